From an optimization exercise on the open Yosys and OpenROAD flow, aimed at small area; shortcuts taken in it are not production practice. Where RTL was checked, it was by simulation tests only, not by an equivalence proof against the original. Runs are listed by start time; runs that overlapped did not see each other's results, and the first one shown may already differ from the original design. The series may have gaps, and a smaller design here may also do less where the tests do not look. Function not checked in runs 7, 8, 10 and 12: the RTL went through the layout flow alone. The flow treats the clock pin as an ideal source, which a real chip does not have.

[flow/config.mk]
export PLATFORM = sky130hd
export DESIGN_NAME = cpu_top
export DESIGN_NICKNAME = cpu_top
export VERILOG_FILES = /design/flow/design.v
export SDC_FILE = /design/flow/constraint.sdc
export NUM_CORES = 4
export LEC_CHECK = 0
export CAP_MARGIN = 20
export CORE_MARGIN = 2
export CORE_UTILIZATION = 40
export SLEW_MARGIN = 20
[flow/constraint.sdc]
create_clock -name core_clock -period 10.0 [get_ports {clk}]
set_input_delay 2.0000 -clock core_clock [delete_from_list [all_inputs] [get_ports {clk}]]
set_output_delay 2.0000 -clock core_clock [all_outputs]
set_load 0.01 [all_outputs]
[flow/design.v]
package cpu_types_pkg;
   typedef logic [31:0] word_t;
   typedef logic [4:0]  reg_addr_t;
   typedef logic [4:0]  alu_op_t;    
   typedef logic [1:0]  wd_sel_t;
   localparam wd_sel_t wd_alu  = 2'd0;
   localparam wd_sel_t wd_pc4  = 2'd1;
   localparam wd_sel_t wd_load = 2'd3;
   typedef enum logic [1:0] {
      step_fetch  = 2'd0,
      step_decode = 2'd1,
      step_mem    = 2'd2,
      step_write  = 2'd3
   } step_t;
   typedef struct packed {
      logic    pc_enable;
      logic    pc_load;
      logic    reg_re1;
      logic    reg_re2;
      logic    reg_we;
      logic    alu_sel1;       
      logic    alu_sel2;       
      alu_op_t alu_op;
      logic    target_load;
      wd_sel_t wd_sel;
      logic    ram_addr_sel;   
      logic    inst_load;
      logic    inst_mux_sel;   
   } ctrl_t;
   typedef struct packed {
      logic [6:0] opcode;
      logic [2:0] funct3;
      logic       bit20;
      logic       bit30;
      logic       cmp_out;
   } decode_t;
endpackage
package isa_pkg;
   typedef enum logic [6:0] {
      OP_IMM   = 7'b0010011,
      LUI      = 7'b0110111,
      AUIPC    = 7'b0010111,
      OP       = 7'b0110011,
      JAL      = 7'b1101111,
      JALR     = 7'b1100111,
      BRANCH   = 7'b1100011,
      LOAD     = 7'b0000011,
      STORE    = 7'b0100011,
      MISC_MEM = 7'b0001111,
      SYSTEM   = 7'b1110011
   } opcode_t;
   localparam logic [2:0] f3_add_sub = 3'b000;
   localparam logic [2:0] f3_sll     = 3'b001;
   localparam logic [2:0] f3_slt     = 3'b010;
   localparam logic [2:0] f3_sltu    = 3'b011;
   localparam logic [2:0] f3_xor     = 3'b100;
   localparam logic [2:0] f3_srl_sra = 3'b101;
   localparam logic [2:0] f3_or      = 3'b110;
   localparam logic [2:0] f3_and     = 3'b111;
   localparam logic [2:0] f3_beq  = 3'b000;
   localparam logic [2:0] f3_bne  = 3'b001;
   localparam logic [2:0] f3_blt  = 3'b100;
   localparam logic [2:0] f3_bge  = 3'b101;
   localparam logic [2:0] f3_bltu = 3'b110;
   localparam logic [2:0] f3_bgeu = 3'b111;
endpackage
`timescale 1ns/1ps
module alu (
   input  cpu_types_pkg::word_t   a,
   input  cpu_types_pkg::word_t   b,
   input  cpu_types_pkg::alu_op_t op,
   output cpu_types_pkg::word_t   result,
   output logic                   cmp_out
);
   logic       alt;
   logic [2:0] funct3;
   logic       cond;
   assign alt    = op[3];
   assign funct3 = op[2:0];
   always_comb begin
      case (funct3)
         isa_pkg::f3_add_sub: result = alt ? a - b : a + b;
         isa_pkg::f3_sll:     result = a << b[4:0];
         isa_pkg::f3_slt:     result = {31'b0, $signed(a) < $signed(b)};
         isa_pkg::f3_sltu:    result = {31'b0, a < b};
         isa_pkg::f3_xor:     result = a ^ b;
         isa_pkg::f3_srl_sra: begin
            if (alt) begin
               result = $signed(a) >>> b[4:0];
            end else begin
               result = a >> b[4:0];
            end
         end
         isa_pkg::f3_or:      result = a | b;
         default:             result = a & b;
      endcase
   end
   always_comb begin
      case (funct3)
         isa_pkg::f3_beq:  cond = a == b;
         isa_pkg::f3_bne:  cond = a != b;
         isa_pkg::f3_blt:  cond = $signed(a) < $signed(b);
         isa_pkg::f3_bge:  cond = $signed(a) >= $signed(b);
         isa_pkg::f3_bltu: cond = a < b;
         isa_pkg::f3_bgeu: cond = a >= b;
         default:          cond = 1'b0;
      endcase
   end
   assign cmp_out = op[4] && cond;   
endmodule
`timescale 1ns/1ps
module reg_file (
   input  logic                     clk,
   input  logic                     re1,
   input  logic                     re2,
   input  logic                     we,
   input  cpu_types_pkg::reg_addr_t ra1,
   input  cpu_types_pkg::reg_addr_t ra2,
   input  cpu_types_pkg::reg_addr_t wa,
   input  cpu_types_pkg::word_t     wd,
   output cpu_types_pkg::word_t     rd1,
   output cpu_types_pkg::word_t     rd2
);
   cpu_types_pkg::word_t regs [32];
   always_ff @(posedge clk) begin
      if (we && wa != 5'd0) begin
         regs[wa] <= wd;
      end
      if (re1) begin
         rd1 <= (ra1 == 5'd0) ? '0 : regs[ra1];
      end
      if (re2) begin
         rd2 <= (ra2 == 5'd0) ? '0 : regs[ra2];
      end
   end
endmodule
`timescale 1ns/1ps
module control (
   input  logic                   clk,
   input  logic                   reset,
   input  cpu_types_pkg::decode_t dec,
   output cpu_types_pkg::ctrl_t   ctrl,
   output logic                   ram_re,
   output logic                   ram_we,
   output logic                   halt,
   output cpu_types_pkg::step_t   step
);
   logic is_lui, is_auipc, is_op, is_op_imm, is_jal, is_jalr;
   logic is_branch, is_load, is_store, is_system;
   logic fetch, decode, mem, write;
   always_ff @(posedge clk) begin
      if (reset) begin
         step <= cpu_types_pkg::step_fetch;
      end else begin
         step <= cpu_types_pkg::step_t'(step + 2'd1);   
      end
   end
   assign fetch  = step == cpu_types_pkg::step_fetch;
   assign decode = step == cpu_types_pkg::step_decode;
   assign mem    = step == cpu_types_pkg::step_mem;
   assign write  = step == cpu_types_pkg::step_write;
   assign is_lui    = dec.opcode == isa_pkg::LUI;
   assign is_auipc  = dec.opcode == isa_pkg::AUIPC;
   assign is_op     = dec.opcode == isa_pkg::OP;
   assign is_op_imm = dec.opcode == isa_pkg::OP_IMM;
   assign is_jal    = dec.opcode == isa_pkg::JAL;
   assign is_jalr   = dec.opcode == isa_pkg::JALR;
   assign is_branch = dec.opcode == isa_pkg::BRANCH;
   assign is_load   = dec.opcode == isa_pkg::LOAD;
   assign is_store  = dec.opcode == isa_pkg::STORE;
   assign is_system = dec.opcode == isa_pkg::SYSTEM;
   assign halt   = is_system && dec.bit20;   
   assign ram_re = fetch || (mem && is_load);
   assign ram_we = mem && is_store;
   always_comb begin
      ctrl = '0;
      ctrl.pc_enable = write && !halt;
      ctrl.pc_load   = write && ((is_branch && dec.cmp_out) || is_jal || is_jalr);
      ctrl.reg_re1 = decode;
      ctrl.reg_re2 = decode;
      ctrl.reg_we  = write && (is_op || is_op_imm || is_lui || is_auipc ||
                               is_jal || is_jalr || is_load);
      if (decode || (write && is_auipc)) begin
         ctrl.alu_sel1 = 1'b1;
         ctrl.alu_sel2 = 1'b1;
      end else if ((write && (is_op_imm || is_lui)) ||
                   (mem && (is_load || is_store || is_jalr))) begin
         ctrl.alu_sel2 = 1'b1;
      end
      if (write && is_op) begin
         ctrl.alu_op = {1'b0, dec.bit30, dec.funct3};
      end else if (write && is_op_imm) begin
         ctrl.alu_op = {1'b0, dec.bit30 && dec.funct3 == isa_pkg::f3_srl_sra, dec.funct3};
      end else if (write && is_branch) begin
         ctrl.alu_op = {1'b1, 1'b0, dec.funct3};
      end
      ctrl.target_load = decode || (mem && is_jalr);
      if (is_jal || is_jalr) begin
         ctrl.wd_sel = cpu_types_pkg::wd_pc4;
      end else if (is_load) begin
         ctrl.wd_sel = cpu_types_pkg::wd_load;
      end else begin
         ctrl.wd_sel = cpu_types_pkg::wd_alu;
      end
      ctrl.ram_addr_sel = mem;
      ctrl.inst_load    = decode;
      ctrl.inst_mux_sel = !decode;   
   end
endmodule
`timescale 1ns/1ps
module datapath (
   input  logic                   clk,
   input  logic                   reset,
   input  cpu_types_pkg::ctrl_t   ctrl,
   input  cpu_types_pkg::word_t   ram_rdata,
   output cpu_types_pkg::decode_t dec,
   output cpu_types_pkg::word_t   ram_addr,
   output cpu_types_pkg::word_t   ram_wdata
);
   localparam int unsigned addr_bits = $clog2(1024) + 2;
   cpu_types_pkg::word_t      pc, pc_plus4, target, inst_reg, inst;
   cpu_types_pkg::word_t      imm, rd1, rd2, alu_a, alu_b, alu_result, wd, addr;
   cpu_types_pkg::reg_addr_t  ra1;
   logic                      cmp_out;
   assign pc_plus4 = pc + 32'd4;
   always_ff @(posedge clk) begin
      if (reset) begin
         pc       <= 32'h0000_0000;
         inst_reg <= 32'h0000_0013;   
      end else begin
         if (ctrl.pc_enable) begin
            pc <= ctrl.pc_load ? target : pc_plus4;
         end
         if (ctrl.inst_load) begin
            inst_reg <= ram_rdata;
         end
      end
   end
   always_ff @(posedge clk) begin
      if (ctrl.target_load) begin
         target <= {alu_result[31:1], 1'b0};
      end
   end
   assign inst = ctrl.inst_mux_sel ? inst_reg : ram_rdata;
   always_comb begin
      case (inst[6:0])
         isa_pkg::STORE:             imm = {{20{inst[31]}}, inst[31:25], inst[11:7]};
         isa_pkg::BRANCH:            imm = {{19{inst[31]}}, inst[31], inst[7],
                                            inst[30:25], inst[11:8], 1'b0};
         isa_pkg::LUI, isa_pkg::AUIPC: imm = {inst[31:12], 12'b0};
         isa_pkg::JAL:               imm = {{11{inst[31]}}, inst[31], inst[19:12],
                                            inst[20], inst[30:21], 1'b0};
         default:                    imm = {{20{inst[31]}}, inst[31:20]};
      endcase
   end
   assign ra1 = (inst[6:0] == isa_pkg::LUI) ? 5'd0 : inst[19:15];
   reg_file u_reg_file (
      .clk (clk),
      .re1 (ctrl.reg_re1),
      .re2 (ctrl.reg_re2),
      .we  (ctrl.reg_we),
      .ra1 (ra1),
      .ra2 (inst[24:20]),
      .wa  (inst[11:7]),
      .wd  (wd),
      .rd1 (rd1),
      .rd2 (rd2)
   );
   assign alu_a = ctrl.alu_sel1 ? pc : rd1;
   assign alu_b = ctrl.alu_sel2 ? imm : rd2;
   alu u_alu (
      .a       (alu_a),
      .b       (alu_b),
      .op      (ctrl.alu_op),
      .result  (alu_result),
      .cmp_out (cmp_out)
   );
   always_comb begin
      case (ctrl.wd_sel)
         cpu_types_pkg::wd_pc4:  wd = pc_plus4;
         cpu_types_pkg::wd_load: wd = ram_rdata;
         default:                wd = alu_result;
      endcase
   end
   assign addr      = ctrl.ram_addr_sel ? alu_result : pc;
   assign ram_addr  = {{(32 - addr_bits){1'b0}}, addr[addr_bits-1:0]};
   assign ram_wdata = rd2;
   assign dec.opcode  = inst[6:0];
   assign dec.funct3  = inst[14:12];
   assign dec.bit20   = inst[20];
   assign dec.bit30   = inst[30];
   assign dec.cmp_out = cmp_out;
endmodule
`timescale 1ns/1ps
module cpu_top (
   input  logic                 clk,
   input  logic                 reset,
   input  cpu_types_pkg::word_t ram_rdata,
   output cpu_types_pkg::word_t ram_addr,
   output cpu_types_pkg::word_t ram_wdata,
   output logic                 ram_re,
   output logic                 ram_we,
   output logic                 halt
);
   cpu_types_pkg::ctrl_t   ctrl;
   cpu_types_pkg::decode_t dec;
   control u_control (
      .clk    (clk),
      .reset  (reset),
      .dec    (dec),
      .ctrl   (ctrl),
      .ram_re (ram_re),
      .ram_we (ram_we),
      .halt   (halt),
      .step   ()
   );
   datapath u_datapath (
      .clk       (clk),
      .reset     (reset),
      .ctrl      (ctrl),
      .ram_rdata (ram_rdata),
      .dec       (dec),
      .ram_addr  (ram_addr),
      .ram_wdata (ram_wdata)
   );
endmodule
[flow/run.sh]
#!/bin/bash
# synth_recipe.tcl (not shown) runs the flow's synth.tcl, then flattens the netlist and writes it again
# the make line also repeats each setting of config.mk as NAME=value (left out here)
make -C /OpenROAD-flow-scripts/flow DESIGN_CONFIG=/design/flow/config.mk WORK_HOME=/design/flow/orfs CLKGATE_MAP_FILE= SYNTH_SCRIPT=/design/flow/synth_recipe.tcl finish
==> summary.md, run 1 <==
A synthesized cell averages 11.0 µm². Wires add up to 343000 µm. The transition time of the tightest slew-check pin was 1200 ps. The number of antenna violations at the first check in global routing was 24; the count of antenna-violating nets left after detailed routing was 0. The number of flip-flops in the largest register was 1024. The initial standard-cell utilization of the core was 40.3%. The setup violation total in the final timing report was 0; the area growth from synthesis to layout was 15.3%. Once the clock tree was built, the setup fixing pass inserted 0 buffers. Clock skew on the completed layout was measured at 34.5 ps. The finished cells cover 0.0768 mm². In this run the number of H-tree levels came out at 4. STA classifies the critical path startpoint as an input pin.

After floorplanning, the core was divided into 149 placement rows. The tools report the data required time of the critical path as 8000 ps. The tools report the share of the yosys chip area belonging to registers as 52.4%. In the synthesized netlist the dominant register cell turns out to be edfxtp_1. The final cell count without fillers is 8535, and the largest driver fanout on the critical path is 38.

Yosys warning count: 4. Once detailed placement completed, the half-perimeter wirelength came to 230000 µm. The count of final hold-check violations is 0, and the number of flops mapped to enable cells by yosys is 1119. The number of I/O pins was 101; the number of storage elements in the synthesis netlist was 1184. Headroom to the max-slew limit came out at 18.9%. The run gives 9089 as the number of DRC violations after detailed-routing iteration 0. Largest register by flop count: u_datapath.u_reg_file.regs.

Measured along the y axis, the die boundary spans 412 µm. In this run, CTS created clock tree buffers numbering 134. The logs give 6374 for the post-layout net count and 8 for the length of the first detailed-routing pass in iterations. Of all flip-flops after synthesis, the portion carrying an async set or reset was 0%. The count of unique library cells instantiated by Yosys is 102. The die is 412 µm wide. The logs give 0 ps for the post-route setup TNS and 0.170 mm² for the overall die area. The via count of the first global-routing pass came out at 55351. Derived from the worst setup path, the maximum achievable clock frequency is 101 MHz. TritonCTS built the clock tree. Global routing consumed, over all layers together, 39.6% of the routing resources.

The minimum period implied by the final worst setup slack was 9890 ps; the part of the cycle the worst path needs was 98.9%. The synthesized netlist occupies a cell area of 0.0666 mm². The tool flagged a number of max-cap violations equal to 0. The number of vias per cell after detailed routing was 6.90. Setup repair after global routing left no endpoint under its margin.

The final route contains 58904 vias. The maximum number of pins on one net before global-route repair was 143; the number of filler instances in the final layout was 15264. The share of layout cells above drive strength 1 was 15.1%. Global routing finished with a remaining overflow of 0.

After technology mapping, the gate count stands at 6067. CTS placed an instance of clkbuf_16 at the clock tree root. The setup path with the least slack is of type in2out.

The residual DRC count came out at 0. The logs give 0.0725 mm² for the post-detailed-placement cell area and 3 for the deepest clock path buffer count. The clock network latency to the later pin of the worst-skew pair is 810 ps. The first global-routing pass estimated 464000 µm of wire. Port buffering added 80 buffers. The clock transition time at the flip-flop clock pins of the worst setup and hold paths is 60 ps. The run gives 1.07 as the routability congestion estimate from global placement.

The run finished with no timing, DRC or antenna violations. The path class of the tightest hold or removal check is reg2reg. At the worst endpoint, the arrival time is 7890 ps.

The number of sinks driven by the clock tree is 1184, and the routed length per instance is 40.2 µm. The core footprint is 0.165 mm², and the number of pins exceeding their max-slew limit in the final report is 0. The kind of capture point of the worst setup path is a primary output. After detailed placement, the design holds a cell count of 8289.
## synth_stat cells, types with 13 or more instances
cell type  instances  area, µm²
buf_4             25        188
buf_1             51        191
o21bai_1          18        135
and3_1           128        801
a211o_1           18        158
a221o_1           14        140
a31oi_1          105        657
nand2_1          904       3390
ha_1             101       1260
a22oi_1           85        638
o2111ai_1         13        114
nor2_1           318       1190
nand3_1          310       1550
nor4_1            35        219
a21o_1            60        450
a21oi_1          197        986
mux2_2            56        631
edfxtp_1        1119      33600
o21ai_0          208       1040
o211ai_1         162       1220
a32oi_1           75        657
and2_1            22        138
inv_1            112        420
buf_2             34        170
xor2_1            22        193
a211oi_1          65        488
mux4_2           137       3090
o22ai_1          148        926
o221ai_1         209       1830
mux2i_1          327       3270
nand2b_1          17        106
nor3_1            55        275
dfxtp_1           65       1300
a311oi_1          73        639
nand4_1           17        106
or3_1             15       93.8
clkbuf_1         427       1600
nand3b_1          13       97.6
o31ai_1           29        218
o21a_1            14        105
xnor2_1           46        403
## cell type report
class / instances / area (µm²) / share of cell area (%)
sequential: 1184 / 34900 / 45.4
multi-input combinational: 4278 / 30100 / 39.1
timing repair buffer: 523 / 4410 / 5.74
clock buffer: 160 / 3480 / 4.53
tap: 2189 / 2740 / 3.56
clock inverter: 77 / 774 / 1.01
inverter: 116 / 435 / 0.567
antenna: 8 / 20.0 / 0.0261
## kinds of logic after synthesis
logic type,share of synthesized area [%]
DFF,52.4
buffers and inverters,3.93
muxes,10.5
xor gates and xnor gates,0.894
other,0.00563
and+or+nand+nor,13.0
adders and majority gates,1.96
AOI/OAI and AO/OA,17.4
## what timing repair did
item / CTS / global route
gates resized for setup: 0 / 8
hold buffers: 0 / 0
setup endpoints to repair: 0 / 9
endpoints found under the hold margin: 0 / 0
## path summary, 6_finish.rpt
check | from | endpoint | depth (start not counted) | slack, ps
worst max-delay path | ram_rdata[0] | ram_addr[2] | 18 | 110
worst min-delay path | u_datapath.inst_reg[1]$_SDFF_PP1_ | u_datapath.inst_reg[1]$_SDFF_PP1_ | 2 | 500
worst max register to register | u_control.step[1]$_SDFF_PP0_ | u_datapath.pc[11]$_SDFFE_PP0P_ | 28 | 1880
worst min register to register | u_datapath.inst_reg[1]$_SDFF_PP1_ | u_datapath.inst_reg[1]$_SDFF_PP1_ | 2 | 500
## routing by layer
layer	vias up	share of wire [%]	GRT usage, %
met5	-	0.025	0
met4	14	7.0	23.4
met3	974	11	9.37
met2	4103	43	58.5
met1	29825	39	52.8
li1	23988	-	-
## per-stage QoR
stage | util (%) | hold WS [ps] | worst slack [ps]
final | 46.5 | 497 | 110
after global routing | 46.5 | 525 | 37.3
after CTS | 46.5 | 496 | 84.9
after detailed placement | 43.9 | 472 | 115
after global placement | 43.9 | 473 | 69.0
after floorplan | - | 433 | 340
## critical path, cell delays in order
cell             delay, ps
clkdlybuf4s50_1        620
nand4b_1               240
a222oi_1               760
buf_4                  230
a21oi_1                110
nor2_2                 350
o21ai_4                100
nand2_1                110
buf_4                  500
a311oi_1               310
a2111oi_0              480
buf_4                  180
a31oi_1                120
o211a_1                350
a21oi_1                420
buf_4                  230
mux2_2                 150
clkdlybuf4s50_1        540
## placed cells by master, fill, tap and decap left out, drive strengths merged, types with 75 or more instances in the layout
master / count
a21oi: 197
a22oi: 85
a31oi: 105
a32oi: 75
and3: 128
buf: 444
clkbuf: 160
clkdlybuf4s50: 79
edfxtp: 1119
ha: 101
inv: 122
mux2i: 327
mux4: 137
nand2: 905
nand3: 311
nor2: 320
o211ai: 162
o21ai: 214
o221ai: 209
o22ai: 149
Power of run 1 is not shown: the default activity estimate is doubtful for this run.
==> run 2, diff against run 1 <==
==> flow/design.v (replaced) <==
package cpu_types_pkg;
   typedef logic [31:0] word_t;
   typedef logic [4:0]  reg_addr_t;
   typedef logic [4:0]  alu_op_t;    
   typedef logic [1:0]  wd_sel_t;
   localparam wd_sel_t wd_alu  = 2'd0;
   localparam wd_sel_t wd_pc4  = 2'd1;
   localparam wd_sel_t wd_load = 2'd3;
   typedef enum logic [1:0] {
      step_fetch  = 2'd0,
      step_decode = 2'd1,
      step_mem    = 2'd2,
      step_write  = 2'd3
   } step_t;
   typedef struct packed {
      logic    pc_enable;
      logic    pc_load;
      logic    reg_re1;
      logic    reg_re2;
      logic    reg_we;
      logic    alu_sel1;       
      logic    alu_sel2;       
      alu_op_t alu_op;
      logic    target_load;
      wd_sel_t wd_sel;
      logic    ram_addr_sel;   
      logic    inst_load;
      logic    inst_mux_sel;   
   } ctrl_t;
   typedef struct packed {
      logic [6:0] opcode;
      logic [2:0] funct3;
      logic       bit20;
      logic       bit30;
      logic       cmp_out;
   } decode_t;
endpackage
package isa_pkg;
   typedef enum logic [6:0] {
      OP_IMM   = 7'b0010011,
      LUI      = 7'b0110111,
      AUIPC    = 7'b0010111,
      OP       = 7'b0110011,
      JAL      = 7'b1101111,
      JALR     = 7'b1100111,
      BRANCH   = 7'b1100011,
      LOAD     = 7'b0000011,
      STORE    = 7'b0100011,
      MISC_MEM = 7'b0001111,
      SYSTEM   = 7'b1110011
   } opcode_t;
   localparam logic [2:0] f3_add_sub = 3'b000;
   localparam logic [2:0] f3_sll     = 3'b001;
   localparam logic [2:0] f3_slt     = 3'b010;
   localparam logic [2:0] f3_sltu    = 3'b011;
   localparam logic [2:0] f3_xor     = 3'b100;
   localparam logic [2:0] f3_srl_sra = 3'b101;
   localparam logic [2:0] f3_or      = 3'b110;
   localparam logic [2:0] f3_and     = 3'b111;
   localparam logic [2:0] f3_beq  = 3'b000;
   localparam logic [2:0] f3_bne  = 3'b001;
   localparam logic [2:0] f3_blt  = 3'b100;
   localparam logic [2:0] f3_bge  = 3'b101;
   localparam logic [2:0] f3_bltu = 3'b110;
   localparam logic [2:0] f3_bgeu = 3'b111;
endpackage
`timescale 1ns/1ps
module cpu_top (
   input  logic        clk,
   input  logic        reset,
   input  logic [31:0] ram_rdata,
   output logic [31:0] ram_addr,
   output logic [31:0] ram_wdata,
   output logic        ram_re,
   output logic        ram_we,
   output logic        halt
);
   logic [3:0]  c;
   logic        run;        
   logic [31:2] ir;
   logic [31:0] pc;         
   logic [31:0] sd;         
   logic [11:0] ea;         
   logic        alc;        
   logic        pcc;        
   logic        eq;         
   logic        cond;       
   logic [2:0]  ph;
   logic        f2;
   assign ph = c[2:0];
   assign f2 = c[3];
   logic [4:0] rs1, rs2, rd;
   logic [2:0] f3;
   logic i6, i5, i4, i3, i2;
   assign rs1 = ir[19:15];
   assign rs2 = ir[24:20];
   assign rd  = ir[11:7];
   assign f3  = ir[14:12];
   assign {i6, i5, i4, i3, i2} = ir[6:2];
   logic is_sys, is_jal, is_jalr, is_branch, is_lui, is_auipc;
   logic is_load, is_store, is_alu, is_op, is_shift, is_slt;
   assign is_sys    = i6 & i4;
   assign is_jal    = i3;
   assign is_jalr   = i6 & i2 & ~i3;
   assign is_branch = i6 & ~i4 & ~i2;
   assign is_lui    = ~i6 & i2 & i5;
   assign is_auipc  = ~i6 & i2 & ~i5;
   assign is_load   = ~i6 & ~i4 & ~i2 & ~i5;
   assign is_store  = ~i6 & ~i4 & ~i2 & i5;
   assign is_alu    = ~i6 & i4 & ~i2;
   assign is_op     = is_alu & i5;
   assign is_shift  = is_alu & (f3[1:0] == 2'b01);
   assign is_slt    = is_alu & (f3[2:1] == 2'b01);
   logic [31:0] imm;
   always_comb begin
      if (~i6 & i2)
         imm = {ir[31:12], 12'b0};
      else if (i3)
         imm = {{12{ir[31]}}, ir[19:12], ir[20], ir[30:21], 1'b0};
      else if (i6 & ~i2)
         imm = {{20{ir[31]}}, ir[7], ir[30:25], ir[11:8], 1'b0};
      else if (~i6 & i5)
         imm = {{21{ir[31]}}, ir[30:25], ir[11:7]};
      else
         imm = {{21{ir[31]}}, ir[30:20]};
   end
   logic [3:0] imm_d;
   assign imm_d = imm[4*ph +: 4];
   logic [127:0] taps;
   logic [3:0]   wd;
   logic         wen;
   assign taps[3:0] = 4'b0;
   for (genvar k = 1; k < 32; k++) begin : g_rf
      logic [31:0] r;
      always_ff @(posedge clk) begin
         r <= {(wen && rd == k) ? wd : r[3:0], r[31:4]};
      end
      assign taps[4*k +: 4] = r[3:0];
   end
   logic [3:0] pa, pb, pct;
   assign pa  = taps[4*rs1 +: 4];
   assign pb  = taps[4*rs2 +: 4];
   assign pct = pc[3:0];
   logic       a_zero, a_pc, b_rs2, sub;
   logic [3:0] a, b, bx, logic_r, alu_out;
   logic [4:0] sum;
   logic       cin;
   assign a_zero = ~f2 & (is_lui | is_shift);
   assign a_pc   = f2 ? (is_jal | is_branch) : is_auipc;
   assign b_rs2  = ~f2 & (is_op | is_branch);
   assign sub    = ~f2 & (is_branch | is_slt | (is_op & f3 == 3'b000 & ir[30]));
   assign a  = a_zero ? 4'b0 : a_pc ? pct : pa;
   assign b  = b_rs2 ? pb : imm_d;
   assign bx = b ^ {4{sub}};
   assign cin = (ph == 3'd0) ? sub : alc;
   assign sum = {1'b0, a} + {1'b0, bx} + {4'b0, cin};
   always_comb begin
      case (f3[1:0])
         2'b10:   logic_r = a | b;
         2'b11:   logic_r = a & b;
         default: logic_r = a ^ b;
      endcase
   end
   assign alu_out = (is_alu & f3[2]) ? logic_r : sum[3:0];
   logic lt, cmp, eq_now;
   assign eq_now = (a == b) & (ph == 3'd0 | eq);
   assign lt  = ~sum[4] ^ ((is_branch ? ~f3[1] : ~f3[0]) & (a[3] ^ b[3]));
   assign cmp = is_branch ? ((f3[2] ? lt : eq_now) ^ f3[0]) : lt;
   logic [4:0] pca;
   logic       tgt;
   logic [3:0] pc_in;
   assign pca = {1'b0, pct} + {2'b0, f2 & ph == 3'd0, 2'b0} + {4'b0, ph != 3'd0 & pcc};
   assign tgt = is_jal | is_jalr | (is_branch & cond);
   always_comb begin
      if (!run)
         pc_in = 4'b0;
      else if (f2 & tgt)
         pc_in = {alu_out[3:1], alu_out[0] & (ph != 3'd0)};
      else
         pc_in = pca[3:0];
   end
   logic [2:0] q, ia, ib;
   logic [1:0] sr;
   logic       right, va, vb;
   logic [3:0] ta, tb, fa, fb, fill, shd;
   logic [7:0] fun;
   assign q     = ea[4:2];
   assign sr    = ea[1:0];
   assign right = f3[2];
   assign ia    = right ? q : 3'd0 - q;
   assign ib    = right ? q + 3'd1 : 3'd7 - q;
   assign ta    = sd[4*ia +: 4];
   assign tb    = sd[4*ib +: 4];
   assign va    = right ? ({1'b0, ph} + {1'b0, q} <= 4'd7) : (ph >= q);
   assign vb    = right ? ({1'b0, ph} + {1'b0, q} <= 4'd6) : ({1'b0, ph} >= {1'b0, q} + 4'd1);
   assign fill  = {4{right & ir[30] & cond}};
   assign fa    = va ? ta : fill;
   assign fb    = vb ? tb : fill;
   always_comb begin
      if (right) begin
         fun = {fb, fa} >> sr;
         shd = fun[3:0];
      end else begin
         fun = {fa, fb} << sr;
         shd = fun[7:4];
      end
   end
   logic [3:0] loadd;
   assign loadd = (ph == 3'd7) ? sd[31:28] : ram_rdata[4*ph +: 4];
   always_comb begin
      if (!f2)
         wd = alu_out;
      else if (is_jal | is_jalr)
         wd = pca[3:0];
      else if (is_load)
         wd = loadd;
      else if (is_slt)
         wd = {3'b0, cond & (ph == 3'd0)};
      else
         wd = shd;
   end
   logic w1, w2;
   assign w1  = (is_alu & ~is_shift & ~is_slt) | is_lui | is_auipc;
   assign w2  = is_jal | is_jalr | is_load | is_shift | is_slt;
   assign wen = run & (f2 ? w2 : w1);
   logic [3:0] sd_in;
   always_comb begin
      if (!f2)
         sd_in = is_store ? pb : pa;
      else if (is_load)
         sd_in = ram_rdata[31:28];
      else
         sd_in = sd[3:0];
   end
   always_ff @(posedge clk) begin
      pc  <= {pc_in, pc[31:4]};
      sd  <= {sd_in, sd[31:4]};
      alc <= sum[4];
      pcc <= pca[4];
      eq  <= eq_now;
      if (c == 4'd7) cond <= is_shift ? pa[3] : cmp;
      if (c == 4'd0) ea[3:0]  <= alu_out;
      if (c == 4'd1) ea[7:4]  <= alu_out;
      if (c == 4'd2) ea[11:8] <= alu_out;
      if (c == 4'd15 && !halt) ir <= ram_rdata[31:2];
      if (reset) begin
         c   <= 4'd8;
         run <= 1'b0;
      end else begin
         c <= c + 4'd1;
         if (c == 4'd15) run <= 1'b1;
      end
   end
   assign halt      = run & is_sys;
   assign ram_we    = run & is_store & (c == 4'd7);
   assign ram_re    = ~ram_we;
   assign ram_addr  = {20'b0, (c == 4'd14) ? {pc[19:12], pc[11:10]} : ea[11:2], 2'b0};
   assign ram_wdata = {pb, sd[31:4]};
endmodule
==> run 2 against run 1 <==
Effect of this change:
- die area is 53% lower
- wire length is 80% lower
- sequential share of layout area is 17 points higher
- register-to-register slack better by 2500 ps
- cell count is 59% lower
- first-iteration DRC count is 84% lower
- clock-buffer cell count is 17 lower
- synthesized area is 53% lower
- clock skew is 16 ps higher
==> summary.md, run 2 <==
Routed length per instance: 19.6 µm (-51%). The transition time of the tightest slew-check pin is 1090 ps (-109 ps). The post-route setup TNS was 0 ps (unchanged). The data required time of the critical path came out at 8000 ps (about the same). Yosys instantiated no cell more often than dfxtp_1. The H-tree depth reported by CTS was 3 (-1). The run gives 6744 (-56%) as the number of filler instances in the final layout. The primary flip-flop cell chosen by synthesis mapping was dfxtp_1. The commonest cells after synthesis are 1064 x dfxtp_1, 181 x nand2_1, 90 x mux4_2, 85 x nor2_1, 65 x o21ai_1. The chip width is 283 µm (-31%).

The count of input and output buffers was 78 (-2.5%); the core footprint was 0.0773 mm² (-53%). The signal on the critical path passes through buf_4 -> mux2_2 -> a22o_1 -> mux4_2 -> mux2i_1 -> inv_1 -> clkdlybuf4s50_1. The tree is rooted in a clkbuf_16. The largest registers in the layout are g_rf.r (992), pc (32), sd (32).

The post-CTS repair timing setup buffer count is 0 (unchanged). The total global routing overflow was 0 (unchanged). The proportion of register bits with asynchronous set or reset after synthesis works out to 0% (unchanged). The cell family contributing the most delay on the critical path is multiplexers. The run gives 0 (unchanged) as the residual DRC count. The instance count of the mapped netlist came out at 2251 (-63%). The top cell types in the final layout, fill and taps aside, are 1064 x dfxtp_1, 181 x nand2_1, 101 x clkbuf_16, 90 x mux4_2, 84 x nor2_1. The tools report the first-pass GRT wire length as 102000 µm (-78%). The synthesized area divided by synthesized cell count was 13.8 µm² (+26%). The fmax is 173 MHz (+71%).

Ranked by flip-flop count, first place goes to g_rf.r. The run gives 3457 (-59%) as the final cell count without fillers. The largest driver fanout on the critical path was 35 (-7.9%); the area growth from synthesis to layout was 15.6%.

The clock transition time at the flip-flop clock pins of the worst setup and hold paths was 70 ps (about the same). The tools report the post-detailed-placement cell area as 0.0327 mm² (-55%). The share of layout cells above drive strength 1 is 16.3% (+1.2 points). The number of flops mapped to enable cells by yosys was 43 (-96%).

The highest cell delay on the worst timing path came out at 530 ps (-230 ps). The run finished with no timing, DRC or antenna violations. The utilization of the core after routing came out at 46.6% (+0.054 points).

Kind of capture point of the worst setup path: a primary output. The count of antenna-violating nets left after detailed routing came out at 0 (unchanged). The total area of multi-input combinational cells was 0.00768 mm² (-74%); the total global-route track usage was 16.7% (-23 points). The number of antenna violations at the first check in global routing is 2 (-92%), and the part of the cycle the worst path needs is 57.8% (-41 points). The deepest clock path buffer count was 3 (unchanged); the setup violation total in the final timing report was 0 (unchanged).

The area share of the largest cell type after synthesis was 68.4% (+18 points); the share of the yosys chip area belonging to registers was 72.5% (+20 points). The number of flip-flops in the largest register came out at 992 (-3.1%). The routability congestion estimate from global placement was 0.943 (-12%); the length in cells of the worst reg-to-reg path was 17 (-39%). For the number of maximum-capacitance constraint violations, the log shows 0 (unchanged). The number of cells traversed by the worst hold path works out to 0 (-2).

The tools report the final instance area as 0.0360 mm² (-53%). The count of final hold-check violations was 0 (unchanged); the count of unique library cells instantiated by Yosys was 79 (-23%). The die extent in y came out at 283 µm (-31%).

The logs give 3780 ps (-4110 ps) for the arrival time of the worst setup path and 16533 (-70%) for the via count of the first global-routing pass. The tools report the number of clock buffers inserted by TritonCTS as 98 (-27%). The minimum period implied by the final worst setup slack works out to 5780 ps (-4110 ps). The number of I/O pins was 101 (unchanged).

The number of pins exceeding their max-slew limit in the final report is 0 (unchanged), and the number of vias after detailed routing is 16692 (-72%). Leading cell type in the layout, fill and taps excluded: dfxtp_1. The critical path buffer and inverter count is 3 (-3). For the length of the first detailed-routing pass in iterations, the log shows 5 (-3).

For the clock skew after layout, the log shows 50.2 ps (+15.7 ps). The run gives 45700 µm (-80%) as the half-perimeter wire length after detailed placement. The run gives 1 (-3) as the Yosys warning count. The slowest cell on the critical path was mux4_2.

For the overall die area, the log shows 0.0801 mm² (-53%). Setup repair after global routing left no endpoint under its margin. Type of the tightest min-delay check: reg2reg.

The maximum number of pins on one net before global-route repair came out at 63 (-56%). The mapped cell area is 0.0312 mm² (-53%). Of all cell types, the one taking the most synthesized area is dfxtp_1. The tools report the initial standard-cell utilization of the core as 40.3% (-0.054 points).

The number of cells on the critical path was 7 (-11). The run gives 26.4% (+7.5 points) as the relative max-transition margin. TritonCTS built the clock tree.

The number of storage elements in the synthesis netlist was 1107 (-6.5%); the post-layout net count was 2407 (-62%). The number of vias per cell after detailed routing is 4.83 (-30%), and the total wire length after detailed routing is 67900 µm (-80%). The number of sinks driven by the clock tree is 1107 (-6.5%). Nature of the critical path startpoint: a flip-flop. The total area of sequential cells came out at 0.0226 mm² (-35%).

The logs give 0 (-8) for the antenna cell count and 3279 (-60%) for the total placed cells including tap cells. The run gives 0 (unchanged) as the number of gates given a new drive strength after cts. The critical path is of the reg2out type. The number of DRC violations after detailed-routing iteration 0 is 1413 (-84%).

After synthesis, the cell types taking the most area are dfxtp_1 68%, mux4_2 6.5%, edfxtp_1 4.1%. The clock network latency to the later pin of the worst-skew pair came out at 670 ps (-140 ps). For the standard-cell row count, the log shows 102 (-32%). The hold buffer count at CTS is 0 (unchanged).
==> run 2: cell types whose count changed in the layout (fill, tap and decap cells not counted), sizes merged, moves of 94 or more <==
cell / change
a21oi: -123
a31oi: -94
buf: -416
dfxtp: +999
edfxtp: -1076
mux2i: -282
nand2: -721
nand3: -257
nor2: -233
o211ai: -152
o221ai: -209
o22ai: -148
==> run 2: cell families (layout without fill, tap and decap cells) <==
logic type | after synthesis | after routing | share of synthesized area [%]
compound gates | 312 | 312 | 6.89
xor+xnor | 13 | 13 | 0.365
fa+ha+maj | 33 | 33 | 1.40
buf+inv | 177 | 322 | 3.23
flops | 1107 | 1107 | 72.5
mux | 160 | 160 | 8.87
other cells | 1 | 22 | 0.0120
simple gates | 448 | 448 | 6.73
==> run 2: path summary, 6_finish.rpt <==
check                           slack, ps                  start                    end
worst max-delay path                 4220       ir[21]$_DFFE_PP_          ram_wdata[31]
worst min-delay path                  300  g_rf[9].r[17]$_DFF_P_  g_rf[9].r[13]$_DFF_P_
worst max register to register       4330       ir[21]$_DFFE_PP_  g_rf[1].r[30]$_DFF_P_
worst min register to register        300  g_rf[9].r[17]$_DFF_P_  g_rf[9].r[13]$_DFF_P_
==> run 2: metal layers <==
layer	global-route usage (%)	wire length (µm)	vias up	part of all wire [%]
li1	-	-	7826	-
met1	23.4	31600	8095	46
met2	25.4	29700	642	44
met3	3.19	4260	129	6.3
met4	7.25	2360	0	3.5
met5	0	0	-	0
==> run 2: through the flow <==
step | setup WS [ps] | hold slack [ps]
after detailed placement | 4410 | 312
after floorplan | 5410 | 310
final | 4220 | 299
after global routing | 3980 | 306
after CTS | 4260 | 300
after global placement | 4360 | 310
==> run 2: final cells by class <==
type | instances | area share [%]
sequential | 1107 | 62.7
multi-input combinational | 988 | 21.3
clock buffer | 143 | 7.93
tap | 1040 | 3.61
timing repair buffer | 106 | 2.75
clock inverter | 34 | 1.25
inverter | 39 | 0.406
Power of run 2 is not shown: the default activity estimate is doubtful for this run.
==> run 3, diff against run 2 <==
--- a/flow/config.mk
+++ b/flow/config.mk
@@ -7,2 +7,3 @@
 export LEC_CHECK = 0
+export ABC_AREA = 1
 export CAP_MARGIN = 20
@@ -10,2 +11,3 @@
 export CORE_UTILIZATION = 40
+export CTS_BUF_LIST = sky130_fd_sc_hd__clkbuf_4 sky130_fd_sc_hd__clkbuf_8
 export SLEW_MARGIN = 20
==> run 3 against run 2 <==
Effect of this change:
- utilization is 0.29 points higher
- critical path depth is 2 higher
- non-clock buffer count is 15 lower
- sequential cell count stayed put
- synthesized area is 0.12% lower
- hold slack better by 3.4 ps
- critical path type unchanged
- global-route usage is 0.70 points higher
- wire length is 3.3% higher
- sequential share of layout area is 0.29 points lower
==> summary.md, run 3 <==
The flow ran to the end and the layout has no timing, DRC or antenna violations. The count of input and output buffers is 78 (unchanged), and the total wire length after detailed routing is 70100 µm (+3.3%). The residual DRC count came out at 0 (unchanged). The path class of the tightest hold or removal check is reg2reg. The routed length per instance works out to 16.7 µm (-15%). The tree is rooted in a clkbuf_8.

The overall die area is 0.0800 mm² (-0.12%). By area the synthesized netlist is led by dfxtp_1 68%, nand2_1 8.1%, edfxtp_1 4.1%. The largest driver fanout on the critical path works out to 34 (-2.9%).

Broken down by cell family, the worst path's largest delay share belongs to buffers and inverters. The worst register-to-register path ends at g_rf[23].r[30]$_DFF_P_. Number of flip-flops in the largest register: 992 (unchanged). Traced cell by cell, the critical path runs through inv_2 -> a21oi_1 -> o21ai_0 -> nand3_1 -> nand3_1 -> nand3_1 -> nand2_1 -> inv_1 -> clkdlybuf4s50_1.

The number of I/O pins came out at 101 (unchanged). The critical path is of the reg2out type. The run gives 6 (+1) as the length of the first detailed-routing pass in iterations. The setup violation total in the final timing report is 0 (unchanged). The tools report the kind of capture point of the worst setup path as a primary output.

The run gives 0 (unchanged) as the count of antenna-violating nets left after detailed routing. The number of pins exceeding their max-slew limit in the final report came out at 0 (unchanged). The minimum period implied by the final worst setup slack came out at 6240 ps (+458 ps).

Hold buffer count at CTS: 0 (unchanged). Setup repair after global routing left no endpoint under its margin. Deepest clock path buffer count: 3 (unchanged). Number of DRC violations after detailed-routing iteration 0: 1418 (+0.35%).

The proportion of register bits with asynchronous set or reset after synthesis is 0% (unchanged). The number of storage elements in the synthesis netlist is 1107 (unchanged). The data required time of the critical path was 8000 ps (about the same). The chip width came out at 283 µm (about the same). The largest register by flop count was g_rf.r.

By instance count, the cell type seen most on the critical path is nand3_1. The run gives 3340 ps (-1070 ps) as the pre-CTS setup slack. Number of vias per cell after detailed routing: 4.51 (-6.5%). The setup slack of the worst register-to-register path was 4130 ps (-200 ps). The startpoint identified for the worst register-to-register timing path is ir[21]$_DFFE_PP_.

Nature of the critical path startpoint: a flip-flop. The logs give 82 (+30%) for the maximum number of pins on one net before global-route repair and 0 (unchanged) for the count of final hold-check violations. From synthesis to final layout, the design area changed by 16.3%. The first-pass GRT wire length is 106000 µm (+3.6%), and the relative max-transition margin is 23.8% (-2.6 points). The tools report the half-perimeter wire length after detailed placement as 46900 µm (+2.7%). For the total global-route track usage, the log shows 17.4% (+0.70 points). The number of vias after detailed routing was 18952 (+14%). Total global routing overflow: 0 (unchanged). The primary flip-flop cell chosen by synthesis mapping is dfxtp_1. The synthesized area divided by synthesized cell count is 10.8 µm² (-22%).

The length in cells of the worst reg-to-reg path is 18 (+1), and the post-layout net count is 3093 (+29%). For the clock skew after layout, the log shows 50.8 ps (+0.665 ps). The instance count of the mapped netlist is 2889 (+28%). The slowest stage of the critical path is the edfxtp_1 cell. TritonCTS built the clock tree. The die extent in y works out to 283 µm (about the same). For the standard-cell row count, the log shows 102 (unchanged).

The number of gates given a new drive strength after cts is 0 (unchanged), and the number of cells traversed by the worst hold path is 0 (unchanged). The initial standard-cell utilization of the core is 40.3% (about the same), and the number of flops mapped to enable cells by yosys is 43 (unchanged). The worst hold path terminates at g_rf[1].r[27]$_DFF_P_. The most area-hungry cell type in the Yosys netlist is dfxtp_1. For the arrival time of the worst setup path, the log shows 4240 ps (+460 ps). Ranked by instance count, the synthesized netlist is headed by 1064 x dfxtp_1, 675 x nand2_1, 190 x inv_1, 172 x o21ai_0, 161 x nand3_1. The run gives 810 ps (+140 ps) as the clock network latency to the later pin of the worst-skew pair. For the fmax, the log shows 160 MHz (-7.3%). The highest cell delay on the worst timing path was 1110 ps (+580 ps).

The tools report the number of sinks driven by the clock tree as 1107 (unchanged). Critical hold path startpoint: g_rf[1].r[31]$_DFF_P_. The H-tree depth reported by CTS is 4 (+1). The clock transition time at the flip-flop clock pins of the worst setup and hold paths was 70 ps (about the same); the via count of the first global-routing pass was 17914 (+8.4%). The number of antenna violations at the first check in global routing was 1 (-1); the Yosys warning count was 1 (unchanged). The area share of the largest cell type after synthesis works out to 68.5% (+0.085 points).

The critical path buffer and inverter count was 3 (unchanged); the count of unique library cells instantiated by Yosys was 48 (-39%). The leading cell type in the layout, fill and taps excluded was dfxtp_1. The mapped cell area is 0.0311 mm² (-0.12%).

The run gives 0 (unchanged) as the post-CTS repair timing setup buffer count. The routability congestion estimate from global placement was 0.934 (-1.0%); the number of clock buffers inserted by TritonCTS was 163 (+66%). The post-route setup TNS is 0 ps (unchanged), and the share of the yosys chip area belonging to registers is 72.6% (+0.090 points). The library cells used most frequently in the layout, excluding fill and tap cells, are 1064 x dfxtp_1, 675 x nand2_1, 205 x clkbuf_8, 189 x inv_1, 172 x o21ai_0.

The run gives 0.0772 mm² (-0.16%) as the core footprint. Yosys instantiated no cell more often than dfxtp_1. The final worst-path setup slack was 3760 ps (-458 ps). The largest registers in the layout are g_rf.r (992), pc (32), sd (32). The part of the cycle the worst path needs was 62.4% (+4.6 points). The number of maximum-capacitance constraint violations was 0 (unchanged); the transition time of the tightest slew-check pin was 1140 ps (+49.0 ps). The share of layout cells above drive strength 1 is 12.1% (-4.2 points).
[run 3: changes by cell type in the layout (fill, tap and decap cells not counted), moves of 59 or more]
cell and delta:
o21ai_0 +138, inv_1 +152, mux4_2 -90, clkbuf_8 +188, a21oi_1 +59, o21ai_1 -59, nand3_1 +107, clkbuf_16 -101
nand2_1 +494
[run 3: final cells by class]
| class | count | area (µm²) |
|---|---|---|
| diodes | 1 | 2.50 |
| clock buffers | 251 | 3170 |
| clock inverters | 46 | 498 |
| fillers | 7067 | 41000 |
| inverters | 217 | 818 |
| multi-input cells | 1446 | 6920 |
| flip-flops and latches | 1107 | 22600 |
| well taps | 1040 | 1300 |
| repair buffers | 91 | 891 |
[run 3: cell families (layout without fill, tap and decap cells)]
group,after synthesis,in the layout,share of synthesized area [%]
adders and majority gates,33,33,1.40
muxes,8,8,0.285
DFF,1107,1107,72.6
other,1,23,0.0121
and+or+nand+nor,1001,1001,13.3
buffers and inverters,357,605,5.43
xor gates and xnor gates,12,12,0.338
AOI/OAI and AO/OA,370,370,6.59
[run 3: layer usage]
metal	wire length (µm)	up-vias	global-route usage (%)
met1	33100	8787	23.7
met4	2280	0	7.90
met5	0	-	0
li1	-	9454	-
met3	4070	115	4.12
met2	30700	596	26.4
[run 3: how the worst max path moves through the flow]
stage / startpoint / end / slack [ps] / cells past startpoint
finish: ir[21]$_DFFE_PP_ / ram_wdata[29] / 3760 / 9
global route: ir[21]$_DFFE_PP_ / ram_wdata[31] / 3600 / 9
CTS: ir[21]$_DFFE_PP_ / ram_wdata[31] / 2940 / 9
detailed placement: ir[21]$_DFFE_PP_ / g_rf[26].r[30]$_DFF_P_ / 3340 / 18
global placement: ir[21]$_DFFE_PP_ / g_rf[9].r[30]$_DFF_P_ / 3570 / 18
floorplan: c[0]$_SDFF_PP0_ / ram_addr[10] / 6080 / 7
[run 3: metrics by stage]
step	cells	utilization, %	hold WS (ps)	instance area, µm²
after floorplan	2910	-	310	31200
after global placement	3900	42.1	309	32500
after detailed placement	3900	42.1	312	32500
after CTS	4197	46.8	294	36200
after global routing	4199	46.9	305	36200
final	4199	46.9	302	36200
Power of run 3 is not shown: the default activity estimate is doubtful for this run.
==> run 4, diff against run 3 <==
--- a/flow/design.v
+++ b/flow/design.v
@@ -87,2 +87,3 @@
    logic        cond;       
+   logic [3:0]  sd_in;      
    logic [2:0]  ph;
@@ -181,28 +182,28 @@
    end
-   logic [2:0] q, ia, ib;
-   logic [1:0] sr;
-   logic       right, va, vb;
-   logic [3:0] ta, tb, fa, fb, fill, shd;
+   logic [2:0] q, ia;
+   logic       right, vh;
+   logic [3:0] s0, ta, hv, shp, shd;
+   logic [2:0] m;
    logic [7:0] fun;
    assign q     = ea[4:2];
-   assign sr    = ea[1:0];
    assign right = f3[2];
-   assign ia    = right ? q : 3'd0 - q;
-   assign ib    = right ? q + 3'd1 : 3'd7 - q;
-   assign ta    = sd[4*ia +: 4];
-   assign tb    = sd[4*ib +: 4];
-   assign va    = right ? ({1'b0, ph} + {1'b0, q} <= 4'd7) : (ph >= q);
-   assign vb    = right ? ({1'b0, ph} + {1'b0, q} <= 4'd6) : ({1'b0, ph} >= {1'b0, q} + 4'd1);
-   assign fill  = {4{right & ir[30] & cond}};
-   assign fa    = va ? ta : fill;
-   assign fb    = vb ? tb : fill;
-   always_comb begin
-      if (right) begin
-         fun = {fb, fa} >> sr;
-         shd = fun[3:0];
-      end else begin
-         fun = {fa, fb} << sr;
-         shd = fun[7:4];
-      end
-   end
+   assign ia    = right ? q + 3'd1 : 3'd0 - q;
+   assign s0    = f2 ? sd[3:0] : sd_in;
+   always_comb begin
+      case (ia)
+         3'd0:    ta = s0;
+         3'd1:    ta = sd[7:4];
+         3'd2:    ta = sd[11:8];
+         3'd3:    ta = sd[15:12];
+         3'd4:    ta = sd[19:16];
+         3'd5:    ta = sd[23:20];
+         3'd6:    ta = sd[27:24];
+         default: ta = sd[31:28];
+      endcase
+   end
+   assign vh  = right ? (~f2 | ({1'b0, ph} + {1'b0, q} <= 4'd6)) : (f2 & (ph >= q));
+   assign hv  = vh ? ta : {4{right & ir[30] & cond}};
+   assign m   = right ? {1'b0, ea[1:0]} : 3'd4 - {1'b0, ea[1:0]};
+   assign fun = {hv, shp} >> m;
+   assign shd = fun[3:0];
    logic [3:0] loadd;
@@ -225,3 +226,2 @@
    assign wen = run & (f2 ? w2 : w1);
-   logic [3:0] sd_in;
    always_comb begin
@@ -240,2 +240,3 @@
       eq  <= eq_now;
+      shp <= hv;
       if (c == 4'd7) cond <= is_shift ? pa[3] : cmp;
--- a/flow/config.mk
+++ b/flow/config.mk
@@ -7,3 +7,2 @@
 export LEC_CHECK = 0
-export ABC_AREA = 1
 export CAP_MARGIN = 20
@@ -11,3 +10,5 @@
 export CORE_UTILIZATION = 40
-export CTS_BUF_LIST = sky130_fd_sc_hd__clkbuf_4 sky130_fd_sc_hd__clkbuf_8
+export CTS_BUF_LIST = sky130_fd_sc_hd__clkbuf_8
+export CTS_CLUSTER_DIAMETER = 40
+export CTS_CLUSTER_SIZE = 15
 export SLEW_MARGIN = 20
==> run 4 against run 3 <==
Effect of this change:
- sequential share of layout area grew 3.1 points
- cell count shrank 20%
- via count shrank 16%
- cell area is 4.4% lower
- synthesized area decreased by 1.3%
- clock skew is 4.0 ps lower
- wire length is 5.9% lower
- critical path depth shrank 3
- critical endpoint is now ram_wdata[31]
==> summary.md, run 4 <==
The type of the tightest min-delay check is reg2reg. The number of gates given a new drive strength after cts is 0 (unchanged). The total wire length after detailed routing is 66000 µm (-5.9%). The critical path's top delay family is buffers and inverters. The tools report the setup slack of the worst register-to-register path as 4210 ps (+80 ps). The number of vias after detailed routing is 16013 (-16%). The minimum period implied by the final worst setup slack is 6100 ps (-138 ps), and the routability congestion estimate from global placement is 0.923 (-1.1%).

The logs give 0.0759 mm² (-1.6%) for the core footprint and 26.5% (+2.7 points) for the relative max-transition margin. The largest driver fanout on the critical path was 38 (+12%). The run gives 1 (unchanged) as the Yosys warning count. The tools report the kind of capture point of the worst setup path as a primary output.

The count of final hold-check violations was 0 (unchanged); the standard-cell row count was 101 (-0.98%). The deepest clock path buffer count is 3 (unchanged). In the synthesized netlist the dominant register cell turns out to be dfxtp_1. After synthesis, the most frequently instantiated cells are 1068 x dfxtp_1, 132 x mux2_2, 93 x nand2_1, 82 x mux2i_1, 79 x nor2_1.

The end of the worst register-to-register path is g_rf[29].r[31]$_DFF_P_. The number of maximum-capacitance constraint violations was 0 (unchanged); the post-layout net count was 2322 (-25%). Post-route setup TNS: 0 ps (unchanged). The run finished with no timing, DRC or antenna violations. The library cells used most frequently in the layout, excluding fill and tap cells, are 1068 x dfxtp_1, 132 x mux2_2, 119 x clkbuf_8, 93 x nand2_1, 82 x mux2i_1. The transition time of the tightest slew-check pin is 1090 ps (-52.2 ps). The routed length per instance is 19.7 µm (+18%), and the synthesized-area fraction occupied by xor and xnor cells is 0.485% (+0.15 points).

The total global routing overflow is 0 (unchanged). The critical path buffer and inverter count was 2 (-1); the count of input and output buffers was 78 (unchanged). The number of sinks driven by the clock tree was 1111 (+0.36%). The clock skew after layout came out at 46.9 ps (-3.98 ps).

The arrival time of the worst setup path is 4100 ps (-140 ps), and the mapped cell area is 0.0307 mm² (-1.3%). The utilization of the core after routing was 45.6% (-1.3 points). The number of antenna violations at the first check in global routing is 1 (unchanged).

The critical path is of the reg2out type. The tools report the share of the yosys chip area belonging to registers as 73.9% (+1.3 points). Traced cell by cell, the critical path runs through buf_4 -> mux4_2 -> and2_0 -> o21ai_0 -> o2111ai_1 -> clkdlybuf4s50_1. The highest cell delay on the worst timing path was 720 ps (-390 ps).

Number of I/O pins: 101 (unchanged). Total global-route track usage: 16.9% (-0.54 points). Leading cell type by number of instances after synthesis: dfxtp_1. The number of flip-flops in the largest register came out at 992 (unchanged). The area share of the largest cell type after synthesis is 69.6% (+1.2 points), and the number of flops mapped to enable cells by yosys is 43 (unchanged). Clock transition time at the flip-flop clock pins of the worst setup and hold paths: 90 ps (+20 ps).

The number of pins exceeding their max-slew limit in the final report is 0 (unchanged). Nature of the critical path startpoint: a flip-flop. The run gives 8000 ps (about the same) as the data required time of the critical path.

The chip width is 281 µm (-0.67%), and the basic-gate share of the synthesized area counting and, or, nand and nor cells is 5.56% (-7.8 points). The area growth from synthesis to layout works out to 12.7%. The number of cells on the critical path came out at 6 (-3).

The fmax is 164 MHz (+2.3%), and the number of vias per cell after detailed routing is 4.77 (+5.6%). The tools report the H-tree depth reported by CTS as 3 (-1). Tracing the worst setup path back leads to its startpoint at ir[21]$_DFFE_PP_.

The number of DRC violations after detailed-routing iteration 0 is 1013 (-29%), and the die extent in y is 281 µm (-0.67%). The part of the cycle the worst path needs was 61.0% (-1.4 points). The post-synthesis share of cell area spent on full adders, half adders and majority gates came out at 1.34% (-0.062 points). The count of unique library cells instantiated by Yosys is 75 (+56%). The library cell used most frequently in the layout, excluding fill and tap cells, is dfxtp_1.

Post-CTS repair timing setup buffer count: 0 (unchanged). The via count of the first global-routing pass is 15924 (-11%), and the worst hold slack is 301 ps (-1.22 ps). The share of layout cells above drive strength 1 works out to 16.5% (+4.4 points). Setup repair after global routing left no endpoint under its margin. The number of clock buffers inserted by TritonCTS was 111 (-32%); the length of the first detailed-routing pass in iterations was 5 (-1).

The mux cell area share after synthesis is 11.1% (+11 points), and the overall die area is 0.0790 mm² (-1.3%). The proportion of register bits with asynchronous set or reset after synthesis came out at 0% (unchanged). The tools report the half-perimeter wire length after detailed placement as 45500 µm (-2.9%).

By area the synthesized netlist is led by dfxtp_1 70%, mux2_2 4.8%, edfxtp_1 4.2%. The slowest cell on the critical path is edfxtp_1. The reg-to-reg startpoint is ir[21]$_DFFE_PP_. The synthesized-area fraction occupied by ao, oa, aoi and oai cells came out at 4.92% (-1.7 points). TritonCTS built the clock tree. The first-pass GRT wire length was 100000 µm (-5.7%).

The count of antenna-violating nets left after detailed routing was 0 (unchanged); the residual DRC count was 0 (unchanged). The maximum number of pins on one net before global-route repair was 55 (-33%); the length in cells of the worst reg-to-reg path was 18 (unchanged). The most area-hungry cell type in the Yosys netlist is dfxtp_1.

In this run the worst setup path terminates at ram_wdata[31]. The initial standard-cell utilization of the core is 40.4% (+0.12 points). The combinational family with the most area after synthesis was multiplexers.

The number of storage elements in the synthesis netlist was 1111 (+0.36%); the hold buffer count at CTS was 0 (unchanged). The largest registers in the layout are g_rf.r (992), pc (32), sd (32). The run gives 2151 (-26%) as the instance count of the mapped netlist. Setup violation total in the final timing report: 0 (unchanged). The root buffer cell chosen for the clock tree is clkbuf_8. Largest register by flop count: g_rf.r.

The synthesized area divided by synthesized cell count came out at 14.3 µm² (+33%). The clock network latency to the later pin of the worst-skew pair was 740 ps (-70 ps).
## run 4: kinds of logic after synthesis
group | count (synthesis)
AOI/OAI and AO/OA | 227
xor gates and xnor gates | 17
adders and majority gates | 31
buffers and inverters | 150
DFF | 1111
muxes | 267
other | 1
and+or+nand+nor | 347
## run 4: worst min-delay path by stage
stage,from,endpoint,slack (ps),cells after the start
6_report,g_rf[2].r[19]$_DFF_P_,g_rf[2].r[15]$_DFF_P_,300,0
5_1_grt,g_rf[30].r[19]$_DFF_P_,g_rf[30].r[15]$_DFF_P_,300,0
4_1_cts,g_rf[2].r[19]$_DFF_P_,g_rf[2].r[15]$_DFF_P_,290,0
3_5_place_dp,g_rf[10].r[19]$_DFF_P_,g_rf[10].r[15]$_DFF_P_,310,0
3_3_place_gp,g_rf[12].r[16]$_DFF_P_,g_rf[12].r[12]$_DFF_P_,310,0
2_1_floorplan,g_rf[10].r[4]$_DFF_P_,g_rf[10].r[0]$_DFF_P_,310,0
## run 4: worst register-to-register path, cell delays in order (launching register included)
cell	delay (ps)
edfxtp_1	720
buf_4	540
mux4_2	580
nor2_1	110
nor4_1	80
or4_4	560
o21ai_0	410
xnor2_1	170
fa_1	500
inv_1	80
a21o_1	100
a21oi_1	70
xnor2_1	120
nand2_1	60
o21ai_0	390
o21ai_0	460
o21ai_2	90
buf_4	280
mux2_2	370
## run 4: metrics by stage
step	setup slack [ps]	cell area, µm²	std cells
floorplan	5490	30800	2172
global placement	4260	32300	3174
detailed placement	4130	32300	3174
CTS	3820	34600	3357
global route	3690	34600	3360
finish	3900	34600	3360
## run 4: layout make-up
| cell class | count | area, µm² |
|---|---|---|
| Multi-Input combinational cell | 911 | 7280 |
| Timing Repair Buffer | 96 | 916 |
| Fill cell | 6679 | 41300 |
| Clock inverter | 64 | 712 |
| Antenna cell | 3 | 7.51 |
| Clock buffer | 119 | 1640 |
| Tap cell | 1030 | 1290 |
| Inverter | 26 | 97.6 |
| Sequential cell | 1111 | 22700 |
## run 4: metal layers
metal  share of wire [%]  GRT usage (%)
met5                   0              0
met4                 4.0           6.92
met3                 5.3           3.46
met2                  42           24.8
met1                  49           24.2
Power of run 4 is not shown: the default activity estimate is doubtful for this run.
==> run 5, diff against run 4 <==
--- a/flow/config.mk
+++ b/flow/config.mk
@@ -10,5 +10,5 @@
 export CORE_UTILIZATION = 40
-export CTS_BUF_LIST = sky130_fd_sc_hd__clkbuf_8
-export CTS_CLUSTER_DIAMETER = 40
-export CTS_CLUSTER_SIZE = 15
+export CTS_BUF_LIST = sky130_fd_sc_hd__clkbuf_16
+export CTS_CLUSTER_DIAMETER = 60
+export CTS_CLUSTER_SIZE = 30
 export SLEW_MARGIN = 20
==> run 5 against run 4 <==
Effect of this change:
- sequential share of layout area increased by 0.61 points
- still clean
- critical path depth unchanged
- via count down 2.4%
- cell area down 0.92%
- wire length decreased by 1.0%
- non-clock buffer count stayed put
- global-route usage decreased by 0.36 points
- hold slack better by 11 ps
- clock skew decreased by 11 ps
- fmax grew 0.89%
- sequential cell count did not move
- first-iteration DRC count is 8.8% higher
==> summary.md, run 5 <==
The setup violation total in the final timing report is 0 (unchanged), and the post-CTS repair timing setup buffer count is 0 (unchanged). Yosys attributes the largest share of cell area to dfxtp_1 70%, mux2_2 4.8%, edfxtp_1 4.2%. Setup repair after global routing left no endpoint under its margin. From synthesis to final layout, the design area changed by 11.7%.

The part of the cycle the worst path needs works out to 60.5% (-0.54 points). For the number of filler instances in the final layout, the log shows 6666 (-0.19%). The leading cell type by number of instances after synthesis is dfxtp_1. The share of layout cells above drive strength 1 was 13.3% (-3.2 points); the total global routing overflow was 0 (unchanged). The number of DRC violations after detailed-routing iteration 0 is 1102 (+8.8%). The standard-cell row count was 101 (unchanged); the synthesized-area fraction occupied by xor and xnor cells was 0.485% (unchanged).

The number of I/O pins was 101 (unchanged); the core footprint was 0.0759 mm² (unchanged). Transition time of the tightest slew-check pin: 1130 ps (+35.3 ps). The library cell used most frequently in the layout, excluding fill and tap cells, is dfxtp_1.

For the clock network latency to the later pin of the worst-skew pair, the log shows 650 ps (-90 ps). The tools report the cell at the root of the clock tree as clkbuf_16. The synthesized-area fraction occupied by ao, oa, aoi and oai cells works out to 4.92% (unchanged). The worst hold path belongs to the class reg2reg.

The half-perimeter wire length after detailed placement is 45500 µm (unchanged), and the area share of the largest cell type after synthesis is 69.6% (unchanged). The relative max-transition margin was 24.1% (-2.4 points); the overall die area was 0.0790 mm² (unchanged). The run gives 0 (-3) as the antenna cell count.

The tools report the number of clock buffers inserted by TritonCTS as 55 (-50%). The via count of the first global-routing pass was 15270 (-4.1%). The count of antenna-violating nets left after detailed routing is 0 (unchanged). The largest registers in the layout are g_rf.r (992), pc (32), sd (32).

Leaving out fill and tap cells, the most frequent cells in the layout are 1068 x dfxtp_1, 132 x mux2_2, 93 x nand2_1, 82 x mux2i_1. The deepest clock path buffer count was 3 (unchanged). The post-synthesis share of cell area spent on full adders, half adders and majority gates was 1.34% (unchanged). The startpoint-to-endpoint class of the critical path is reg2out. The minimum period implied by the final worst setup slack is 6050 ps (-53.7 ps), and the number of maximum-capacitance constraint violations is 0 (unchanged). The total global-route track usage was 16.5% (-0.36 points).

Walking the worst path, the cells encountered are buf_4 -> mux4_2 -> and2_0 -> o21ai_0 -> o2111ai_1 -> clkdlybuf4s50_1. The number of flip-flops in the largest register was 992 (unchanged); the count of unique library cells instantiated by Yosys was 75 (unchanged). The count of final hold-check violations was 0 (unchanged). The number of antenna violations at the first check in global routing is 0 (-1). The register with the most flip-flops in the final layout is g_rf.r. The flow ran to the end and the layout has no timing, DRC or antenna violations. The number of flops mapped to enable cells by yosys works out to 43 (unchanged). The proportion of register bits with asynchronous set or reset after synthesis was 0% (unchanged); the first-pass GRT wire length was 98100 µm (-1.9%).

Fmax: 165 MHz (+0.89%). The clock skew after layout was 36.3 ps (-10.6 ps); the die extent in y was 281 µm (unchanged). By area, the combinational part of the netlist is dominated by multiplexers. The mux cell area share after synthesis was 11.1% (unchanged). The number of vias after detailed routing was 15629 (-2.4%); the Yosys warning count was 1 (unchanged). The tools report the kind of capture point of the worst setup path as a primary output. The run gives 0.923 (unchanged) as the routability congestion estimate from global placement. The utilization of the core after routing came out at 45.2% (-0.42 points). TritonCTS built the clock tree. The basic-gate share of the synthesized area counting and, or, nand and nor cells works out to 5.56% (unchanged). The critical path buffer and inverter count was 2 (unchanged); the share of the yosys chip area belonging to registers was 73.9% (unchanged). For the initial standard-cell utilization of the core, the log shows 40.4% (unchanged). The tools report the number of gates given a new drive strength after cts as 0 (unchanged). The routed length per instance is 20.0 µm (+1.9%).

Post-route setup TNS: 0 ps (unchanged). The tools report the maximum number of pins on one net before global-route repair as 55 (unchanged). The nature of the critical path startpoint was a flip-flop. The critical path's top delay family was buffers and inverters. The clock transition time at the flip-flop clock pins of the worst setup and hold paths came out at 110 ps (+20 ps). By count the netlist is led by 1068 x dfxtp_1, 132 x mux2_2, 93 x nand2_1, 82 x mux2i_1, 79 x nor2_1. The largest driver fanout on the critical path was 38 (unchanged); the data required time of the critical path was 8000 ps (about the same). The chip width was 281 µm (unchanged).

The highest cell delay on the worst timing path is 730 ps (about the same), and the count of input and output buffers is 78 (unchanged). The tools report the total wire length after detailed routing as 65400 µm (-1.0%). The tools report the length of the first detailed-routing pass in iterations as 5 (unchanged). The number of pins exceeding their max-slew limit in the final report was 0 (unchanged); the number of storage elements in the synthesis netlist was 1111 (unchanged).

The number of vias per cell after detailed routing was 4.79 (+0.44%). The synthesized design spends more area on one cell type than any other, namely dfxtp_1. The post-layout net count is 2266 (-2.4%). The hold buffer count at CTS is 0 (unchanged), and the mapped cell area is 0.0307 mm² (unchanged). Among all stages on the critical path, the largest delay is contributed by edfxtp_1.

The arrival time of the worst setup path is 4050 ps (-50 ps), and the H-tree depth reported by CTS is 2 (-1). The run gives 2151 (unchanged) as the instance count of the mapped netlist. The residual DRC count is 0 (unchanged), and the synthesized area divided by synthesized cell count is 14.3 µm² (unchanged). Number of sinks driven by the clock tree: 1111 (unchanged). In the synthesized netlist the dominant register cell turns out to be dfxtp_1.
[run 5: area by class of cell]
type                       instances  area (µm²)  area share (%)
tap                             1030        1290            3.76
timing repair buffer              96         916            2.67
clock buffer                      57        1430            4.16
sequential                      1111       22700            66.1
inverter                          26        97.6           0.285
clock inverter                    34         613            1.79
multi-input combinational        911        7280            21.2
[run 5: cells by family after synthesis]
| logic type | count (synthesis) |
|---|---|
| other cells | 1 |
| flops | 1111 |
| compound gates | 227 |
| buf+inv | 150 |
| mux | 267 |
| simple gates | 347 |
| fa+ha+maj | 31 |
| xor+xnor | 17 |
[run 5: layer usage]
metal / global-route usage [%] / vias up / part of all wire, % / routed length [µm]
met5: 0 / - / 0 / 0
met4: 5.58 / 0 / 2.9 / 1910
met3: 2.54 / 111 / 5.3 / 3470
met2: 24.7 / 456 / 42 / 27700
met1: 24.4 / 7659 / 49 / 32300
li1: - / 7403 / - / -
[run 5: stage by stage]
stage	hold slack [ps]	area, µm²	instances	setup slack [ps]
2_1_floorplan	310	30800	2172	5490
3_3_place_gp	310	32300	3174	4260
3_5_place_dp	312	32300	3174	4130
4_1_cts	312	34300	3265	3940
5_1_grt	330	34300	3265	3810
6_report	312	34300	3265	3950
[run 5: worst paths after layout]
path,end,slack [ps],cells past startpoint,start
worst max register to register,g_rf[14].r[29]$_DFF_P_,4090,14,ir[21]$_DFFE_PP_
worst min register to register,g_rf[27].r[14]$_DFF_P_,310,0,g_rf[27].r[18]$_DFF_P_
worst min-delay path,g_rf[27].r[14]$_DFF_P_,310,0,g_rf[27].r[18]$_DFF_P_
worst max-delay path,ram_wdata[31],3950,6,ir[21]$_DFFE_PP_
[run 5: worst reg2reg max path: cells and delay by family, from the launching register on]
family,cells,cell delay [ps]
adder cells (fa/ha/maj),2,990
AND/OR/NAND/NOR,3,750
flip-flops,1,730
multiplexers,2,790
buffers and inverters,2,940
XOR/XNOR,1,170
AO/OA/AOI/OAI,4,1510
Power of run 5 is not shown: the default activity estimate is doubtful for this run.
==> run 6, diff against run 5 <==
==> flow/flow/run.sh (new file) <==
#!/bin/bash
# Own flow: the standard layout with port buffers of the smallest buffer and a
# clock tree without dummy loads. Each tool's output goes to its own log.
export BUFFER_PORTS_ARGS="-buffer_cell sky130_fd_sc_hd__buf_1"
export CTS_ARGS="-sink_clustering_enable -repair_clock_nets -dont_use_dummy_load -buf_list sky130_fd_sc_hd__clkbuf_16 -sink_clustering_size 36 -sink_clustering_max_diameter 70"
bash standard.sh > standard.log 2>&1
==> flow/standard.sh (new file) <==
#!/bin/bash
# synth_recipe.tcl (not shown) runs the flow's synth.tcl, then flattens the netlist and writes it again
# the make line also repeats each setting of config.mk as NAME=value (left out here)
make -C /OpenROAD-flow-scripts/flow DESIGN_CONFIG=/design/flow/config.mk WORK_HOME=/design/flow/orfs CLKGATE_MAP_FILE= SYNTH_SCRIPT=/design/flow/synth_recipe.tcl "${@:-finish}"
==> flow/config.mk (replaced) <==
export PLATFORM = sky130hd
export DESIGN_NAME = cpu_top
export DESIGN_NICKNAME = cpu_top
export VERILOG_FILES = /design/flow/design.v
export SDC_FILE = /design/flow/constraint.sdc
export NUM_CORES = 4
export LEC_CHECK = 0
export CAP_MARGIN = 0
export CORE_MARGIN = 2
export CORE_UTILIZATION = 60
export SLEW_MARGIN = 0
removed: flow/run.sh
==> run 6 against run 5 <==
Effect of this change:
- die area shrank 33%
- critical endpoint is now g_rf[3].r[30]$_DFF_P_
- cell area shrank 5.7%
- global-route usage grew 7.6 points
- utilization grew 19 points
- hold slack lost 47 ps
==> summary.md, run 6 <==
The minimum period implied by the final worst setup slack was 5580 ps (-463 ps). For the number of DRC violations after detailed-routing iteration 0, the log shows 1182 (+7.3%). The logs give 2 (unchanged) for the H-tree depth reported by CTS and 179 MHz (+8.3%) for the fmax. Total placed cells including tap cells: 2813 (-11%). Setup repair after global routing left no endpoint under its margin.

Post-route setup TNS: 0 ps (unchanged). For the post-CTS repair timing setup buffer count, the log shows 0 (unchanged). The total global routing overflow is 0 (unchanged).

The number of vias after detailed routing came out at 15572 (-0.36%). The run gives 0.0307 mm² (unchanged) as the mapped cell area. The area share of the largest cell type after synthesis was 69.6% (unchanged).

STA classifies the critical path startpoint as a flip-flop. By area the synthesized netlist is led by dfxtp_1 70%, mux2_2 4.8%, edfxtp_1 4.2%. The signal on the critical path passes through buf_4 -> mux4_2 -> nor2_1 -> nor4_1 -> or4_4 -> o21ai_0 -> xnor2_1 -> fa_1 -> fa_1 -> xnor2_1 -> nand2_1 -> o21ai_0 -> o221ai_1 -> a221oi_1 -> a41o_4 -> mux2_2. The worst hold path begins at g_rf[2].r[10]$_DFF_P_. By count the netlist is led by 1068 x dfxtp_1, 132 x mux2_2, 93 x nand2_1, 82 x mux2i_1, 79 x nor2_1.

The hold buffer count at CTS is 0 (unchanged). The first-pass GRT wire length was 95400 µm (-2.7%). Critical path buffer and inverter count: 1 (-1). The run finished with no timing, DRC or antenna violations. The startpoint-to-endpoint class of the critical path is reg2reg.

In this run the clock root is driven by a clkbuf_16. The number of gates given a new drive strength after cts is 0 (unchanged), and the highest cell delay on the worst timing path is 590 ps (-140 ps). The tools report the maximum number of pins on one net before global-route repair as 55 (unchanged). The tools report the Yosys warning count as 1 (unchanged).

In this design, the largest share of critical-path delay is due to compound AO/OA/AOI/OAI gates. Among all cell types in the netlist, the one instantiated most often is dfxtp_1. The largest registers in the layout are g_rf.r (992), pc (32), sd (32).

The transition time of the tightest slew-check pin came out at 1070 ps (-55.9 ps). The length in cells of the worst reg-to-reg path was 16 (+2); the number of flip-flops in the largest register was 992 (unchanged). The antenna cell count was 0 (unchanged); the part of the cycle the worst path needs was 55.8% (-4.6 points). The total area of sequential cells was 0.0227 mm² (unchanged). The setup violation total in the final timing report was 0 (unchanged); the die extent in y was 230 µm (-18%). The run gives 3796 (-43%) as the number of filler instances in the final layout. The run gives 1 (+1) as the number of antenna violations at the first check in global routing. The number of pins exceeding their max-slew limit in the final report is 0 (unchanged).

Number of flops mapped to enable cells by yosys: 43 (unchanged). The synthesized area divided by synthesized cell count came out at 14.3 µm² (unchanged). The primary flip-flop cell chosen by synthesis mapping is dfxtp_1.

TritonCTS built the clock tree. The arrival time of the worst setup path is 6080 ps (+2030 ps), and the number of cells traversed by the worst hold path is 0 (unchanged). Type of the tightest min-delay check: reg2reg.

The final cell count without fillers is 2855 (-13%), and the deepest clock path buffer count is 3 (unchanged). For the setup slack of the worst register-to-register path, the log shows 4420 ps (+330 ps). The clock network latency to the later pin of the worst-skew pair was 630 ps (-20 ps); the count of antenna-violating nets left after detailed routing was 0 (unchanged). The largest driver fanout on the critical path is 49 (+29%), and the number of storage elements in the synthesis netlist is 1111 (unchanged). The share of layout cells above drive strength 1 was 11.5% (-1.9 points); the clock skew after layout was 88.8 ps (+52.5 ps).

Leading cell type in the layout, fill and taps excluded: dfxtp_1. For the instance count of the mapped netlist, the log shows 2151 (unchanged). Of all cell types, the one taking the most synthesized area is dfxtp_1. The length of the first detailed-routing pass in iterations was 6 (+1); the count of unique library cells instantiated by Yosys was 75 (unchanged).

In this run the critical register-to-register path is captured at g_rf[3].r[30]$_DFF_P_. The run gives 0 (unchanged) as the number of maximum-capacitance constraint violations. The core footprint is 0.0504 mm² (-34%).

The number of I/O pins came out at 101 (unchanged). The worst hold path endpoint was g_rf[2].r[6]$_DFF_P_. Among all stages on the critical path, the largest delay is contributed by mux4_2. Post-layout net count: 2250 (-0.71%).

For the total global-route track usage, the log shows 24.1% (+7.6 points). Largest register by flop count: g_rf.r. The chip width works out to 230 µm (-18%). The number of sinks driven by the clock tree is 1111 (unchanged), and the area growth from synthesis to layout is 5.37%. The number of clock buffers inserted by TritonCTS was 42 (-24%); the number of vias per cell after detailed routing was 5.45 (+14%).

The count of input and output buffers was 78 (unchanged). The count of final hold-check violations was 0 (unchanged); the standard-cell row count was 82 (-19%). The proportion of register bits with asynchronous set or reset after synthesis works out to 0% (unchanged).

The routability congestion estimate from global placement was 0.952 (+3.1%); the via count of the first global-routing pass was 15117 (-1.0%). The run gives 60.9% (+21 points) as the initial standard-cell utilization of the core. The clock transition time at the flip-flop clock pins of the worst setup and hold paths came out at 110 ps (about the same). The relative max-transition margin is 28.4% (+4.3 points), and the routed length per instance is 22.3 µm (+11%). The data required time of the critical path was 10500 ps (+2500 ps).

The total area of multi-input combinational cells was 0.00728 mm² (unchanged); the total wire length after detailed routing was 63700 µm (-2.5%). The top cell types in the final layout, fill and taps aside, are 1068 x dfxtp_1, 132 x mux2_2, 93 x nand2_1, 82 x mux2i_1. STA classifies the critical path endpoint as a flip-flop. The tools report the half-perimeter wire length after detailed placement as 44100 µm (-3.1%).

The run gives 0.0530 mm² (-33%) as the overall die area. The tools report the reg-to-reg startpoint as ir[21]$_DFFE_PP_. The tools report the share of the yosys chip area belonging to registers as 73.9% (unchanged). For the residual DRC count, the log shows 0 (unchanged).
[run 6: cell counts after synthesis]
No cell type changed its count.
[run 6: layer usage]
layer  up-vias  global-route usage (%)  wire length, µm
met2       540                    37.0            28000
met4         0                    8.47             2200
li1       7344                       -                -
met5         -                       0                0
met3       113                    3.08             3450
met1      7575                    35.5            30100
[run 6: worst max path at each step]
stage,startpoint,to,slack (ps),cells past startpoint
3_3_place_gp,ir[20]$_DFFE_PP_,g_rf[17].r[30]$_DFF_P_,4590,16
5_1_grt,ir[21]$_DFFE_PP_,g_rf[3].r[30]$_DFF_P_,4010,16
4_1_cts,ir[20]$_DFFE_PP_,g_rf[3].r[30]$_DFF_P_,4440,16
6_report,ir[21]$_DFFE_PP_,g_rf[3].r[30]$_DFF_P_,4420,16
3_5_place_dp,ir[20]$_DFFE_PP_,g_rf[9].r[30]$_DFF_P_,4470,16
2_1_floorplan,ir[21]$_DFFE_PP_,g_rf[20].r[30]$_DFF_P_,5490,17
[run 6: area by class of cell]
cell class	instances	share of cell area, %
Tap cell	672	2.60
Multi-Input combinational cell	911	22.5
Timing Repair Buffer	93	1.25
Sequential cell	1111	70.1
Clock buffer	42	3.25
Inverter	26	0.302
[run 6: cell families (layout without fill, tap and decap cells)]
| kind of cell | Yosys count | in the layout | share of synthesized area (%) |
|---|---|---|---|
| flops | 1111 | 1111 | 73.9 |
| compound gates | 227 | 227 | 4.92 |
| fa+ha+maj | 31 | 31 | 1.34 |
| mux | 267 | 267 | 11.1 |
| other cells | 1 | 22 | 0.0122 |
| buf+inv | 150 | 161 | 2.76 |
| simple gates | 347 | 347 | 5.56 |
| xor+xnor | 17 | 17 | 0.485 |
[run 6: through the flow]
step	instance area, µm²	hold WS, ps	utilization, %	worst slack (ps)
after global routing	32300	253	64.2	4010
after floorplan	30800	310	-	5490
final	32300	266	64.2	4420
after CTS	32300	258	64.2	4440
after global placement	31300	310	62.1	4590
after detailed placement	31300	312	62.1	4470
Power of run 6 is not shown: the default activity estimate is doubtful for this run.
==> run 7, diff against run 6 <==
--- a/flow/design.v
+++ b/flow/design.v
@@ -114,17 +114,23 @@
    assign is_slt    = is_alu & (f3[2:1] == 2'b01);
-   logic [31:0] imm;
-   always_comb begin
-      if (~i6 & i2)
-         imm = {ir[31:12], 12'b0};
-      else if (i3)
-         imm = {{12{ir[31]}}, ir[19:12], ir[20], ir[30:21], 1'b0};
-      else if (i6 & ~i2)
-         imm = {{20{ir[31]}}, ir[7], ir[30:25], ir[11:8], 1'b0};
-      else if (~i6 & i5)
-         imm = {{21{ir[31]}}, ir[30:25], ir[11:7]};
-      else
-         imm = {{21{ir[31]}}, ir[30:20]};
-   end
+   logic       fu, fj, fb, fs, fsb, sg;
    logic [3:0] imm_d;
-   assign imm_d = imm[4*ph +: 4];
+   assign fu  = ~i6 & i2;           
+   assign fj  = i3;                 
+   assign fb  = i6 & ~i2;           
+   assign fs  = ~i6 & i5 & ~i2;     
+   assign fsb = fs | fb;
+   assign sg  = ir[31];
+   always_comb begin
+      case (ph)
+         3'd0:    imm_d = fu ? 4'b0 : {fsb ? ir[10:8] : ir[23:21],
+                                       fs ? ir[7] : ~fsb & ~fj & ir[20]};
+         3'd1:    imm_d = fu ? 4'b0 : fsb ? {ir[27:25], ir[11]} : ir[27:24];
+         3'd2:    imm_d = fu ? 4'b0 : {fj ? ir[20] : fb ? ir[7] : sg, ir[30:28]};
+         3'd3:    imm_d = (fu | fj) ? ir[15:12] : {4{sg}};
+         3'd4:    imm_d = (fu | fj) ? ir[19:16] : {4{sg}};
+         3'd5:    imm_d = fu ? ir[23:20] : {4{sg}};
+         3'd6:    imm_d = fu ? ir[27:24] : {4{sg}};
+         default: imm_d = fu ? ir[31:28] : {4{sg}};
+      endcase
+   end
    logic [127:0] taps;
@@ -141,4 +147,24 @@
    logic [3:0] pa, pb, pct;
-   assign pa  = taps[4*rs1 +: 4];
-   assign pb  = taps[4*rs2 +: 4];
+   logic [63:0] a1, b1;
+   logic [31:0] a2, b2;
+   logic [15:0] a3, b3;
+   logic [7:0]  a4, b4;
+   for (genvar i = 0; i < 16; i++) begin : g_m1
+      assign a1[4*i +: 4] = rs1[0] ? taps[8*i+4 +: 4] : taps[8*i +: 4];
+      assign b1[4*i +: 4] = rs2[0] ? taps[8*i+4 +: 4] : taps[8*i +: 4];
+   end
+   for (genvar i = 0; i < 8; i++) begin : g_m2
+      assign a2[4*i +: 4] = rs1[1] ? a1[8*i+4 +: 4] : a1[8*i +: 4];
+      assign b2[4*i +: 4] = rs2[1] ? b1[8*i+4 +: 4] : b1[8*i +: 4];
+   end
+   for (genvar i = 0; i < 4; i++) begin : g_m3
+      assign a3[4*i +: 4] = rs1[2] ? a2[8*i+4 +: 4] : a2[8*i +: 4];
+      assign b3[4*i +: 4] = rs2[2] ? b2[8*i+4 +: 4] : b2[8*i +: 4];
+   end
+   for (genvar i = 0; i < 2; i++) begin : g_m4
+      assign a4[4*i +: 4] = rs1[3] ? a3[8*i+4 +: 4] : a3[8*i +: 4];
+      assign b4[4*i +: 4] = rs2[3] ? b3[8*i+4 +: 4] : b3[8*i +: 4];
+   end
+   assign pa = rs1[4] ? a4[7:4] : a4[3:0];
+   assign pb = rs2[4] ? b4[7:4] : b4[3:0];
    assign pct = pc[3:0];
@@ -151,3 +177,4 @@
    assign b_rs2  = ~f2 & (is_op | is_branch);
-   assign sub    = ~f2 & (is_branch | is_slt | (is_op & f3 == 3'b000 & ir[30]));
+   assign sub    = ~f2 & (is_branch | is_slt | (is_op & f3 == 3'b000 & ir[30]) |
+                          (is_shift & ~f3[2]));
    assign a  = a_zero ? 4'b0 : a_pc ? pct : pa;
@@ -183,10 +210,9 @@
    logic [2:0] q, ia;
-   logic       right, vh;
+   logic       left, vh;
    logic [3:0] s0, ta, hv, shp, shd;
-   logic [2:0] m;
    logic [7:0] fun;
-   assign q     = ea[4:2];
-   assign right = f3[2];
-   assign ia    = right ? q + 3'd1 : 3'd0 - q;
-   assign s0    = f2 ? sd[3:0] : sd_in;
+   assign q    = ea[4:2];
+   assign left = ~f3[2] & (ea[4:0] != 5'd0);
+   assign ia   = q + 3'd1;
+   assign s0   = f2 ? sd[3:0] : sd_in;
    always_comb begin
@@ -203,6 +229,5 @@
    end
-   assign vh  = right ? (~f2 | ({1'b0, ph} + {1'b0, q} <= 4'd6)) : (f2 & (ph >= q));
-   assign hv  = vh ? ta : {4{right & ir[30] & cond}};
-   assign m   = right ? {1'b0, ea[1:0]} : 3'd4 - {1'b0, ea[1:0]};
-   assign fun = {hv, shp} >> m;
+   assign vh  = ({1'b0, c} + {2'b0, q} <= 5'd14) ^ left;
+   assign hv  = vh ? ta : {4{f3[2] & ir[30] & cond}};
+   assign fun = {hv, shp} >> ea[1:0];
    assign shd = fun[3:0];
==> run 7 against run 6 <==
Effect of this change:
- critical path type unchanged
- utilization decreased by 0.34 points
- first-iteration DRC count increased by 6.1%
- still clean
- clock skew increased by 1.6 ps
- clock-buffer cell count increased by 1
- cell area decreased by 1.5%
==> summary.md, run 7 <==
The critical path buffer and inverter count is 3 (+2), and the hold buffer count at CTS is 0 (unchanged). The part of the cycle the worst path needs works out to 54.9% (-0.94 points). For the length of the first detailed-routing pass in iterations, the log shows 6 (unchanged).

The tools report the via count of the first global-routing pass as 14825 (-1.9%). The proportion of register bits with asynchronous set or reset after synthesis is 0% (unchanged). The number of vias per cell after detailed routing came out at 5.41 (-0.79%). The run finished with no timing, DRC or antenna violations.

Standard-cell row count: 82 (unchanged). The total placed cells including tap cells is 2799 (-0.50%), and the highest cell delay on the worst timing path is 860 ps (+270 ps). Number of antenna violations at the first check in global routing: 3 (+2).

The worst setup path is launched from a flip-flop. The number of I/O pins was 101 (unchanged). The number of gates given a new drive strength after cts was 0 (unchanged); the number of storage elements in the synthesis netlist was 1111 (unchanged).

The minimum period implied by the final worst setup slack works out to 5490 ps (-93.8 ps). The tools report the Yosys warning count as 1 (unchanged). Leaving out fill and tap cells, the most frequent cells in the layout are 1068 x dfxtp_1, 150 x nand2_1, 98 x a21oi_1, 80 x nor2_1, 78 x buf_1. In the final layout, the registers with the most flip-flops are g_rf.r (992), pc (32), sd (32). The run gives 24.4% (+0.24 points) as the total global-route track usage.

Primary flip-flop cell chosen by synthesis mapping: dfxtp_1. The utilization of the core after routing was 63.9% (-0.34 points). Mapped cell area: 0.0302 mm² (-1.7%). The clock skew after layout came out at 90.4 ps (+1.61 ps).

Summed over all instances, the cell type with the most area after synthesis is dfxtp_1. The leading cell type by number of instances after synthesis is dfxtp_1. The number of sinks driven by the clock tree was 1111 (unchanged); the arrival time of the worst setup path was 5930 ps (-150 ps).

The initial standard-cell utilization of the core came out at 60.5% (-0.44 points). The fmax is 182 MHz (+1.7%), and the post-detailed-placement cell area is 0.0308 mm² (-1.7%). Number of flops mapped to enable cells by yosys: 43 (unchanged).

Number of filler instances in the final layout: 3810 (+0.37%). Number of pins exceeding their max-slew limit in the final report: 0 (unchanged). The maximum number of pins on one net before global-route repair was 45 (-18%). The run gives 2 (unchanged) as the H-tree depth reported by CTS. By area the synthesized netlist is led by dfxtp_1 71%, edfxtp_1 4.3%, mux4_2 3.7%.

Number of vias after detailed routing: 15378 (-1.2%). The run gives 0.0521 mm² (-1.7%) as the overall die area. The met2 wirelength from detailed routing is 26900 µm (-3.9%), and the routed length per instance is 22.2 µm (-0.71%). For the count of antenna-violating nets left after detailed routing, the log shows 0 (unchanged). The core footprint was 0.0499 mm² (-1.0%). The post-route met1 wirelength came out at 30500 µm (+1.4%). The tools report the routability congestion estimate from global placement as 0.857 (-9.9%). The data required time of the critical path came out at 10440 ps (-60 ps). The run gives 63000 µm (-1.2%) as the total wire length after detailed routing.

CTS placed an instance of clkbuf_16 at the clock tree root. The run gives 2137 (-0.65%) as the instance count of the mapped netlist. TritonCTS built the clock tree. Ranked by instance count, the synthesized netlist is headed by 1068 x dfxtp_1, 150 x nand2_1, 100 x a21oi_1, 82 x nor2_1, 59 x mux2_2. The post-layout net count was 2232 (-0.80%).

The relative max-transition margin was 17.1% (-11 points); the number of flip-flops in the largest register was 992 (unchanged). Post-CTS repair timing setup buffer count: 0 (unchanged). The count of unique library cells instantiated by Yosys is 81 (+8.0%).

STA classifies the critical path endpoint as a flip-flop. The chip width is 228 µm (-0.86%). The largest individual stage delay along the critical path comes from the cell dfxtp_1.

The type of the tightest min-delay check was reg2reg. The first-pass GRT wire length is 94600 µm (-0.85%). The tools report the setup violation total in the final timing report as 0 (unchanged). Leaving out fill and tap cells, the most frequent cell in the layout is dfxtp_1. The clock transition time at the flip-flop clock pins of the worst setup and hold paths works out to 120 ps (about the same).

Count of final hold-check violations: 0 (unchanged). The share of layout cells above drive strength 1 works out to 8.80% (-2.7 points). The routed wire length on met3 is 3860 µm (+12%), and the clock network latency to the later pin of the worst-skew pair is 620 ps (about the same).

Among the stages of the critical path, the cell type that occurs most often is o21ai_0. Setup repair after global routing left no endpoint under its margin. The critical path in this run is classified as reg2reg. For the number of clock buffers inserted by TritonCTS, the log shows 43 (+2.4%). The largest driver fanout on the critical path was 31 (-37%); the residual DRC count was 0 (unchanged).

The post-route setup TNS came out at 0 ps (unchanged). The highest routing layer actually used is met4. The tools report the final instance area as 0.0319 mm² (-1.5%). For the number of DRC violations after detailed-routing iteration 0, the log shows 1254 (+6.1%). The number of maximum-capacitance constraint violations was 0 (unchanged).

The die extent in y works out to 228 µm (-0.86%). The critical path's top delay family was compound AO/OA/AOI/OAI gates. The antenna cell count is 0 (unchanged), and the synthesized area divided by synthesized cell count is 14.1 µm² (-1.1%). Traced cell by cell, the critical path runs through inv_1 -> ha_1 -> o21ai_0 -> o21ai_0 -> a31oi_1 -> o21ai_0 -> a221o_1 -> o22ai_1 -> xor2_1 -> fa_1 -> inv_1 -> fa_1 -> xnor2_1 -> nand2_1 -> o21ai_0 -> nor2_1 -> a21oi_1 -> nor4b_4 -> buf_4 -> o31ai_1. The largest register by flop count was g_rf.r.

Count of input and output buffers: 78 (unchanged). The deepest clock path buffer count is 3 (unchanged). For the share of the yosys chip area belonging to registers, the log shows 75.2% (+1.3 points).

The half-perimeter wire length after detailed placement is 43900 µm (-0.46%), and the area share of the largest cell type after synthesis is 70.9% (+1.2 points). The final cell count without fillers was 2842 (-0.46%); the area growth from synthesis to layout was 5.59%. The transition time of the tightest slew-check pin is 1230 ps (+163 ps), and the total global routing overflow is 0 (unchanged).
[run 7: changes by cell type after synthesis, moves of 13 or more]
cell      before  now
mux4_2        34   49
o211ai_1      18    5
o31ai_1        4   36
nand2_1       93  150
nand3_1       44   19
mux2_2       132   59
mux2i_1       82   51
a21oi_1       53  100
[run 7: path summary, 6_finish.rpt]
kind                                       startpoint                endpoint  slack [ps]  cells past startpoint
worst max-delay path                  c[0]$_SDFF_PP0_  g_rf[17].r[30]$_DFF_P_        4510                     20
worst min-delay path            g_rf[7].r[28]$_DFF_P_   g_rf[7].r[24]$_DFF_P_         280                      0
worst max register to register        c[0]$_SDFF_PP0_  g_rf[17].r[30]$_DFF_P_        4510                     20
worst min register to register  g_rf[7].r[28]$_DFF_P_   g_rf[7].r[24]$_DFF_P_         280                      0
[run 7: metal layers]
metal,vias up,global-route usage [%]
li1,7288,-
met4,0,7.35
met2,481,36.3
met1,7519,37.0
met3,90,3.66
met5,-,0
[run 7: area by class of cell]
class / instances / area [µm²] / share of cell area [%]
sequential: 1111 / 22700 / 71.2
multi-input combinational: 887 / 6700 / 21.0
clock buffer: 43 / 1080 / 3.38
tap: 672 / 841 / 2.64
timing repair buffer: 98 / 443 / 1.39
inverter: 31 / 116 / 0.365
[run 7: cell families (layout without fill, tap and decap cells)]
kind of cell | after synthesis | after routing | share of synthesized area, %
XOR/XNOR | 10 | 10 | 0.290
adder cells (fa/ha/maj) | 26 | 26 | 1.15
multiplexers | 171 | 171 | 8.47
AO/OA/AOI/OAI | 303 | 303 | 6.37
AND/OR/NAND/NOR | 355 | 355 | 5.55
other | 1 | 22 | 0.0124
buffers and inverters | 160 | 172 | 2.99
flip-flops | 1111 | 1111 | 75.2
[run 7: worst reg2reg max path: cells and delay by family, from the launching register on]
kind	cells	cell delay, ps
fa+ha+maj	3	1110
xor+xnor	2	380
simple gates	3	490
buf+inv	3	630
compound gates	9	1860
flops	1	860
[run 7: metrics by stage]
stage	setup slack (ps)	hold WS, ps
2_1_floorplan	5560	310
6_report	4510	285
5_1_grt	4110	286
3_5_place_dp	4520	312
3_3_place_gp	4620	310
4_1_cts	4490	287
Power of run 7 is not shown: the default activity estimate is doubtful for this run.
==> run 8, diff against run 7 <==
==> flow/flow/run.sh (replaced) <==
#!/bin/bash
# Own flow: the standard layout with port buffers of the smallest buffer and a
# clock tree without dummy loads. Each tool's output goes to its own log.
export BUFFER_PORTS_ARGS="-buffer_cell sky130_fd_sc_hd__buf_1"
export CTS_ARGS="-sink_clustering_enable -repair_clock_nets -dont_use_dummy_load -buf_list sky130_fd_sc_hd__clkbuf_16 -sink_clustering_size 38 -sink_clustering_max_diameter 45"
bash standard.sh > standard.log 2>&1
--- a/flow/config.mk
+++ b/flow/config.mk
@@ -9,3 +9,4 @@
 export CORE_MARGIN = 2
-export CORE_UTILIZATION = 60
+export CORE_UTILIZATION = 75
+export PLACE_DENSITY = 0.85
 export SLEW_MARGIN = 0
==> run 8 against run 7 <==
Effect of this change:
- largest cell class unchanged
- critical endpoint is now g_rf[8].r[29]$_DFF_P_
- still clean
- register-to-register slack got worse by 440 ps
- fmax fell by 7.4%
- highest routed layer is now met5
- hold slack got worse by 1.8 ps
==> summary.md, run 8 <==
The flow ran to the end and the layout has no timing, DRC or antenna violations. The standard-cell row count was 73 (-11%); the number of storage elements in the synthesis netlist was 1111 (unchanged). The number of clock buffers inserted by TritonCTS was 61 (+42%). The largest driver fanout on the critical path is 35 (+13%).

The arrival time of the worst setup path is 6370 ps (+440 ps). Traced cell by cell, the critical path runs through buf_4 -> mux4_1 -> a22oi_1 -> nand4_1 -> o22ai_1 -> xor2_1 -> fa_1 -> inv_1 -> fa_1 -> a21o_1 -> o211ai_1 -> o21ai_4 -> o21ai_0. The part of the cycle the worst path needs was 59.3% (+4.4 points).

The kind of capture point of the worst setup path is a flip-flop. The logs give 680 ps (+60 ps) for the clock network latency to the later pin of the worst-skew pair and 0.0397 mm² (-20%) for the core footprint. The minimum period implied by the final worst setup slack works out to 5930 ps (+440 ps). In the post-synthesis netlist, the biggest area contributors are dfxtp_1 71%, edfxtp_1 4.3%, mux4_2 3.7%.

The number of pins exceeding their max-slew limit in the final report was 0 (unchanged); the overall die area was 0.0418 mm² (-20%). Post-route setup TNS: 0 ps (unchanged). For the total global-route track usage, the log shows 38.7% (+14 points). The number of vias after detailed routing is 17344 (+13%), and the count of final hold-check violations is 0 (unchanged). The tools report the initial standard-cell utilization of the core as 75.9% (+15 points). The routability congestion estimate from global placement came out at 0.907 (+5.8%).

For hold timing, the worst endpoint is g_rf[7].r[11]$_DFF_P_. By instance count, the cell type seen most on the critical path is fa_1. The die extent in y was 205 µm (-10%). The critical path's top delay family is compound AO/OA/AOI/OAI gates. The relative max-transition margin is 10.9% (-6.2 points). The slowest cell on the critical path was o21ai_4. For the number of antenna violations at the first check in global routing, the log shows 4 (+1). The total wire length after detailed routing came out at 79900 µm (+27%). The number of I/O pins was 101 (unchanged). The pre-CTS setup slack was 4320 ps (-196 ps).

TritonCTS built the clock tree. The number of flip-flops in the largest register is 992 (unchanged). The count of input and output buffers works out to 78 (unchanged). The synthesized area divided by synthesized cell count is 14.1 µm² (unchanged), and the Yosys warning count is 1 (unchanged). The H-tree depth reported by CTS is 2 (unchanged), and the number of maximum-capacitance constraint violations is 0 (unchanged). The clock skew after layout is 105 ps (+14.3 ps), and the number of sinks driven by the clock tree is 1111 (unchanged). The most common cell in the synthesized netlist is dfxtp_1. The setup violation total in the final timing report was 0 (unchanged); the critical path buffer and inverter count was 2 (-1). By startpoint and endpoint, the worst setup path is classified as reg2reg.

The largest registers in the layout are g_rf.r (992), pc (32), sd (32). Critical hold path startpoint: g_rf[7].r[15]$_DFF_P_. Length in cells of the worst reg-to-reg path: 13 (-35%). Cell at the root of the clock tree: clkbuf_16. The logs give 81 (unchanged) for the count of unique library cells instantiated by Yosys and 4070 ps (-440 ps) for the setup slack of the worst register-to-register path. The area growth from synthesis to layout is 6.49%. The chip width came out at 205 µm (-10%).

The deepest clock path buffer count is 3 (unchanged), and the number of vias per cell after detailed routing is 6.39 (+18%). For this run, the leading register cell type out of synthesis is dfxtp_1. For the length of the first detailed-routing pass in iterations, the log shows 8 (+2).

The startpoint identified for the worst register-to-register timing path is ir[20]$_DFFE_PP_. For the post-layout net count, the log shows 2249 (+0.76%). The via count of the first global-routing pass was 17730 (+20%); the number of cells traversed by the worst hold path was 0 (unchanged). The number of flops mapped to enable cells by yosys was 43 (unchanged); the final worst-path setup slack was 4070 ps (-440 ps). STA classifies the critical path startpoint as a flip-flop. The proportion of register bits with asynchronous set or reset after synthesis was 0% (unchanged). The highest cell delay on the worst timing path came out at 1000 ps (+140 ps). For the maximum number of pins on one net before global-route repair, the log shows 36 (-20%). The area share of the largest cell type after synthesis is 70.9% (unchanged), and the number of DRC violations after detailed-routing iteration 0 is 2416 (+93%). The logs give 1827 (-52%) for the number of filler instances in the final layout and 169 MHz (-7.4%) for the fmax.

The run gives 0.0302 mm² (unchanged) as the mapped cell area. For the first-pass GRT wire length, the log shows 116000 µm (+23%). End of the worst register-to-register path: g_rf[8].r[29]$_DFF_P_.

g_rf.r holds more flip-flops than any other register. The share of the yosys chip area belonging to registers is 75.2% (unchanged). Count of antenna-violating nets left after detailed routing: 0 (unchanged).

For the total global routing overflow, the log shows 0 (unchanged). The most area-hungry cell type in the Yosys netlist was dfxtp_1. The data required time of the critical path is 10440 ps (about the same). The residual DRC count was 0 (unchanged). The logs give 0 (unchanged) for the hold buffer count at CTS and 2137 (unchanged) for the instance count of the mapped netlist.

The half-perimeter wire length after detailed placement was 48700 µm (+11%). The post-CTS repair timing setup buffer count is 0 (unchanged). Setup repair after global routing left no endpoint under its margin. The share of layout cells above drive strength 1 is 9.47% (+0.66 points), and the clock transition time at the flip-flop clock pins of the worst setup and hold paths is 120 ps (about the same). The library cells used most frequently in the layout, excluding fill and tap cells, are 1068 x dfxtp_1, 150 x nand2_1, 98 x a21oi_1, 80 x nor2_1, 78 x buf_1. The transition time of the tightest slew-check pin was 1330 ps (+98.0 ps). The tools report the number of gates given a new drive strength after cts as 0 (unchanged).

Counting instances in the post-synthesis netlist gives the leading cell types as 1068 x dfxtp_1, 150 x nand2_1, 100 x a21oi_1, 82 x nor2_1, 59 x mux2_2. The type of the tightest min-delay check is reg2reg. The leading cell type in the layout, fill and taps excluded is dfxtp_1.

The routed length per instance was 29.5 µm (+33%).
run 8: cell counts after synthesis:
Identical to the previous run, type by type.
run 8: logic make-up after synthesis:
group	count (synthesis)	synth area share, %
simple gates	355	5.55
fa+ha+maj	26	1.15
compound gates	303	6.37
flops	1111	75.2
buf+inv	160	2.99
other cells	1	0.0124
xor+xnor	10	0.290
mux	171	8.47
run 8: per-stage QoR:
stage          util, %  hold slack (ps)  instance area [µm²]  instances
6_report          80.8              283                32100       2713
5_1_grt           80.8              288                32100       2712
4_1_cts           80.8              293                32100       2712
3_5_place_dp      77.0              312                30600       2651
3_3_place_gp      77.0              309                30600       2651
2_1_floorplan        -              310                30200       2158
run 8: worst max-delay path by stage:
stage	startpoint	end	slack, ps	depth (start not counted)
detailed placement	ir[20]$_DFFE_PP_	g_rf[8].r[29]$_DFF_P_	4320	13
finish	ir[20]$_DFFE_PP_	g_rf[8].r[29]$_DFF_P_	4070	13
floorplan	c[1]$_SDFF_PP0_	g_rf[10].r[30]$_DFF_P_	5560	22
global route	ir[20]$_DFFE_PP_	g_rf[6].r[30]$_DFF_P_	3790	17
global placement	ir[20]$_DFFE_PP_	g_rf[29].r[30]$_DFF_P_	4600	17
CTS	ir[20]$_DFFE_PP_	g_rf[8].r[29]$_DFF_P_	4240	13
run 8: routing by layer:
metal | global-route usage (%) | part of all wire [%] | vias to the layer above
met5 | 0 | 0.050 | -
met4 | 19.2 | 5.6 | 6
met3 | 9.00 | 10 | 373
met2 | 62.8 | 47 | 1333
met1 | 49.2 | 37 | 8319
li1 | - | - | 7313
run 8: final cells by class:
| type | count | area [µm²] | area share [%] |
|---|---|---|---|
| antenna | 1 | 2.50 | 0.00779 |
| clock buffer | 61 | 1530 | 4.75 |
| inverter | 31 | 116 | 0.362 |
| multi-input combinational | 887 | 6710 | 20.9 |
| sequential | 1111 | 22700 | 70.6 |
| tap | 525 | 657 | 2.04 |
| timing repair buffer | 97 | 435 | 1.36 |
Power of run 8 is not shown: the default activity estimate is doubtful for this run.
==> run 9, diff against run 8 <==
--- a/flow/design.v
+++ b/flow/design.v
@@ -114,23 +114,17 @@
    assign is_slt    = is_alu & (f3[2:1] == 2'b01);
-   logic       fu, fj, fb, fs, fsb, sg;
+   logic [31:0] imm;
+   always_comb begin
+      if (~i6 & i2)
+         imm = {ir[31:12], 12'b0};
+      else if (i3)
+         imm = {{12{ir[31]}}, ir[19:12], ir[20], ir[30:21], 1'b0};
+      else if (i6 & ~i2)
+         imm = {{20{ir[31]}}, ir[7], ir[30:25], ir[11:8], 1'b0};
+      else if (~i6 & i5)
+         imm = {{21{ir[31]}}, ir[30:25], ir[11:7]};
+      else
+         imm = {{21{ir[31]}}, ir[30:20]};
+   end
    logic [3:0] imm_d;
-   assign fu  = ~i6 & i2;           
-   assign fj  = i3;                 
-   assign fb  = i6 & ~i2;           
-   assign fs  = ~i6 & i5 & ~i2;     
-   assign fsb = fs | fb;
-   assign sg  = ir[31];
-   always_comb begin
-      case (ph)
-         3'd0:    imm_d = fu ? 4'b0 : {fsb ? ir[10:8] : ir[23:21],
-                                       fs ? ir[7] : ~fsb & ~fj & ir[20]};
-         3'd1:    imm_d = fu ? 4'b0 : fsb ? {ir[27:25], ir[11]} : ir[27:24];
-         3'd2:    imm_d = fu ? 4'b0 : {fj ? ir[20] : fb ? ir[7] : sg, ir[30:28]};
-         3'd3:    imm_d = (fu | fj) ? ir[15:12] : {4{sg}};
-         3'd4:    imm_d = (fu | fj) ? ir[19:16] : {4{sg}};
-         3'd5:    imm_d = fu ? ir[23:20] : {4{sg}};
-         3'd6:    imm_d = fu ? ir[27:24] : {4{sg}};
-         default: imm_d = fu ? ir[31:28] : {4{sg}};
-      endcase
-   end
+   assign imm_d = imm[4*ph +: 4];
    logic [127:0] taps;
==> flow/flow/run.sh (replaced) <==
#!/bin/bash
# Own flow: the standard layout with port buffers of the smallest buffer and a
# clock tree without dummy loads. Each tool's output goes to its own log.
export BUFFER_PORTS_ARGS="-buffer_cell sky130_fd_sc_hd__buf_1"
export CTS_ARGS="-sink_clustering_enable -repair_clock_nets -dont_use_dummy_load -buf_list sky130_fd_sc_hd__clkbuf_16 -sink_clustering_size 36 -sink_clustering_max_diameter 70"
bash standard.sh > standard.log 2>&1
--- a/flow/config.mk
+++ b/flow/config.mk
@@ -9,4 +9,3 @@
 export CORE_MARGIN = 2
-export CORE_UTILIZATION = 75
-export PLACE_DENSITY = 0.85
+export CORE_UTILIZATION = 60
 export SLEW_MARGIN = 0
==> run 9 against run 8 <==
Effect of this change:
- still clean
- global-route usage down 16 points
- utilization down 16 points
- die area up 24%
- register-to-register slack better by 390 ps
- first-iteration DRC count down 51%
- cell area down 1.3%
- cell count down 1.5%
- fmax up 7.1%
- setup slack better by 390 ps
- hold slack worse by 14 ps
- highest routed layer is now met4
==> summary.md, run 9 <==
The flow ran to the end and the layout has no timing, DRC or antenna violations. The number of flops mapped to enable cells by yosys was 43 (unchanged). By startpoint and endpoint, the worst setup path is classified as reg2reg.

The logs give 2 (unchanged) for the H-tree depth reported by CTS and 4460 ps (+394 ps) for the final worst-path setup slack. The clock skew after layout was 83.7 ps (-21.1 ps). The largest driver fanout on the critical path came out at 31 (-11%). The logs give 0 (unchanged) for the post-CTS repair timing setup buffer count and 181 MHz (+7.1%) for the fmax. For the number of DRC violations after detailed-routing iteration 0, the log shows 1192 (-51%).

The cell at the root of the clock tree is clkbuf_16. The tools report the number of antenna violations at the first check in global routing as 1 (-3). The maximum number of pins on one net before global-route repair is 43 (+19%), and the chip width is 228 µm (+11%). The count of antenna-violating nets left after detailed routing is 0 (unchanged), and the number of storage elements in the synthesis netlist is 1111 (unchanged). The number of cells traversed by the worst hold path was 0 (unchanged). Counting flops per register, the top entry is g_rf.r.

The length in cells of the worst reg-to-reg path was 17 (+4). The count of input and output buffers was 78 (unchanged); the residual DRC count was 0 (unchanged). The die extent in y came out at 228 µm (+11%). In this run the critical register-to-register path is captured at g_rf[2].r[30]$_DFF_P_. The leading cell type by number of instances after synthesis was dfxtp_1. The minimum period implied by the final worst setup slack came out at 5540 ps (-394 ps). The tools report the deepest clock path buffer count as 3 (unchanged). Hold buffer count at CTS: 0 (unchanged).

The leading cell type in the layout, fill and taps excluded was dfxtp_1. The count of final hold-check violations is 0 (unchanged), and the first-pass GRT wire length is 85600 µm (-27%). Setup repair after global routing left no endpoint under its margin. In the synthesized netlist, the cells that appear most often are 1068 x dfxtp_1, 146 x mux2_2, 68 x nand2_1, 65 x nor2_1, 57 x mux4_2. The area share of the largest cell type after synthesis was 71.2% (+0.34 points); the highest cell delay on the worst timing path was 860 ps (-140 ps). The run gives 42 (-31%) as the number of clock buffers inserted by TritonCTS.

The worst setup path is launched from a flip-flop. The slowest cell on the critical path is a31oi_4. The tools report the worst hold path endpoint as g_rf[3].r[14]$_DFF_P_. The data required time of the critical path was 10520 ps (+80 ps). For the number of vias after detailed routing, the log shows 14172 (-18%). Summed over all instances, the cell type with the most area after synthesis is dfxtp_1. Instance count of the mapped netlist: 1970 (-7.8%). TritonCTS built the clock tree.

Share of layout cells above drive strength 1: 13.9% (+4.4 points). By instance count, the cell type seen most on the critical path is o21ai_0. For the setup slack of the worst register-to-register path, the log shows 4460 ps (+390 ps).

The number of I/O pins came out at 101 (unchanged). The relative max-transition margin is 29.1% (+18 points). The library cells used most frequently in the layout, excluding fill and tap cells, are 1068 x dfxtp_1, 146 x mux2_2, 78 x buf_1, 68 x nand2_1, 64 x nor2_1. The total wire length after detailed routing came out at 58000 µm (-27%). The clock transition time at the flip-flop clock pins of the worst setup and hold paths is 120 ps (about the same). The clock network latency to the later pin of the worst-skew pair is 630 ps (-50 ps), and the length of the first detailed-routing pass in iterations is 5 (-3). The arrival time of the worst setup path was 6060 ps (-310 ps); the number of flip-flops in the largest register was 992 (unchanged).

After synthesis, the cell types taking the most area are dfxtp_1 71%, mux2_2 5.5%, edfxtp_1 4.3%. Number of maximum-capacitance constraint violations: 0 (unchanged). The critical hold path startpoint was g_rf[3].r[18]$_DFF_P_.

Reg-to-reg startpoint: ir[6]$_DFFE_PP_. The worst hold path belongs to the class reg2reg. Count of unique library cells instantiated by Yosys: 74 (-8.6%).

STA classifies the critical path endpoint as a flip-flop. The number of pins exceeding their max-slew limit in the final report was 0 (unchanged); the setup violation total in the final timing report was 0 (unchanged). The pre-CTS setup slack is 4440 ps (+119 ps), and the total global routing overflow is 0 (unchanged). For the mapped cell area, the log shows 0.0300 mm² (-0.47%). The core footprint was 0.0492 mm² (+24%); the antenna cell count was 0 (-1). The logs give 39800 µm (-18%) for the half-perimeter wire length after detailed placement and 1111 (unchanged) for the number of sinks driven by the clock tree. The part of the cycle the worst path needs works out to 55.4% (-3.9 points). Routability congestion estimate from global placement: 0.877 (-3.3%). From synthesis to final layout, the design area changed by 5.58%. The number of vias per cell after detailed routing was 5.30 (-17%). Traced cell by cell, the critical path runs through nor2b_1 -> nor3b_1 -> o21ai_0 -> o21ai_0 -> a221oi_1 -> a21oi_1 -> mux2_2 -> xor2_1 -> fa_1 -> inv_1 -> fa_1 -> xor2_1 -> nand2_1 -> o21ai_0 -> a21oi_1 -> a31oi_4 -> mux2_2. The largest registers in the layout are g_rf.r (992), pc (32), sd (32). The synthesized area divided by synthesized cell count is 15.2 µm² (+8.0%), and the share of the yosys chip area belonging to registers is 75.5% (+0.36 points). The transition time of the tightest slew-check pin came out at 1060 ps (-269 ps). The proportion of register bits with asynchronous set or reset after synthesis works out to 0% (unchanged). The primary flip-flop cell chosen by synthesis mapping is dfxtp_1. The number of gates given a new drive strength after cts is 0 (unchanged). The run gives 0 ps (unchanged) as the post-route setup TNS.

The logs give 22.6% (-16 points) for the total global-route track usage and 13558 (-24%) for the via count of the first global-routing pass. The post-layout net count came out at 2069 (-8.0%). The logs give 81 (+11%) for the standard-cell row count and 61.1% (-15 points) for the initial standard-cell utilization of the core.

For the Yosys warning count, the log shows 1 (unchanged). The routed length per instance is 21.7 µm (-26%), and the overall die area is 0.0518 mm² (+24%).
run 9: cell types whose count changed after synthesis, moves of 11 or more:
cell	before	now
nor2b_1	24	12
o21ai_1	16	0
nand2_1	150	68
nor2_1	82	65
mux2_2	59	146
clkbuf_1	49	38
o31ai_1	36	8
a21oi_1	100	38
run 9: layout make-up:
class	instances	area (µm²)
Clock buffer	42	1050
Fill cell	3621	17500
Sequential cell	1111	22700
Inverter	25	93.8
Timing Repair Buffer	94	413
Multi-Input combinational cell	736	6640
Tap cell	664	831
run 9: worst max-delay path by stage:
stage          cells past startpoint                      to  slack [ps]        startpoint
2_1_floorplan                      7           ram_wdata[31]        5690  ir[21]$_DFFE_PP_
3_3_place_gp                      17  g_rf[14].r[30]$_DFF_P_        4690   ir[6]$_DFFE_PP_
3_5_place_dp                      17  g_rf[29].r[30]$_DFF_P_        4440   ir[6]$_DFFE_PP_
4_1_cts                           17   g_rf[2].r[30]$_DFF_P_        4460   ir[6]$_DFFE_PP_
5_1_grt                           17   g_rf[3].r[30]$_DFF_P_        4000   ir[6]$_DFFE_PP_
6_report                          17   g_rf[2].r[30]$_DFF_P_        4460   ir[6]$_DFFE_PP_
run 9: cell families after synthesis:
family,after synthesis,synth area share [%]
AOI/OAI and AO/OA,184,4.15
xor gates and xnor gates,11,0.321
adders and majority gates,25,1.12
buffers and inverters,144,2.71
DFF,1111,75.5
muxes,265,12.4
other,1,0.0125
and+or+nand+nor,229,3.73
run 9: metrics by stage:
stage	cells	instance area [µm²]	hold WS, ps	util (%)
floorplan	1991	30100	310	-
global placement	2630	30600	309	62.3
detailed placement	2630	30600	312	62.3
CTS	2672	31700	271	64.5
global route	2672	31700	267	64.5
finish	2672	31700	269	64.5
run 9: worst max-delay path: cells and delay by family, from the launching register on:
| family | cells | cell delay, ps |
|---|---|---|
| adders and majority gates | 2 | 690 |
| xor gates and xnor gates | 2 | 380 |
| and+or+nand+nor | 3 | 1080 |
| DFF | 1 | 580 |
| muxes | 2 | 610 |
| buffers and inverters | 1 | 60 |
| AOI/OAI and AO/OA | 7 | 2070 |
run 9: routing by layer:
| layer | track usage (%) | vias up | wire length (µm) |
|---|---|---|---|
| met1 | 34.1 | 6984 | 28600 |
| met5 | 0 | - | 0 |
| li1 | - | 6713 | - |
| met4 | 7.13 | 0 | 1570 |
| met3 | 3.03 | 81 | 2880 |
| met2 | 34.2 | 394 | 25000 |
Power of run 9 is not shown: the default activity estimate is doubtful for this run.
==> run 10, diff against run 9 <==
--- a/flow/design.v
+++ b/flow/design.v
@@ -79,5 +79,9 @@
    logic        run;        
-   logic [31:2] ir;
+   logic [31:2] ir;         
+   logic [11:2] fa;         
+   logic        lm, sm;     
+   logic [4:0]  rdl;        
+   logic        v;          
    logic [31:0] pc;         
-   logic [31:0] sd;         
+   logic [27:0] sd;         
    logic [11:0] ea;         
@@ -92,2 +96,4 @@
    assign f2 = c[3];
+   assign ir = ram_rdata[31:2];
+   assign v  = ~(f2 & (lm | sm));
    logic [4:0] rs1, rs2, rd;
@@ -97,3 +103,3 @@
    assign rs2 = ir[24:20];
-   assign rd  = ir[11:7];
+   assign rd  = (f2 & lm) ? rdl : ir[11:7];
    assign f3  = ir[14:12];
@@ -194,3 +200,3 @@
    assign pca = {1'b0, pct} + {2'b0, f2 & ph == 3'd0, 2'b0} + {4'b0, ph != 3'd0 & pcc};
-   assign tgt = is_jal | is_jalr | (is_branch & cond);
+   assign tgt = v & (is_jal | is_jalr | (is_branch & cond));
    always_comb begin
@@ -205,3 +211,3 @@
    logic       left, vh;
-   logic [3:0] s0, ta, hv, shp, shd;
+   logic [3:0] ta, hv, shp, shd;
    logic [7:0] fun;
@@ -210,13 +216,12 @@
    assign ia   = q + 3'd1;
-   assign s0   = f2 ? sd[3:0] : sd_in;
    always_comb begin
       case (ia)
-         3'd0:    ta = s0;
-         3'd1:    ta = sd[7:4];
-         3'd2:    ta = sd[11:8];
-         3'd3:    ta = sd[15:12];
-         3'd4:    ta = sd[19:16];
-         3'd5:    ta = sd[23:20];
-         3'd6:    ta = sd[27:24];
-         default: ta = sd[31:28];
+         3'd0:    ta = pa;
+         3'd1:    ta = sd[3:0];
+         3'd2:    ta = sd[7:4];
+         3'd3:    ta = sd[11:8];
+         3'd4:    ta = sd[15:12];
+         3'd5:    ta = sd[19:16];
+         3'd6:    ta = sd[23:20];
+         default: ta = sd[27:24];
       endcase
@@ -228,3 +233,3 @@
    logic [3:0] loadd;
-   assign loadd = (ph == 3'd7) ? sd[31:28] : ram_rdata[4*ph +: 4];
+   assign loadd = ram_rdata[4*ph +: 4];
    always_comb begin
@@ -232,6 +237,6 @@
          wd = alu_out;
+      else if (lm)
+         wd = loadd;
       else if (is_jal | is_jalr)
          wd = pca[3:0];
-      else if (is_load)
-         wd = loadd;
       else if (is_slt)
@@ -243,3 +248,3 @@
    assign w1  = (is_alu & ~is_shift & ~is_slt) | is_lui | is_auipc;
-   assign w2  = is_jal | is_jalr | is_load | is_shift | is_slt;
+   assign w2  = lm | (v & (is_jal | is_jalr | is_shift | is_slt));
    assign wen = run & (f2 ? w2 : w1);
@@ -248,6 +253,4 @@
          sd_in = is_store ? pb : pa;
-      else if (is_load)
-         sd_in = ram_rdata[31:28];
-      else
-         sd_in = sd[3:0];
+      else
+         sd_in = pa;
    end
@@ -255,3 +258,3 @@
       pc  <= {pc_in, pc[31:4]};
-      sd  <= {sd_in, sd[31:4]};
+      sd  <= {sd_in, sd[27:4]};
       alc <= sum[4];
@@ -264,3 +267,8 @@
       if (c == 4'd2) ea[11:8] <= alu_out;
-      if (c == 4'd15 && !halt) ir <= ram_rdata[31:2];
+      if (c == 4'd7) begin
+         lm  <= is_load;
+         sm  <= is_store;
+         rdl <= ir[11:7];
+      end
+      if (c == 4'd15 && !halt) fa <= {pc[15:8], pc[7:6]};
       if (reset) begin
@@ -273,7 +281,16 @@
    end
-   assign halt      = run & is_sys;
+   assign halt      = run & v & is_sys;
    assign ram_we    = run & is_store & (c == 4'd7);
    assign ram_re    = ~ram_we;
-   assign ram_addr  = {20'b0, (c == 4'd14) ? {pc[19:12], pc[11:10]} : ea[11:2], 2'b0};
-   assign ram_wdata = {pb, sd[31:4]};
+   always_comb begin
+      if (c == 4'd15 && !halt)
+         ram_addr[11:2] = {pc[15:8], pc[7:6]};
+      else if ((c == 4'd7 & (is_load | is_store)) | (f2 & lm))
+         ram_addr[11:2] = ea[11:2];
+      else
+         ram_addr[11:2] = fa;
+   end
+   assign ram_addr[31:12] = 20'b0;
+   assign ram_addr[1:0]   = 2'b0;
+   assign ram_wdata = {pb, sd};
 endmodule
==> run 10 against run 9 <==
Effect of this change:
- fmax down 22%
- sequential cell count down 17
- largest cell class unchanged
- critical path type is now in2reg
- global-route usage up 0.92 points
- synthesized area down 1.1%
- highest routed layer unchanged
- sequential share of layout area down 1.2 points
- critical endpoint is now g_rf[4].r[30]$_DFF_P_
==> summary.md, run 10 <==
Routed length per instance: 21.6 µm (-0.33%). The leading cell type by number of instances after synthesis is dfxtp_1. The arrival time of the worst setup path was 7600 ps (+1540 ps); the via count of the first global-routing pass was 14560 (+7.4%). The flow ran to the end and the layout has no timing, DRC or antenna violations.

The logs give 0 (unchanged) for the hold buffer count at CTS and 74.8% (-0.71 points) for the share of the yosys chip area belonging to registers. The signal on the critical path passes through clkbuf_2 -> buf_4 -> mux4_2 -> mux4_2 -> mux2_2 -> nand2_1 -> o41ai_2 -> xnor2_1 -> fa_1 -> inv_1 -> fa_1 -> xor2_1 -> mux2i_1 -> nor2_1 -> nor4_1 -> a211oi_4 -> buf_4 -> mux2_2. The startpoint-to-endpoint class of the critical path is in2reg. For the post-CTS repair timing setup buffer count, the log shows 0 (unchanged). The count of final hold-check violations was 0 (unchanged). Mapped cell area: 0.0297 mm² (-1.1%). Clock transition time at the flip-flop clock pins of the worst setup and hold paths: 120 ps (about the same).

The run gives 0 ps (unchanged) as the post-route setup TNS. The core footprint is 0.0488 mm² (-0.62%). The number of maximum-capacitance constraint violations is 0 (unchanged), and the count of input and output buffers is 78 (unchanged). In this run the worst hold path is classified as reg2reg. The part of the cycle the worst path needs was 71.1% (+16 points). The tools report the standard-cell row count as 81 (unchanged). The transition time of the tightest slew-check pin came out at 1110 ps (+42.6 ps).

The number of flip-flops in the largest register is 992 (unchanged). The post-synthesis share of cell area spent on full adders, half adders and majority gates is 1.09% (-0.029 points). Number of clock buffers inserted by TritonCTS: 42 (unchanged). The run gives 89000 µm (+4.0%) as the first-pass GRT wire length. Leaving out fill and tap cells, the most frequent cell in the layout is dfxtp_1. The routability congestion estimate from global placement came out at 0.902 (+2.9%).

The setup slack of the worst register-to-register path is 4980 ps (+520 ps), and the proportion of register bits with asynchronous set or reset after synthesis is 0% (unchanged). For the half-perimeter wire length after detailed placement, the log shows 40400 µm (+1.4%). The run gives 78 (+5.4%) as the count of unique library cells instantiated by Yosys. The area growth from synthesis to layout is 6.38%.

Data required time of the critical path: 10480 ps (-40 ps). Number of flops mapped to enable cells by yosys: 30 (-30%). The synthesized area divided by synthesized cell count is 14.6 µm² (-4.5%), and the met2 wirelength from detailed routing is 25200 µm (+0.83%). The length of the first detailed-routing pass in iterations was 5 (unchanged).

The root buffer cell chosen for the clock tree is clkbuf_16. The tools report the number of DRC violations after detailed-routing iteration 0 as 1192 (unchanged). The number of pins exceeding their max-slew limit in the final report was 0 (unchanged); the instance count of the mapped netlist was 2039 (+3.5%). The tools report the relative max-transition margin as 26.3% (-2.8 points). The setup violation total in the final timing report is 0 (unchanged). Leaving out fill and tap cells, the most frequent cells in the layout are 1064 x dfxtp_1, 77 x o21ai_0, 75 x mux2_2, 73 x buf_1, 72 x a21oi_1. The post-layout net count was 2149 (+3.9%).

The number of vias after detailed routing is 14960 (+5.6%). The clock network latency to the later pin of the worst-skew pair was 620 ps (about the same). Number of antenna violations at the first check in global routing: 1 (unchanged). The total global routing overflow is 0 (unchanged).

The clock skew after layout came out at 93.0 ps (+9.35 ps). TritonCTS built the clock tree. Minimum period implied by the final worst setup slack: 7110 ps (+1580 ps). The highest cell delay on the worst timing path came out at 560 ps (-300 ps). The synthesized-area fraction occupied by xor and xnor cells works out to 0.354% (+0.033 points).

The post-route met1 wirelength is 28200 µm (-1.4%). The tools report the nature of the critical path startpoint as an input pin. The total wire length after detailed routing came out at 59600 µm (+2.7%). The number of I/O pins is 101 (unchanged). The highest routing layer actually used was met4. The synthesized-area fraction occupied by ao, oa, aoi and oai cells works out to 6.79% (+2.6 points).

The mux cell area share after synthesis is 9.84% (-2.6 points), and the number of vias per cell after detailed routing is 5.43 (+2.5%). The tools report the Yosys warning count as 3 (+2). The deepest clock path buffer count is 3 (unchanged). By count the netlist is led by 1064 x dfxtp_1, 77 x o21ai_0, 75 x mux2_2, 72 x a21oi_1, 70 x mux4_2. The fmax is 141 MHz (-22%). dfxtp_1 takes more of the synthesized area than any other cell.

Setup repair after global routing left no endpoint under its margin. By area the synthesized netlist is led by dfxtp_1 72%, mux4_2 5.3%, edfxtp_1 3.0%. The run gives 0 (unchanged) as the antenna cell count. The number of storage elements in the synthesis netlist was 1094 (-1.5%). The residual DRC count was 0 (unchanged); the largest driver fanout on the critical path was 31 (unchanged).

The number of gates given a new drive strength after cts is 0 (unchanged), and the count of antenna-violating nets left after detailed routing is 0 (unchanged). The die extent in y is 226 µm (-0.56%), and the maximum number of pins on one net before global-route repair is 37 (-14%). The area share of the largest cell type after synthesis was 71.8% (+0.56 points); the share of layout cells above drive strength 1 was 12.3% (-1.6 points). The total global-route track usage came out at 23.5% (+0.92 points). The basic-gate share of the synthesized area counting and, or, nand and nor cells came out at 4.71% (+0.98 points). The largest registers in the layout are g_rf.r (992), pc (32), sd (28).

The most used flip-flop cell after synthesis is dfxtp_1. The logs give 1094 (-1.5%) for the number of sinks driven by the clock tree and 4000 µm (+39%) for the routed wire length on met3. The slowest cell on the critical path was buf_4.

The worst setup path is captured at a flip-flop. The run gives 2 (unchanged) as the H-tree depth reported by CTS. The overall die area is 0.0513 mm² (-1.1%), and the chip width is 226 µm (-0.56%). The combinational family with the most area after synthesis was multiplexers.

Initial standard-cell utilization of the core: 60.8% (-0.32 points). The largest register by flop count was g_rf.r.
## run 10: changes by cell type in the layout (fill, tap and decap cells not counted), sizes merged, moves of 7 or more
cell / change
mux2: -73
a21oi: +34
nor3: +34
o21ai: +32
o41ai: +17
a2bb2oi: +16
edfxtp: -13
o31ai: +13
nand4: +8
nor2: -8
nand3b: -7
## run 10: area by class of cell
| class | instances | area, µm² |
|---|---|---|
| sequential | 1094 | 22200 |
| fill | 3619 | 17300 |
| multi-input combinational | 819 | 6880 |
| clock buffer | 42 | 1050 |
| tap | 664 | 831 |
| timing repair buffer | 105 | 502 |
| inverter | 29 | 109 |
## run 10: worst max-delay path: cells and delay by family
family | cells | cell delay (ps)
buffers and inverters | 4 | 1350
muxes | 5 | 2230
adders and majority gates | 2 | 690
xor gates and xnor gates | 2 | 400
and+or+nand+nor | 3 | 690
AOI/OAI and AO/OA | 2 | 210
## run 10: worst paths after layout
kind	endpoint	cells past startpoint	from
worst max-delay path	g_rf[4].r[30]$_DFF_P_	18	ram_rdata[20]
worst max register to register	g_rf[4].r[30]$_DFF_P_	16	g_rf[7].r[0]$_DFF_P_
worst min register to register	g_rf[24].r[25]$_DFF_P_	0	g_rf[24].r[29]$_DFF_P_
worst min-delay path	g_rf[24].r[25]$_DFF_P_	0	g_rf[24].r[29]$_DFF_P_
## run 10: per-layer routing
metal	up-vias	global-route usage [%]
met5	-	0
met4	0	9.34
met3	120	5.00
met2	466	34.8
met1	7285	34.0
li1	7089	-
## run 10: per-stage QoR
step                      util [%]  hold slack, ps  instances  cell area [µm²]  worst slack [ps]
final                         64.6             234       2753            31600              2890
after global routing          64.6             221       2753            31600              2520
after CTS                     64.6             225       2753            31600              2860
after detailed placement      62.5             312       2711            30500              2180
after global placement        62.5             309       2711            30500              2280
after floorplan                  -             310       2060            29800              3670
## run 10: cells by family after synthesis
kind of cell    Yosys count
compound gates          293
other cells               1
simple gates            273
buf+inv                 147
fa+ha+maj                24
flops                  1094
xor+xnor                 12
mux                     195
Power of run 10 is not shown: the default activity estimate is doubtful for this run.
==> run 11, diff against run 10 <==
--- a/flow/design.v
+++ b/flow/design.v
@@ -79,7 +79,3 @@
    logic        run;        
-   logic [31:2] ir;         
-   logic [11:2] fa;         
-   logic        lm, sm;     
-   logic [4:0]  rdl;        
-   logic        v;          
+   logic [31:2] ir;
    logic [31:0] pc;         
@@ -96,4 +92,2 @@
    assign f2 = c[3];
-   assign ir = ram_rdata[31:2];
-   assign v  = ~(f2 & (lm | sm));
    logic [4:0] rs1, rs2, rd;
@@ -103,3 +97,3 @@
    assign rs2 = ir[24:20];
-   assign rd  = (f2 & lm) ? rdl : ir[11:7];
+   assign rd  = ir[11:7];
    assign f3  = ir[14:12];
@@ -200,3 +194,3 @@
    assign pca = {1'b0, pct} + {2'b0, f2 & ph == 3'd0, 2'b0} + {4'b0, ph != 3'd0 & pcc};
-   assign tgt = v & (is_jal | is_jalr | (is_branch & cond));
+   assign tgt = is_jal | is_jalr | (is_branch & cond);
    always_comb begin
@@ -233,3 +227,3 @@
    logic [3:0] loadd;
-   assign loadd = ram_rdata[4*ph +: 4];
+   assign loadd = (ph == 3'd7) ? sd[27:24] : ram_rdata[4*ph +: 4];
    always_comb begin
@@ -237,6 +231,6 @@
          wd = alu_out;
-      else if (lm)
-         wd = loadd;
       else if (is_jal | is_jalr)
          wd = pca[3:0];
+      else if (is_load)
+         wd = loadd;
       else if (is_slt)
@@ -248,3 +242,3 @@
    assign w1  = (is_alu & ~is_shift & ~is_slt) | is_lui | is_auipc;
-   assign w2  = lm | (v & (is_jal | is_jalr | is_shift | is_slt));
+   assign w2  = is_jal | is_jalr | is_load | is_shift | is_slt;
    assign wen = run & (f2 ? w2 : w1);
@@ -253,2 +247,4 @@
          sd_in = is_store ? pb : pa;
+      else if (is_load)
+         sd_in = ram_rdata[31:28];
       else
@@ -267,8 +263,3 @@
       if (c == 4'd2) ea[11:8] <= alu_out;
-      if (c == 4'd7) begin
-         lm  <= is_load;
-         sm  <= is_store;
-         rdl <= ir[11:7];
-      end
-      if (c == 4'd15 && !halt) fa <= {pc[15:8], pc[7:6]};
+      if (c == 4'd15 && !halt) ir <= ram_rdata[31:2];
       if (reset) begin
@@ -281,15 +272,6 @@
    end
-   assign halt      = run & v & is_sys;
+   assign halt      = run & is_sys;
    assign ram_we    = run & is_store & (c == 4'd7);
    assign ram_re    = ~ram_we;
-   always_comb begin
-      if (c == 4'd15 && !halt)
-         ram_addr[11:2] = {pc[15:8], pc[7:6]};
-      else if ((c == 4'd7 & (is_load | is_store)) | (f2 & lm))
-         ram_addr[11:2] = ea[11:2];
-      else
-         ram_addr[11:2] = fa;
-   end
-   assign ram_addr[31:12] = 20'b0;
-   assign ram_addr[1:0]   = 2'b0;
+   assign ram_addr  = {20'b0, (c == 4'd14) ? {pc[19:12], pc[11:10]} : ea[11:2], 2'b0};
    assign ram_wdata = {pb, sd};
==> run 11 against run 10 <==
Effect of this change:
- still clean
- wire length decreased by 3.5%
- utilization about the same
- first-iteration DRC count decreased by 8.1%
- largest cell class unchanged
- setup slack improved by 1700 ps
- highest routed layer unchanged
==> summary.md, run 11 <==
In the synthesized netlist the dominant register cell turns out to be dfxtp_1. The number of DRC violations after detailed-routing iteration 0 is 1096 (-8.1%). The via count of the first global-routing pass is 13730 (-5.7%). The met3 layer usage reported by global route is 3.52% (-1.5 points), and the met2 demand-to-capacity share in global routing is 34.7% (-0.14 points).

The run gives 1107 (+1.2%) as the number of sinks driven by the clock tree. Initial standard-cell utilization of the core: 60.7% (-0.082 points). The synthesized area divided by synthesized cell count is 14.6 µm² (+0.11%). The largest individual stage delay along the critical path comes from the cell a21oi_4. The area share of the largest cell type after synthesis was 71.9% (+0.097 points); the number of vias per cell after detailed routing was 5.25 (-3.4%). The path class of the tightest hold or removal check is reg2reg. The tools report the post-CTS repair timing setup buffer count as 0 (unchanged). The tools report the residual DRC count as 0 (unchanged). The proportion of register bits with asynchronous set or reset after synthesis works out to 0% (unchanged).

The flow ran to the end and the layout has no timing, DRC or antenna violations. The die extent in y was 226 µm (about the same). Setup repair after global routing left no endpoint under its margin. The part of the cycle the worst path needs is 54.6% (-17 points).

For the routability congestion estimate from global placement, the log shows 0.909 (+0.75%). The number of gates given a new drive strength after cts came out at 0 (unchanged). The largest driver fanout on the critical path was 40 (+29%). Number of storage elements in the synthesis netlist: 1107 (+1.2%). The tools report the first-pass GRT wire length as 86000 µm (-3.3%). The half-perimeter wire length after detailed placement is 39000 µm (-3.3%).

Ranked by flip-flop count, first place goes to g_rf.r. The tools report the clock network latency to the later pin of the worst-skew pair as 620 ps (about the same). The tree is rooted in a clkbuf_16. The area growth from synthesis to layout is 6.51%, and the number of clock buffers inserted by TritonCTS is 43 (+2.4%). The clock transition time at the flip-flop clock pins of the worst setup and hold paths was 120 ps (about the same); the number of flops mapped to enable cells by yosys was 43 (+43%). The most area-hungry cell type in the Yosys netlist is dfxtp_1. The length of the first detailed-routing pass in iterations came out at 5 (unchanged). Post-route setup TNS: 0 ps (unchanged). The utilization of the core after routing is 64.6% (about the same). The nature of the critical path startpoint was a flip-flop. The tools report the total global routing overflow as 0 (unchanged). The library cell used most frequently in the layout, excluding fill and tap cells, is dfxtp_1. The run gives 5900 ps (-1700 ps) as the arrival time of the worst setup path.

The critical path goes through buf_4 -> mux4_2 -> mux4_2 -> mux2_2 -> mux2_2 -> xor2_1 -> fa_1 -> inv_1 -> fa_1 -> nand2_1 -> o21ai_0 -> nor2_1 -> a21oi_1 -> a21oi_4 -> a21oi_1. The number of I/O pins was 101 (unchanged); the met1 track demand over resource was 34.6% (+0.64 points). Critical path's top delay family: multiplexers. The tools report the post-layout net count as 2168 (+0.88%). The critical path buffer and inverter count was 2 (-2). The logs give 0 (unchanged) for the number of pins exceeding their max-slew limit in the final report and 0 (unchanged) for the count of antenna-violating nets left after detailed routing. The number of maximum-capacitance constraint violations came out at 0 (unchanged). The worst setup path is captured at a flip-flop.

The pre-CTS setup slack is 4480 ps (+2300 ps). Ranked by instance count, the synthesized netlist is headed by 1064 x dfxtp_1, 185 x nor2_1, 93 x a21oi_1, 70 x mux4_2, 56 x mux2_2. The share of layout cells above drive strength 1 was 11.4% (-0.86 points); the fmax was 183 MHz (+30%). The run gives 76.2% (+1.4 points) as the share of the yosys chip area belonging to registers. For the maximum number of pins on one net before global-route repair, the log shows 41 (+11%).

The run gives 14546 (-2.8%) as the number of vias after detailed routing. The minimum period implied by the final worst setup slack works out to 5460 ps (-1650 ps). The total wire length after detailed routing was 57500 µm (-3.5%). The setup violation total in the final timing report is 0 (unchanged), and the clock skew after layout is 87.5 ps (-5.51 ps). Chip width: 226 µm (about the same).

The total global-route track usage was 22.9% (-0.67 points). The largest registers in the layout are g_rf.r (992), pc (32), ir (30). The tools report the number of antenna violations at the first check in global routing as 0 (-1). TritonCTS built the clock tree. The count of unique library cells instantiated by Yosys is 82 (+5.1%), and the number of flip-flops in the largest register is 992 (unchanged).

The tools report the number of filler instances in the final layout as 3677 (+1.6%). The final worst-path setup slack was 4540 ps (+1650 ps); the worst hold slack was 243 ps (+8.59 ps). The highest cell delay on the worst timing path was 780 ps (+220 ps). The relative max-transition margin was 27.3% (+0.97 points). The overall die area is 0.0512 mm² (-0.13%), and the count of final hold-check violations is 0 (unchanged). The tools report the antenna cell count as 0 (unchanged).

The core footprint was 0.0488 mm² (unchanged). The count of input and output buffers works out to 78 (unchanged). The tools report the data required time of the critical path as 10440 ps (-40 ps). The top cell types in the final layout, fill and taps aside, are 1064 x dfxtp_1, 184 x nor2_1, 91 x a21oi_1, 78 x buf_1, 70 x mux4_2. The transition time of the tightest slew-check pin is 1090 ps (-16.0 ps), and the routed length per instance is 20.8 µm (-4.1%).

The instance count of the mapped netlist is 2034 (-0.25%), and the hold buffer count at CTS is 0 (unchanged). The Yosys warning count was 1 (-2). After synthesis, the cell types taking the most area are dfxtp_1 72%, mux4_2 5.3%, edfxtp_1 4.4%.

The busiest layer in global routing was met2. Leading cell type by number of instances after synthesis: dfxtp_1. The critical path is of the reg2reg type. For the mapped cell area, the log shows 0.0296 mm² (-0.13%). The run gives 3 (unchanged) as the deepest clock path buffer count.

The logs give 2 (unchanged) for the H-tree depth reported by CTS and 81 (unchanged) for the standard-cell row count.
-- run 11: changes by cell type after synthesis, sizes merged, moves of 16 or more --
cell     delta
a21oi      +42
o21ai      -38
a31oi      +33
o31ai      -19
nor3       -36
clkbuf     -21
mux2       -18
nor2      +128
a2bb2oi    -16
o41ai      -18
-- run 11: final timing paths --
kind | to | start | cells past startpoint | slack (ps)
max | g_rf[21].r[29]$_DFF_P_ | ir[20]$_DFFE_PP_ | 15 | 4540
min | g_rf[28].r[1]$_DFF_P_ | g_rf[28].r[5]$_DFF_P_ | 0 | 240
min reg2reg | g_rf[28].r[1]$_DFF_P_ | g_rf[28].r[5]$_DFF_P_ | 0 | 240
max reg2reg | g_rf[21].r[29]$_DFF_P_ | ir[20]$_DFFE_PP_ | 15 | 4540
-- run 11: layout make-up --
cell class	instances	area [µm²]	share of cell area (%)
Multi-Input combinational cell	832	6510	20.6
Timing Repair Buffer	102	473	1.50
Clock buffer	43	1080	3.41
Sequential cell	1107	22600	71.6
Inverter	23	86.3	0.273
Tap cell	664	831	2.63
-- run 11: layer usage --
metal  vias to the layer above  routed length [µm]
li1                       7015                   -
met4                         0                1090
met1                      7048               28100
met2                       416               25100
met3                        67                3200
met5                         -                   0
-- run 11: worst register-to-register path, stage by stage (launching register included) --
cell and delay, ps:
edfxtp_1 330, buf_4 580, mux4_2 610, mux4_2 530
mux2_2 320, mux2_2 330, xor2_1 180, fa_1 410
inv_1 110, fa_1 390, nand2_1 60, o21ai_0 230
nor2_1 170, a21oi_1 90, a21oi_4 780, a21oi_1 210
-- run 11: cell families (layout without fill, tap and decap cells) --
family	after synthesis	after routing	synth area share, %
muxes	169	169	9.03
buffers and inverters	116	168	2.13
DFF	1107	1107	76.2
xor gates and xnor gates	10	10	0.296
and+or+nand+nor	334	334	5.04
other	1	22	0.0127
AOI/OAI and AO/OA	272	272	6.13
adders and majority gates	25	25	1.13
-- run 11: stage by stage --
stage | area, µm² | instances
finish | 31600 | 2771
detailed placement | 30500 | 2728
global route | 31600 | 2771
CTS | 31600 | 2771
floorplan | 29700 | 2055
global placement | 30500 | 2728
Power of run 11 is not shown: the default activity estimate is doubtful for this run.
==> run 12, diff against run 11 <==
--- a/flow/design.v
+++ b/flow/design.v
@@ -114,17 +114,23 @@
    assign is_slt    = is_alu & (f3[2:1] == 2'b01);
-   logic [31:0] imm;
-   always_comb begin
-      if (~i6 & i2)
-         imm = {ir[31:12], 12'b0};
-      else if (i3)
-         imm = {{12{ir[31]}}, ir[19:12], ir[20], ir[30:21], 1'b0};
-      else if (i6 & ~i2)
-         imm = {{20{ir[31]}}, ir[7], ir[30:25], ir[11:8], 1'b0};
-      else if (~i6 & i5)
-         imm = {{21{ir[31]}}, ir[30:25], ir[11:7]};
-      else
-         imm = {{21{ir[31]}}, ir[30:20]};
-   end
+   logic       fu, fj, fb, fs, fsb, sg;
    logic [3:0] imm_d;
-   assign imm_d = imm[4*ph +: 4];
+   assign fu  = ~i6 & i2;           
+   assign fj  = i3;                 
+   assign fb  = i6 & ~i2;           
+   assign fs  = ~i6 & i5 & ~i2;     
+   assign fsb = fs | fb;
+   assign sg  = ir[31];
+   always_comb begin
+      case (ph)
+         3'd0:    imm_d = fu ? 4'b0 : {fsb ? ir[10:8] : ir[23:21],
+                                       fs ? ir[7] : ~fsb & ~fj & ir[20]};
+         3'd1:    imm_d = fu ? 4'b0 : fsb ? {ir[27:25], ir[11]} : ir[27:24];
+         3'd2:    imm_d = fu ? 4'b0 : {fj ? ir[20] : fb ? ir[7] : sg, ir[30:28]};
+         3'd3:    imm_d = (fu | fj) ? ir[15:12] : {4{sg}};
+         3'd4:    imm_d = (fu | fj) ? ir[19:16] : {4{sg}};
+         3'd5:    imm_d = fu ? ir[23:20] : {4{sg}};
+         3'd6:    imm_d = fu ? ir[27:24] : {4{sg}};
+         default: imm_d = fu ? ir[31:28] : {4{sg}};
+      endcase
+   end
    logic [127:0] taps;
@@ -260,5 +266,3 @@
       if (c == 4'd7) cond <= is_shift ? pa[3] : cmp;
-      if (c == 4'd0) ea[3:0]  <= alu_out;
-      if (c == 4'd1) ea[7:4]  <= alu_out;
-      if (c == 4'd2) ea[11:8] <= alu_out;
+      if (c[3:2] == 2'b00 && c != 4'd3) ea <= {alu_out, ea[11:4]};
       if (c == 4'd15 && !halt) ir <= ram_rdata[31:2];
==> run 12 against run 11 <==
Effect of this change:
- still clean
- clock-buffer cell count up 1
- first-iteration DRC count up 12%
- utilization about the same
- cell area increased by 2.9%
- register-to-register slack worse by 250 ps
- sequential cell count did not move
- synthesized cell count up 6.0%
==> summary.md, run 12 <==
The kind of capture point of the worst setup path was a flip-flop. The setup violation total in the final timing report was 0 (unchanged). The half-perimeter wire length after detailed placement is 43500 µm (+11%), and the total global routing overflow is 0 (unchanged). The number of storage elements in the synthesis netlist works out to 1107 (unchanged). The clock skew after layout was 101 ps (+13.0 ps); the number of maximum-capacitance constraint violations was 0 (unchanged). Leading cell type in the layout, fill and taps excluded: dfxtp_1. The instance count of the mapped netlist came out at 2156 (+6.0%).

The proportion of register bits with asynchronous set or reset after synthesis works out to 0% (unchanged). The most area-hungry cell type in the Yosys netlist is dfxtp_1. Hold buffer count at CTS: 0 (unchanged).

Clock tree synthesis selected as its root buffer the cell clkbuf_16. The part of the cycle the worst path needs was 57.1% (+2.5 points). The post-CTS repair timing setup buffer count came out at 0 (unchanged). TritonCTS built the clock tree.

The chip width is 230 µm (+1.7%), and the Yosys warning count is 1 (unchanged). The post-route setup TNS came out at 0 ps (unchanged). The fmax was 175 MHz (-4.4%). First-pass GRT wire length: 97900 µm (+14%).

The number of vias per cell after detailed routing is 5.55 (+5.8%). The residual DRC count was 0 (unchanged). The number of I/O pins was 101 (unchanged). Deepest clock path buffer count: 3 (unchanged). The transition time of the tightest slew-check pin was 1250 ps (+161 ps). The number of vias after detailed routing came out at 15940 (+9.6%). The routability congestion estimate from global placement is 0.901 (-0.94%).

The number of pins exceeding their max-slew limit in the final report was 0 (unchanged). The routed length per instance is 22.7 µm (+9.6%), and the minimum period implied by the final worst setup slack is 5710 ps (+249 ps). The mapped cell area was 0.0307 mm² (+3.5%). By area the synthesized netlist is led by dfxtp_1 69%, edfxtp_1 4.2%, mux4_2 3.7%. The arrival time of the worst setup path was 6230 ps (+330 ps); the largest driver fanout on the critical path was 62 (+55%). The antenna cell count was 0 (unchanged). Number of flip-flops in the largest register: 992 (unchanged). By instance count, the leading cell after synthesis is dfxtp_1. The count of input and output buffers was 78 (unchanged). The number of cells on the critical path works out to 18 (+3). In the layout the commonest cells are 1064 x dfxtp_1, 110 x nand2_1, 78 x buf_1, 76 x a21oi_1, 64 x o21ai_0. The number of cells traversed by the worst hold path is 0 (unchanged). The worst hold path belongs to the class reg2reg. For the clock network latency to the later pin of the worst-skew pair, the log shows 630 ps (about the same). The number of clock buffers inserted by TritonCTS is 44 (+2.3%), and the number of antenna violations at the first check in global routing is 1 (+1).

The total global-route track usage is 24.8% (+1.9 points), and the maximum number of pins on one net before global-route repair is 63 (+54%). The run gives 0.0503 mm² (+2.9%) as the core footprint. The worst setup path is of the reg2reg kind. The slowest cell on the critical path was dfxtp_1. The run gives 0.0325 mm² (+2.9%) as the final instance area. The data required time of the critical path was 10520 ps (+80 ps). The length in cells of the worst reg-to-reg path is 18 (+3).

Walking the worst path, the cells encountered are clkinv_1 -> ha_1 -> or4_1 -> nor2_1 -> o22ai_1 -> o2111ai_1 -> o21ai_1 -> xor2_1 -> fa_1 -> inv_1 -> fa_1 -> xor2_1 -> a21oi_1 -> a221oi_1 -> a21oi_4 -> buf_4 -> nor3_1 -> a21oi_1. The share of layout cells above drive strength 1 was 9.32% (-2.1 points). Compared with the post-synthesis result, the final layout area differs by 5.95%.

The run gives 2261 (+4.3%) as the post-layout net count. Setup repair after global routing left no endpoint under its margin. The synthesized area divided by synthesized cell count works out to 14.2 µm² (-2.4%). Nature of the critical path startpoint: a flip-flop.

For the number of DRC violations after detailed-routing iteration 0, the log shows 1229 (+12%). The run finished with no timing, DRC or antenna violations. The count of unique library cells instantiated by Yosys is 92 (+12%), and the relative max-transition margin is 16.3% (-11 points). The number of gates given a new drive strength after cts came out at 0 (unchanged).

The share of the yosys chip area belonging to registers was 73.7% (-2.6 points); the overall die area was 0.0529 mm² (+3.4%). The area share of the largest cell type after synthesis works out to 69.5% (-2.4 points). The die extent in y came out at 230 µm (+1.7%).

The highest cell delay on the worst timing path was 830 ps (+50 ps); the standard-cell row count was 82 (+1.2%). The clock transition time at the flip-flop clock pins of the worst setup and hold paths came out at 100 ps (-20 ps). Post-detailed-placement cell area: 0.0314 mm² (+2.9%). The largest register by flop count is g_rf.r. The critical path's top delay family is compound AO/OA/AOI/OAI gates. The tools report the number of sinks driven by the clock tree as 1107 (unchanged). For the H-tree depth reported by CTS, the log shows 2 (unchanged).

The tools report the length of the first detailed-routing pass in iterations as 5 (unchanged). For the initial standard-cell utilization of the core, the log shows 61.0% (+0.32 points). The primary flip-flop cell chosen by synthesis mapping was dfxtp_1.

For the total wire length after detailed routing, the log shows 65300 µm (+14%). The run gives 0 (unchanged) as the count of final hold-check violations. In the final layout, the registers with the most flip-flops are g_rf.r (992), pc (32), ir (30). Number of flops mapped to enable cells by yosys: 43 (unchanged). The tools report the via count of the first global-routing pass as 15665 (+14%).

The tools report the count of antenna-violating nets left after detailed routing as 0 (unchanged). The critical path buffer and inverter count was 3 (+1). The commonest cells after synthesis are 1064 x dfxtp_1, 111 x nand2_1, 77 x a21oi_1, 65 x o21ai_0, 63 x mux2_2.
-- run 12: cell types whose count changed after synthesis, sizes merged, moves of 31 or more --
cell | before | now
nor3 | 4 | 46
nand2 | 54 | 111
o22ai | 3 | 34
nor2 | 185 | 47
a21oi | 114 | 77
a31oi | 39 | 8
-- run 12: stage by stage --
step	utilization [%]	hold slack (ps)	instances	setup slack [ps]
after global placement	62.4	310	2827	4490
final	64.6	239	2871	4290
after CTS	64.6	237	2871	4360
after global routing	64.6	230	2871	3790
after detailed placement	62.4	312	2827	4340
after floorplan	-	310	2177	5530
-- run 12: path summary, 6_finish.rpt --
path                          from                      to  slack [ps]
max                c[2]$_SDFF_PP0_  g_rf[25].r[30]$_DFF_P_        4290
min          g_rf[1].r[25]$_DFF_P_   g_rf[1].r[21]$_DFF_P_         240
max reg2reg        c[2]$_SDFF_PP0_  g_rf[25].r[30]$_DFF_P_        4290
min reg2reg  g_rf[1].r[25]$_DFF_P_   g_rf[1].r[21]$_DFF_P_         240
-- run 12: cell type report --
cell class	count	area [µm²]
flip-flops and latches	1107	22600
well taps	672	841
multi-input cells	919	7390
repair buffers	98	443
inverters	31	116
fillers	3701	17800
clock buffers	44	1100
-- run 12: routing by layer --
metal / vias up / global-route usage (%) / wire, µm
li1: 7520 / - / -
met1: 7828 / 36.1 / 31000
met5: - / 0 / 0
met2: 482 / 38.1 / 28900
met3: 110 / 3.67 / 3240
met4: 0 / 8.61 / 2140
-- run 12: worst reg2reg max path, cell delays in order (launching register included) --
cell and delay [ps]:
dfxtp_1 830, clkinv_1 470, ha_1 380, or4_1 620, nor2_1 150, o22ai_1 70
o2111ai_1 120, o21ai_1 180, xor2_1 240, fa_1 230, inv_1 60, fa_1 460
xor2_1 180, a21oi_1 290, a221oi_1 190, a21oi_4 180, buf_4 600, nor3_1 230
a21oi_1 190
-- run 12: kinds of logic after synthesis --
| family | Yosys count | share of synthesized area [%] |
|---|---|---|
| AND/OR/NAND/NOR | 343 | 5.41 |
| AO/OA/AOI/OAI | 325 | 7.18 |
| other | 1 | 0.0122 |
| multiplexers | 192 | 9.61 |
| XOR/XNOR | 11 | 0.314 |
| flip-flops | 1107 | 73.7 |
| adder cells (fa/ha/maj) | 26 | 1.13 |
| buffers and inverters | 151 | 2.66 |
Power of run 12 is not shown: the default activity estimate is doubtful for this run.
==> run 13, diff against run 12 <==
--- a/flow/design.v
+++ b/flow/design.v
@@ -114,23 +114,17 @@
    assign is_slt    = is_alu & (f3[2:1] == 2'b01);
-   logic       fu, fj, fb, fs, fsb, sg;
+   logic [31:0] imm;
+   always_comb begin
+      if (~i6 & i2)
+         imm = {ir[31:12], 12'b0};
+      else if (i3)
+         imm = {{12{ir[31]}}, ir[19:12], ir[20], ir[30:21], 1'b0};
+      else if (i6 & ~i2)
+         imm = {{20{ir[31]}}, ir[7], ir[30:25], ir[11:8], 1'b0};
+      else if (~i6 & i5)
+         imm = {{21{ir[31]}}, ir[30:25], ir[11:7]};
+      else
+         imm = {{21{ir[31]}}, ir[30:20]};
+   end
    logic [3:0] imm_d;
-   assign fu  = ~i6 & i2;           
-   assign fj  = i3;                 
-   assign fb  = i6 & ~i2;           
-   assign fs  = ~i6 & i5 & ~i2;     
-   assign fsb = fs | fb;
-   assign sg  = ir[31];
-   always_comb begin
-      case (ph)
-         3'd0:    imm_d = fu ? 4'b0 : {fsb ? ir[10:8] : ir[23:21],
-                                       fs ? ir[7] : ~fsb & ~fj & ir[20]};
-         3'd1:    imm_d = fu ? 4'b0 : fsb ? {ir[27:25], ir[11]} : ir[27:24];
-         3'd2:    imm_d = fu ? 4'b0 : {fj ? ir[20] : fb ? ir[7] : sg, ir[30:28]};
-         3'd3:    imm_d = (fu | fj) ? ir[15:12] : {4{sg}};
-         3'd4:    imm_d = (fu | fj) ? ir[19:16] : {4{sg}};
-         3'd5:    imm_d = fu ? ir[23:20] : {4{sg}};
-         3'd6:    imm_d = fu ? ir[27:24] : {4{sg}};
-         default: imm_d = fu ? ir[31:28] : {4{sg}};
-      endcase
-   end
+   assign imm_d = imm[4*ph +: 4];
    logic [127:0] taps;
@@ -266,3 +260,5 @@
       if (c == 4'd7) cond <= is_shift ? pa[3] : cmp;
-      if (c[3:2] == 2'b00 && c != 4'd3) ea <= {alu_out, ea[11:4]};
+      if (c == 4'd0) ea[3:0]  <= alu_out;
+      if (c == 4'd1) ea[7:4]  <= alu_out;
+      if (c == 4'd2) ea[11:8] <= alu_out;
       if (c == 4'd15 && !halt) ir <= ram_rdata[31:2];
--- a/flow/config.mk
+++ b/flow/config.mk
@@ -9,3 +9,3 @@
 export CORE_MARGIN = 2
-export CORE_UTILIZATION = 60
+export CORE_UTILIZATION = 50
 export SLEW_MARGIN = 0
==> run 13 against run 12 <==
Effect of this change:
- critical path depth fell by 1
- cell count rose by 0.28%
- hold slack improved by 15 ps
- clock-buffer cell count rose by 2
- highest routed layer unchanged
- via count fell by 9.0%
- first-iteration DRC count fell by 30%
- synthesized cell count fell by 5.7%
- global-route usage fell by 5.9 points
- critical endpoint is now g_rf[11].r[29]$_DFF_P_
- non-clock buffer count did not move
==> summary.md, run 13 <==
Ranked by total cell area, the synthesized netlist is headed by dfxtp_1 72%, mux4_2 5.3%, edfxtp_1 4.4%. The number of maximum-capacitance constraint violations was 0 (unchanged); the minimum period implied by the final worst setup slack was 5680 ps (-26.1 ps). TritonCTS built the clock tree. The transition time of the tightest slew-check pin works out to 1030 ps (-224 ps).

The worst setup path is of the reg2reg kind. The worst setup path is launched from a flip-flop. The most common cell in the synthesized netlist is dfxtp_1. The number of DRC violations after detailed-routing iteration 0 is 864 (-30%), and the hold buffer count at CTS is 0 (unchanged). For the core footprint, the log shows 0.0588 mm² (+17%). The primary flip-flop cell chosen by synthesis mapping was dfxtp_1. Setup repair after global routing left no endpoint under its margin.

The run gives 176 MHz (+0.46%) as the fmax. The arrival time of the worst setup path came out at 6130 ps (-100 ps). The die extent in y is 247 µm (+7.6%). The deepest clock path buffer count came out at 3 (unchanged). The count of unique library cells instantiated by Yosys was 82 (-11%); the proportion of register bits with asynchronous set or reset after synthesis was 0% (unchanged). The number of filler instances in the final layout was 4847 (+31%); the final instance area was 0.0317 mm² (-2.3%). The chip width was 247 µm (+7.6%). The H-tree depth reported by CTS was 2 (unchanged). The clock network latency to the later pin of the worst-skew pair was 630 ps (about the same); the number of storage elements in the synthesis netlist was 1107 (unchanged).

The count of final hold-check violations was 0 (unchanged). The total global-route track usage was 18.8% (-5.9 points); the clock transition time at the flip-flop clock pins of the worst setup and hold paths was 120 ps (+20 ps). The largest registers in the layout are g_rf.r (992), pc (32), ir (30).

Number of pins exceeding their max-slew limit in the final report: 0 (unchanged). Ranked by instance count, the synthesized netlist is headed by 1064 x dfxtp_1, 185 x nor2_1, 93 x a21oi_1, 70 x mux4_2, 56 x mux2_2. The run finished with no timing, DRC or antenna violations. Counting flops per register, the top entry is g_rf.r. met2 is the most crowded layer. In the layout the commonest cells are 1064 x dfxtp_1, 184 x nor2_1, 91 x a21oi_1, 78 x buf_1, 70 x mux4_2. The routability congestion estimate from global placement was 0.931 (+3.4%); the length of the first detailed-routing pass in iterations was 6 (+1).

For the met2 demand-to-capacity share in global routing, the log shows 28.6% (-9.5 points). The share of layout cells above drive strength 1 works out to 11.3% (+2.0 points). The area growth from synthesis to layout is 7.13%. The routed length per instance came out at 20.1 µm (-11%). Utilization of the core after routing: 54.0% (-11 points). Type of the tightest min-delay check: reg2reg.

The tools report the number of clock buffers inserted by TritonCTS as 46 (+4.5%). The met1 track demand over resource was 27.6% (-8.5 points); the number of antenna violations at the first check in global routing was 1 (unchanged). The number of vias after detailed routing is 14502 (-9.0%), and the synthesized area divided by synthesized cell count is 14.6 µm² (+2.5%). The Yosys warning count is 1 (unchanged), and the instance count of the mapped netlist is 2034 (-5.7%). The count of input and output buffers is 78 (unchanged), and the residual DRC count is 0 (unchanged).

The run gives 10450 ps (-70 ps) as the data required time of the critical path. The post-layout net count is 2167 (-4.2%), and the standard-cell row count is 89 (+8.5%). The total area of multi-input combinational cells was 0.00651 mm² (-12%); the number of flops mapped to enable cells by yosys was 43 (unchanged). The kind of capture point of the worst setup path is a flip-flop. Post-CTS repair timing setup buffer count: 0 (unchanged).

The mapped cell area was 0.0296 mm² (-3.3%); the number of sinks driven by the clock tree was 1107 (unchanged). The final cell count without fillers is 2879 (+0.28%), and the total global routing overflow is 0 (unchanged). The logs give 13735 (-12%) for the via count of the first global-routing pass and 0 (unchanged) for the count of antenna-violating nets left after detailed routing. The area share of the largest cell type after synthesis came out at 71.9% (+2.4 points). The number of flip-flops in the largest register came out at 992 (unchanged). The setup violation total in the final timing report is 0 (unchanged). The post-route setup TNS was 0 ps (unchanged). Most area-hungry cell type in the Yosys netlist: dfxtp_1. The number of gates given a new drive strength after cts is 0 (unchanged), and the post-detailed-placement cell area is 0.0306 mm² (-2.5%). For the maximum number of pins on one net before global-route repair, the log shows 39 (-38%). The tools report the met3 layer usage reported by global route as 3.18% (-0.49 points). The part of the cycle the worst path needs came out at 56.8% (-0.26 points). The relative max-transition margin is 30.9% (+15 points).

The total area of sequential cells was 0.0226 mm² (unchanged); the total placed cells including tap cells was 2833 (+0.21%). The initial standard-cell utilization of the core is 50.4% (-11 points). Number of vias per cell after detailed routing: 5.04 (-9.3%).

The leading cell type in the layout, fill and taps excluded is dfxtp_1. The first-pass GRT wire length is 85600 µm (-13%), and the share of the yosys chip area belonging to registers is 76.2% (+2.6 points). The tree is rooted in a clkbuf_16.

The clock skew after layout came out at 85.1 ps (-15.5 ps). The overall die area is 0.0612 mm² (+16%). Largest driver fanout on the critical path: 31 (-50%). The number of I/O pins was 101 (unchanged); the setup slack of the worst register-to-register path was 4320 ps (+30 ps). The logs give 0 (unchanged) for the antenna cell count and 58000 µm (-11%) for the total wire length after detailed routing. The half-perimeter wire length after detailed placement came out at 40000 µm (-8.1%).
==> run 13: cells by family after synthesis <==
| family | after synthesis | share of synthesized area (%) |
|---|---|---|
| fa+ha+maj | 25 | 1.13 |
| mux | 169 | 9.03 |
| xor+xnor | 10 | 0.296 |
| buf+inv | 116 | 2.13 |
| compound gates | 272 | 6.13 |
| simple gates | 334 | 5.04 |
| other cells | 1 | 0.0127 |
| flops | 1107 | 76.2 |
==> run 13: per-layer routing <==
layer	routed length (µm)	share of wire [%]
met1	28100	48
met2	25000	43
met3	3270	5.6
met4	1660	2.9
met5	0	0
==> run 13: final cells by class <==
type,instances,share of cell area (%)
clock buffers,46,3.63
flip-flops and latches,1107,71.2
repair buffers,98,1.40
multi-input cells,832,20.5
well taps,773,3.05
inverters,23,0.272
==> run 13: path summary, 6_finish.rpt <==
| path | start | endpoint | cells past startpoint |
|---|---|---|---|
| max | ir[15]$_DFFE_PP_ | g_rf[11].r[29]$_DFF_P_ | 17 |
| min | g_rf[27].r[24]$_DFF_P_ | g_rf[27].r[20]$_DFF_P_ | 0 |
| max reg2reg | ir[15]$_DFFE_PP_ | g_rf[11].r[29]$_DFF_P_ | 17 |
| min reg2reg | g_rf[27].r[24]$_DFF_P_ | g_rf[27].r[20]$_DFF_P_ | 0 |
==> run 13: through the flow <==
step,setup WS (ps),hold WS [ps]
floorplan,5640,310
global placement,4480,309
detailed placement,4260,312
CTS,4260,255
global route,3720,249
finish,4320,254
==> run 13: critical path: stages (launching register included) <==
cell and delay (ps):
edfxtp_1 1030, buf_4 450, nand2b_1 120, o221a_2 310, o311ai_2 450, nand2_1 160
or2_2 310, a21oi_1 180, inv_1 100, fa_1 370, inv_1 120, fa_1 400
nand2_1 60, o21ai_0 220, nor2_1 150, a21oi_1 80, a21oi_4 800, a21oi_1 170
Power of run 13 is not shown: the default activity estimate is doubtful for this run.
==> run 14, diff against run 13 <==
--- a/flow/config.mk
+++ b/flow/config.mk
@@ -9,3 +9,3 @@
 export CORE_MARGIN = 2
-export CORE_UTILIZATION = 50
+export CORE_UTILIZATION = 65
 export SLEW_MARGIN = 0
==> run 14 against run 13 <==
Effect of this change:
- first-iteration DRC count grew 49%
- synthesized cell count is the same
- non-clock buffer count is the same
- die area shrank 23%
- critical path depth shrank 2
- fmax grew 0.14%
- critical endpoint is now g_rf[27].r[29]$_DFF_P_
==> summary.md, run 14 <==
The logs give 0 (unchanged) for the number of maximum-capacitance constraint violations and 1107 (unchanged) for the number of sinks driven by the clock tree. Yosys warning count: 1 (unchanged). The run gives 0.0473 mm² (-23%) as the overall die area. The cell at the root of the clock tree is clkbuf_16. The most used flip-flop cell after synthesis is dfxtp_1. The first-pass GRT wire length came out at 88900 µm (+3.8%). The flow ran to the end and the layout has no timing, DRC or antenna violations.

The leading cell type by number of instances after synthesis is dfxtp_1. The number of antenna violations at the first check in global routing was 0 (-1). The type of the tightest min-delay check is reg2reg. The tools report the length of the first detailed-routing pass in iterations as 5 (-1).

Routed length per instance: 22.0 µm (+9.3%). For the half-perimeter wire length after detailed placement, the log shows 39800 µm (-0.38%). The maximum number of pins on one net before global-route repair came out at 41 (+5.1%). The post-detailed-placement cell area was 0.0304 mm² (-0.71%); the synthesized area divided by synthesized cell count was 14.6 µm² (unchanged). For the number of pins exceeding their max-slew limit in the final report, the log shows 0 (unchanged). In the final layout, the registers with the most flip-flops are g_rf.r (992), pc (32), ir (30). The run gives 59500 µm (+2.6%) as the total wire length after detailed routing. For the antenna cell count, the log shows 0 (unchanged).

The clock network latency to the later pin of the worst-skew pair was 630 ps (about the same); the transition time of the tightest slew-check pin was 1100 ps (+73.3 ps). For the via count of the first global-routing pass, the log shows 14309 (+4.2%). The number of DRC violations after detailed-routing iteration 0 was 1291 (+49%).

The number of I/O pins was 101 (unchanged). The worst setup path is captured at a flip-flop. The chip width was 218 µm (-12%). The count of input and output buffers works out to 78 (unchanged).

Arrival time of the worst setup path: 6130 ps (about the same). The total area of sequential cells was 0.0226 mm² (unchanged). After synthesis, the most frequently instantiated cells are 1064 x dfxtp_1, 185 x nor2_1, 93 x a21oi_1, 70 x mux4_2, 56 x mux2_2.

For the H-tree depth reported by CTS, the log shows 2 (unchanged). The utilization of the core after routing was 69.5% (+16 points); the number of clock buffers inserted by TritonCTS was 41 (-11%). For the initial standard-cell utilization of the core, the log shows 65.6% (+15 points).

The area share of the largest cell type after synthesis works out to 71.9% (unchanged). The worst setup path is launched from a flip-flop. The run gives 0 (unchanged) as the number of gates given a new drive strength after cts. The data required time of the critical path came out at 10450 ps (about the same). The tools report the number of vias after detailed routing as 14798 (+2.0%). The standard-cell row count came out at 78 (-12%).

The area growth from synthesis to layout came out at 5.97%. The largest register by flop count was g_rf.r. The largest driver fanout on the critical path is 31 (unchanged), and the share of layout cells above drive strength 1 is 11.1% (-0.21 points).

For the final worst-path setup slack, the log shows 4320 ps (+8.17 ps). The relative max-transition margin was 26.5% (-4.5 points). The minimum period implied by the final worst setup slack works out to 5680 ps (-8.17 ps). Proportion of register bits with asynchronous set or reset after synthesis: 0% (unchanged).

The fmax was 176 MHz (+0.14%); the number of flops mapped to enable cells by yosys was 43 (unchanged). The tools report the core footprint as 0.0452 mm² (-23%). For the share of the yosys chip area belonging to registers, the log shows 76.2% (unchanged). The part of the cycle the worst path needs works out to 56.8% (-0.082 points). The post-CTS repair timing setup buffer count was 0 (unchanged); the post-route setup TNS was 0 ps (unchanged). The tools report the total area of multi-input combinational cells as 0.00651 mm² (unchanged).

The count of antenna-violating nets left after detailed routing is 0 (unchanged). The startpoint-to-endpoint class of the critical path was reg2reg. The leading cell type in the layout, fill and taps excluded was dfxtp_1. The routability congestion estimate from global placement came out at 0.910 (-2.2%).

For the number of filler instances in the final layout, the log shows 3035 (-37%). The number of vias per cell after detailed routing works out to 5.48 (+8.8%). The number of flip-flops in the largest register works out to 992 (unchanged). TritonCTS built the clock tree. The final instance area is 0.0314 mm² (-1.1%). Count of unique library cells instantiated by Yosys: 82 (unchanged).

The instance count of the mapped netlist came out at 2034 (unchanged). The tools report the residual DRC count as 0 (unchanged). The total global routing overflow is 0 (unchanged), and the post-layout net count is 2162 (-0.23%).

The number of storage elements in the synthesis netlist is 1107 (unchanged). The clock transition time at the flip-flop clock pins of the worst setup and hold paths was 120 ps (about the same). Ranked by total cell area, the synthesized netlist is headed by dfxtp_1 72%, mux4_2 5.3%, edfxtp_1 4.4%. The logs give 3 (unchanged) for the deepest clock path buffer count and 0 (unchanged) for the hold buffer count at CTS. The tools report the pre-CTS setup slack as 4400 ps (+131 ps). The top cell types in the final layout, fill and taps aside, are 1064 x dfxtp_1, 184 x nor2_1, 91 x a21oi_1, 78 x buf_1, 70 x mux4_2. The tools report the total global-route track usage as 25.3% (+6.5 points). The die extent in y came out at 218 µm (-12%). The count of final hold-check violations was 0 (unchanged); the mapped cell area was 0.0296 mm² (unchanged). Setup repair after global routing left no endpoint under its margin. Of all cell types, the one taking the most synthesized area is dfxtp_1. The logs give 93.5 ps (+8.42 ps) for the clock skew after layout and 0 (unchanged) for the setup violation total in the final timing report.
-- run 14: cell counts after synthesis --
Identical to the previous run, type by type.
-- run 14: final timing paths --
path / depth (start not counted) / to / startpoint / slack, ps
hold reg to reg: 0 / g_rf[1].r[1]$_DFF_P_ / g_rf[1].r[5]$_DFF_P_ / 280
setup reg to reg: 15 / g_rf[27].r[29]$_DFF_P_ / ir[21]$_DFFE_PP_ / 4320
hold / removal: 0 / g_rf[1].r[1]$_DFF_P_ / g_rf[1].r[5]$_DFF_P_ / 280
setup / recovery: 15 / g_rf[27].r[29]$_DFF_P_ / ir[21]$_DFFE_PP_ / 4320
-- run 14: per-stage QoR --
stage | hold WS (ps) | instances
after CTS | 285 | 2701
after floorplan | 310 | 2055
after global placement | 310 | 2660
after detailed placement | 312 | 2660
final | 277 | 2701
after global routing | 284 | 2701
-- run 14: worst max-delay path: stages, from the launching register on --
cell      delay, ps
edfxtp_1        900
buf_4           420
mux4_2          350
mux4_2          530
mux2_2          320
mux2_2          310
xor2_1          170
fa_1            430
inv_1           120
fa_1            400
nand2_1          60
o21ai_0         210
nor2_1          150
a21oi_1          80
a21oi_4         850
a21oi_1         180
-- run 14: kinds of logic after synthesis --
logic type / Yosys count / share of synthesized area [%]
AO/OA/AOI/OAI: 272 / 6.13
XOR/XNOR: 10 / 0.296
adder cells (fa/ha/maj): 25 / 1.13
buffers and inverters: 116 / 2.13
flip-flops: 1107 / 76.2
multiplexers: 169 / 9.03
other: 1 / 0.0127
AND/OR/NAND/NOR: 334 / 5.04
-- run 14: area by class of cell --
cell class / count / area share [%]
flip-flops and latches: 1107 / 71.9
multi-input cells: 832 / 20.7
clock buffers: 41 / 3.27
well taps: 600 / 2.39
repair buffers: 98 / 1.41
inverters: 23 / 0.275
-- run 14: routing by layer --
layer	track usage (%)	wire length [µm]	up-vias
li1	-	-	7004
met1	38.1	28500	7268
met2	38.8	26400	440
met3	3.61	3250	86
met4	6.69	1250	0
met5	0	0	-
Power of run 14 is not shown: the default activity estimate is doubtful for this run.

[port drivers added, routing unchanged]
Ports are ideal in the flow. The routed layouts listed here were re-timed in OpenROAD.
Step 1 assumes that a clkbuf_16 drives the clock port and a buf_2 every other input.
Step 2 adds t to the input delays and takes it off the output delays; t is the mean of the earliest and latest rising clock arrival at the registers after step 1. Input paths then give back, and output paths get back, about the clock's delay inside the block.
Slacks: ideal / step 1 / step 2; pairs: ideal / step 1.
run | t, ns | setup WS [ns] | worst setup path at the end | pins driven straight from the clock port
run 1 | 0.879 | 0.110 / 0.084 / 0.084 | input to output | 1
run 2 | 0.704 | 4.219 / 4.158 / 4.335 | register to register | 1
run 3 | 0.843 | 3.761 / 3.702 / 4.129 | register to register | 1
run 4 | 0.776 | 3.899 / 3.838 / 4.205 | register to register | 1
run 5 | 0.691 | 3.953 / 3.889 / 4.093 | register to register | 1
run 6 | 0.641 | 4.416 / 4.416 / 4.416 | register to register | 1
run 7 | 0.637 | 4.509 / 4.509 / 4.509 | register to register | 1
run 8 | 0.687 | 4.070 / 4.070 / 4.070 | register to register | 1
run 9 | 0.649 | 4.464 / 4.464 / 4.464 | register to register | 1
run 10 | 0.633 | 2.886 / 2.904 / 2.271 | input to register | 1
run 11 | 0.641 | 4.538 / 4.538 / 4.538 | register to register | 1
run 12 | 0.638 | 4.289 / 4.289 / 4.289 | register to register | 1
run 13 | 0.645 | 4.315 / 4.315 / 4.315 | register to register | 1
run 14 | 0.639 | 4.323 / 4.323 / 4.323 | register to register | 1
After both steps every run listed still meets setup and hold. The setup slack of run 10, which loses most, moves by +0.018 ns with the drivers and by -0.615 ns with both steps.
